Context: an optimization exercise on an open-source flow, tuned for a short achievable clock period and few clock cycles. The choices shown serve that exercise and are no tape-out recipe. Where RTL was checked, it was by simulation tests only, not by an equivalence proof against the original. Order is by start time. A run may have started before the one above it ended, and the first run may already hold edits. Not every run is shown, and edits may drop behaviour that the tests do not exercise. Function not checked in run 2: the RTL went through the layout flow alone.

==> design.v <==
`default_nettype none
package backend_pkg;
    localparam int unsigned xlen = 32;
    typedef logic [xlen-1:0] word_t;
    typedef logic [4:0]      reg_idx_t;
    typedef enum logic [6:0] {
        op_reg    = 7'b0110011,
        op_imm    = 7'b0010011,
        op_load   = 7'b0000011,
        op_store  = 7'b0100011,
        op_branch = 7'b1100011,
        op_jal    = 7'b1101111,
        op_jalr   = 7'b1100111,
        op_lui    = 7'b0110111,
        op_auipc  = 7'b0010111
    } opcode_e;
    typedef enum logic [3:0] {
        alu_add,
        alu_sub,
        alu_sll,
        alu_slt,
        alu_sltu,
        alu_xor,
        alu_srl,
        alu_sra,
        alu_or,
        alu_and
    } alu_op_e;
    typedef enum logic [2:0] {
        mem_byte   = 3'b000,
        mem_half   = 3'b001,
        mem_word   = 3'b010,
        mem_byte_u = 3'b100,
        mem_half_u = 3'b101
    } mem_size_e;
    typedef enum logic [1:0] {
        fwd_reg,
        fwd_mem,
        fwd_wb
    } fwd_sel_e;
endpackage
`default_nettype wire
`default_nettype none
import backend_pkg::*;
module register_file (
    input  logic                  clk,
    input  logic                  rst_n,
    input  backend_pkg::reg_idx_t rs1,
    input  backend_pkg::reg_idx_t rs2,
    output backend_pkg::word_t    rs1_value,
    output backend_pkg::word_t    rs2_value,
    input  backend_pkg::reg_idx_t wb_rd,
    input  logic                  wb_write,
    input  backend_pkg::word_t    wb_data
);
    logic [backend_pkg::xlen-1:0] regs [1:31];
    logic            write_en;
    assign write_en = wb_write && (wb_rd != '0);
    function automatic logic [backend_pkg::xlen-1:0] read_port(logic [4:0] idx);
        if (idx == '0)
            read_port = '0;
        else if (write_en && (idx == wb_rd))
            read_port = wb_data;
        else
            read_port = regs[idx];
    endfunction
    always_comb begin
        rs1_value = read_port(rs1);
        rs2_value = read_port(rs2);
    end
    always_ff @(posedge clk) begin
        if (rst_n && write_en)
            regs[wb_rd] <= wb_data;
    end
endmodule
`default_nettype wire
`default_nettype none
import backend_pkg::*;
module decode_stage #(
    parameter logic [31:0] reset_pc = '0
) (
    input  logic                  clk,
    input  logic                  rst_n,
    input  logic                  instruction_valid,
    input  backend_pkg::word_t    pc_in,
    input  backend_pkg::word_t    instruction,
    output backend_pkg::reg_idx_t rs1,
    output backend_pkg::reg_idx_t rs2,
    input  backend_pkg::word_t    rs1_value,
    input  backend_pkg::word_t    rs2_value,
    input  logic                  hold,
    input  logic                  redirect,
    output logic                  load_use_stall,
    output backend_pkg::word_t    id_ex_pc,
    output backend_pkg::word_t    id_ex_rs1_value,
    output backend_pkg::word_t    id_ex_rs2_value,
    output backend_pkg::reg_idx_t id_ex_rs1,
    output backend_pkg::reg_idx_t id_ex_rs2,
    output backend_pkg::reg_idx_t id_ex_rd,
    output backend_pkg::word_t    id_ex_imm,
    output backend_pkg::alu_op_e  id_ex_alu_op,
    output logic                  id_ex_a_is_pc,
    output logic                  id_ex_b_is_imm,
    output logic                  id_ex_branch,
    output logic [2:0]            id_ex_funct3,
    output logic                  id_ex_jal,
    output logic                  id_ex_jalr,
    output logic                  id_ex_mem_read,
    output logic                  id_ex_mem_write,
    output backend_pkg::mem_size_e id_ex_mem_size,
    output logic                  id_ex_reg_write
);
    backend_pkg::opcode_e    opcode;
    logic [2:0] funct3;
    backend_pkg::word_t      imm_i;
    backend_pkg::word_t      imm_s;
    backend_pkg::word_t      imm_b;
    backend_pkg::word_t      imm_u;
    backend_pkg::word_t      imm_j;
    backend_pkg::word_t      imm;
    backend_pkg::alu_op_e    alu_op;
    logic       a_is_pc;
    logic       b_is_imm;
    logic       branch;
    logic       jal;
    logic       jalr;
    logic       mem_read;
    logic       mem_write;
    logic       reg_write;
    logic       bubble;
    function automatic logic [3:0] alu_from_funct(logic [2:0] f3, logic alt);
        case (f3)
            3'b000:  alu_from_funct = alt ? backend_pkg::alu_sub : backend_pkg::alu_add;
            3'b001:  alu_from_funct = backend_pkg::alu_sll;
            3'b010:  alu_from_funct = backend_pkg::alu_slt;
            3'b011:  alu_from_funct = backend_pkg::alu_sltu;
            3'b100:  alu_from_funct = backend_pkg::alu_xor;
            3'b101:  alu_from_funct = alt ? backend_pkg::alu_sra : backend_pkg::alu_srl;
            3'b110:  alu_from_funct = backend_pkg::alu_or;
            default: alu_from_funct = backend_pkg::alu_and;
        endcase
    endfunction
    assign opcode = backend_pkg::opcode_e'(instruction[6:0]);
    assign funct3 = instruction[14:12];
    assign rs1    = (opcode == backend_pkg::op_lui) ? '0 : instruction[19:15];
    assign rs2    = instruction[24:20];
    assign imm_i = {{(backend_pkg::xlen-12){instruction[31]}}, instruction[31:20]};
    assign imm_s = {{(backend_pkg::xlen-12){instruction[31]}}, instruction[31:25], instruction[11:7]};
    assign imm_b = {{(backend_pkg::xlen-13){instruction[31]}}, instruction[31], instruction[7],
                    instruction[30:25], instruction[11:8], 1'b0};
    assign imm_u = {instruction[31:12], 12'b0};
    assign imm_j = {{(backend_pkg::xlen-21){instruction[31]}}, instruction[31], instruction[19:12],
                    instruction[20], instruction[30:21], 1'b0};
    always_comb begin
        alu_op    = backend_pkg::alu_add;
        imm       = imm_i;
        a_is_pc   = 1'b0;
        b_is_imm  = 1'b1;
        branch    = 1'b0;
        jal       = 1'b0;
        jalr      = 1'b0;
        mem_read  = 1'b0;
        mem_write = 1'b0;
        reg_write = 1'b0;
        case (opcode)
            backend_pkg::op_reg: begin
                alu_op    = backend_pkg::alu_op_e'(alu_from_funct(funct3, instruction[30]));
                b_is_imm  = 1'b0;
                reg_write = 1'b1;
            end
            backend_pkg::op_imm: begin
                alu_op    = backend_pkg::alu_op_e'(alu_from_funct(funct3, (funct3 == 3'b101) && instruction[30]));
                reg_write = 1'b1;
            end
            backend_pkg::op_load: begin
                mem_read  = 1'b1;
                reg_write = 1'b1;
            end
            backend_pkg::op_store: begin
                imm       = imm_s;
                mem_write = 1'b1;
            end
            backend_pkg::op_branch: begin
                imm      = imm_b;
                b_is_imm = 1'b0;
                branch   = 1'b1;
            end
            backend_pkg::op_jal: begin
                imm       = imm_j;
                jal       = 1'b1;
                reg_write = 1'b1;
            end
            backend_pkg::op_jalr: begin
                jalr      = 1'b1;
                reg_write = 1'b1;
            end
            backend_pkg::op_lui: begin
                imm       = imm_u;
                reg_write = 1'b1;
            end
            backend_pkg::op_auipc: begin
                imm       = imm_u;
                a_is_pc   = 1'b1;
                reg_write = 1'b1;
            end
            default: ;
        endcase
    end
    assign load_use_stall = instruction_valid && id_ex_mem_read && (id_ex_rd != '0)
                            && ((id_ex_rd == rs1) || (id_ex_rd == rs2));
    assign bubble = redirect || load_use_stall || !instruction_valid;
    always_ff @(posedge clk or negedge rst_n) begin
        if (!rst_n) begin
            id_ex_pc        <= reset_pc;
            id_ex_branch    <= 1'b0;
            id_ex_jal       <= 1'b0;
            id_ex_jalr      <= 1'b0;
            id_ex_mem_read  <= 1'b0;
            id_ex_mem_write <= 1'b0;
            id_ex_reg_write <= 1'b0;
        end else if (!hold) begin
            id_ex_pc        <= bubble ? reset_pc : pc_in;
            id_ex_branch    <= branch && !bubble;
            id_ex_jal       <= jal && !bubble;
            id_ex_jalr      <= jalr && !bubble;
            id_ex_mem_read  <= mem_read && !bubble;
            id_ex_mem_write <= mem_write && !bubble;
            id_ex_reg_write <= reg_write && !bubble;
        end
    end
    always_ff @(posedge clk) begin
        if (!hold) begin
            id_ex_rs1_value <= rs1_value;
            id_ex_rs2_value <= rs2_value;
            id_ex_rs1       <= rs1;
            id_ex_rs2       <= rs2;
            id_ex_rd        <= instruction[11:7];
            id_ex_imm       <= imm;
            id_ex_alu_op    <= alu_op;
            id_ex_a_is_pc   <= a_is_pc;
            id_ex_b_is_imm  <= b_is_imm;
            id_ex_funct3    <= funct3;
            id_ex_mem_size  <= backend_pkg::mem_size_e'(funct3);
        end
    end
endmodule
`default_nettype wire
`default_nettype none
import backend_pkg::*;
module execute_stage (
    input  logic                  clk,
    input  logic                  rst_n,
    input  logic                  hold,
    input  backend_pkg::word_t    id_ex_pc,
    input  backend_pkg::word_t    id_ex_rs1_value,
    input  backend_pkg::word_t    id_ex_rs2_value,
    input  backend_pkg::reg_idx_t id_ex_rs1,
    input  backend_pkg::reg_idx_t id_ex_rs2,
    input  backend_pkg::reg_idx_t id_ex_rd,
    input  backend_pkg::word_t    id_ex_imm,
    input  backend_pkg::alu_op_e  id_ex_alu_op,
    input  logic                  id_ex_a_is_pc,
    input  logic                  id_ex_b_is_imm,
    input  logic                  id_ex_branch,
    input  logic [2:0]            id_ex_funct3,
    input  logic                  id_ex_jal,
    input  logic                  id_ex_jalr,
    input  logic                  id_ex_mem_read,
    input  logic                  id_ex_mem_write,
    input  backend_pkg::mem_size_e id_ex_mem_size,
    input  logic                  id_ex_reg_write,
    output backend_pkg::word_t    ex_mem_result,
    output backend_pkg::word_t    ex_mem_store_data,
    output backend_pkg::reg_idx_t ex_mem_rd,
    output logic                  ex_mem_reg_write,
    output logic                  ex_mem_mem_read,
    output logic                  ex_mem_mem_write,
    output backend_pkg::mem_size_e ex_mem_mem_size,
    input  backend_pkg::reg_idx_t wb_rd,
    input  logic                  wb_write,
    input  backend_pkg::word_t    wb_data,
    output logic                  redirect,
    output backend_pkg::word_t    redirect_pc
);
    localparam int shamt_w = $clog2(backend_pkg::xlen);
    backend_pkg::fwd_sel_e           fwd_a;
    backend_pkg::fwd_sel_e           fwd_b;
    backend_pkg::word_t              rs1_fwd;
    backend_pkg::word_t              rs2_fwd;
    backend_pkg::word_t              op_a;
    backend_pkg::word_t              op_b;
    backend_pkg::word_t              alu_out;
    logic [shamt_w-1:0] shamt;
    logic               cond;
    function automatic logic [1:0] fwd_select(logic [4:0] rs);
        if (ex_mem_reg_write && (ex_mem_rd != '0) && (ex_mem_rd == rs))
            fwd_select = backend_pkg::fwd_mem;
        else if (wb_write && (wb_rd != '0) && (wb_rd == rs))
            fwd_select = backend_pkg::fwd_wb;
        else
            fwd_select = backend_pkg::fwd_reg;
    endfunction
    function automatic logic [backend_pkg::xlen-1:0] fwd_value(logic [1:0] sel, logic [backend_pkg::xlen-1:0] reg_value);
        case (sel)
            backend_pkg::fwd_mem: fwd_value = ex_mem_result;
            backend_pkg::fwd_wb:  fwd_value = wb_data;
            default: fwd_value = reg_value;
        endcase
    endfunction
    always_comb begin
        fwd_a   = backend_pkg::fwd_sel_e'(fwd_select(id_ex_rs1));
        fwd_b   = backend_pkg::fwd_sel_e'(fwd_select(id_ex_rs2));
        rs1_fwd = fwd_value(fwd_a, id_ex_rs1_value);
        rs2_fwd = fwd_value(fwd_b, id_ex_rs2_value);
    end
    assign op_a  = id_ex_a_is_pc ? id_ex_pc : rs1_fwd;
    assign op_b  = id_ex_b_is_imm ? id_ex_imm : rs2_fwd;
    assign shamt = op_b[shamt_w-1:0];
    always_comb begin
        case (id_ex_alu_op)
            backend_pkg::alu_sub:  alu_out = op_a - op_b;
            backend_pkg::alu_sll:  alu_out = op_a << shamt;
            backend_pkg::alu_slt:  alu_out = {{(backend_pkg::xlen-1){1'b0}}, $signed(op_a) < $signed(op_b)};
            backend_pkg::alu_sltu: alu_out = {{(backend_pkg::xlen-1){1'b0}}, op_a < op_b};
            backend_pkg::alu_xor:  alu_out = op_a ^ op_b;
            backend_pkg::alu_srl:  alu_out = op_a >> shamt;
            backend_pkg::alu_sra:  alu_out = $signed(op_a) >>> shamt;
            backend_pkg::alu_or:   alu_out = op_a | op_b;
            backend_pkg::alu_and:  alu_out = op_a & op_b;
            default:  alu_out = op_a + op_b;
        endcase
    end
    always_comb begin
        case (id_ex_funct3)
            3'b000:  cond = rs1_fwd == rs2_fwd;
            3'b001:  cond = rs1_fwd != rs2_fwd;
            3'b100:  cond = $signed(rs1_fwd) < $signed(rs2_fwd);
            3'b101:  cond = $signed(rs1_fwd) >= $signed(rs2_fwd);
            3'b110:  cond = rs1_fwd < rs2_fwd;
            3'b111:  cond = rs1_fwd >= rs2_fwd;
            default: cond = 1'b0;
        endcase
    end
    assign redirect    = id_ex_jal || id_ex_jalr || (id_ex_branch && cond);
    assign redirect_pc = id_ex_jalr ? ((rs1_fwd + id_ex_imm) & ~backend_pkg::word_t'(1))
                                    : (id_ex_pc + id_ex_imm);
    always_ff @(posedge clk or negedge rst_n) begin
        if (!rst_n) begin
            ex_mem_reg_write <= 1'b0;
            ex_mem_mem_read  <= 1'b0;
            ex_mem_mem_write <= 1'b0;
        end else if (!hold) begin
            ex_mem_reg_write <= id_ex_reg_write;
            ex_mem_mem_read  <= id_ex_mem_read;
            ex_mem_mem_write <= id_ex_mem_write;
        end
    end
    always_ff @(posedge clk) begin
        if (!hold) begin
            ex_mem_result     <= (id_ex_jal || id_ex_jalr) ? id_ex_pc + backend_pkg::word_t'(4) : alu_out;
            ex_mem_store_data <= rs2_fwd;
            ex_mem_rd         <= id_ex_rd;
            ex_mem_mem_size   <= id_ex_mem_size;
        end
    end
endmodule
`default_nettype wire
`default_nettype none
import backend_pkg::*;
module memory_stage (
    input  logic                                clk,
    input  logic                                rst_n,
    input  logic                                hold,
    input  backend_pkg::word_t                  ex_mem_result,
    input  backend_pkg::word_t                  ex_mem_store_data,
    input  backend_pkg::reg_idx_t               ex_mem_rd,
    input  logic                                ex_mem_reg_write,
    input  logic                                ex_mem_mem_read,
    input  logic                                ex_mem_mem_write,
    input  backend_pkg::mem_size_e              ex_mem_mem_size,
    output backend_pkg::word_t                  mem_address,
    output backend_pkg::word_t                  mem_write_data,
    output logic [backend_pkg::xlen/8-1:0]      mem_byte_enable,
    output logic                                mem_write,
    output logic                                mem_read,
    input  backend_pkg::word_t                  mem_read_data,
    output backend_pkg::reg_idx_t               wb_rd,
    output logic                                wb_write,
    output backend_pkg::word_t                  wb_data
);
    localparam int lanes = backend_pkg::xlen / 8;
    logic [1:0] lane;
    backend_pkg::word_t      shifted;
    backend_pkg::word_t      load_data;
    backend_pkg::word_t      wb_load;
    backend_pkg::word_t      wb_result;
    logic       wb_is_load;
    assign mem_address = ex_mem_result;
    assign mem_write   = ex_mem_mem_write;
    assign mem_read    = ex_mem_mem_read;
    assign lane        = ex_mem_result[1:0];
    always_comb begin
        case (ex_mem_mem_size)
            backend_pkg::mem_byte, backend_pkg::mem_byte_u: begin
                mem_write_data  = {lanes{ex_mem_store_data[7:0]}};
                mem_byte_enable = {{(lanes-1){1'b0}}, 1'b1} << lane;
            end
            backend_pkg::mem_half, backend_pkg::mem_half_u: begin
                mem_write_data  = {(lanes/2){ex_mem_store_data[15:0]}};
                mem_byte_enable = {{(lanes-2){1'b0}}, 2'b11} << {lane[1], 1'b0};
            end
            default: begin
                mem_write_data  = ex_mem_store_data;
                mem_byte_enable = '1;
            end
        endcase
    end
    assign shifted = mem_read_data >> {lane, 3'b000};
    always_comb begin
        case (ex_mem_mem_size)
            backend_pkg::mem_byte:   load_data = {{(backend_pkg::xlen-8){shifted[7]}}, shifted[7:0]};
            backend_pkg::mem_byte_u: load_data = {{(backend_pkg::xlen-8){1'b0}}, shifted[7:0]};
            backend_pkg::mem_half:   load_data = {{(backend_pkg::xlen-16){shifted[15]}}, shifted[15:0]};
            backend_pkg::mem_half_u: load_data = {{(backend_pkg::xlen-16){1'b0}}, shifted[15:0]};
            default:    load_data = mem_read_data;
        endcase
    end
    always_ff @(posedge clk or negedge rst_n) begin
        if (!rst_n)
            wb_write <= 1'b0;
        else if (!hold)
            wb_write <= ex_mem_reg_write;
    end
    always_ff @(posedge clk) begin
        if (!hold) begin
            wb_rd      <= ex_mem_rd;
            wb_load    <= load_data;
            wb_result  <= ex_mem_result;
            wb_is_load <= ex_mem_mem_read;
        end
    end
    assign wb_data = wb_is_load ? wb_load : wb_result;
endmodule
`default_nettype wire
`default_nettype none
import backend_pkg::*;
module backend #(
    parameter logic [31:0] reset_pc = '0
) (
    input  logic                           clk,
    input  logic                           rst_n,
    input  logic                           instruction_valid,
    input  backend_pkg::word_t             pc_in,
    input  backend_pkg::word_t             instruction,
    output backend_pkg::word_t             mem_address,
    output backend_pkg::word_t             mem_write_data,
    output logic [backend_pkg::xlen/8-1:0] mem_byte_enable,
    output logic                           mem_write,
    output logic                           mem_read,
    input  backend_pkg::word_t             mem_read_data,
    input  logic                           mem_busy,
    output logic                           stall,
    output logic                           redirect,
    output backend_pkg::word_t             redirect_pc
);
    backend_pkg::reg_idx_t rs1;
    backend_pkg::reg_idx_t rs2;
    backend_pkg::word_t    rs1_value;
    backend_pkg::word_t    rs2_value;
    backend_pkg::reg_idx_t wb_rd;
    logic     wb_write;
    backend_pkg::word_t    wb_data;
    logic     load_use_stall;
    backend_pkg::word_t      id_ex_pc;
    backend_pkg::word_t      id_ex_rs1_value;
    backend_pkg::word_t      id_ex_rs2_value;
    backend_pkg::reg_idx_t   id_ex_rs1;
    backend_pkg::reg_idx_t   id_ex_rs2;
    backend_pkg::reg_idx_t   id_ex_rd;
    backend_pkg::word_t      id_ex_imm;
    backend_pkg::alu_op_e    id_ex_alu_op;
    logic       id_ex_a_is_pc;
    logic       id_ex_b_is_imm;
    logic       id_ex_branch;
    logic [2:0] id_ex_funct3;
    logic       id_ex_jal;
    logic       id_ex_jalr;
    logic       id_ex_mem_read;
    logic       id_ex_mem_write;
    backend_pkg::mem_size_e  id_ex_mem_size;
    logic       id_ex_reg_write;
    backend_pkg::word_t      ex_mem_result;
    backend_pkg::word_t      ex_mem_store_data;
    backend_pkg::reg_idx_t   ex_mem_rd;
    logic       ex_mem_reg_write;
    logic       ex_mem_mem_read;
    logic       ex_mem_mem_write;
    backend_pkg::mem_size_e  ex_mem_mem_size;
    assign stall = load_use_stall || mem_busy;
    register_file i_register_file (
        .clk       (clk),
        .rst_n     (rst_n),
        .rs1       (rs1),
        .rs2       (rs2),
        .rs1_value (rs1_value),
        .rs2_value (rs2_value),
        .wb_rd     (wb_rd),
        .wb_write  (wb_write),
        .wb_data   (wb_data)
    );
    decode_stage #(
        .reset_pc (reset_pc)
    ) i_decode_stage (
        .clk               (clk),
        .rst_n             (rst_n),
        .instruction_valid (instruction_valid),
        .pc_in             (pc_in),
        .instruction       (instruction),
        .rs1               (rs1),
        .rs2               (rs2),
        .rs1_value         (rs1_value),
        .rs2_value         (rs2_value),
        .hold              (mem_busy),
        .redirect          (redirect),
        .load_use_stall    (load_use_stall),
        .id_ex_pc           (id_ex_pc),
        .id_ex_rs1_value    (id_ex_rs1_value),
        .id_ex_rs2_value    (id_ex_rs2_value),
        .id_ex_rs1          (id_ex_rs1),
        .id_ex_rs2          (id_ex_rs2),
        .id_ex_rd           (id_ex_rd),
        .id_ex_imm          (id_ex_imm),
        .id_ex_alu_op       (id_ex_alu_op),
        .id_ex_a_is_pc      (id_ex_a_is_pc),
        .id_ex_b_is_imm     (id_ex_b_is_imm),
        .id_ex_branch       (id_ex_branch),
        .id_ex_funct3       (id_ex_funct3),
        .id_ex_jal          (id_ex_jal),
        .id_ex_jalr         (id_ex_jalr),
        .id_ex_mem_read     (id_ex_mem_read),
        .id_ex_mem_write    (id_ex_mem_write),
        .id_ex_mem_size     (id_ex_mem_size),
        .id_ex_reg_write    (id_ex_reg_write)
    );
    execute_stage i_execute_stage (
        .clk         (clk),
        .rst_n       (rst_n),
        .hold        (mem_busy),
        .id_ex_pc           (id_ex_pc),
        .id_ex_rs1_value    (id_ex_rs1_value),
        .id_ex_rs2_value    (id_ex_rs2_value),
        .id_ex_rs1          (id_ex_rs1),
        .id_ex_rs2          (id_ex_rs2),
        .id_ex_rd           (id_ex_rd),
        .id_ex_imm          (id_ex_imm),
        .id_ex_alu_op       (id_ex_alu_op),
        .id_ex_a_is_pc      (id_ex_a_is_pc),
        .id_ex_b_is_imm     (id_ex_b_is_imm),
        .id_ex_branch       (id_ex_branch),
        .id_ex_funct3       (id_ex_funct3),
        .id_ex_jal          (id_ex_jal),
        .id_ex_jalr         (id_ex_jalr),
        .id_ex_mem_read     (id_ex_mem_read),
        .id_ex_mem_write    (id_ex_mem_write),
        .id_ex_mem_size     (id_ex_mem_size),
        .id_ex_reg_write    (id_ex_reg_write),
        .ex_mem_result      (ex_mem_result),
        .ex_mem_store_data  (ex_mem_store_data),
        .ex_mem_rd          (ex_mem_rd),
        .ex_mem_reg_write   (ex_mem_reg_write),
        .ex_mem_mem_read    (ex_mem_mem_read),
        .ex_mem_mem_write   (ex_mem_mem_write),
        .ex_mem_mem_size    (ex_mem_mem_size),
        .wb_rd       (wb_rd),
        .wb_write    (wb_write),
        .wb_data     (wb_data),
        .redirect    (redirect),
        .redirect_pc (redirect_pc)
    );
    memory_stage i_memory_stage (
        .clk             (clk),
        .rst_n           (rst_n),
        .hold            (mem_busy),
        .ex_mem_result      (ex_mem_result),
        .ex_mem_store_data  (ex_mem_store_data),
        .ex_mem_rd          (ex_mem_rd),
        .ex_mem_reg_write   (ex_mem_reg_write),
        .ex_mem_mem_read    (ex_mem_mem_read),
        .ex_mem_mem_write   (ex_mem_mem_write),
        .ex_mem_mem_size    (ex_mem_mem_size),
        .mem_address     (mem_address),
        .mem_write_data  (mem_write_data),
        .mem_byte_enable (mem_byte_enable),
        .mem_write       (mem_write),
        .mem_read        (mem_read),
        .mem_read_data   (mem_read_data),
        .wb_rd           (wb_rd),
        .wb_write        (wb_write),
        .wb_data         (wb_data)
    );
endmodule
`default_nettype wire
==> run.sh <==
#!/bin/bash
# synth_recipe.tcl (not shown) runs the flow's synth.tcl, then flattens the netlist and writes it again
# the make line also repeats each setting of config.mk as NAME=value (left out here)
make -C /OpenROAD-flow-scripts/flow DESIGN_CONFIG=/design/flow/config.mk WORK_HOME=/design/flow/orfs CLKGATE_MAP_FILE= SYNTH_SCRIPT=/design/flow/synth_recipe.tcl finish
==> config.mk <==
export PLATFORM = sky130hd
export DESIGN_NAME = backend
export DESIGN_NICKNAME = backend
export VERILOG_FILES = /design/flow/design.v
export SDC_FILE = /design/flow/constraint.sdc
export NUM_CORES = 4
export LEC_CHECK = 0
export CAP_MARGIN = 20
export CORE_MARGIN = 2
export CORE_UTILIZATION = 40
export SLEW_MARGIN = 20
==> constraint.sdc <==
create_clock -name core_clock -period 8.5 [get_ports {clk}]
set_input_delay 1.7000 -clock core_clock [delete_from_list [all_inputs] [get_ports {clk}]]
set_output_delay 1.7000 -clock core_clock [all_outputs]
set_load 0.01 [all_outputs]
==> results of run 1 <==
==> stage by stage <==
stage	hold WS (ns)	std cells	instance area [um^2]	setup WS [ns]	TNS, ns
CTS	0.513	8878	84500	0.0248	0
finish	0.513	8898	84700	0.307	0
global placement	0.493	8611	79600	0.455	0
global route	0.525	8892	84700	-0.0349	-0.0349
detailed placement	0.498	8612	79600	0.501	0
floorplan	0.464	6217	74200	0.761	0
==> layout make-up <==
cell class	count	area (um^2)
Multi-Input combinational cell	4239	33300
Timing Repair Buffer	438	4010
Clock inverter	81	995
Antenna cell	7	17.5
Clock buffer	183	3910
Inverter	174	681
Sequential cell	1296	38700
Tap cell	2480	3100
Fill cell	16782	100000
==> cells by family after synthesis <==
logic type / Yosys count / synth area share (%)
compound gates: 1911 / 17.3
xor+xnor: 144 / 1.70
fa+ha+maj: 195 / 3.33
buf+inv: 682 / 3.64
flops: 1296 / 52.1
mux: 781 / 14.5
simple gates: 1208 / 7.40
==> metal layers <==
metal | global-route usage (%) | up-vias | wire length (um)
li1 | - | 24816 | -
met1 | 43.1 | 30053 | 125000
met2 | 53.5 | 3761 | 151000
met3 | 6.01 | 881 | 28900
met4 | 21.0 | 0 | 24300
met5 | 0 | - | 0
==> state kept, by name, indices dropped and copies added (netlist names), 3 cells and up <==
name                               cells
i_execute_stage.ex_mem_result         32
i_decode_stage.id_ex_rs2_value        32
i_execute_stage.ex_mem_rd              5
i_decode_stage.id_ex_rs1               5
i_register_file.regs                 992
i_decode_stage.id_ex_rs2               5
i_execute_stage.ex_mem_mem_size        3
i_memory_stage.wb_result              32
i_decode_stage.id_ex_rs1_value        32
i_decode_stage.id_ex_imm              32
i_decode_stage.id_ex_funct3            3
i_memory_stage.wb_load                32
i_decode_stage.id_ex_rd                5
i_decode_stage.id_ex_alu_op            4
i_memory_stage.wb_rd                   5
i_decode_stage.id_ex_pc               32
i_execute_stage.ex_mem_store_data     32
==> how the worst max path moves through the flow <==
stage | cells past startpoint | slack (ns) | endpoint | from
detailed placement | 20 | 0.50 | redirect_pc[31] | i_memory_stage.wb_rd[1]
floorplan | 3 | 0.76 | i_decode_stage.id_ex_a_is_pc | mem_busy
CTS | 18 | 0.02 | redirect_pc[30] | i_execute_stage.ex_mem_rd[1]
finish | 20 | 0.31 | redirect_pc[31] | i_memory_stage.wb_rd[1]
global route | 18 | -0.03 | redirect_pc[30] | i_memory_stage.wb_rd[1]
global placement | 20 | 0.46 | redirect_pc[31] | i_memory_stage.wb_rd[1]
==> layout by cell type (no fill, tap or decap), drive strengths merged, types with 61 or more instances in the layout <==
cell	synthesis	routed
ha	191	191
inv	172	184
o211ai	91	91
clkbuf	383	184
a21oi	391	391
a21o	71	71
mux2i	486	486
edfxtp	1254	1254
a211oi	169	169
buf	125	241
o22ai	170	170
a22oi	72	72
o21ai	352	352
mux4	227	227
xnor2	98	98
clkdlybuf4s50	0	196
nor3	61	61
nand2	320	320
o221ai	228	228
nor2	487	487
mux2	68	68
==> repair_timing <==
| item | CTS | global route |
|---|---|---|
| gates resized for setup | 5 | 9 |
| pin swaps | 1 | 2 |
| setup buffers | 2 | 12 |
| hold buffers | 0 | 0 |
| endpoints found under the setup margin | 8 | 7 |
==> results_dict.tcl, run 1 <==
set metrics [dict create \
    synthArstFlopShare_pct 3.24 \
    cts.sinks 1296 \
    hold_class "reg -> reg" \
    crit_chain "or2_4, o41ai_4, buf_4, buf_4, nor4_1, o31ai_2, ha_1, a21o_1, a21o_1, a221oi_1, o21a_1, o21ai_0, a31oi_2, o21ai_1, a21oi_1, nor2b_1, nor4b_1, nand4b_1, xnor2_1, clkdlybuf4s50_1" \
    drv_cap 0 \
    antenna_found_initial 18 \
    critPathCaptureType "output port" \
    arrival_ns 6.49 \
    clock_latency_ns 0.84 \
    cts_tree "done" \
    worst_pin_slew_ns 1.19 \
    wl_per_cell_um 37.0 \
    drive_above_1_share_pct 13.6 \
    crit_buf_inv 3 \
    path_clk_slew_ns 0.06 \
    ant_nets 0 \
    min_path_cells 1 \
    yosys.cell_types.count 91 \
    final_max_slew_viol_count 0 \
    num_rows 158 \
    r2r_slack_ns 1.28 \
    final_util_pct 45.8 \
    numCtsBuffers 146 \
    final.period_utilization_pct 96.4 \
    critPathTopFamily "compound AO/OA/AOI/OAI gates" \
    hold_viol_final 0 \
    place_congestion 1.06 \
    dr_total_vias 59511 \
    grtUsageTotal_pct 33.8 \
    wl_mm 329 \
    syn_area_per_cell_um2 11.9 \
    r2r_start "i_memory_stage.wb_rd[1]" \
    crit_required_ns 6.80 \
    die_width_um 435 \
    cts_root_buf "clkbuf_16" \
    htree_num_levels 4 \
    hp-start "i_decode_stage.id_ex_mem_write" \
    grt_pass1_vias 56614 \
    grt_pass1_wl_mm 454 \
    start_util_pct 40.2 \
    max_freq_mhz 122 \
    min_to "i_execute_stage.ex_mem_mem_write" \
    core_region_area_um2 185000 \
    yosysWarnings 4 \
    post-synth-top-count-cell "edfxtp_1" \
    cp_slowest_cell "clkdlybuf4s50_1" \
    drtIter0Drc 8291 \
    synth_edf_count 1254 \
    ios 204 \
    synth_ff_type "edfxtp_1" \
    netlist_instances 6217 \
    die_area_um2 189000 \
    synth_top_cell_by_area "edfxtp_1" \
    die_h_um 435 \
    netlist.area_leader.share_pct 50.7 \
    rr_endpoint "i_execute_stage.ex_mem_result[13]" \
    critPathLaunchType "register" \
    synthTopCellsByArea "edfxtp_1 (51%), mux4_2 (6.9%), mux2i_1 (6.6%)" \
    outcome "no timing/DRC/antenna violations" \
    ys_ff_latch 1296 \
    skew_ns 0.0457 \
    syn-num-nets 6512 \
    viasPerCell 6.69 \
    relSlewSlack_pct 20.3 \
    fin_crit_ns 8.19 \
    yosysSeqAreaShare_pct 52.1 \
    first_pass_iters 8 \
    path_class "reg -> out" \
    slowest_delay_ns 0.56 \
    grt_overflow 0 \
    drc_errors 0 \
    io_buffers 203 \
    hpwl_mm 220 \
    syn_area_um2 74200 \
    syn_to_final_growth_pct 14.1 \
    setup-violations-final 0 \
    cts_max_path_buffers 3 \
    rsz0062_at_grt "yes" \
    rr_worst_depth 21 \
    final_nets 6590 \
    ys_top_cells_by_count "edfxtp_1 (1254), mux2i_1 (486), nor2_1 (484)" \
    cp_max_fo 10 \
    grt_max_degree 159 \
]
Testbench counts, summed over its fixed seeds: cycles 8,957.
Power of run 1 is not shown: the default activity estimate is doubtful for this run.
==> run 2, diff against run 1 <==
==> design.v (replaced) <==
`default_nettype none
package backend_pkg;
    localparam int unsigned xlen = 32;
    typedef logic [xlen-1:0] word_t;
    typedef logic [4:0]      reg_idx_t;
    typedef enum logic [6:0] {
        op_reg    = 7'b0110011,
        op_imm    = 7'b0010011,
        op_load   = 7'b0000011,
        op_store  = 7'b0100011,
        op_branch = 7'b1100011,
        op_jal    = 7'b1101111,
        op_jalr   = 7'b1100111,
        op_lui    = 7'b0110111,
        op_auipc  = 7'b0010111
    } opcode_e;
    typedef enum logic [3:0] {
        alu_add,
        alu_sub,
        alu_sll,
        alu_slt,
        alu_sltu,
        alu_xor,
        alu_srl,
        alu_sra,
        alu_or,
        alu_and
    } alu_op_e;
    typedef enum logic [2:0] {
        mem_byte   = 3'b000,
        mem_half   = 3'b001,
        mem_word   = 3'b010,
        mem_byte_u = 3'b100,
        mem_half_u = 3'b101
    } mem_size_e;
    typedef enum logic [1:0] {
        fwd_reg,
        fwd_mem,
        fwd_wb
    } fwd_sel_e;
endpackage
`default_nettype wire
`default_nettype none
module backend #(
    parameter logic [31:0] reset_pc = '0
) (
    input  logic        clk,
    input  logic        rst_n,
    input  logic        instruction_valid,
    input  logic [31:0] pc_in,
    input  logic [31:0] instruction,
    output logic [31:0] mem_address,
    output logic [31:0] mem_write_data,
    output logic [3:0]  mem_byte_enable,
    output logic        mem_write,
    output logic        mem_read,
    input  logic [31:0] mem_read_data,
    input  logic        mem_busy,
    output logic        stall,
    output logic        redirect,
    output logic [31:0] redirect_pc
);
    localparam logic [6:0] OP_REG    = 7'b0110011;
    localparam logic [6:0] OP_IMM    = 7'b0010011;
    localparam logic [6:0] OP_LOAD   = 7'b0000011;
    localparam logic [6:0] OP_STORE  = 7'b0100011;
    localparam logic [6:0] OP_BRANCH = 7'b1100011;
    localparam logic [6:0] OP_JAL    = 7'b1101111;
    localparam logic [6:0] OP_JALR   = 7'b1100111;
    localparam logic [6:0] OP_LUI    = 7'b0110111;
    localparam logic [6:0] OP_AUIPC  = 7'b0010111;
    localparam int R_ADD  = 0;
    localparam int R_SLT  = 1;
    localparam int R_SLTU = 2;
    localparam int R_XOR  = 3;
    localparam int R_OR   = 4;
    localparam int R_AND  = 5;
    localparam int R_SLL  = 6;
    localparam int R_SR   = 7;
    localparam int R_LINK = 8;
    localparam int NR     = 9;
    function automatic logic [18:0] inc19(logic [18:0] x);
        for (int i = 0; i < 19; i++) inc19[i] = x[i] ^ ((x & ((19'd1 << i) - 19'd1)) == ((19'd1 << i) - 19'd1));
    endfunction
    function automatic logic [18:0] dec19(logic [18:0] x);
        for (int i = 0; i < 19; i++) dec19[i] = x[i] ^ ((x & ((19'd1 << i) - 19'd1)) == 19'd0);
    endfunction
    function automatic logic [10:0] inc11(logic [10:0] x);
        for (int i = 0; i < 11; i++) inc11[i] = x[i] ^ ((x & ((11'd1 << i) - 11'd1)) == ((11'd1 << i) - 11'd1));
    endfunction
    function automatic logic [10:0] dec11(logic [10:0] x);
        for (int i = 0; i < 11; i++) dec11[i] = x[i] ^ ((x & ((11'd1 << i) - 11'd1)) == 11'd0);
    endfunction
    function automatic logic [31:0] target_b(logic [31:0] pc, logic [31:0] ins);
        logic [13:0] lo;
        logic [18:0] hi;
        lo = {1'b0, pc[12:0]} + {1'b0, ins[31], ins[7], ins[30:25], ins[11:8], 1'b0};
        if (lo[13] == ins[31])
            hi = pc[31:13];
        else if (lo[13])
            hi = inc19(pc[31:13]);
        else
            hi = dec19(pc[31:13]);
        target_b = {hi, lo[12:0]};
    endfunction
    function automatic logic [31:0] target_j(logic [31:0] pc, logic [31:0] ins);
        logic [21:0] lo;
        logic [10:0] hi;
        lo = {1'b0, pc[20:0]} + {1'b0, ins[31], ins[19:12], ins[20], ins[30:21], 1'b0};
        if (lo[21] == ins[31])
            hi = pc[31:21];
        else if (lo[21])
            hi = inc11(pc[31:21]);
        else
            hi = dec11(pc[31:21]);
        target_j = {hi, lo[20:0]};
    endfunction
    logic        stall_r, redirect_r;
    logic [31:0] redirect_pc_r;
    logic        q0_v, q1_v;
    logic [31:0] q0_pc, q1_pc, q0_ins, q1_ins;
    logic        q0_pred, q1_pred;
    logic        q0_btb, q1_btb;      
    logic        bt_v, bt_pend;
    logic [31:0] bt_key, bt_jpc, bt_tgt, bt_ins;
    logic        e_v;             
    logic        e_wr;            
    logic [4:0]  e_rd;
    logic        e_load, e_store, e_jalr;
    logic        e_may_fire;      
    logic        e_k_always, e_k_eq, e_k_ne, e_k_lt, e_k_ge, e_k_ltu, e_k_geu;
    logic [2:0]  e_f3;
    logic        e_sub, e_sra;
    logic [NR-1:0] e_rsel;
    logic [31:0] e_a, e_b, e_s;   
    logic [31:0] e_pc4, e_cand;    
    logic        m_wr, m_load, m_store;
    logic [4:0]  m_rd;
    logic [2:0]  m_f3;
    logic [31:0] m_res, m_wdata;
    logic [3:0]  m_be;
    logic        w_wr;
    logic [4:0]  w_rd;
    logic [31:0] w_data;
    logic [31:0] x_res;    
    logic [31:0] m_wbv;    
    logic [31:0] regs [1:31];
    assign stall           = stall_r;
    assign redirect        = redirect_r;
    assign redirect_pc     = redirect_pc_r;
    assign mem_address     = m_res;
    assign mem_read        = m_load;
    assign mem_write       = m_store;
    assign mem_write_data  = m_wdata;
    assign mem_byte_enable = m_be;
    logic freeze;       
    logic load_use;     
    logic d_go;         
    logic e_fire;       
    logic accept;       
    assign freeze = mem_busy && (m_load || m_store);
    logic [6:0]  in_op;
    logic        in_jal, in_jump, in_pred;
    logic [31:0] in_target;
    logic        push, push_pred, bt_take;
    logic        bt_match, bt_hit, d_may_fire;
    assign in_op   = instruction[6:0];
    assign accept  = instruction_valid && !stall_r && !redirect_r;
    assign in_jal  = (in_op == OP_JAL);
    assign in_jump = in_jal || ((in_op == OP_BRANCH) && instruction[31]);
    assign in_pred = !e_may_fire && in_jump;
    assign in_target = in_jal ? target_j(pc_in, instruction) : target_b(pc_in, instruction);
    assign bt_take   = bt_pend && instruction_valid && !stall_r;
    assign push      = accept || bt_take;
    assign push_pred = bt_pend || in_pred;
    logic pop, full_next;
    assign pop       = q0_v && d_go;
    assign full_next = q0_v && !pop && (q1_v || push);
    assign bt_match = bt_v && (pc_in == bt_key);
    assign bt_hit   = accept && bt_match && !in_jump && !e_may_fire && !d_may_fire
                      && (!q0_v || d_go);
    always_ff @(posedge clk or negedge rst_n) begin
        if (!rst_n) begin
            q0_v       <= 1'b0;
            q1_v       <= 1'b0;
            stall_r    <= 1'b0;
            redirect_r <= 1'b0;
            bt_pend    <= 1'b0;
        end else begin
            if (e_fire) begin
                q0_v <= 1'b0;
                q1_v <= 1'b0;
            end else begin
                if (!q0_v || pop) begin
                    q0_v <= q1_v || push;
                    q1_v <= q1_v && push;
                end else begin
                    q1_v <= q1_v || push;
                end
            end
            stall_r    <= !e_fire && full_next;
            redirect_r <= e_fire || (accept && in_pred) || bt_hit || (bt_pend && !bt_take);
            bt_pend    <= bt_hit;
        end
    end
    always_ff @(posedge clk) begin
        if (!q0_v || pop) begin
            if (q1_v) begin
                q0_pc   <= q1_pc;
                q0_ins  <= q1_ins;
                q0_pred <= q1_pred;
                q0_btb  <= q1_btb;
            end else begin
                q0_pc   <= pc_in;
                q0_ins  <= instruction;
                q0_pred <= push_pred;
                q0_btb  <= bt_pend;
            end
        end
        if (!q1_v || (!q0_v || pop)) begin
            q1_pc   <= pc_in;
            q1_ins  <= instruction;
            q1_pred <= push_pred;
            q1_btb  <= bt_pend;
        end
    end
    logic [6:0]  d_op;
    logic [2:0]  d_f3;
    logic [4:0]  d_rs1, d_rs2, d_rd;
    logic [31:0] d_imm_i, d_imm_s, d_imm_b, d_imm_u, d_imm_j;
    logic        d_use1, d_use2, d_wr, d_load, d_store, d_branch, d_jal, d_jalr;
    logic        d_a_pc, d_a_zero, d_b_imm, d_sub, d_sra;
    logic [31:0] d_imm;
    logic [NR-1:0] d_rsel;
    logic [31:0] d_rv1, d_rv2;
    assign d_op    = q0_ins[6:0];
    assign d_f3    = q0_ins[14:12];
    assign d_rs1   = q0_ins[19:15];
    assign d_rs2   = q0_ins[24:20];
    assign d_rd    = q0_ins[11:7];
    assign d_imm_i = {{20{q0_ins[31]}}, q0_ins[31:20]};
    assign d_imm_s = {{20{q0_ins[31]}}, q0_ins[31:25], q0_ins[11:7]};
    assign d_imm_b = {{20{q0_ins[31]}}, q0_ins[7], q0_ins[30:25], q0_ins[11:8], 1'b0};
    assign d_imm_u = {q0_ins[31:12], 12'b0};
    assign d_imm_j = {{12{q0_ins[31]}}, q0_ins[19:12], q0_ins[20], q0_ins[30:21], 1'b0};
    function automatic logic [NR-1:0] rsel_of(logic [2:0] f3);
        rsel_of = '0;
        case (f3)
            3'b000:  rsel_of[R_ADD]  = 1'b1;
            3'b001:  rsel_of[R_SLL]  = 1'b1;
            3'b010:  rsel_of[R_SLT]  = 1'b1;
            3'b011:  rsel_of[R_SLTU] = 1'b1;
            3'b100:  rsel_of[R_XOR]  = 1'b1;
            3'b101:  rsel_of[R_SR]   = 1'b1;
            3'b110:  rsel_of[R_OR]   = 1'b1;
            default: rsel_of[R_AND]  = 1'b1;
        endcase
    endfunction
    always_comb begin
        d_use1   = 1'b0;
        d_use2   = 1'b0;
        d_wr     = 1'b0;
        d_load   = 1'b0;
        d_store  = 1'b0;
        d_branch = 1'b0;
        d_jal    = 1'b0;
        d_jalr   = 1'b0;
        d_a_pc   = 1'b0;
        d_a_zero = 1'b0;
        d_b_imm  = 1'b1;
        d_sub    = 1'b0;
        d_sra    = 1'b0;
        d_imm    = d_imm_i;
        d_rsel   = '0;
        d_rsel[R_ADD] = 1'b1;
        case (d_op)
            OP_REG: begin
                d_use1  = 1'b1;
                d_use2  = 1'b1;
                d_wr    = 1'b1;
                d_b_imm = 1'b0;
                d_rsel  = rsel_of(d_f3);
                d_sub   = q0_ins[30] && (d_f3 == 3'b000);
                d_sra   = q0_ins[30];
            end
            OP_IMM: begin
                d_use1 = 1'b1;
                d_wr   = 1'b1;
                d_rsel = rsel_of(d_f3);
                d_sra  = q0_ins[30];
            end
            OP_LOAD: begin
                d_use1 = 1'b1;
                d_wr   = 1'b1;
                d_load = 1'b1;
            end
            OP_STORE: begin
                d_use1  = 1'b1;
                d_use2  = 1'b1;
                d_store = 1'b1;
                d_imm   = d_imm_s;
            end
            OP_BRANCH: begin
                d_use1   = 1'b1;
                d_use2   = 1'b1;
                d_branch = 1'b1;
                d_b_imm  = 1'b0;
                d_imm    = d_imm_b;
            end
            OP_JAL: begin
                d_wr   = 1'b1;
                d_jal  = 1'b1;
                d_imm  = d_imm_j;
                d_rsel = '0;
                d_rsel[R_LINK] = 1'b1;
            end
            OP_JALR: begin
                d_use1 = 1'b1;
                d_wr   = 1'b1;
                d_jalr = 1'b1;
                d_rsel = '0;
                d_rsel[R_LINK] = 1'b1;
            end
            OP_LUI: begin
                d_wr     = 1'b1;
                d_a_zero = 1'b1;
                d_imm    = d_imm_u;
            end
            OP_AUIPC: begin
                d_wr   = 1'b1;
                d_a_pc = 1'b1;
                d_imm  = d_imm_u;
            end
            default: ;
        endcase
        if (d_rd == 5'd0) d_wr = 1'b0;
        if (d_rs1 == 5'd0) d_use1 = 1'b0;
        if (d_rs2 == 5'd0) d_use2 = 1'b0;
    end
    function automatic logic [31:0] rf_read(logic [4:0] idx);
        if (idx == 5'd0)
            rf_read = '0;
        else if (w_wr && (w_rd == idx))
            rf_read = w_data;
        else
            rf_read = regs[idx];
    endfunction
    assign d_rv1 = rf_read(d_rs1);
    assign d_rv2 = rf_read(d_rs2);
    logic d_fa_m, d_fa_w, d_fb_m, d_fb_w;
    assign d_fa_m = d_use1 && e_v && e_wr && (e_rd == d_rs1);
    assign d_fa_w = d_use1 && m_wr && (m_rd == d_rs1) && !d_fa_m;
    assign d_fb_m = d_use2 && e_v && e_wr && (e_rd == d_rs2);
    assign d_fb_w = d_use2 && m_wr && (m_rd == d_rs2) && !d_fb_m;
    assign load_use = q0_v && e_v && e_load && ((d_fa_m) || (d_fb_m));
    assign d_go     = !freeze && !load_use;
    assign d_may_fire = q0_v && (d_branch || d_jal || d_jalr || q0_btb);
    logic d_bad, bt_alloc;
    assign d_bad    = q0_btb && (q0_ins != bt_ins);
    assign bt_alloc = q0_v && q0_pred && !q0_btb && (d_jal || d_branch)
                      && !bt_pend && !(q1_v && q1_btb);
    always_ff @(posedge clk or negedge rst_n) begin
        if (!rst_n)
            bt_v <= 1'b0;
        else if (bt_alloc)
            bt_v <= 1'b1;
        else if (q0_v && d_go && d_bad)
            bt_v <= 1'b0;
    end
    always_ff @(posedge clk) begin
        if (bt_alloc) begin
            bt_key <= q0_pc - 32'd4;
            bt_jpc <= q0_pc;
            bt_tgt <= d_branch ? target_b(q0_pc, q0_ins) : target_j(q0_pc, q0_ins);
            bt_ins <= q0_ins;
        end
    end
    logic d_k_always, d_k_eq, d_k_ne, d_k_lt, d_k_ge, d_k_ltu, d_k_geu;
    always_comb begin
        d_k_always = d_jalr || (d_jal && !q0_pred);
        d_k_eq  = 1'b0;
        d_k_ne  = 1'b0;
        d_k_lt  = 1'b0;
        d_k_ge  = 1'b0;
        d_k_ltu = 1'b0;
        d_k_geu = 1'b0;
        if (d_branch) begin
            case (d_f3)
                3'b000: if (q0_pred) d_k_ne  = 1'b1; else d_k_eq  = 1'b1;
                3'b001: if (q0_pred) d_k_eq  = 1'b1; else d_k_ne  = 1'b1;
                3'b100: if (q0_pred) d_k_ge  = 1'b1; else d_k_lt  = 1'b1;
                3'b101: if (q0_pred) d_k_lt  = 1'b1; else d_k_ge  = 1'b1;
                3'b110: if (q0_pred) d_k_geu = 1'b1; else d_k_ltu = 1'b1;
                3'b111: if (q0_pred) d_k_ltu = 1'b1; else d_k_geu = 1'b1;
                default: d_k_always = q0_pred;
            endcase
        end
    end
    always_ff @(posedge clk or negedge rst_n) begin
        if (!rst_n) begin
            e_v        <= 1'b0;
            e_wr       <= 1'b0;
            e_load     <= 1'b0;
            e_store    <= 1'b0;
            e_jalr     <= 1'b0;
            e_may_fire <= 1'b0;
            e_k_always <= 1'b0;
            e_k_eq     <= 1'b0;
            e_k_ne     <= 1'b0;
            e_k_lt     <= 1'b0;
            e_k_ge     <= 1'b0;
            e_k_ltu    <= 1'b0;
            e_k_geu    <= 1'b0;
        end else if (!freeze) begin
            if (e_fire || !q0_v || load_use) begin
                e_v        <= 1'b0;
                e_wr       <= 1'b0;
                e_load     <= 1'b0;
                e_store    <= 1'b0;
                e_jalr     <= 1'b0;
                e_may_fire <= 1'b0;
                e_k_always <= 1'b0;
                e_k_eq     <= 1'b0;
                e_k_ne     <= 1'b0;
                e_k_lt     <= 1'b0;
                e_k_ge     <= 1'b0;
                e_k_ltu    <= 1'b0;
                e_k_geu    <= 1'b0;
            end else if (d_bad) begin
                e_v        <= 1'b1;
                e_wr       <= 1'b0;
                e_load     <= 1'b0;
                e_store    <= 1'b0;
                e_jalr     <= 1'b0;
                e_may_fire <= 1'b1;
                e_k_always <= 1'b1;
                e_k_eq     <= 1'b0;
                e_k_ne     <= 1'b0;
                e_k_lt     <= 1'b0;
                e_k_ge     <= 1'b0;
                e_k_ltu    <= 1'b0;
                e_k_geu    <= 1'b0;
            end else begin
                e_v        <= 1'b1;
                e_wr       <= d_wr;
                e_load     <= d_load;
                e_store    <= d_store;
                e_jalr     <= d_jalr;
                e_may_fire <= d_branch || d_jalr || (d_jal && !q0_pred);
                e_k_always <= d_k_always;
                e_k_eq     <= d_k_eq;
                e_k_ne     <= d_k_ne;
                e_k_lt     <= d_k_lt;
                e_k_ge     <= d_k_ge;
                e_k_ltu    <= d_k_ltu;
                e_k_geu    <= d_k_geu;
            end
        end
    end
    always_ff @(posedge clk) begin
        if (d_go) begin
            e_rd     <= d_rd;
            e_f3     <= d_f3;
            e_sub    <= d_sub;
            e_sra    <= d_sra;
            e_rsel   <= d_rsel;
            e_a      <= d_fa_m ? x_res
                                : (d_fa_w ? m_wbv : (d_a_pc ? q0_pc : (d_a_zero ? 32'd0 : d_rv1)));
            e_b      <= (d_fb_m && !d_b_imm) ? (x_res ^ {32{d_sub}})
                                : ((d_b_imm ? d_imm : (d_fb_w ? m_wbv : d_rv2)) ^ {32{d_sub}});
            e_s      <= d_fb_m ? x_res : (d_fb_w ? m_wbv : d_rv2);
            e_pc4    <= q0_pc + 32'd4;
            e_cand   <= d_bad ? q0_pc
                        : (d_branch ? (q0_pred ? q0_pc + 32'd4 : target_b(q0_pc, q0_ins)) : target_j(q0_pc, q0_ins));
        end
    end
    logic [31:0] x_a, x_b, x_s, x_sum;
    logic        x_lt, x_ltu, x_eq;
    logic [31:0] x_sll, x_sr;
    logic [NR-1:0] x_rsel;
    assign x_a = e_a;
    assign x_b = e_b;
    assign x_s = e_s;
    assign x_sum = x_a + x_b + {31'd0, e_sub};
    assign x_ltu = x_a < x_b;
    assign x_lt  = (x_a[31] ^ x_b[31]) ? x_a[31] : x_ltu;
    assign x_eq  = (x_a == x_b);
    assign x_sll = x_a << x_b[4:0];
    assign x_sr  = 32'($signed({e_sra && x_a[31], x_a}) >>> x_b[4:0]);
    always_comb begin
        x_res = ({32{e_rsel[R_ADD]}}  & x_sum)
              | ({32{e_rsel[R_SLT]}}  & {31'd0, x_lt})
              | ({32{e_rsel[R_SLTU]}} & {31'd0, x_ltu})
              | ({32{e_rsel[R_XOR]}}  & (x_a ^ x_b))
              | ({32{e_rsel[R_OR]}}   & (x_a | x_b))
              | ({32{e_rsel[R_AND]}}  & (x_a & x_b))
              | ({32{e_rsel[R_SLL]}}  & x_sll)
              | ({32{e_rsel[R_SR]}}   & x_sr)
              | ({32{e_rsel[R_LINK]}} & e_pc4);
    end
    assign e_fire = !freeze && (e_k_always
                                || (e_k_eq  && x_eq)  || (e_k_ne  && !x_eq)
                                || (e_k_lt  && x_lt)  || (e_k_ge  && !x_lt)
                                || (e_k_ltu && x_ltu) || (e_k_geu && !x_ltu));
    always_ff @(posedge clk) begin
        if (e_may_fire)
            redirect_pc_r <= e_jalr ? {x_sum[31:1], 1'b0} : e_cand;
        else if (bt_pend)
            redirect_pc_r <= bt_jpc;
        else if (bt_match && !in_jump)
            redirect_pc_r <= bt_tgt;
        else
            redirect_pc_r <= in_target;
    end
    logic [31:0] x_wdata;
    logic [3:0]  x_be;
    always_comb begin
        case (e_f3[1:0])
            2'b00: begin
                x_wdata = {4{x_s[7:0]}};
                x_be    = 4'b0001 << x_sum[1:0];
            end
            2'b01: begin
                x_wdata = {2{x_s[15:0]}};
                x_be    = x_sum[1] ? 4'b1100 : 4'b0011;
            end
            default: begin
                x_wdata = x_s;
                x_be    = 4'b1111;
            end
        endcase
    end
    always_ff @(posedge clk or negedge rst_n) begin
        if (!rst_n) begin
            m_wr    <= 1'b0;
            m_load  <= 1'b0;
            m_store <= 1'b0;
        end else if (!freeze) begin
            m_wr    <= e_wr;
            m_load  <= e_load;
            m_store <= e_store;
        end
    end
    always_ff @(posedge clk) begin
        if (!freeze) begin
            m_rd    <= e_rd;
            m_f3    <= e_f3;
            m_res   <= x_res;
            m_wdata <= x_wdata;
            m_be    <= x_be;
        end
    end
    logic [31:0] m_shifted, m_ldata;
    assign m_shifted = mem_read_data >> {m_res[1:0], 3'b000};
    assign m_wbv = m_load ? m_ldata : m_res;
    always_comb begin
        case (m_f3)
            3'b000:  m_ldata = {{24{m_shifted[7]}}, m_shifted[7:0]};
            3'b100:  m_ldata = {24'd0, m_shifted[7:0]};
            3'b001:  m_ldata = {{16{m_shifted[15]}}, m_shifted[15:0]};
            3'b101:  m_ldata = {16'd0, m_shifted[15:0]};
            default: m_ldata = mem_read_data;
        endcase
    end
    always_ff @(posedge clk or negedge rst_n) begin
        if (!rst_n)
            w_wr <= 1'b0;
        else if (!freeze)
            w_wr <= m_wr;
    end
    always_ff @(posedge clk) begin
        if (!freeze) begin
            w_rd   <= m_rd;
            w_data <= m_wbv;
        end
    end
    always_ff @(posedge clk) begin
        if (w_wr)
            regs[w_rd] <= w_data;
    end
endmodule
`default_nettype wire
--- a/config.mk
+++ b/config.mk
@@ -5,7 +5,10 @@
 export SDC_FILE = /design/flow/constraint.sdc
 export NUM_CORES = 4
 export LEC_CHECK = 0
+export ABC_CLOCK_PERIOD_IN_PS = 3000
 export CAP_MARGIN = 20
 export CORE_MARGIN = 2
 export CORE_UTILIZATION = 40
+export SETUP_SLACK_MARGIN = 5
 export SLEW_MARGIN = 20
+export TNS_END_PERCENT = 100
==> run 2 against run 1 <==
Non-clock buffer count rose by 304. First-iteration DRC count rose by 2.3%. Via count rose by 7.7%. Hold slack got worse by 0.087 ns. Maximum frequency rose by 120%. Critical path type is now reg -> reg. Largest cell class unchanged. Highest routed layer is now met5.
==> results_dict.tcl, run 2 <==
set metrics [dict create \
    first_pass_iters 6 \
    multi_input_area_um2 40400 \
    post-place-ws_ns 2.73 \
    cts_tree "done" \
    yosysWarnings 1 \
    hold_class "reg -> reg" \
    slowest_delay_ns 0.41 \
    die_area_um2 222000 \
    post-synth-top-count-cell "edfxtp_1" \
    num_rows 171 \
    synth_top_cell_by_area "edfxtp_1" \
    hpwl_mm 220 \
    htree_num_levels 4 \
    cts_max_path_buffers 3 \
    die_h_um 471 \
    critPathTopFamily "compound AO/OA/AOI/OAI gates" \
    core_region_area_um2 217000 \
    path_clk_slew_ns 0.07 \
    yosys.cell_types.count 105 \
    place_congestion 0.975 \
    ios 204 \
    final.period_utilization_pct 43.8 \
    worst_pin_slew_ns 1.23 \
    drv_cap 0 \
    grtUsageTotal_pct 30.0 \
    dp.cells 9096 \
    ys_ff_latch 1605 \
    critPathLaunchType "register" \
    io_buffers 203 \
    cts_root_buf "clkbuf_16" \
    numCtsBuffers 173 \
    critPathCaptureType "register" \
    dr_total_vias 64098 \
    path_class "reg -> reg" \
    final_cell_mix "edfxtp_1 (1540), mux4_2 (611), nor2_1 (417), nand2_1 (407), buf_4 (400)" \
    netlist.area_leader.share_pct 52.9 \
    crit_buf_inv 2 \
    setup-violations-final 0 \
    register_area_um2 47700 \
    yosysSeqAreaShare_pct 54.5 \
    antenna_found_initial 17 \
    netlist_instances 6361 \
    syn_to_final_growth_pct 20.7 \
    wl_mm 345 \
    hold_viol_final 0 \
    arrival_ns 4.32 \
    grt_pass1_wl_mm 473 \
    drtIter0Drc 8483 \
    grt_pass1_vias 61957 \
    largest_register_ffs 992 \
    synth_ff_type "edfxtp_1" \
    clock_latency_ns 0.87 \
    synthArstFlopShare_pct 1.43 \
    cp_slowest_cell "a211oi_4" \
    cp_max_fo 7 \
    final_common_cell "edfxtp_1" \
    syn_area_per_cell_um2 13.7 \
    hold_buffers 0 \
    grt_max_degree 104 \
    fin_ws_ns 4.78 \
    worst_path_most_repeated_cell "fa_2" \
    drive_above_1_share_pct 30.2 \
    relSlewSlack_pct 17.6 \
    crit_chain "buf_12, fa_2, inv_2, fa_2, nand2b_4, a21o_4, a211o_4, a211oi_4, o211ai_1, a211o_1, nand4_1, and2_4, a211oi_2" \
    wl_per_cell_um 35.2 \
    final_max_slew_viol_count 0 \
    die_width_um 471 \
    final_nets 7050 \
    max_freq_mhz 269 \
    tns_ns 0 \
    rsz0062_at_grt "yes" \
    start_util_pct 40.3 \
    stdcell_count 9804 \
    skew_ns 0.0940 \
    syn_area_um2 87400 \
    cts.sinks 1605 \
    syn-num-nets 6618 \
    outcome "no timing/DRC/antenna violations" \
    fillers 18600 \
    crit_required_ns 9.10 \
    viasPerCell 6.54 \
    ant_nets 0 \
    synthTopCellsByArea "edfxtp_1 (53%), mux4_2 (16%), mux2i_1 (2.5%)" \
    fin_crit_ns 3.72 \
    ys_top_cells_by_count "edfxtp_1 (1540), mux4_2 (611), nor2_1 (466)" \
    drc_errors 0 \
    grt_overflow 0 \
    top_register "regs" \
    synth_edf_count 1540 \
]
[run 2: changes by cell type after synthesis, sizes merged, moves of 64 or more]
cell,before,now
mux4,227,611
edfxtp,1254,1540
mux2i,486,220
o221ai,228,12
o22ai,170,48
nand2,320,418
o21ai,352,275
xor2,46,113
a21oi,391,327
[run 2: routing by layer]
metal | routed length [um] | vias up | track usage (%)
met1 | 127000 | 32993 | 37.7
met2 | 161000 | 3935 | 47.9
met5 | 75 | - | 0
met4 | 25500 | 10 | 17.9
met3 | 31800 | 951 | 6.14
li1 | - | 26209 | -
[run 2: stage by stage]
step / hold slack, ns / area [um^2] / utilization [%]
2_1_floorplan: 0.400 / 88100 / -
3_3_place_gp: 0.417 / 93100 / 42.9
3_5_place_dp: 0.423 / 93100 / 42.9
4_1_cts: 0.426 / 103000 / 47.5
5_1_grt: 0.444 / 106000 / 48.6
6_report: 0.425 / 106000 / 48.6
[run 2: final cells by class]
type,instances,share of cell area (%)
clock buffer,215,4.32
timing repair inverter,2,0.00949
clock inverter,107,1.03
timing repair buffer,742,7.09
sequential,1605,45.2
antenna,10,0.0237
multi-input combinational,4105,38.3
inverter,164,0.632
tap,2854,3.38
[run 2: cell families after synthesis]
kind of cell | share of synthesized area [%]
buffers and inverters | 3.18
adders and majority gates | 2.30
AOI/OAI and AO/OA | 10.3
and+or+nand+nor | 7.19
xor gates and xnor gates | 2.67
DFF | 54.5
muxes | 19.8
[run 2: final timing paths]
path                         start    endpoint  slack (ns)  cells after the start
max in group asynchronous    rst_n      m_load        6.91                      2
hold reg to reg            e_f3[2]     m_f3[2]        0.43                      0
setup reg to reg            e_b[0]     e_b[30]        4.78                     13
hold / removal             e_f3[2]     m_f3[2]        0.43                      0
min in group asynchronous    rst_n  redirect_r        1.24                      2
setup / recovery            e_b[0]     e_b[30]        4.78                     13
[run 2: timing repair]
item / in CTS / in global routing
endpoints found under the setup margin: 749 / 473
pin swaps: 108 / 118
gates resized for setup: 684 / 239
gates cloned: 18 / 13
setup buffers: 225 / 109
Power of run 2 is not shown: the default activity estimate is doubtful for this run.
==> run 3, diff against run 2 <==
--- a/design.v
+++ b/design.v
@@ -79,50 +79,11 @@
     localparam int R_SR   = 7;
     localparam int R_LINK = 8;
     localparam int NR     = 9;
-    function automatic logic [18:0] inc19(logic [18:0] x);
-        for (int i = 0; i < 19; i++) inc19[i] = x[i] ^ ((x & ((19'd1 << i) - 19'd1)) == ((19'd1 << i) - 19'd1));
-    endfunction
-    function automatic logic [18:0] dec19(logic [18:0] x);
-        for (int i = 0; i < 19; i++) dec19[i] = x[i] ^ ((x & ((19'd1 << i) - 19'd1)) == 19'd0);
-    endfunction
-    function automatic logic [10:0] inc11(logic [10:0] x);
-        for (int i = 0; i < 11; i++) inc11[i] = x[i] ^ ((x & ((11'd1 << i) - 11'd1)) == ((11'd1 << i) - 11'd1));
-    endfunction
-    function automatic logic [10:0] dec11(logic [10:0] x);
-        for (int i = 0; i < 11; i++) dec11[i] = x[i] ^ ((x & ((11'd1 << i) - 11'd1)) == 11'd0);
-    endfunction
-    function automatic logic [31:0] target_b(logic [31:0] pc, logic [31:0] ins);
-        logic [13:0] lo;
-        logic [18:0] hi;
-        lo = {1'b0, pc[12:0]} + {1'b0, ins[31], ins[7], ins[30:25], ins[11:8], 1'b0};
-        if (lo[13] == ins[31])
-            hi = pc[31:13];
-        else if (lo[13])
-            hi = inc19(pc[31:13]);
-        else
-            hi = dec19(pc[31:13]);
-        target_b = {hi, lo[12:0]};
-    endfunction
-    function automatic logic [31:0] target_j(logic [31:0] pc, logic [31:0] ins);
-        logic [21:0] lo;
-        logic [10:0] hi;
-        lo = {1'b0, pc[20:0]} + {1'b0, ins[31], ins[19:12], ins[20], ins[30:21], 1'b0};
-        if (lo[21] == ins[31])
-            hi = pc[31:21];
-        else if (lo[21])
-            hi = inc11(pc[31:21]);
-        else
-            hi = dec11(pc[31:21]);
-        target_j = {hi, lo[20:0]};
-    endfunction
     logic        stall_r, redirect_r;
     logic [31:0] redirect_pc_r;
     logic        q0_v, q1_v;
     logic [31:0] q0_pc, q1_pc, q0_ins, q1_ins;
     logic        q0_pred, q1_pred;
-    logic        q0_btb, q1_btb;      
-    logic        bt_v, bt_pend;
-    logic [31:0] bt_key, bt_jpc, bt_tgt, bt_ins;
     logic        e_v;             
     logic        e_wr;            
     logic [4:0]  e_rd;
@@ -160,47 +121,41 @@
     logic accept;       
     assign freeze = mem_busy && (m_load || m_store);
     logic [6:0]  in_op;
-    logic        in_jal, in_jump, in_pred;
-    logic [31:0] in_target;
-    logic        push, push_pred, bt_take;
-    logic        bt_match, bt_hit, d_may_fire;
+    logic        in_jal, in_pred;
+    logic [31:0] in_imm_j, in_imm_b, in_target;
     assign in_op   = instruction[6:0];
     assign accept  = instruction_valid && !stall_r && !redirect_r;
     assign in_jal  = (in_op == OP_JAL);
-    assign in_jump = in_jal || ((in_op == OP_BRANCH) && instruction[31]);
-    assign in_pred = !e_may_fire && in_jump;
-    assign in_target = in_jal ? target_j(pc_in, instruction) : target_b(pc_in, instruction);
-    assign bt_take   = bt_pend && instruction_valid && !stall_r;
-    assign push      = accept || bt_take;
-    assign push_pred = bt_pend || in_pred;
-    logic pop, full_next;
-    assign pop       = q0_v && d_go;
-    assign full_next = q0_v && !pop && (q1_v || push);
-    assign bt_match = bt_v && (pc_in == bt_key);
-    assign bt_hit   = accept && bt_match && !in_jump && !e_may_fire && !d_may_fire
-                      && (!q0_v || d_go);
+    assign in_pred = !e_may_fire && (in_jal || ((in_op == OP_BRANCH) && instruction[31]));
+    assign in_imm_j = {{12{instruction[31]}}, instruction[19:12], instruction[20], instruction[30:21], 1'b0};
+    assign in_imm_b = {{20{instruction[31]}}, instruction[7], instruction[30:25], instruction[11:8], 1'b0};
+    assign in_target = in_jal ? (pc_in + in_imm_j) : (pc_in + in_imm_b);
+    logic pop;
+    logic [1:0] occ_next;
+    assign pop = q0_v && d_go;
+    always_comb begin
+        occ_next = 2'({1'b0, q0_v} + {1'b0, q1_v} + {1'b0, accept} - {1'b0, pop});
+    end
     always_ff @(posedge clk or negedge rst_n) begin
         if (!rst_n) begin
             q0_v       <= 1'b0;
             q1_v       <= 1'b0;
             stall_r    <= 1'b0;
             redirect_r <= 1'b0;
-            bt_pend    <= 1'b0;
         end else begin
             if (e_fire) begin
                 q0_v <= 1'b0;
                 q1_v <= 1'b0;
             end else begin
                 if (!q0_v || pop) begin
-                    q0_v <= q1_v || push;
-                    q1_v <= q1_v && push;
+                    q0_v <= q1_v || accept;
+                    q1_v <= q1_v && accept;
                 end else begin
-                    q1_v <= q1_v || push;
+                    q1_v <= q1_v || accept;
                 end
             end
-            stall_r    <= !e_fire && full_next;
-            redirect_r <= e_fire || (accept && in_pred) || bt_hit || (bt_pend && !bt_take);
-            bt_pend    <= bt_hit;
+            stall_r    <= !e_fire && (occ_next == 2'd2);
+            redirect_r <= e_fire || (accept && in_pred);
         end
     end
     always_ff @(posedge clk) begin
@@ -209,19 +164,16 @@
                 q0_pc   <= q1_pc;
                 q0_ins  <= q1_ins;
                 q0_pred <= q1_pred;
-                q0_btb  <= q1_btb;
             end else begin
                 q0_pc   <= pc_in;
                 q0_ins  <= instruction;
-                q0_pred <= push_pred;
-                q0_btb  <= bt_pend;
+                q0_pred <= in_pred;
             end
         end
         if (!q1_v || (!q0_v || pop)) begin
             q1_pc   <= pc_in;
             q1_ins  <= instruction;
-            q1_pred <= push_pred;
-            q1_btb  <= bt_pend;
+            q1_pred <= in_pred;
         end
     end
     logic [6:0]  d_op;
@@ -280,13 +232,14 @@
                 d_wr    = 1'b1;
                 d_b_imm = 1'b0;
                 d_rsel  = rsel_of(d_f3);
-                d_sub   = q0_ins[30] && (d_f3 == 3'b000);
+                d_sub   = (q0_ins[30] && (d_f3 == 3'b000)) || (d_f3[2:1] == 2'b01);
                 d_sra   = q0_ins[30];
             end
             OP_IMM: begin
                 d_use1 = 1'b1;
                 d_wr   = 1'b1;
                 d_rsel = rsel_of(d_f3);
+                d_sub  = (d_f3[2:1] == 2'b01);
                 d_sra  = q0_ins[30];
             end
             OP_LOAD: begin
@@ -305,6 +258,7 @@
                 d_use2   = 1'b1;
                 d_branch = 1'b1;
                 d_b_imm  = 1'b0;
+                d_sub    = 1'b1;
                 d_imm    = d_imm_b;
             end
             OP_JAL: begin
@@ -354,27 +308,6 @@
     assign d_fb_w = d_use2 && m_wr && (m_rd == d_rs2) && !d_fb_m;
     assign load_use = q0_v && e_v && e_load && ((d_fa_m) || (d_fb_m));
     assign d_go     = !freeze && !load_use;
-    assign d_may_fire = q0_v && (d_branch || d_jal || d_jalr || q0_btb);
-    logic d_bad, bt_alloc;
-    assign d_bad    = q0_btb && (q0_ins != bt_ins);
-    assign bt_alloc = q0_v && q0_pred && !q0_btb && (d_jal || d_branch)
-                      && !bt_pend && !(q1_v && q1_btb);
-    always_ff @(posedge clk or negedge rst_n) begin
-        if (!rst_n)
-            bt_v <= 1'b0;
-        else if (bt_alloc)
-            bt_v <= 1'b1;
-        else if (q0_v && d_go && d_bad)
-            bt_v <= 1'b0;
-    end
-    always_ff @(posedge clk) begin
-        if (bt_alloc) begin
-            bt_key <= q0_pc - 32'd4;
-            bt_jpc <= q0_pc;
-            bt_tgt <= d_branch ? target_b(q0_pc, q0_ins) : target_j(q0_pc, q0_ins);
-            bt_ins <= q0_ins;
-        end
-    end
     logic d_k_always, d_k_eq, d_k_ne, d_k_lt, d_k_ge, d_k_ltu, d_k_geu;
     always_comb begin
         d_k_always = d_jalr || (d_jal && !q0_pred);
@@ -426,20 +359,6 @@
                 e_k_ge     <= 1'b0;
                 e_k_ltu    <= 1'b0;
                 e_k_geu    <= 1'b0;
-            end else if (d_bad) begin
-                e_v        <= 1'b1;
-                e_wr       <= 1'b0;
-                e_load     <= 1'b0;
-                e_store    <= 1'b0;
-                e_jalr     <= 1'b0;
-                e_may_fire <= 1'b1;
-                e_k_always <= 1'b1;
-                e_k_eq     <= 1'b0;
-                e_k_ne     <= 1'b0;
-                e_k_lt     <= 1'b0;
-                e_k_ge     <= 1'b0;
-                e_k_ltu    <= 1'b0;
-                e_k_geu    <= 1'b0;
             end else begin
                 e_v        <= 1'b1;
                 e_wr       <= d_wr;
@@ -464,24 +383,22 @@
             e_sub    <= d_sub;
             e_sra    <= d_sra;
             e_rsel   <= d_rsel;
-            e_a      <= d_fa_m ? x_res
-                                : (d_fa_w ? m_wbv : (d_a_pc ? q0_pc : (d_a_zero ? 32'd0 : d_rv1)));
-            e_b      <= (d_fb_m && !d_b_imm) ? (x_res ^ {32{d_sub}})
-                                : ((d_b_imm ? d_imm : (d_fb_w ? m_wbv : d_rv2)) ^ {32{d_sub}});
+            e_a      <= d_fa_m ? x_res : (d_fa_w ? m_wbv : (d_a_pc ? q0_pc : (d_a_zero ? 32'd0 : d_rv1)));
+            e_b      <= d_b_imm ? d_imm : (d_fb_m ? x_res : (d_fb_w ? m_wbv : d_rv2));
             e_s      <= d_fb_m ? x_res : (d_fb_w ? m_wbv : d_rv2);
             e_pc4    <= q0_pc + 32'd4;
-            e_cand   <= d_bad ? q0_pc
-                        : (d_branch ? (q0_pred ? q0_pc + 32'd4 : target_b(q0_pc, q0_ins)) : target_j(q0_pc, q0_ins));
+            e_cand   <= (d_branch && q0_pred) ? q0_pc + 32'd4 : q0_pc + d_imm;
         end
     end
-    logic [31:0] x_a, x_b, x_s, x_sum;
+    logic [31:0] x_a, x_b, x_s, x_bn, x_sum;
     logic        x_lt, x_ltu, x_eq;
     logic [31:0] x_sll, x_sr;
     logic [NR-1:0] x_rsel;
     assign x_a = e_a;
     assign x_b = e_b;
     assign x_s = e_s;
-    assign x_sum = x_a + x_b + {31'd0, e_sub};
+    assign x_bn = e_sub ? ~x_b : x_b;
+    assign x_sum = x_a + x_bn + {31'd0, e_sub};
     assign x_ltu = x_a < x_b;
     assign x_lt  = (x_a[31] ^ x_b[31]) ? x_a[31] : x_ltu;
     assign x_eq  = (x_a == x_b);
@@ -505,10 +422,6 @@
     always_ff @(posedge clk) begin
         if (e_may_fire)
             redirect_pc_r <= e_jalr ? {x_sum[31:1], 1'b0} : e_cand;
-        else if (bt_pend)
-            redirect_pc_r <= bt_jpc;
-        else if (bt_match && !in_jump)
-            redirect_pc_r <= bt_tgt;
         else
             redirect_pc_r <= in_target;
     end
==> run 3 against run 2 <==
Synthesized cell count shrank 15%. Worst setup slack worse by 0.54 ns. Final cell count decreased by 11%. Core utilization is 2.0 points higher. Largest cell class unchanged. Non-clock buffer count up 69. Count of clock-buffer cells in the layout decreased by 17. Register-to-register slack worse by 0.22 ns. Still clean on timing, DRC and antenna. Area after synthesis decreased by 9.9%. Maximum frequency is 13% lower. Sequential share of layout area is 0.75 points lower. Highest routed layer unchanged. Final area shrank 6.5%.
==> results_dict.tcl, run 3 <==
set metrics [dict create \
    synth_top_cell_by_area "edfxtp_1" \
    worst_path_most_repeated_cell "buf_6" \
    syn_area_um2 78700 \
    critPathLaunchType "primary input" \
    tns_ns 0 \
    wl_per_cell_um 35.1 \
    ant_nets 0 \
    slowest_delay_ns 0.20 \
    grt_pass1_vias 54351 \
    syn-num-nets 5708 \
    netlist_instances 5414 \
    grt_pass1_wl_mm 419 \
    r2r_start "e_sub" \
    ios 204 \
    fin_crit_ns 4.25 \
    drv_cap 0 \
    post-synth-top-count-cell "edfxtp_1" \
    drtIter0Drc 7289 \
    synthArstFlopShare_pct 1.42 \
    arrival_ns 5.02 \
    cts.sinks 1477 \
    top_register "regs" \
    critPathLaunch "instruction[4]" \
    clock_latency_ns 0.85 \
    drc_errors 0 \
    cts_max_path_buffers 3 \
    critPathTopFamily "buffers and inverters" \
    grt_max_degree 101 \
    relSlewSlack_pct 18.2 \
    antenna_found_initial 11 \
    hp-start "e_cand[0]" \
    cts_root_buf "clkbuf_16" \
    grtUsageTotal_pct 29.8 \
    fillers 16210 \
    yosysSeqAreaShare_pct 55.7 \
    viasPerCell 6.40 \
    max_freq_mhz 235 \
    path_clk_slew_ns 0.06 \
    ys_ff_latch 1477 \
    final.period_utilization_pct 50.1 \
    cp_slowest_cell "buf_4" \
    outcome "no timing/DRC/antenna violations" \
    synthTopCellsByArea "edfxtp_1 (54%), mux4_2 (17%), ha_1 (3.0%)" \
    numCtsBuffers 159 \
    yosysWarnings 1 \
    core_region_area_um2 195000 \
    syn_to_final_growth_pct 25.3 \
    die_area_um2 200000 \
    hpwl_mm 187 \
    final_max_slew_viol_count 0 \
    htree_num_levels 4 \
    cp_max_fo 3 \
    final_nets 6294 \
    skew_ns 0.0593 \
    critPathCaptureType "register" \
    start_util_pct 40.3 \
    drive_above_1_share_pct 35.0 \
    hold_viol_final 0 \
    yosys.cell_types.count 86 \
    largest_register_ffs 992 \
    io_buffers 203 \
    syn_area_per_cell_um2 14.5 \
    netlist.area_leader.share_pct 53.9 \
    ys_top_cells_by_count "edfxtp_1 (1414), mux4_2 (589), nor2_1 (334)" \
    final_common_cell "edfxtp_1" \
    path_class "in -> reg" \
    place_congestion 1.00 \
    synth_ff_type "edfxtp_1" \
    final_cell_mix "edfxtp_1 (1414), mux4_2 (589), buf_4 (372), nand2_1 (284), nor2_1 (280)" \
    die_h_um 448 \
    worst_pin_slew_ns 1.23 \
    grt_overflow 0 \
    die_width_um 448 \
    dr_total_vias 56091 \
    cts_tree "done" \
    synth_edf_count 1414 \
    first_pass_iters 6 \
    hold_class "reg -> reg" \
    num_rows 162 \
    setup-violations-final 0 \
    crit_required_ns 9.27 \
    wl_mm 307 \
    crit_buf_inv 25 \
    rsz0062_at_grt "yes" \
]
-- run 3: changes by cell type in the layout (fill, tap and decap cells not counted), moves of 34 or more --
cell,previous run,this run
nor2_1,417,280
edfxtp_1,1540,1414
nand2_1,407,284
a21oi_1,280,161
buf_6,32,133
a211oi_1,94,182
xnor2_1,134,54
clkdlybuf4s50_1,64,138
nand3_1,94,40
o211ai_1,85,38
dlygate4sd2_1,98,52
o22ai_1,43,4
nor3_1,73,35
ha_1,98,132
-- run 3: final timing paths --
check	endpoint	cells after the start	slack, ns
max in group asynchronous	e_jalr	1	7.25
worst min-delay path	redirect_pc_r[0]	1	0.46
worst max register to register	e_b[25]	16	4.56
min in group asynchronous	w_wr	1	0.85
worst max-delay path	redirect_r	29	4.25
worst min register to register	redirect_pc_r[0]	1	0.46
-- run 3: layer usage --
metal	share of wire [%]	track usage (%)	wire [um]
met4	7.9	19.7	24200
met5	0.011	0	33
met3	9.1	6.25	27900
met2	47	47.3	144000
met1	36	37.0	111000
-- run 3: logic make-up after synthesis --
kind of cell               Yosys count  share of synthesized area, %
AOI/OAI and AO/OA                 1163                          9.76
xor gates and xnor gates           175                          1.95
adders and majority gates          194                          3.12
buffers and inverters              535                          2.71
DFF                               1477                          55.7
muxes                              938                          21.5
and+or+nand+nor                    932                          5.29
-- run 3: timing repair --
action | 4_1_cts | 5_1_grt
setup buffers | 302 | 127
cloned | 24 | 5
endpoints found under the setup margin | 547 | 432
resized for setup | 776 | 295
hold buffers | 0 | 0
pin swaps | 193 | 180
-- run 3: per-stage QoR --
step | worst slack (ns) | util (%) | cell area (um^2) | std cells | hold WS (ns)
2_1_floorplan | 3.16 | - | 79400 | 5414 | 0.400
3_3_place_gp | 2.51 | 43.2 | 84400 | 7987 | 0.452
3_5_place_dp | 2.55 | 43.2 | 84400 | 7987 | 0.445
4_1_cts | 4.35 | 49.1 | 95900 | 8605 | 0.459
5_1_grt | 4.13 | 50.5 | 98700 | 8755 | 0.470
6_report | 4.25 | 50.6 | 98700 | 8759 | 0.460
-- run 3: worst reg2reg max path, delay by kind of cell (launching register included) --
kind            cells  cell delay, ns
flops               1            0.48
fa+ha+maj           1            0.31
simple gates        1            0.14
buf+inv             6            0.93
xor+xnor            1            0.15
compound gates      6            1.34
mux                 1            0.29
-- run 3: cell type report --
cell class                 count  area (um^2)  area share (%)
antenna                        4         10.0          0.0101
clock inverter                94          937           0.950
timing repair inverter         1         8.76         0.00888
multi-input combinational   3403        37200            37.7
timing repair buffer         811         8540            8.65
tap                         2624         3280            3.33
sequential                  1477        43900            44.5
inverter                     147          606           0.614
clock buffer                 198         4190            4.24
Testbench counts for the RTL of run 3, summed over its fixed seeds: cycles 8,765.
Power of run 3 is not shown: the default activity estimate is doubtful for this run.
==> run 4, diff against run 3 <==
--- a/design.v
+++ b/design.v
@@ -79,17 +79,58 @@
     localparam int R_SR   = 7;
     localparam int R_LINK = 8;
     localparam int NR     = 9;
+    function automatic logic [18:0] inc19(logic [18:0] x);
+        for (int i = 0; i < 19; i++) inc19[i] = x[i] ^ ((x & ((19'd1 << i) - 19'd1)) == ((19'd1 << i) - 19'd1));
+    endfunction
+    function automatic logic [18:0] dec19(logic [18:0] x);
+        for (int i = 0; i < 19; i++) dec19[i] = x[i] ^ ((x & ((19'd1 << i) - 19'd1)) == 19'd0);
+    endfunction
+    function automatic logic [10:0] inc11(logic [10:0] x);
+        for (int i = 0; i < 11; i++) inc11[i] = x[i] ^ ((x & ((11'd1 << i) - 11'd1)) == ((11'd1 << i) - 11'd1));
+    endfunction
+    function automatic logic [10:0] dec11(logic [10:0] x);
+        for (int i = 0; i < 11; i++) dec11[i] = x[i] ^ ((x & ((11'd1 << i) - 11'd1)) == 11'd0);
+    endfunction
+    function automatic logic [31:0] target_b(logic [31:0] pc, logic [31:0] ins);
+        logic [13:0] lo;
+        logic [18:0] hi;
+        lo = {1'b0, pc[12:0]} + {1'b0, ins[31], ins[7], ins[30:25], ins[11:8], 1'b0};
+        if (lo[13] == ins[31])
+            hi = pc[31:13];
+        else if (lo[13])
+            hi = inc19(pc[31:13]);
+        else
+            hi = dec19(pc[31:13]);
+        target_b = {hi, lo[12:0]};
+    endfunction
+    function automatic logic [31:0] target_j(logic [31:0] pc, logic [31:0] ins);
+        logic [21:0] lo;
+        logic [10:0] hi;
+        lo = {1'b0, pc[20:0]} + {1'b0, ins[31], ins[19:12], ins[20], ins[30:21], 1'b0};
+        if (lo[21] == ins[31])
+            hi = pc[31:21];
+        else if (lo[21])
+            hi = inc11(pc[31:21]);
+        else
+            hi = dec11(pc[31:21]);
+        target_j = {hi, lo[20:0]};
+    endfunction
     logic        stall_r, redirect_r;
     logic [31:0] redirect_pc_r;
     logic        q0_v, q1_v;
     logic [31:0] q0_pc, q1_pc, q0_ins, q1_ins;
     logic        q0_pred, q1_pred;
+    logic        q0_btb, q1_btb;      
+    logic        bt_v, bt_pend;
+    logic [31:0] bt_key, bt_jpc, bt_tgt, bt_ins;
     logic        e_v;             
     logic        e_wr;            
     logic [4:0]  e_rd;
     logic        e_load, e_store, e_jalr;
     logic        e_may_fire;      
     logic        e_k_always, e_k_eq, e_k_ne, e_k_lt, e_k_ge, e_k_ltu, e_k_geu;
+    logic        e_kill;
+    logic        ev, ewr, eload, estore, emay;
     logic [2:0]  e_f3;
     logic        e_sub, e_sra;
     logic [NR-1:0] e_rsel;
@@ -121,41 +162,47 @@
     logic accept;       
     assign freeze = mem_busy && (m_load || m_store);
     logic [6:0]  in_op;
-    logic        in_jal, in_pred;
-    logic [31:0] in_imm_j, in_imm_b, in_target;
+    logic        in_jal, in_jump, in_pred;
+    logic [31:0] in_target;
+    logic        push, push_pred, bt_take;
+    logic        bt_match, bt_hit, d_may_fire;
     assign in_op   = instruction[6:0];
     assign accept  = instruction_valid && !stall_r && !redirect_r;
     assign in_jal  = (in_op == OP_JAL);
-    assign in_pred = !e_may_fire && (in_jal || ((in_op == OP_BRANCH) && instruction[31]));
-    assign in_imm_j = {{12{instruction[31]}}, instruction[19:12], instruction[20], instruction[30:21], 1'b0};
-    assign in_imm_b = {{20{instruction[31]}}, instruction[7], instruction[30:25], instruction[11:8], 1'b0};
-    assign in_target = in_jal ? (pc_in + in_imm_j) : (pc_in + in_imm_b);
-    logic pop;
-    logic [1:0] occ_next;
-    assign pop = q0_v && d_go;
-    always_comb begin
-        occ_next = 2'({1'b0, q0_v} + {1'b0, q1_v} + {1'b0, accept} - {1'b0, pop});
-    end
+    assign in_jump = in_jal || ((in_op == OP_BRANCH) && instruction[31]);
+    assign in_pred = !emay && in_jump;
+    assign in_target = in_jal ? target_j(pc_in, instruction) : target_b(pc_in, instruction);
+    assign bt_take   = bt_pend && instruction_valid && !stall_r;
+    assign push      = accept || bt_take;
+    assign push_pred = bt_pend || in_pred;
+    logic pop, full_next;
+    assign pop       = q0_v && d_go;
+    assign full_next = q0_v && !pop && (q1_v || push);
+    assign bt_match = bt_v && (pc_in == bt_key);
+    assign bt_hit   = accept && bt_match && !in_jump && !emay && !d_may_fire
+                      && (!q0_v || d_go);
     always_ff @(posedge clk or negedge rst_n) begin
         if (!rst_n) begin
             q0_v       <= 1'b0;
             q1_v       <= 1'b0;
             stall_r    <= 1'b0;
             redirect_r <= 1'b0;
+            bt_pend    <= 1'b0;
         end else begin
             if (e_fire) begin
                 q0_v <= 1'b0;
                 q1_v <= 1'b0;
             end else begin
                 if (!q0_v || pop) begin
-                    q0_v <= q1_v || accept;
-                    q1_v <= q1_v && accept;
+                    q0_v <= q1_v || push;
+                    q1_v <= q1_v && push;
                 end else begin
-                    q1_v <= q1_v || accept;
+                    q1_v <= q1_v || push;
                 end
             end
-            stall_r    <= !e_fire && (occ_next == 2'd2);
-            redirect_r <= e_fire || (accept && in_pred);
+            stall_r    <= !e_fire && full_next;
+            redirect_r <= e_fire || (accept && in_pred) || bt_hit || (bt_pend && !bt_take);
+            bt_pend    <= bt_hit;
         end
     end
     always_ff @(posedge clk) begin
@@ -164,16 +211,19 @@
                 q0_pc   <= q1_pc;
                 q0_ins  <= q1_ins;
                 q0_pred <= q1_pred;
+                q0_btb  <= q1_btb;
             end else begin
                 q0_pc   <= pc_in;
                 q0_ins  <= instruction;
-                q0_pred <= in_pred;
+                q0_pred <= push_pred;
+                q0_btb  <= bt_pend;
             end
         end
         if (!q1_v || (!q0_v || pop)) begin
             q1_pc   <= pc_in;
             q1_ins  <= instruction;
-            q1_pred <= in_pred;
+            q1_pred <= push_pred;
+            q1_btb  <= bt_pend;
         end
     end
     logic [6:0]  d_op;
@@ -232,14 +282,13 @@
                 d_wr    = 1'b1;
                 d_b_imm = 1'b0;
                 d_rsel  = rsel_of(d_f3);
-                d_sub   = (q0_ins[30] && (d_f3 == 3'b000)) || (d_f3[2:1] == 2'b01);
+                d_sub   = q0_ins[30] && (d_f3 == 3'b000);
                 d_sra   = q0_ins[30];
             end
             OP_IMM: begin
                 d_use1 = 1'b1;
                 d_wr   = 1'b1;
                 d_rsel = rsel_of(d_f3);
-                d_sub  = (d_f3[2:1] == 2'b01);
                 d_sra  = q0_ins[30];
             end
             OP_LOAD: begin
@@ -258,7 +307,6 @@
                 d_use2   = 1'b1;
                 d_branch = 1'b1;
                 d_b_imm  = 1'b0;
-                d_sub    = 1'b1;
                 d_imm    = d_imm_b;
             end
             OP_JAL: begin
@@ -302,12 +350,33 @@
     assign d_rv1 = rf_read(d_rs1);
     assign d_rv2 = rf_read(d_rs2);
     logic d_fa_m, d_fa_w, d_fb_m, d_fb_w;
-    assign d_fa_m = d_use1 && e_v && e_wr && (e_rd == d_rs1);
+    assign d_fa_m = d_use1 && ewr && (e_rd == d_rs1);
     assign d_fa_w = d_use1 && m_wr && (m_rd == d_rs1) && !d_fa_m;
-    assign d_fb_m = d_use2 && e_v && e_wr && (e_rd == d_rs2);
+    assign d_fb_m = d_use2 && ewr && (e_rd == d_rs2);
     assign d_fb_w = d_use2 && m_wr && (m_rd == d_rs2) && !d_fb_m;
-    assign load_use = q0_v && e_v && e_load && ((d_fa_m) || (d_fb_m));
+    assign load_use = q0_v && eload && ((d_fa_m) || (d_fb_m));
     assign d_go     = !freeze && !load_use;
+    assign d_may_fire = q0_v && (d_branch || d_jal || d_jalr || q0_btb);
+    logic d_bad, bt_alloc;
+    assign d_bad    = q0_btb && (q0_ins != bt_ins);
+    assign bt_alloc = q0_v && q0_pred && !q0_btb && (d_jal || d_branch)
+                      && !bt_pend && !(q1_v && q1_btb);
+    always_ff @(posedge clk or negedge rst_n) begin
+        if (!rst_n)
+            bt_v <= 1'b0;
+        else if (bt_alloc)
+            bt_v <= 1'b1;
+        else if (q0_v && d_go && d_bad)
+            bt_v <= 1'b0;
+    end
+    always_ff @(posedge clk) begin
+        if (bt_alloc) begin
+            bt_key <= q0_pc - 32'd4;
+            bt_jpc <= q0_pc;
+            bt_tgt <= d_branch ? target_b(q0_pc, q0_ins) : target_j(q0_pc, q0_ins);
+            bt_ins <= q0_ins;
+        end
+    end
     logic d_k_always, d_k_eq, d_k_ne, d_k_lt, d_k_ge, d_k_ltu, d_k_geu;
     always_comb begin
         d_k_always = d_jalr || (d_jal && !q0_pred);
@@ -345,7 +414,7 @@
             e_k_ltu    <= 1'b0;
             e_k_geu    <= 1'b0;
         end else if (!freeze) begin
-            if (e_fire || !q0_v || load_use) begin
+            if (!q0_v || load_use) begin
                 e_v        <= 1'b0;
                 e_wr       <= 1'b0;
                 e_load     <= 1'b0;
@@ -359,6 +428,20 @@
                 e_k_ge     <= 1'b0;
                 e_k_ltu    <= 1'b0;
                 e_k_geu    <= 1'b0;
+            end else if (d_bad) begin
+                e_v        <= 1'b1;
+                e_wr       <= 1'b0;
+                e_load     <= 1'b0;
+                e_store    <= 1'b0;
+                e_jalr     <= 1'b0;
+                e_may_fire <= 1'b1;
+                e_k_always <= 1'b1;
+                e_k_eq     <= 1'b0;
+                e_k_ne     <= 1'b0;
+                e_k_lt     <= 1'b0;
+                e_k_ge     <= 1'b0;
+                e_k_ltu    <= 1'b0;
+                e_k_geu    <= 1'b0;
             end else begin
                 e_v        <= 1'b1;
                 e_wr       <= d_wr;
@@ -383,30 +466,33 @@
             e_sub    <= d_sub;
             e_sra    <= d_sra;
             e_rsel   <= d_rsel;
-            e_a      <= d_fa_m ? x_res : (d_fa_w ? m_wbv : (d_a_pc ? q0_pc : (d_a_zero ? 32'd0 : d_rv1)));
-            e_b      <= d_b_imm ? d_imm : (d_fb_m ? x_res : (d_fb_w ? m_wbv : d_rv2));
+            e_a      <= d_fa_m ? x_res
+                                : (d_fa_w ? m_wbv : (d_a_pc ? q0_pc : (d_a_zero ? 32'd0 : d_rv1)));
+            e_b      <= (d_fb_m && !d_b_imm) ? (x_res ^ {32{d_sub}})
+                                : ((d_b_imm ? d_imm : (d_fb_w ? m_wbv : d_rv2)) ^ {32{d_sub}});
             e_s      <= d_fb_m ? x_res : (d_fb_w ? m_wbv : d_rv2);
             e_pc4    <= q0_pc + 32'd4;
-            e_cand   <= (d_branch && q0_pred) ? q0_pc + 32'd4 : q0_pc + d_imm;
+            e_cand   <= d_bad ? q0_pc
+                        : (d_branch ? (q0_pred ? q0_pc + 32'd4 : target_b(q0_pc, q0_ins)) : target_j(q0_pc, q0_ins));
         end
     end
-    logic [31:0] x_a, x_b, x_s, x_bn, x_sum;
+    logic [31:0] x_a, x_b, x_s, x_sum;
     logic        x_lt, x_ltu, x_eq;
     logic [31:0] x_sll, x_sr;
     logic [NR-1:0] x_rsel;
     assign x_a = e_a;
     assign x_b = e_b;
     assign x_s = e_s;
-    assign x_bn = e_sub ? ~x_b : x_b;
-    assign x_sum = x_a + x_bn + {31'd0, e_sub};
+    assign x_sum = x_a + x_b + {31'd0, e_sub};
     assign x_ltu = x_a < x_b;
     assign x_lt  = (x_a[31] ^ x_b[31]) ? x_a[31] : x_ltu;
     assign x_eq  = (x_a == x_b);
     assign x_sll = x_a << x_b[4:0];
     assign x_sr  = 32'($signed({e_sra && x_a[31], x_a}) >>> x_b[4:0]);
+    logic [31:0] x_other;
+    assign x_res = e_rsel[R_ADD] ? x_sum : x_other;
     always_comb begin
-        x_res = ({32{e_rsel[R_ADD]}}  & x_sum)
-              | ({32{e_rsel[R_SLT]}}  & {31'd0, x_lt})
+        x_other = ({32{e_rsel[R_SLT]}}  & {31'd0, x_lt})
               | ({32{e_rsel[R_SLTU]}} & {31'd0, x_ltu})
               | ({32{e_rsel[R_XOR]}}  & (x_a ^ x_b))
               | ({32{e_rsel[R_OR]}}   & (x_a | x_b))
@@ -415,13 +501,28 @@
               | ({32{e_rsel[R_SR]}}   & x_sr)
               | ({32{e_rsel[R_LINK]}} & e_pc4);
     end
-    assign e_fire = !freeze && (e_k_always
+    assign ev     = e_v && !e_kill;
+    assign ewr    = e_wr && !e_kill;
+    assign eload  = e_load && !e_kill;
+    assign estore = e_store && !e_kill;
+    assign emay   = e_may_fire && !e_kill;
+    always_ff @(posedge clk or negedge rst_n) begin
+        if (!rst_n)
+            e_kill <= 1'b0;
+        else if (!freeze)
+            e_kill <= e_fire;
+    end
+    assign e_fire = !freeze && !e_kill && (e_k_always
                                 || (e_k_eq  && x_eq)  || (e_k_ne  && !x_eq)
                                 || (e_k_lt  && x_lt)  || (e_k_ge  && !x_lt)
                                 || (e_k_ltu && x_ltu) || (e_k_geu && !x_ltu));
     always_ff @(posedge clk) begin
-        if (e_may_fire)
+        if (emay)
             redirect_pc_r <= e_jalr ? {x_sum[31:1], 1'b0} : e_cand;
+        else if (bt_pend)
+            redirect_pc_r <= bt_jpc;
+        else if (bt_match && !in_jump)
+            redirect_pc_r <= bt_tgt;
         else
             redirect_pc_r <= in_target;
     end
@@ -449,9 +550,9 @@
             m_load  <= 1'b0;
             m_store <= 1'b0;
         end else if (!freeze) begin
-            m_wr    <= e_wr;
-            m_load  <= e_load;
-            m_store <= e_store;
+            m_wr    <= ewr;
+            m_load  <= eload;
+            m_store <= estore;
         end
     end
     always_ff @(posedge clk) begin
==> run 4 against run 3 <==
Still clean on timing, DRC and antenna. Hold slack gained 0.013 ns. Area after synthesis rose by 9.5%. Count of clock-buffer cells in the layout grew 12. Die area is 9.4% higher. Core utilization decreased by 1.5 points.
==> results_dict.tcl, run 4 <==
set metrics [dict create \
    worst_pin_slew_ns 1.14 \
    synthArstFlopShare_pct 1.43 \
    wl_met1_mm 125 \
    synth_ff_type "edfxtp_1" \
    first_pass_iters 10 \
    top_layer "met5" \
    syn_to_final_growth_pct 22.1 \
    critPathCaptureType "register" \
    syn_area_per_cell_um2 13.9 \
    cts_root_buf "clkbuf_16" \
    hold_viol_final 0 \
    netlist.area_leader.share_pct 53.7 \
    hold_buffers 0 \
    wl_per_cell_um 34.7 \
    final_max_slew_viol_count 0 \
    cts_max_path_buffers 3 \
    path_class "in -> reg" \
    path_clk_slew_ns 0.07 \
    io_buffers 203 \
    yosysWarnings 1 \
    fin_area_um2 105000 \
    max_freq_mhz 273 \
    grt_overflow 0 \
    hold_class "reg -> reg" \
    critPathLaunchType "primary input" \
    yosysSeqAreaShare_pct 55.3 \
    relSlewSlack_pct 23.9 \
    synth_top_cell_by_area "edfxtp_1" \
    wl_met3_mm 31.6 \
    final_cell_mix "edfxtp_1 (1540), mux4_2 (600), nand2_1 (432), buf_4 (384), nor2_1 (358)" \
    ys_ff_latch 1605 \
    yosys.cell_types.count 88 \
    core_region_area_um2 214000 \
    register_area_um2 47700 \
    ios 204 \
    largest_register_ffs 992 \
    place_congestion 0.979 \
    die_h_um 468 \
    die_width_um 468 \
    start_util_pct 40.2 \
    cts.sinks 1605 \
    grt_pass1_vias 59530 \
    ant_nets 0 \
    final.period_utilization_pct 43.1 \
    outcome "no timing/DRC/antenna violations" \
    grtUsageTotal_pct 29.8 \
    tns_ns 0 \
    rsz0062_at_grt "yes" \
    htree_num_levels 4 \
    numCtsBuffers 176 \
    multi_input_area_um2 40000 \
    syn-num-nets 6478 \
    placed_area_um2 92300 \
    fin_crit_ns 3.67 \
    grt_max_degree 179 \
    cts_tree "done" \
    r2r_slack_ns 4.88 \
    drive_above_1_share_pct 31.7 \
    syn_area_um2 86200 \
    hpwl_mm 211 \
    drtIter0Drc 8913 \
    crit_required_ns 9.27 \
    top_register "regs" \
    hold-worst-slack_ns 0.473 \
    setup-violations-final 0 \
    dr_total_vias 62302 \
    wl_mm 335 \
    viasPerCell 6.46 \
    arrival_ns 4.44 \
    route.met2.wl_mm 156 \
    fillers 18191 \
    clock_latency_ns 0.87 \
    cp_max_fo 9 \
    drc_errors 0 \
    skew_ns 0.0916 \
    drv_cap 0 \
    synthTopCellsByArea "edfxtp_1 (54%), mux4_2 (16%), mux2i_1 (2.7%)" \
    final_common_cell "edfxtp_1" \
    num_rows 170 \
    post-synth-top-count-cell "edfxtp_1" \
    antenna_found_initial 24 \
    synth_edf_count 1540 \
    grt_pass1_wl_mm 459 \
    final_nets 6910 \
    die_area_um2 219000 \
    netlist_instances 6221 \
    ys_top_cells_by_count "edfxtp_1 (1540), mux4_2 (600), nand2_1 (444)" \
]
## run 4: changes by cell type after synthesis, moves of 43 or more
| cell | previous run | this run |
|---|---|---|
| nand2_1 | 307 | 444 |
| a21oi_1 | 248 | 383 |
| a22oi_1 | 15 | 58 |
| nor2_1 | 334 | 406 |
| xnor2_1 | 73 | 150 |
| edfxtp_1 | 1414 | 1540 |
| buf_1 | 24 | 69 |
| a211oi_1 | 224 | 102 |
| clkbuf_1 | 288 | 351 |
## run 4: final timing paths
check	startpoint	endpoint	cells past startpoint
max in group asynchronous	rst_n	m_load	2
setup reg to reg	e_a[6]	e_b[19]	13
min in group asynchronous	rst_n	m_store	2
setup / recovery	pc_in[22]	redirect_pc_r[31]	10
hold reg to reg	e_f3[2]	m_f3[2]	0
hold / removal	e_f3[2]	m_f3[2]	0
## run 4: what timing repair did
item / CTS / global route
resized for setup: 652 / 369
setup endpoints to repair: 673 / 478
setup buffers: 213 / 92
cloned: 18 / 15
pin swaps: 86 / 119
hold endpoints to repair: 0 / 0
## run 4: logic make-up after synthesis
group,share of synthesized area [%]
compound gates,9.71
xor+xnor,2.88
fa+ha+maj,2.33
buf+inv,2.95
flops,55.3
mux,20.2
simple gates,6.67
## run 4: layer usage
| metal | GRT usage [%] | vias to the layer above |
|---|---|---|
| met2 | 47.1 | 3775 |
| met3 | 5.51 | 808 |
| met5 | 0 | - |
| li1 | - | 25539 |
| met1 | 38.8 | 32170 |
| met4 | 16.2 | 10 |
## run 4: worst max-delay path, stage by stage
cell	delay (ns)
buf_4	0.15
or3_4	0.40
or2_4	0.26
or3_4	0.34
or3_4	0.36
or3_4	0.34
or3_4	0.34
a31oi_2	0.20
xnor2_1	0.12
a221oi_2	0.25
## run 4: final cells by class
type | count | area share (%)
multi-input cells | 3976 | 38.0
well taps | 2838 | 3.37
clock inverters | 116 | 1.22
clock buffers | 210 | 4.38
inverters | 162 | 0.609
repair inverters | 1 | 0.00476
flip-flops and latches | 1605 | 45.3
diodes | 8 | 0.0190
repair buffers | 731 | 7.08
## run 4: through the flow
step | util, % | worst slack, ns | instances
CTS | 47.8 | 4.89 | 9515
global route | 49.1 | 4.78 | 9641
global placement | 43.0 | 2.88 | 8956
finish | 49.1 | 4.83 | 9647
floorplan | - | 2.40 | 6221
detailed placement | 43.0 | 2.87 | 8958
Testbench counts for the RTL of run 4, summed over its fixed seeds: cycles 8,606.
Power of run 4 is not shown: the default activity estimate is doubtful for this run.
==> run 5, diff against run 4 <==
--- a/design.v
+++ b/design.v
@@ -160,6 +160,8 @@
     logic d_go;         
     logic e_fire;       
     logic accept;       
+    logic d_fuse;       
+    logic d_fire;       
     assign freeze = mem_busy && (m_load || m_store);
     logic [6:0]  in_op;
     logic        in_jal, in_jump, in_pred;
@@ -170,7 +172,7 @@
     assign accept  = instruction_valid && !stall_r && !redirect_r;
     assign in_jal  = (in_op == OP_JAL);
     assign in_jump = in_jal || ((in_op == OP_BRANCH) && instruction[31]);
-    assign in_pred = !emay && in_jump;
+    assign in_pred = !emay && !d_fuse && in_jump;
     assign in_target = in_jal ? target_j(pc_in, instruction) : target_b(pc_in, instruction);
     assign bt_take   = bt_pend && instruction_valid && !stall_r;
     assign push      = accept || bt_take;
@@ -189,7 +191,7 @@
             redirect_r <= 1'b0;
             bt_pend    <= 1'b0;
         end else begin
-            if (e_fire) begin
+            if (e_fire || d_fire) begin
                 q0_v <= 1'b0;
                 q1_v <= 1'b0;
             end else begin
@@ -200,8 +202,8 @@
                     q1_v <= q1_v || push;
                 end
             end
-            stall_r    <= !e_fire && full_next;
-            redirect_r <= e_fire || (accept && in_pred) || bt_hit || (bt_pend && !bt_take);
+            stall_r    <= !e_fire && !d_fire && full_next;
+            redirect_r <= e_fire || d_fire || (accept && in_pred) || bt_hit || (bt_pend && !bt_take);
             bt_pend    <= bt_hit;
         end
     end
@@ -448,10 +450,10 @@
                 e_load     <= d_load;
                 e_store    <= d_store;
                 e_jalr     <= d_jalr;
-                e_may_fire <= d_branch || d_jalr || (d_jal && !q0_pred);
+                e_may_fire <= (d_branch && !d_fuse) || d_jalr || (d_jal && !q0_pred);
                 e_k_always <= d_k_always;
-                e_k_eq     <= d_k_eq;
-                e_k_ne     <= d_k_ne;
+                e_k_eq     <= d_k_eq && !d_fuse;
+                e_k_ne     <= d_k_ne && !d_fuse;
                 e_k_lt     <= d_k_lt;
                 e_k_ge     <= d_k_ge;
                 e_k_ltu    <= d_k_ltu;
@@ -501,6 +503,13 @@
               | ({32{e_rsel[R_SR]}}   & x_sr)
               | ({32{e_rsel[R_LINK]}} & e_pc4);
     end
+    logic [31:0] z_r;
+    logic        x_zero;
+    assign z_r    = x_a ^ x_b;
+    assign x_zero = (z_r[0] == e_sub) && (z_r[31:1] == (x_a[30:0] | x_b[30:0]));
+    assign d_fuse = q0_v && d_branch && (d_f3[2:1] == 2'b00) && (d_rs2 == 5'd0)
+                    && d_fa_m && e_rsel[R_ADD] && !bt_pend;
+    assign d_fire = d_fuse && d_go && ((d_f3[0] ? !x_zero : x_zero) != q0_pred);
     assign ev     = e_v && !e_kill;
     assign ewr    = e_wr && !e_kill;
     assign eload  = e_load && !e_kill;
@@ -519,6 +528,8 @@
     always_ff @(posedge clk) begin
         if (emay)
             redirect_pc_r <= e_jalr ? {x_sum[31:1], 1'b0} : e_cand;
+        else if (d_fuse)
+            redirect_pc_r <= q0_pred ? q0_pc + 32'd4 : target_b(q0_pc, q0_ins);
         else if (bt_pend)
             redirect_pc_r <= bt_jpc;
         else if (bt_match && !in_jump)
==> run 5 against run 4 <==
Critical path depth rose by 2. Synthesized cell count is 3.6% higher. Final area up 2.4%. Non-clock buffer count up 100. Register-to-register slack worse by 0.08 ns. Sequential share of layout area fell by 1.0 points. Clock skew down 0.013 ns. Count of clock-buffer cells in the layout increased by 2. Critical path type is now reg -> reg. Largest cell class unchanged.
==> results_dict.tcl, run 5 <==
set metrics [dict create \
    outcome "no timing/DRC/antenna violations" \
    wl_per_cell_um 36.2 \
    r2r_start "e_a[27]" \
    grt_max_degree 109 \
    rr_endpoint "redirect_r" \
    crit_required_ns 9.23 \
    io_buffers 203 \
    die_h_um 473 \
    netlist_instances 6442 \
    syn_area_um2 88000 \
    hold_viol_final 0 \
    grt_overflow 0 \
    max_freq_mhz 270 \
    grt_pass1_vias 62678 \
    final_max_slew_viol_count 0 \
    final_common_cell "edfxtp_1" \
    yosys.cell_types.count 103 \
    path_class "reg -> reg" \
    arrival_ns 4.44 \
    syn_area_per_cell_um2 13.7 \
    core_region_area_um2 219000 \
    drv_cap 0 \
    place_congestion 0.995 \
    hpwl_mm 229 \
    setup-violations-final 0 \
    grt_pass1_wl_mm 491 \
    die_width_um 473 \
    min_path_cells 0 \
    synthArstFlopShare_pct 1.43 \
    drc_errors 0 \
    htree_num_levels 4 \
    ant_nets 0 \
    cts_max_path_buffers 3 \
    drtIter0Drc 9031 \
    r2r_slack_ns 4.80 \
    multi_input_area_um2 41600 \
    critPathLaunchType "register" \
    cp_max_fo 3 \
    start_util_pct 40.2 \
    final_nets 7203 \
    ys_top_cells_by_count "edfxtp_1 (1540), mux4_2 (604), nor2_1 (472)" \
    cts_root_buf "clkbuf_16" \
    syn_to_final_growth_pct 22.5 \
    syn-num-nets 6699 \
    final.period_utilization_pct 43.6 \
    path_clk_slew_ns 0.06 \
    rsz0062_at_grt "yes" \
    synth_edf_count 1540 \
    register_area_um2 47700 \
    fin_crit_ns 3.70 \
    antenna_found_initial 25 \
    synthTopCellsByArea "edfxtp_1 (53%), mux4_2 (15%), mux2i_1 (2.6%)" \
    relSlewSlack_pct 23.4 \
    critPathLaunch "e_a[27]" \
    fillers 18818 \
    skew_ns 0.0785 \
    viasPerCell 6.57 \
    clock_latency_ns 0.88 \
    largest_register_ffs 992 \
    netlist.area_leader.share_pct 52.6 \
    grtUsageTotal_pct 31.2 \
    post-synth-top-count-cell "edfxtp_1" \
    top_register "regs" \
    hold_class "reg -> reg" \
    wl_mm 361 \
    numCtsBuffers 176 \
    tns_ns 0 \
    cts.sinks 1605 \
    drive_above_1_share_pct 31.7 \
    rr_worst_depth 12 \
    synth_top_cell_by_area "edfxtp_1" \
    synth_ff_type "edfxtp_1" \
    cts_tree "done" \
    yosysSeqAreaShare_pct 54.2 \
    die_area_um2 224000 \
    first_pass_iters 12 \
    worst_pin_slew_ns 1.15 \
    yosysWarnings 1 \
    num_rows 172 \
    final_cell_mix "edfxtp_1 (1540), mux4_2 (604), buf_4 (476), nor2_1 (424), nand2_1 (375)" \
    ys_ff_latch 1605 \
    dr_total_vias 65514 \
    ios 204 \
    setup.worst_path.end "redirect_r" \
    critPathCaptureType "register" \
]
[run 5: logic make-up (layout without fill, tap and decap cells)]
kind of cell	Yosys count	after routing	share of synthesized area (%)
xor+xnor	316	316	3.15
compound gates	1360	1362	10.3
other cells	0	10	0
fa+ha+maj	157	157	2.28
simple gates	1386	1388	7.35
mux	953	953	19.6
buf+inv	665	1308	3.10
flops	1605	1605	54.2
[run 5: layout make-up]
| type | instances | area share [%] |
|---|---|---|
| diodes | 10 | 0.0232 |
| clock buffers | 212 | 4.26 |
| clock inverters | 109 | 1.21 |
| inverters | 156 | 0.579 |
| multi-input cells | 4176 | 38.6 |
| flip-flops and latches | 1605 | 44.3 |
| well taps | 2871 | 3.33 |
| repair buffers | 831 | 7.71 |
[run 5: layer usage]
| layer | share of wire, % | global-route usage, % |
|---|---|---|
| met1 | 37 | 40.7 |
| met2 | 46 | 49.2 |
| met3 | 9.8 | 6.01 |
| met4 | 6.7 | 16.7 |
| met5 | 0.022 | 0 |
[run 5: stage by stage]
step	cell area [um^2]	util (%)	hold WS, ns	instances	setup slack [ns]
after floorplan	88900	-	0.400	6442	-0.454
after global placement	93900	42.9	0.429	9179	3.07
after detailed placement	94000	42.9	0.417	9182	3.06
after CTS	105000	47.9	0.461	9806	4.77
after global routing	108000	49.2	0.464	9962	4.77
final	108000	49.2	0.456	9970	4.80
[run 5: worst min-delay path by stage]
stage                     startpoint      end  slack (ns)
after floorplan              e_f3[2]  m_f3[2]        0.40
after global placement       e_f3[2]  m_f3[2]        0.43
after detailed placement     e_f3[2]  m_f3[2]        0.42
after CTS                    e_f3[2]  m_f3[2]        0.46
after global routing         e_f3[2]  m_f3[2]        0.46
final                        e_f3[2]  m_f3[2]        0.46
[run 5: repair_timing]
item / in CTS / in global routing
hold buffers: 0 / 0
gates cloned: 22 / 11
setup buffers: 281 / 128
pin swaps: 121 / 127
hold endpoints to repair: 0 / 0
gates resized for setup: 696 / 318
endpoints found under the setup margin: 690 / 277
[run 5: worst max-delay path: stages (launching register included)]
cell and delay, ns:
edfxtp_1 0.53, inv_2 0.19, ha_4 0.23, or4_4 0.51, nor4_4 0.21, and4b_2 0.36, and3_4 0.23, o311a_4 0.24
nor3_2 0.05, mux2i_1 0.20, a41oi_2 0.11, buf_4 0.18, or4_1 0.50
Testbench counts for the RTL of run 5, summed over its fixed seeds: cycles 8,514.
Power of run 5 is not shown: the default activity estimate is doubtful for this run.
==> run 6, diff against run 5 <==
--- a/design.v
+++ b/design.v
@@ -117,10 +117,22 @@
     endfunction
     logic        stall_r, redirect_r;
     logic [31:0] redirect_pc_r;
-    logic        q0_v, q1_v;
-    logic [31:0] q0_pc, q1_pc, q0_ins, q1_ins;
-    logic        q0_pred, q1_pred;
-    logic        q0_btb, q1_btb;      
+    localparam int QN = 3;            
+    logic          qv    [QN];
+    logic [31:0]   qpc   [QN];
+    logic [31:0]   qins  [QN];
+    logic          qpred [QN];
+    logic          qbtb  [QN];        
+    logic [31:0]   qtgt  [QN];        
+    logic          q0_v, q0_pred, q0_btb;
+    logic [31:0]   q0_pc, q0_ins, q0_tgt;
+    logic          qt_btb;            
+    assign q0_v    = qv[0];
+    assign q0_pc   = qpc[0];
+    assign q0_ins  = qins[0];
+    assign q0_pred = qpred[0];
+    assign q0_btb  = qbtb[0];
+    assign q0_tgt  = qtgt[0];
     logic        bt_v, bt_pend;
     logic [31:0] bt_key, bt_jpc, bt_tgt, bt_ins;
     logic        e_v;             
@@ -145,6 +157,8 @@
     logic [4:0]  w_rd;
     logic [31:0] w_data;
     logic [31:0] x_res;    
+    logic [31:0] x_sum;    
+    logic [31:0] x_other;  
     logic [31:0] m_wbv;    
     logic [31:0] regs [1:31];
     assign stall           = stall_r;
@@ -155,6 +169,8 @@
     assign mem_write       = m_store;
     assign mem_write_data  = m_wdata;
     assign mem_byte_enable = m_be;
+    logic m_block;      
+    logic e_skip;       
     logic freeze;       
     logic load_use;     
     logic d_go;         
@@ -162,7 +178,9 @@
     logic accept;       
     logic d_fuse;       
     logic d_fire;       
-    assign freeze = mem_busy && (m_load || m_store);
+    assign m_block = mem_busy && (m_load || m_store);
+    assign e_skip  = !eload && !estore && !(ewr && m_load && (e_rd == m_rd));
+    assign freeze  = m_block && !e_skip;
     logic [6:0]  in_op;
     logic        in_jal, in_jump, in_pred;
     logic [31:0] in_target;
@@ -178,29 +196,31 @@
     assign push      = accept || bt_take;
     assign push_pred = bt_pend || in_pred;
     logic pop, full_next;
-    assign pop       = q0_v && d_go;
-    assign full_next = q0_v && !pop && (q1_v || push);
+    logic qa [QN];                    
+    assign pop = q0_v && d_go;
+    always_comb begin
+        for (int i = 0; i < QN; i++)
+            qa[i] = pop ? ((i + 1 < QN) ? qv[(i + 1) % QN] : 1'b0) : qv[i];
+        qt_btb = 1'b0;
+        for (int i = 1; i < QN; i++)
+            qt_btb = qt_btb || (qv[i] && qbtb[i]);
+    end
+    assign full_next = qa[QN-1] || (qa[QN-2] && push);
     assign bt_match = bt_v && (pc_in == bt_key);
     assign bt_hit   = accept && bt_match && !in_jump && !emay && !d_may_fire
-                      && (!q0_v || d_go);
+                      && !qa[QN-2];
     always_ff @(posedge clk or negedge rst_n) begin
         if (!rst_n) begin
-            q0_v       <= 1'b0;
-            q1_v       <= 1'b0;
+            for (int i = 0; i < QN; i++) qv[i] <= 1'b0;
             stall_r    <= 1'b0;
             redirect_r <= 1'b0;
             bt_pend    <= 1'b0;
         end else begin
             if (e_fire || d_fire) begin
-                q0_v <= 1'b0;
-                q1_v <= 1'b0;
+                for (int i = 0; i < QN; i++) qv[i] <= 1'b0;
             end else begin
-                if (!q0_v || pop) begin
-                    q0_v <= q1_v || push;
-                    q1_v <= q1_v && push;
-                end else begin
-                    q1_v <= q1_v || push;
-                end
+                for (int i = 0; i < QN; i++)
+                    qv[i] <= qa[i] || (push && ((i == 0) || qa[(i + QN - 1) % QN]));
             end
             stall_r    <= !e_fire && !d_fire && full_next;
             redirect_r <= e_fire || d_fire || (accept && in_pred) || bt_hit || (bt_pend && !bt_take);
@@ -208,25 +228,21 @@
         end
     end
     always_ff @(posedge clk) begin
-        if (!q0_v || pop) begin
-            if (q1_v) begin
-                q0_pc   <= q1_pc;
-                q0_ins  <= q1_ins;
-                q0_pred <= q1_pred;
-                q0_btb  <= q1_btb;
-            end else begin
-                q0_pc   <= pc_in;
-                q0_ins  <= instruction;
-                q0_pred <= push_pred;
-                q0_btb  <= bt_pend;
+        for (int i = 0; i < QN; i++) begin
+            if (pop && (i + 1 < QN) && qv[(i + 1) % QN]) begin
+                qpc[i]   <= qpc[(i + 1) % QN];
+                qins[i]  <= qins[(i + 1) % QN];
+                qpred[i] <= qpred[(i + 1) % QN];
+                qbtb[i]  <= qbtb[(i + 1) % QN];
+                qtgt[i]  <= qtgt[(i + 1) % QN];
+            end else if (!qa[i]) begin
+                qpc[i]   <= pc_in;
+                qins[i]  <= instruction;
+                qpred[i] <= push_pred;
+                qbtb[i]  <= bt_pend;
+                qtgt[i]  <= in_target;
             end
         end
-        if (!q1_v || (!q0_v || pop)) begin
-            q1_pc   <= pc_in;
-            q1_ins  <= instruction;
-            q1_pred <= push_pred;
-            q1_btb  <= bt_pend;
-        end
     end
     logic [6:0]  d_op;
     logic [2:0]  d_f3;
@@ -357,12 +373,14 @@
     assign d_fb_m = d_use2 && ewr && (e_rd == d_rs2);
     assign d_fb_w = d_use2 && m_wr && (m_rd == d_rs2) && !d_fb_m;
     assign load_use = q0_v && eload && ((d_fa_m) || (d_fb_m));
-    assign d_go     = !freeze && !load_use;
+    logic d_wait;
+    assign d_wait   = load_use || (m_block && (d_fa_w || d_fb_w));
+    assign d_go     = !freeze && !d_wait;
     assign d_may_fire = q0_v && (d_branch || d_jal || d_jalr || q0_btb);
     logic d_bad, bt_alloc;
     assign d_bad    = q0_btb && (q0_ins != bt_ins);
     assign bt_alloc = q0_v && q0_pred && !q0_btb && (d_jal || d_branch)
-                      && !bt_pend && !(q1_v && q1_btb);
+                      && !bt_pend && !qt_btb;
     always_ff @(posedge clk or negedge rst_n) begin
         if (!rst_n)
             bt_v <= 1'b0;
@@ -375,7 +393,7 @@
         if (bt_alloc) begin
             bt_key <= q0_pc - 32'd4;
             bt_jpc <= q0_pc;
-            bt_tgt <= d_branch ? target_b(q0_pc, q0_ins) : target_j(q0_pc, q0_ins);
+            bt_tgt <= q0_tgt;
             bt_ins <= q0_ins;
         end
     end
@@ -416,7 +434,7 @@
             e_k_ltu    <= 1'b0;
             e_k_geu    <= 1'b0;
         end else if (!freeze) begin
-            if (!q0_v || load_use) begin
+            if (!q0_v || d_wait) begin
                 e_v        <= 1'b0;
                 e_wr       <= 1'b0;
                 e_load     <= 1'b0;
@@ -468,17 +486,19 @@
             e_sub    <= d_sub;
             e_sra    <= d_sra;
             e_rsel   <= d_rsel;
-            e_a      <= d_fa_m ? x_res
-                                : (d_fa_w ? m_wbv : (d_a_pc ? q0_pc : (d_a_zero ? 32'd0 : d_rv1)));
-            e_b      <= (d_fb_m && !d_b_imm) ? (x_res ^ {32{d_sub}})
-                                : ((d_b_imm ? d_imm : (d_fb_w ? m_wbv : d_rv2)) ^ {32{d_sub}});
-            e_s      <= d_fb_m ? x_res : (d_fb_w ? m_wbv : d_rv2);
+            e_a      <= (d_fa_m && e_rsel[R_ADD]) ? x_sum
+                        : (d_fa_m ? x_other
+                                  : (d_fa_w ? m_wbv : (d_a_pc ? q0_pc : (d_a_zero ? 32'd0 : d_rv1))));
+            e_b      <= (d_fb_m && !d_b_imm && e_rsel[R_ADD]) ? (x_sum ^ {32{d_sub}})
+                        : (((d_fb_m && !d_b_imm) ? x_other
+                                                 : (d_b_imm ? d_imm : (d_fb_w ? m_wbv : d_rv2))) ^ {32{d_sub}});
+            e_s      <= (d_fb_m && e_rsel[R_ADD]) ? x_sum
+                        : (d_fb_m ? x_other : (d_fb_w ? m_wbv : d_rv2));
             e_pc4    <= q0_pc + 32'd4;
-            e_cand   <= d_bad ? q0_pc
-                        : (d_branch ? (q0_pred ? q0_pc + 32'd4 : target_b(q0_pc, q0_ins)) : target_j(q0_pc, q0_ins));
+            e_cand   <= d_bad ? q0_pc : ((d_branch && q0_pred) ? q0_pc + 32'd4 : q0_tgt);
         end
     end
-    logic [31:0] x_a, x_b, x_s, x_sum;
+    logic [31:0] x_a, x_b, x_s;
     logic        x_lt, x_ltu, x_eq;
     logic [31:0] x_sll, x_sr;
     logic [NR-1:0] x_rsel;
@@ -491,7 +511,6 @@
     assign x_eq  = (x_a == x_b);
     assign x_sll = x_a << x_b[4:0];
     assign x_sr  = 32'($signed({e_sra && x_a[31], x_a}) >>> x_b[4:0]);
-    logic [31:0] x_other;
     assign x_res = e_rsel[R_ADD] ? x_sum : x_other;
     always_comb begin
         x_other = ({32{e_rsel[R_SLT]}}  & {31'd0, x_lt})
@@ -525,17 +544,22 @@
                                 || (e_k_eq  && x_eq)  || (e_k_ne  && !x_eq)
                                 || (e_k_lt  && x_lt)  || (e_k_ge  && !x_lt)
                                 || (e_k_ltu && x_ltu) || (e_k_geu && !x_ltu));
-    always_ff @(posedge clk) begin
+    logic        rp_jalr, rp_in;
+    logic [31:0] rp_other;
+    assign rp_jalr = emay && e_jalr;
+    assign rp_in   = !emay && !d_fuse && !bt_pend && !(bt_match && !in_jump);
+    always_comb begin
         if (emay)
-            redirect_pc_r <= e_jalr ? {x_sum[31:1], 1'b0} : e_cand;
+            rp_other = e_cand;
         else if (d_fuse)
-            redirect_pc_r <= q0_pred ? q0_pc + 32'd4 : target_b(q0_pc, q0_ins);
+            rp_other = q0_pred ? q0_pc + 32'd4 : q0_tgt;
         else if (bt_pend)
-            redirect_pc_r <= bt_jpc;
-        else if (bt_match && !in_jump)
-            redirect_pc_r <= bt_tgt;
+            rp_other = bt_jpc;
         else
-            redirect_pc_r <= in_target;
+            rp_other = bt_tgt;
+    end
+    always_ff @(posedge clk) begin
+        redirect_pc_r <= rp_jalr ? {x_sum[31:1], 1'b0} : (rp_in ? in_target : rp_other);
     end
     logic [31:0] x_wdata;
     logic [3:0]  x_be;
@@ -560,14 +584,14 @@
             m_wr    <= 1'b0;
             m_load  <= 1'b0;
             m_store <= 1'b0;
-        end else if (!freeze) begin
+        end else if (!m_block) begin
             m_wr    <= ewr;
             m_load  <= eload;
             m_store <= estore;
         end
     end
     always_ff @(posedge clk) begin
-        if (!freeze) begin
+        if (!m_block) begin
             m_rd    <= e_rd;
             m_f3    <= e_f3;
             m_res   <= x_res;
@@ -590,13 +614,18 @@
     always_ff @(posedge clk or negedge rst_n) begin
         if (!rst_n)
             w_wr <= 1'b0;
-        else if (!freeze)
+        else if (!m_block)
             w_wr <= m_wr;
+        else
+            w_wr <= e_skip && ewr;
     end
     always_ff @(posedge clk) begin
-        if (!freeze) begin
+        if (!m_block) begin
             w_rd   <= m_rd;
             w_data <= m_wbv;
+        end else begin
+            w_rd   <= e_rd;
+            w_data <= x_res;
         end
     end
     always_ff @(posedge clk) begin
==> run 6 against run 5 <==
Synthesized cell count grew 6.2%. Maximum frequency down 0.53%. Core utilization is essentially flat. Highest routed layer unchanged. Final cell count is 4.9% higher.
==> results_dict.tcl, run 6 <==
set metrics [dict create \
    final_cell_mix "edfxtp_1 (1663), nand2_1 (819), mux4_2 (582), buf_4 (407), nor2_1 (375)" \
    yosys.cell_types.count 88 \
    numCtsBuffers 188 \
    critPathCaptureType "register" \
    rsz0062_at_grt "yes" \
    setup-violations-final 0 \
    drc_errors 0 \
    ant_nets 0 \
    grt_pass1_vias 64407 \
    tns_ns 0 \
    hold_class "reg -> reg" \
    largest_register_ffs 992 \
    syn_area_per_cell_um2 13.4 \
    path_clk_slew_ns 0.06 \
    synth_ff_type "edfxtp_1" \
    grtUsageTotal_pct 30.7 \
    skew_ns 0.0941 \
    syn_to_final_growth_pct 22.1 \
    cts_max_path_buffers 3 \
    die_width_um 483 \
    die_area_um2 233000 \
    min_path_cells 0 \
    cp.depth 15 \
    critPathTopFamily "compound AO/OA/AOI/OAI gates" \
    cts_tree "done" \
    cp_slowest_cell "or3b_4" \
    crit_buf_inv 3 \
    final.period_utilization_pct 43.8 \
    synthTopCellsByArea "edfxtp_1 (54%), mux4_2 (14%), nand2_1 (3.4%)" \
    dr_total_vias 67432 \
    hpwl_mm 224 \
    clock_latency_ns 0.89 \
    arrival_ns 4.34 \
    yosysWarnings 8 \
    worst_pin_slew_ns 1.24 \
    outcome "no timing/DRC/antenna violations" \
    first_pass_iters 8 \
    place_congestion 0.998 \
    ys_ff_latch 1765 \
    die_h_um 483 \
    r2r_start "e_a[0]" \
    wl_mm 367 \
    cts.sinks 1765 \
    grt_pass1_wl_mm 502 \
    num_rows 175 \
    antenna_found_initial 20 \
    hold_buffers 0 \
    hold_viol_final 0 \
    grt_overflow 0 \
    critPathLaunchType "primary input" \
    cts_root_buf "clkbuf_16" \
    hp-start "e_f3[2]" \
    netlist.area_leader.share_pct 54.5 \
    yosysSeqAreaShare_pct 56.9 \
    final_max_slew_viol_count 0 \
    relSlewSlack_pct 17.3 \
    crit_chain "buf_8, ha_4, inv_2, fa_2, nor2b_4, o311a_4, o21a_1, o22a_4, buf_12, o32ai_4, a21oi_2, or3b_4, a21oi_4, xor2_2, mux2_4" \
    start_util_pct 40.3 \
    max_freq_mhz 269 \
    crit_required_ns 9.11 \
    final_nets 7510 \
    grt_max_degree 84 \
    stdcell_count 10456 \
    fin_crit_ns 3.72 \
    drive_above_1_share_pct 29.7 \
    synth_edf_count 1663 \
    path_class "in -> reg" \
    viasPerCell 6.45 \
    drv_cap 0 \
    final_common_cell "edfxtp_1" \
    wl_per_cell_um 35.1 \
    syn_area_um2 91600 \
    drtIter0Drc 10001 \
    ys_top_cells_by_count "edfxtp_1 (1663), nand2_1 (839), mux4_2 (582)" \
    syn-num-nets 7071 \
    dp.cells 9735 \
    ios 204 \
    rr_worst_depth 16 \
    critPathLaunch "instruction[21]" \
    synthArstFlopShare_pct 1.30 \
    cp_max_fo 4 \
    top_register "regs" \
    slowest_delay_ns 0.39 \
    synth_top_cell_by_area "edfxtp_1" \
    final_util_pct 49.2 \
    io_buffers 203 \
    reg_top3 "regs (992), qins (96), qpc (96)" \
    post-synth-top-count-cell "edfxtp_1" \
    core_region_area_um2 227000 \
    htree_num_levels 4 \
    netlist_instances 6842 \
]
==> run 6: cell types whose count changed after synthesis, sizes merged, moves of 23 or more <==
cell    before   now
inv        153   187
mux2i      227   271
a21oi      338   396
dfxtp       42    79
buf        145   168
nand3       96    66
xnor2      180   141
a21o        72    38
ha         151   125
edfxtp    1540  1663
nor2       475   434
nand2      387   839
o21ai      247   311
==> run 6: worst paths after layout <==
| check | to | slack, ns |
|---|---|---|
| min in group asynchronous | bt_v | 1.25 |
| setup / recovery | qtgt[1][30] | 4.78 |
| hold / removal | m_f3[2] | 0.45 |
| setup reg to reg | e_s[30] | 4.84 |
| max in group asynchronous | stall_r | 6.89 |
| hold reg to reg | m_f3[2] | 0.45 |
==> run 6: logic make-up after synthesis <==
group,count (synthesis),share of synthesized area (%)
xor gates and xnor gates,274,2.62
DFF,1765,56.9
AOI/OAI and AO/OA,1349,9.36
adders and majority gates,129,1.79
and+or+nand+nor,1648,7.69
buffers and inverters,722,3.17
muxes,955,18.5
==> run 6: area by class of cell <==
| type | count | area [um^2] |
|---|---|---|
| diodes | 10 | 25.0 |
| clock buffers | 237 | 5030 |
| clock inverters | 109 | 1250 |
| fillers | 19381 | 116000 |
| inverters | 190 | 768 |
| multi-input cells | 4370 | 40900 |
| flip-flops and latches | 1765 | 52200 |
| well taps | 3009 | 3760 |
| repair buffers | 765 | 7930 |
| repair inverters | 1 | 8.76 |
==> run 6: what timing repair did <==
item	CTS	global route
resized for setup	916	381
setup endpoints to repair	1002	604
setup buffers	224	93
cloned	38	9
pin swaps	137	158
==> run 6: per-layer routing <==
metal / wire (um) / vias to the layer above / global-route usage [%]
met1: 135000 / 34695 / 39.4
met2: 166000 / 4296 / 47.1
li1: - / 27423 / -
met4: 28100 / 12 / 19.5
met5: 94 / - / 0
met3: 37600 / 1006 / 6.84
==> run 6: per-stage QoR <==
stage / worst slack (ns) / hold slack (ns) / cell area (um^2)
4_1_cts: 4.83 / 0.455 / 110000
6_report: 4.78 / 0.448 / 112000
2_1_floorplan: 1.95 / 0.400 / 91800
5_1_grt: 4.69 / 0.484 / 112000
3_5_place_dp: 2.45 / 0.418 / 97500
3_3_place_gp: 2.25 / 0.424 / 97400
Testbench counts for the RTL of run 6, summed over its fixed seeds: cycles 8,259.
Power of run 6 is not shown: the default activity estimate is doubtful for this run.
==> run 7, diff against run 6 <==
--- a/config.mk
+++ b/config.mk
@@ -8,7 +8,8 @@
 export ABC_CLOCK_PERIOD_IN_PS = 3000
 export CAP_MARGIN = 20
 export CORE_MARGIN = 2
-export CORE_UTILIZATION = 40
+export CORE_UTILIZATION = 55
+export PLACE_DENSITY = 0.75
 export SETUP_SLACK_MARGIN = 5
 export SLEW_MARGIN = 20
 export TNS_END_PERCENT = 100
==> run 7 against run 6 <==
Still clean. Final cell count fell by 7.8%. Core utilization rose by 18 points. Register-to-register slack got worse by 0.04 ns.
==> results_dict.tcl, run 7 <==
set metrics [dict create \
    outcome "no timing/DRC/antenna violations" \
    rr_worst_depth 17 \
    grtUsageMet2_pct 61.0 \
    yosysWarnings 8 \
    final.period_utilization_pct 44.4 \
    fin_crit_ns 3.77 \
    syn_to_final_growth_pct 21.2 \
    setup-violations-final 0 \
    viasPerCell 7.32 \
    grt_overflow 0 \
    critPathLaunchType "primary input" \
    start_util_pct 55.5 \
    post-place-ws_ns 2.66 \
    grt_pass1_vias 65888 \
    arrival_ns 4.35 \
    skew_ns 0.0889 \
    reg_top3 "regs (992), qins (96), qpc (96)" \
    die_h_um 412 \
    cts_max_path_buffers 3 \
    final_common_cell "edfxtp_1" \
    relSlewSlack_pct 13.4 \
    syn-num-nets 7071 \
    synthArstFlopShare_pct 1.30 \
    synthTopCellsByArea "edfxtp_1 (54%), mux4_2 (14%), nand2_1 (3.4%)" \
    min_path_cells 0 \
    r2r_slack_ns 4.80 \
    ys_ff_latch 1765 \
    syn_area_um2 91600 \
    cp_max_fo 4 \
    max_freq_mhz 265 \
    top_register "regs" \
    netlist_instances 6842 \
    hpwl_mm 211 \
    core_region_area_um2 165000 \
    io_buffers 203 \
    ios 204 \
    path_class "in -> reg" \
    first_pass_iters 8 \
    htree_num_levels 4 \
    final_max_slew_viol_count 0 \
    hold-worst-slack_ns 0.450 \
    hold_viol_final 0 \
    tns_ns 0 \
    yosysSeqAreaShare_pct 56.9 \
    netlist.area_leader.share_pct 54.5 \
    wl_mm 368 \
    dr_total_vias 70577 \
    path_clk_slew_ns 0.07 \
    drive_above_1_share_pct 30.4 \
    synth_edf_count 1663 \
    met1_usage_pct 51.5 \
    ant_nets 0 \
    antenna_found_initial 17 \
    post-synth-top-count-cell "edfxtp_1" \
    drv_cap 0 \
    drc_errors 0 \
    cts_root_buf "clkbuf_16" \
    clock_latency_ns 0.87 \
    place_congestion 1.04 \
    ys_top_cells_by_count "edfxtp_1 (1663), nand2_1 (839), mux4_2 (582)" \
    drtIter0Drc 12979 \
    final_nets 7524 \
    hold_buffers 0 \
    grtUsageTotal_pct 40.9 \
    synth_top_cell_by_area "edfxtp_1" \
    critPathCaptureType "register" \
    numCtsBuffers 176 \
    wl_per_cell_um 38.1 \
    cts_tree "done" \
    crit_required_ns 9.08 \
    synth_ff_type "edfxtp_1" \
    final_cell_mix "edfxtp_1 (1663), nand2_1 (823), mux4_2 (582), buf_4 (424), nor2_1 (382)" \
    cts.sinks 1765 \
    largest_register_ffs 992 \
    grt_most_used_layer "met2" \
    final_util_pct 67.3 \
    grt_pass1_wl_mm 490 \
    fin_ws_ns 4.73 \
    use_met3_pct 12.9 \
    worst_pin_slew_ns 1.30 \
    syn_area_per_cell_um2 13.4 \
    yosys.cell_types.count 88 \
    num_rows 149 \
    die_width_um 412 \
    hold_class "reg -> reg" \
    rsz0062_at_grt "yes" \
    grt_max_degree 130 \
    die_area_um2 170000 \
]
[run 7: logic make-up (layout without fill, tap and decap cells)]
| logic type | after synthesis | after routing | share of synthesized area, % |
|---|---|---|---|
| AOI/OAI and AO/OA | 1349 | 1350 | 9.36 |
| xor gates and xnor gates | 274 | 274 | 2.62 |
| adders and majority gates | 129 | 129 | 1.79 |
| buffers and inverters | 722 | 1310 | 3.17 |
| DFF | 1765 | 1765 | 56.9 |
| muxes | 955 | 955 | 18.5 |
| other | 0 | 13 | 0 |
| and+or+nand+nor | 1648 | 1660 | 7.69 |
[run 7: critical path: stages]
cell and delay, ns:
buf_12 0.11, ha_4 0.15, inv_2 0.05, fa_2 0.21, nor2b_2 0.06, o311a_4 0.33
o21a_1 0.22, o22a_4 0.25, buf_6 0.12, a21o_1 0.16, a211oi_2 0.24, a21oi_2 0.07
o32ai_2 0.34, xnor2_2 0.21, o21ai_1 0.12
[run 7: final timing paths]
| kind | from | endpoint |
|---|---|---|
| worst max-delay path | pc_in[1] | qtgt[0][24] |
| worst min-delay path | e_f3[2] | m_f3[2] |
| worst max register to register | e_b[0] | e_b[22] |
| worst min register to register | e_f3[2] | m_f3[2] |
| max in group asynchronous | rst_n | m_store |
| min in group asynchronous | rst_n | bt_pend |
[run 7: metrics by stage]
step	instance area (um^2)	instances
2_1_floorplan	91800	6842
3_3_place_gp	96300	8896
3_5_place_dp	96300	8896
4_1_cts	107000	9452
5_1_grt	111000	9633
6_report	111000	9645
[run 7: cell type report]
type	count	area [um^2]
antenna	13	32.5
clock buffer	211	4680
clock inverter	115	1200
fill	11088	54100
inverter	190	768
multi-input combinational	4368	41100
sequential	1765	52200
tap	2189	2740
timing repair buffer	794	8420
[run 7: timing repair]
action	CTS	global route
endpoints found under the setup margin	1102	451
resized for setup	844	482
pin swaps	117	154
setup buffers	202	155
gates cloned	28	25
[run 7: layer usage]
layer,vias to the layer above,share of wire (%)
li1,27381,-
met1,34640,32
met2,6762,44
met3,1778,15
met4,16,9.1
met5,-,0.027
Power of run 7 is not shown: the default activity estimate is doubtful for this run.
==> run 8, diff against run 7 <==
--- a/design.v
+++ b/design.v
@@ -85,34 +85,42 @@
     function automatic logic [18:0] dec19(logic [18:0] x);
         for (int i = 0; i < 19; i++) dec19[i] = x[i] ^ ((x & ((19'd1 << i) - 19'd1)) == 19'd0);
     endfunction
+    function automatic logic [19:0] inc20(logic [19:0] x);
+        for (int i = 0; i < 20; i++) inc20[i] = x[i] ^ ((x & ((20'd1 << i) - 20'd1)) == ((20'd1 << i) - 20'd1));
+    endfunction
+    function automatic logic [19:0] dec20(logic [19:0] x);
+        for (int i = 0; i < 20; i++) dec20[i] = x[i] ^ ((x & ((20'd1 << i) - 20'd1)) == 20'd0);
+    endfunction
     function automatic logic [10:0] inc11(logic [10:0] x);
         for (int i = 0; i < 11; i++) inc11[i] = x[i] ^ ((x & ((11'd1 << i) - 11'd1)) == ((11'd1 << i) - 11'd1));
     endfunction
     function automatic logic [10:0] dec11(logic [10:0] x);
         for (int i = 0; i < 11; i++) dec11[i] = x[i] ^ ((x & ((11'd1 << i) - 11'd1)) == 11'd0);
     endfunction
-    function automatic logic [31:0] target_b(logic [31:0] pc, logic [31:0] ins);
+    function automatic logic [31:0] target_b(logic [31:0] pc, logic [31:0] ins,
+                                             logic [18:0] pc_inc, logic [18:0] pc_dec);
         logic [13:0] lo;
         logic [18:0] hi;
         lo = {1'b0, pc[12:0]} + {1'b0, ins[31], ins[7], ins[30:25], ins[11:8], 1'b0};
         if (lo[13] == ins[31])
             hi = pc[31:13];
         else if (lo[13])
-            hi = inc19(pc[31:13]);
+            hi = pc_inc;
         else
-            hi = dec19(pc[31:13]);
+            hi = pc_dec;
         target_b = {hi, lo[12:0]};
     endfunction
-    function automatic logic [31:0] target_j(logic [31:0] pc, logic [31:0] ins);
+    function automatic logic [31:0] target_j(logic [31:0] pc, logic [31:0] ins,
+                                             logic [10:0] pc_inc, logic [10:0] pc_dec);
         logic [21:0] lo;
         logic [10:0] hi;
         lo = {1'b0, pc[20:0]} + {1'b0, ins[31], ins[19:12], ins[20], ins[30:21], 1'b0};
         if (lo[21] == ins[31])
             hi = pc[31:21];
         else if (lo[21])
-            hi = inc11(pc[31:21]);
+            hi = pc_inc;
         else
-            hi = dec11(pc[31:21]);
+            hi = pc_dec;
         target_j = {hi, lo[20:0]};
     endfunction
     logic        stall_r, redirect_r;
@@ -141,6 +149,7 @@
     logic        e_load, e_store, e_jalr;
     logic        e_may_fire;      
     logic        e_k_always, e_k_eq, e_k_ne, e_k_lt, e_k_ge, e_k_ltu, e_k_geu;
+    logic        e_k_jv;          
     logic        e_kill;
     logic        ev, ewr, eload, estore, emay;
     logic [2:0]  e_f3;
@@ -182,16 +191,68 @@
     assign e_skip  = !eload && !estore && !(ewr && m_load && (e_rd == m_rd));
     assign freeze  = m_block && !e_skip;
     logic [6:0]  in_op;
-    logic        in_jal, in_jump, in_pred;
+    logic        in_jal, in_jump, in_pred, in_jalr_p;
     logic [31:0] in_target;
     logic        push, push_pred, bt_take;
     logic        bt_match, bt_hit, d_may_fire;
     assign in_op   = instruction[6:0];
     assign accept  = instruction_valid && !stall_r && !redirect_r;
     assign in_jal  = (in_op == OP_JAL);
-    assign in_jump = in_jal || ((in_op == OP_BRANCH) && instruction[31]);
+    logic        au_v;
+    logic [4:0]  au_rd;
+    logic [31:0] au_val;
+    logic [31:0] in_jalr_tgt;
+    assign in_jalr_p = au_v && (in_op == OP_JALR) && (instruction[19:15] == au_rd);
+    assign in_jump   = in_jal || ((in_op == OP_BRANCH) && instruction[31]) || in_jalr_p;
     assign in_pred = !emay && !d_fuse && in_jump;
-    assign in_target = in_jal ? target_j(pc_in, instruction) : target_b(pc_in, instruction);
+    logic [31:0] fe_pc, fe_pc_next;
+    logic [18:0] fe_inc13, fe_dec13;
+    logic [10:0] fe_inc21, fe_dec21;
+    assign fe_pc_next = redirect_r ? redirect_pc_r
+                                   : ((instruction_valid && !stall_r) ? fe_pc + 32'd4 : fe_pc);
+    always_ff @(posedge clk or negedge rst_n) begin
+        if (!rst_n) begin
+            fe_pc    <= reset_pc;
+            fe_inc13 <= inc19(reset_pc[31:13]);
+            fe_dec13 <= dec19(reset_pc[31:13]);
+            fe_inc21 <= inc11(reset_pc[31:21]);
+            fe_dec21 <= dec11(reset_pc[31:21]);
+        end else begin
+            fe_pc    <= fe_pc_next;
+            fe_inc13 <= inc19(fe_pc_next[31:13]);
+            fe_dec13 <= dec19(fe_pc_next[31:13]);
+            fe_inc21 <= inc11(fe_pc_next[31:21]);
+            fe_dec21 <= dec11(fe_pc_next[31:21]);
+        end
+    end
+    always_comb begin
+        logic [12:0] lo;
+        logic [19:0] hi;
+        lo = {1'b0, au_val[11:0]} + {1'b0, instruction[31:20]};
+        if (lo[12] == instruction[31])
+            hi = au_val[31:12];
+        else if (lo[12])
+            hi = inc20(au_val[31:12]);
+        else
+            hi = dec20(au_val[31:12]);
+        in_jalr_tgt = {hi, lo[11:1], 1'b0};
+    end
+    assign in_target = !in_op[2] ? target_b(pc_in, instruction, fe_inc13, fe_dec13)
+                     : (in_op[3] ? target_j(pc_in, instruction, fe_inc21, fe_dec21) : in_jalr_tgt);
+    always_ff @(posedge clk or negedge rst_n) begin
+        if (!rst_n)
+            au_v <= 1'b0;
+        else if (push)
+            au_v <= accept && (in_op == OP_AUIPC) && (instruction[11:7] != 5'd0);
+        else if (redirect_r)
+            au_v <= 1'b0;
+    end
+    always_ff @(posedge clk) begin
+        if (push) begin
+            au_rd  <= instruction[11:7];
+            au_val <= {pc_in[31:12] + instruction[31:12], pc_in[11:0]};
+        end
+    end
     assign bt_take   = bt_pend && instruction_valid && !stall_r;
     assign push      = accept || bt_take;
     assign push_pred = bt_pend || in_pred;
@@ -399,7 +460,7 @@
     end
     logic d_k_always, d_k_eq, d_k_ne, d_k_lt, d_k_ge, d_k_ltu, d_k_geu;
     always_comb begin
-        d_k_always = d_jalr || (d_jal && !q0_pred);
+        d_k_always = (d_jalr || d_jal) && !q0_pred;
         d_k_eq  = 1'b0;
         d_k_ne  = 1'b0;
         d_k_lt  = 1'b0;
@@ -427,6 +488,7 @@
             e_jalr     <= 1'b0;
             e_may_fire <= 1'b0;
             e_k_always <= 1'b0;
+            e_k_jv     <= 1'b0;
             e_k_eq     <= 1'b0;
             e_k_ne     <= 1'b0;
             e_k_lt     <= 1'b0;
@@ -442,6 +504,7 @@
                 e_jalr     <= 1'b0;
                 e_may_fire <= 1'b0;
                 e_k_always <= 1'b0;
+                e_k_jv     <= 1'b0;
                 e_k_eq     <= 1'b0;
                 e_k_ne     <= 1'b0;
                 e_k_lt     <= 1'b0;
@@ -456,6 +519,7 @@
                 e_jalr     <= 1'b0;
                 e_may_fire <= 1'b1;
                 e_k_always <= 1'b1;
+                e_k_jv     <= 1'b0;
                 e_k_eq     <= 1'b0;
                 e_k_ne     <= 1'b0;
                 e_k_lt     <= 1'b0;
@@ -470,6 +534,7 @@
                 e_jalr     <= d_jalr;
                 e_may_fire <= (d_branch && !d_fuse) || d_jalr || (d_jal && !q0_pred);
                 e_k_always <= d_k_always;
+                e_k_jv     <= d_jalr && q0_pred;
                 e_k_eq     <= d_k_eq && !d_fuse;
                 e_k_ne     <= d_k_ne && !d_fuse;
                 e_k_lt     <= d_k_lt;
@@ -540,7 +605,12 @@
         else if (!freeze)
             e_kill <= e_fire;
     end
-    assign e_fire = !freeze && !e_kill && (e_k_always
+    logic [31:0] t_r;
+    logic        x_teq;
+    assign t_r   = x_a ^ x_b ^ e_cand;
+    assign x_teq = (t_r[1] == (x_a[0] && x_b[0]))
+                   && (t_r[31:2] == ((x_a[30:1] & x_b[30:1]) | ((x_a[30:1] | x_b[30:1]) & t_r[30:1])));
+    assign e_fire = !freeze && !e_kill && ((e_k_jv && !x_teq) || e_k_always
                                 || (e_k_eq  && x_eq)  || (e_k_ne  && !x_eq)
                                 || (e_k_lt  && x_lt)  || (e_k_ge  && !x_lt)
                                 || (e_k_ltu && x_ltu) || (e_k_geu && !x_ltu));
--- a/config.mk
+++ b/config.mk
@@ -8,8 +8,7 @@
 export ABC_CLOCK_PERIOD_IN_PS = 3000
 export CAP_MARGIN = 20
 export CORE_MARGIN = 2
-export CORE_UTILIZATION = 55
-export PLACE_DENSITY = 0.75
+export CORE_UTILIZATION = 40
 export SETUP_SLACK_MARGIN = 5
 export SLEW_MARGIN = 20
 export TNS_END_PERCENT = 100
==> run 8 against run 7 <==
Critical endpoint is now redirect_pc_r[13]. Highest routed layer unchanged. Final area is 12% higher. Non-clock buffer count is 184 higher. Critical path depth is 1 higher. Area after synthesis is 9.3% higher. Global-route usage is 10 points lower. Final cell count is 21% higher. Core utilization is 17 points lower. Worst setup slack worse by 0.12 ns. First-iteration DRC count is 18% lower. Clock skew is 0.0065 ns higher. Via count is 5.7% higher. Hold slack worse by 0.00054 ns.
==> results_dict.tcl, run 8 <==
set metrics [dict create \
    first_pass_iters 6 \
    slowest_delay_ns 0.41 \
    drive_above_1_share_pct 32.2 \
    cp_slowest_cell "fa_2" \
    max_freq_mhz 257 \
    ios 204 \
    syn_area_um2 100000 \
    hold_buffers 0 \
    htree_num_levels 4 \
    grt_max_degree 94 \
    final.period_utilization_pct 45.8 \
    grt_overflow 0 \
    antenna_found_initial 20 \
    critPathLaunchType "primary input" \
    numCtsBuffers 204 \
    worst_path_most_repeated_cell "o31a_1" \
    cts_max_path_buffers 3 \
    rr_endpoint "e_s[24]" \
    grt_pass1_vias 71366 \
    setup.worst_path.end "redirect_pc_r[13]" \
    r2r_slack_ns 4.64 \
    relSlewSlack_pct 9.26 \
    dr_total_vias 74600 \
    final_nets 8493 \
    cp.depth 16 \
    worst_pin_slew_ns 1.36 \
    stdcell_count 11707 \
    place_congestion 0.997 \
    drtIter0Drc 10671 \
    io_buffers 203 \
    cts.sinks 1896 \
    post-synth-top-count-cell "edfxtp_1" \
    num_rows 183 \
    clock_latency_ns 0.90 \
    hold_class "reg -> reg" \
    final_common_cell "edfxtp_1" \
    die_area_um2 254000 \
    cts_tree "done" \
    critPathLaunch "instruction[21]" \
    die_h_um 504 \
    crit_required_ns 9.28 \
    start_util_pct 40.2 \
    final_cell_mix "edfxtp_1 (1704), nand2_1 (716), mux4_2 (596), buf_4 (561), nor2_1 (443)" \
    final_max_slew_viol_count 0 \
    wl_per_cell_um 34.6 \
    yosysWarnings 8 \
    hold_viol_final 0 \
    drc_errors 0 \
    viasPerCell 6.37 \
    dp.cells 10753 \
    wl_mm 405 \
    syn-num-nets 7827 \
    rsz0062_at_grt "yes" \
    rr_worst_depth 15 \
    critPathCaptureType "register" \
    path_clk_slew_ns 0.06 \
    core_region_area_um2 249000 \
    cts_root_buf "clkbuf_16" \
    netlist.area_leader.share_pct 51.1 \
    setup-violations-final 0 \
    die_width_um 504 \
    yosys.cell_types.count 107 \
    grtUsageTotal_pct 30.6 \
    largest_register_ffs 992 \
    top_register "regs" \
    tns_ns 0 \
    path_class "in -> reg" \
    crit_chain "buf_12, inv_8, fa_2, nor2b_4, o31a_1, o41a_1, o211ai_1, buf_4, buf_8, buf_6, a21bo_4, and3_4, o31a_1, a31oi_4, a211oi_2, a21oi_1" \
    grt_pass1_wl_mm 554 \
    fin_crit_ns 3.89 \
    cp_max_fo 6 \
    crit_buf_inv 5 \
    ys_top_cells_by_count "edfxtp_1 (1704), nand2_1 (741), mux4_2 (596)" \
    skew_ns 0.0954 \
    synth_ff_type "edfxtp_1" \
    drv_cap 0 \
    syn_area_per_cell_um2 13.3 \
    outcome "no timing/DRC/antenna violations" \
    ys_ff_latch 1896 \
    ant_nets 0 \
    synthTopCellsByArea "edfxtp_1 (51%), mux4_2 (13%), nand2_1 (2.8%)" \
    critPathTopFamily "compound AO/OA/AOI/OAI gates" \
    synthArstFlopShare_pct 5.96 \
    arrival_ns 4.68 \
    netlist_instances 7525 \
    hpwl_mm 251 \
    yosysSeqAreaShare_pct 55.5 \
    syn_to_final_growth_pct 24.4 \
    r2r_start "e_a[0]" \
    synth_top_cell_by_area "edfxtp_1" \
    synth_edf_count 1704 \
]
-- run 8: cell types whose count changed in the layout (fill, tap and decap cells not counted), sizes merged, moves of 40 or more --
| cell | change |
|---|---|
| ha | +41 |
| xnor2 | +90 |
| dlygate4sd2 | +47 |
| nor2 | +77 |
| mux2 | +44 |
| nand3 | +47 |
| nand2 | -96 |
| edfxtp | +41 |
| dfrtp | +60 |
| buf | +196 |
| o21ai | +42 |
| xor2 | +40 |
-- run 8: metrics by stage --
stage	util (%)	setup slack (ns)	instance area [um^2]	hold WS (ns)
6_report	50.0	4.61	125000	0.450
3_5_place_dp	42.8	1.95	106000	0.465
2_1_floorplan	-	2.10	100000	0.400
3_3_place_gp	42.8	2.01	106000	0.459
4_1_cts	48.5	4.62	121000	0.455
5_1_grt	50.0	4.56	125000	0.472
-- run 8: final cells by class --
type | count | area (um^2)
fill | 21091 | 124000
sequential | 1896 | 55700
multi-input combinational | 4873 | 46800
timing repair buffer | 978 | 10100
clock buffer | 260 | 5350
tap | 3330 | 4170
clock inverter | 120 | 1390
inverter | 238 | 990
antenna | 12 | 30.0
-- run 8: per-layer routing --
layer | vias to the layer above | share of wire, % | GRT usage (%)
li1 | 30421 | - | -
met1 | 38152 | 37 | 39.5
met2 | 4896 | 46 | 47.4
met3 | 1123 | 11 | 7.00
met4 | 8 | 7.1 | 17.8
met5 | - | 0.014 | 0
-- run 8: worst reg2reg max path: stages (launching register included) --
cell and delay [ns]:
edfxtp_1 0.47, fa_2 0.27, inv_2 0.04, fa_2 0.35, nand2b_4 0.16, a21o_4 0.22
a211o_4 0.36, buf_6 0.13, a211oi_4 0.26, o21ai_2 0.11, o21bai_1 0.17, a21oi_1 0.10
xnor2_1 0.15, buf_4 0.21, a21oi_4 0.09, a22oi_2 0.54
-- run 8: kinds of logic after synthesis --
| kind of cell | Yosys count | synth area share, % |
|---|---|---|
| DFF | 1896 | 55.5 |
| and+or+nand+nor | 1796 | 7.99 |
| AOI/OAI and AO/OA | 1458 | 9.41 |
| muxes | 991 | 17.5 |
| buffers and inverters | 778 | 3.20 |
| xor gates and xnor gates | 404 | 3.53 |
| adders and majority gates | 202 | 2.79 |
-- run 8: worst min path at each step --
stage | cells past startpoint | endpoint | slack (ns) | startpoint
after detailed placement | 0 | bt_tgt[6] | 0.47 | qtgt[0][6]
after floorplan | 0 | m_f3[2] | 0.40 | e_f3[2]
final | 2 | qpc[0][8] | 0.45 | qpc[1][8]
after CTS | 2 | qpc[0][8] | 0.46 | qpc[1][8]
after global routing | 2 | qpc[0][8] | 0.47 | qpc[1][8]
after global placement | 2 | e_k_ge | 0.46 | e_k_ge
-- run 8: what timing repair did --
action,4_1_cts,5_1_grt
setup buffers,302,196
resized for setup,1241,454
pin swaps,220,225
cloned,50,14
setup endpoints to repair,1094,650
Testbench counts for the RTL of run 8, summed over its fixed seeds: cycles 8,149.
Power of run 8 is not shown: the default activity estimate is doubtful for this run.
==> run 9, diff against run 8 <==
--- a/design.v
+++ b/design.v
@@ -85,12 +85,6 @@
     function automatic logic [18:0] dec19(logic [18:0] x);
         for (int i = 0; i < 19; i++) dec19[i] = x[i] ^ ((x & ((19'd1 << i) - 19'd1)) == 19'd0);
     endfunction
-    function automatic logic [19:0] inc20(logic [19:0] x);
-        for (int i = 0; i < 20; i++) inc20[i] = x[i] ^ ((x & ((20'd1 << i) - 20'd1)) == ((20'd1 << i) - 20'd1));
-    endfunction
-    function automatic logic [19:0] dec20(logic [19:0] x);
-        for (int i = 0; i < 20; i++) dec20[i] = x[i] ^ ((x & ((20'd1 << i) - 20'd1)) == 20'd0);
-    endfunction
     function automatic logic [10:0] inc11(logic [10:0] x);
         for (int i = 0; i < 11; i++) inc11[i] = x[i] ^ ((x & ((11'd1 << i) - 11'd1)) == ((11'd1 << i) - 11'd1));
     endfunction
@@ -149,7 +143,6 @@
     logic        e_load, e_store, e_jalr;
     logic        e_may_fire;      
     logic        e_k_always, e_k_eq, e_k_ne, e_k_lt, e_k_ge, e_k_ltu, e_k_geu;
-    logic        e_k_jv;          
     logic        e_kill;
     logic        ev, ewr, eload, estore, emay;
     logic [2:0]  e_f3;
@@ -191,19 +184,14 @@
     assign e_skip  = !eload && !estore && !(ewr && m_load && (e_rd == m_rd));
     assign freeze  = m_block && !e_skip;
     logic [6:0]  in_op;
-    logic        in_jal, in_jump, in_pred, in_jalr_p;
+    logic        in_jal, in_jump, in_pred;
     logic [31:0] in_target;
     logic        push, push_pred, bt_take;
     logic        bt_match, bt_hit, d_may_fire;
     assign in_op   = instruction[6:0];
     assign accept  = instruction_valid && !stall_r && !redirect_r;
     assign in_jal  = (in_op == OP_JAL);
-    logic        au_v;
-    logic [4:0]  au_rd;
-    logic [31:0] au_val;
-    logic [31:0] in_jalr_tgt;
-    assign in_jalr_p = au_v && (in_op == OP_JALR) && (instruction[19:15] == au_rd);
-    assign in_jump   = in_jal || ((in_op == OP_BRANCH) && instruction[31]) || in_jalr_p;
+    assign in_jump = in_jal || ((in_op == OP_BRANCH) && instruction[31]);
     assign in_pred = !emay && !d_fuse && in_jump;
     logic [31:0] fe_pc, fe_pc_next;
     logic [18:0] fe_inc13, fe_dec13;
@@ -225,34 +213,8 @@
             fe_dec21 <= dec11(fe_pc_next[31:21]);
         end
     end
-    always_comb begin
-        logic [12:0] lo;
-        logic [19:0] hi;
-        lo = {1'b0, au_val[11:0]} + {1'b0, instruction[31:20]};
-        if (lo[12] == instruction[31])
-            hi = au_val[31:12];
-        else if (lo[12])
-            hi = inc20(au_val[31:12]);
-        else
-            hi = dec20(au_val[31:12]);
-        in_jalr_tgt = {hi, lo[11:1], 1'b0};
-    end
-    assign in_target = !in_op[2] ? target_b(pc_in, instruction, fe_inc13, fe_dec13)
-                     : (in_op[3] ? target_j(pc_in, instruction, fe_inc21, fe_dec21) : in_jalr_tgt);
-    always_ff @(posedge clk or negedge rst_n) begin
-        if (!rst_n)
-            au_v <= 1'b0;
-        else if (push)
-            au_v <= accept && (in_op == OP_AUIPC) && (instruction[11:7] != 5'd0);
-        else if (redirect_r)
-            au_v <= 1'b0;
-    end
-    always_ff @(posedge clk) begin
-        if (push) begin
-            au_rd  <= instruction[11:7];
-            au_val <= {pc_in[31:12] + instruction[31:12], pc_in[11:0]};
-        end
-    end
+    assign in_target = in_jal ? target_j(pc_in, instruction, fe_inc21, fe_dec21)
+                              : target_b(pc_in, instruction, fe_inc13, fe_dec13);
     assign bt_take   = bt_pend && instruction_valid && !stall_r;
     assign push      = accept || bt_take;
     assign push_pred = bt_pend || in_pred;
@@ -460,7 +422,7 @@
     end
     logic d_k_always, d_k_eq, d_k_ne, d_k_lt, d_k_ge, d_k_ltu, d_k_geu;
     always_comb begin
-        d_k_always = (d_jalr || d_jal) && !q0_pred;
+        d_k_always = d_jalr || (d_jal && !q0_pred);
         d_k_eq  = 1'b0;
         d_k_ne  = 1'b0;
         d_k_lt  = 1'b0;
@@ -488,7 +450,6 @@
             e_jalr     <= 1'b0;
             e_may_fire <= 1'b0;
             e_k_always <= 1'b0;
-            e_k_jv     <= 1'b0;
             e_k_eq     <= 1'b0;
             e_k_ne     <= 1'b0;
             e_k_lt     <= 1'b0;
@@ -504,7 +465,6 @@
                 e_jalr     <= 1'b0;
                 e_may_fire <= 1'b0;
                 e_k_always <= 1'b0;
-                e_k_jv     <= 1'b0;
                 e_k_eq     <= 1'b0;
                 e_k_ne     <= 1'b0;
                 e_k_lt     <= 1'b0;
@@ -519,7 +479,6 @@
                 e_jalr     <= 1'b0;
                 e_may_fire <= 1'b1;
                 e_k_always <= 1'b1;
-                e_k_jv     <= 1'b0;
                 e_k_eq     <= 1'b0;
                 e_k_ne     <= 1'b0;
                 e_k_lt     <= 1'b0;
@@ -534,7 +493,6 @@
                 e_jalr     <= d_jalr;
                 e_may_fire <= (d_branch && !d_fuse) || d_jalr || (d_jal && !q0_pred);
                 e_k_always <= d_k_always;
-                e_k_jv     <= d_jalr && q0_pred;
                 e_k_eq     <= d_k_eq && !d_fuse;
                 e_k_ne     <= d_k_ne && !d_fuse;
                 e_k_lt     <= d_k_lt;
@@ -605,12 +563,7 @@
         else if (!freeze)
             e_kill <= e_fire;
     end
-    logic [31:0] t_r;
-    logic        x_teq;
-    assign t_r   = x_a ^ x_b ^ e_cand;
-    assign x_teq = (t_r[1] == (x_a[0] && x_b[0]))
-                   && (t_r[31:2] == ((x_a[30:1] & x_b[30:1]) | ((x_a[30:1] | x_b[30:1]) & t_r[30:1])));
-    assign e_fire = !freeze && !e_kill && ((e_k_jv && !x_teq) || e_k_always
+    assign e_fire = !freeze && !e_kill && (e_k_always
                                 || (e_k_eq  && x_eq)  || (e_k_ne  && !x_eq)
                                 || (e_k_lt  && x_lt)  || (e_k_ge  && !x_lt)
                                 || (e_k_ltu && x_ltu) || (e_k_geu && !x_ltu));
==> run 9 against run 8 <==
Still clean on timing, DRC and antenna. Critical path depth shrank 3. Clock skew is 0.0015 ns lower. Flip-flop and latch count shrank 43. Global-route usage decreased by 0.74 points. Worst setup slack improved by 0.048 ns. Final area shrank 4.7%. Maximum frequency is 1.3% higher. Register-to-register slack about the same. Non-clock buffer count down 178. Die area shrank 3.7%. Count of clock-buffer cells in the layout shrank 9. Highest routed layer unchanged.
==> results_dict.tcl, run 9 <==
set metrics [dict create \
    netlist.area_leader.share_pct 51.8 \
    critPathTopFamily "simple AND/OR/NAND/NOR gates" \
    final_max_slew_viol_count 0 \
    synth_ff_type "edfxtp_1" \
    ys_ff_latch 1853 \
    hp-start "qpc[2][19]" \
    synthTopCellsByArea "edfxtp_1 (52%), mux4_2 (14%), nand2_1 (3.2%)" \
    netlist_instances 7280 \
    yosysWarnings 8 \
    yosysSeqAreaShare_pct 56.4 \
    grt_overflow 0 \
    synthArstFlopShare_pct 5.99 \
    grt_pass1_vias 67437 \
    first_pass_iters 6 \
    ys_top_cells_by_count "edfxtp_1 (1663), nand2_1 (831), mux4_2 (584)" \
    cp_slowest_cell "edfxtp_1" \
    drv_cap 0 \
    min_path_cells 2 \
    die_area_um2 245000 \
    fillers 20525 \
    drtIter0Drc 9455 \
    hpwl_mm 237 \
    slowest_delay_ns 0.56 \
    grt_pass1_wl_mm 519 \
    cts_root_buf "clkbuf_16" \
    place_congestion 0.992 \
    antenna_found_initial 16 \
    final.period_utilization_pct 45.2 \
    cp_max_fo 4 \
    arrival_ns 4.60 \
    syn_to_final_growth_pct 23.1 \
    worst_pin_slew_ns 1.25 \
    htree_num_levels 4 \
    min_to "qpc[1][19]" \
    wl_per_cell_um 34.2 \
    crit_chain "inv_2, ha_4, or4_4, or4_4, buf_6, nor3_4, o41ai_4, buf_6, a32oi_4, mux2i_2, a311oi_2, o21bai_4, or3_1" \
    drive_above_1_share_pct 30.4 \
    max_freq_mhz 260 \
    io_buffers 203 \
    r2r_slack_ns 4.65 \
    crit_buf_inv 3 \
    reg_top3 "regs (992), qins (96), qtgt (96)" \
    core_region_area_um2 240000 \
    tns_ns 0 \
    setup-violations-final 0 \
    numCtsBuffers 199 \
    grt_max_degree 98 \
    syn_area_um2 96400 \
    cts_max_path_buffers 3 \
    largest_register_ffs 992 \
    grtUsageTotal_pct 29.9 \
    wl_mm 380 \
    skew_ns 0.0939 \
    path_clk_slew_ns 0.06 \
    synth_top_cell_by_area "edfxtp_1" \
    final_cell_mix "edfxtp_1 (1663), nand2_1 (794), mux4_2 (584), buf_4 (407), nor2_1 (382)" \
    critPathLaunchType "register" \
    die_h_um 495 \
    hold_viol_final 0 \
    cp.depth 13 \
    post-synth-top-count-cell "edfxtp_1" \
    synth_edf_count 1663 \
    hold_class "reg -> reg" \
    critPathCaptureType "register" \
    outcome "no timing/DRC/antenna violations" \
    path_class "reg -> reg" \
    die_width_um 495 \
    dr_total_vias 70723 \
    ios 204 \
    r2r_start "e_b[24]" \
    viasPerCell 6.36 \
    start_util_pct 40.1 \
    rr_worst_depth 13 \
    cts_tree "done" \
    yosys.cell_types.count 105 \
    final_nets 7993 \
    clock_latency_ns 0.89 \
    rsz0062_at_grt "yes" \
    num_rows 180 \
    cts.sinks 1853 \
    crit_required_ns 9.25 \
    final_common_cell "edfxtp_1" \
    syn_area_per_cell_um2 13.2 \
    top_register "regs" \
    rr_endpoint "redirect_r" \
    relSlewSlack_pct 15.8 \
    fin_crit_ns 3.85 \
    ant_nets 0 \
    syn-num-nets 7528 \
    drc_errors 0 \
]
-- run 9: how the worst max path moves through the flow --
stage	startpoint	to	slack [ns]
floorplan	mem_busy	e_a[0]	3.21
global placement	pc_in[0]	redirect_pc_r[21]	2.44
detailed placement	pc_in[0]	redirect_pc_r[21]	2.49
CTS	e_a[27]	redirect_r	4.70
global route	e_a[27]	redirect_r	4.60
finish	e_b[24]	redirect_r	4.65
-- run 9: final cells by class --
cell class | instances | area (um^2) | share of cell area (%)
inverters | 230 | 891 | 0.751
clock inverters | 127 | 1600 | 1.35
well taps | 3185 | 3990 | 3.36
diodes | 7 | 17.5 | 0.0148
multi-input cells | 4661 | 43800 | 36.9
repair buffers | 800 | 8630 | 7.28
flip-flops and latches | 1853 | 54400 | 45.9
clock buffers | 251 | 5310 | 4.47
-- run 9: tightest hold or removal path, stage by stage, from the launching register on --
cell and delay (ns):
edfxtp_1 0.32, nand2_1 0.04, nand2_1 0.04
-- run 9: metrics by stage --
step / instances / hold slack (ns) / instance area (um^2) / worst slack (ns) / util [%]
6_report: 11114 / 0.464 / 119000 / 4.65 / 49.4
2_1_floorplan: 7280 / 0.400 / 97700 / 3.21 / -
3_5_place_dp: 10317 / 0.422 / 103000 / 2.49 / 43.0
3_3_place_gp: 10316 / 0.450 / 103000 / 2.44 / 43.0
4_1_cts: 10964 / 0.462 / 116000 / 4.70 / 48.2
5_1_grt: 11109 / 0.480 / 119000 / 4.60 / 49.4
-- run 9: repair_timing --
| item | 4_1_cts | 5_1_grt |
|---|---|---|
| hold buffers | 0 | 0 |
| setup buffers | 236 | 123 |
| resized for setup | 830 | 350 |
| pin swaps | 109 | 169 |
| setup endpoints to repair | 1105 | 574 |
| gates cloned | 33 | 20 |
-- run 9: kinds of logic after synthesis --
| logic type | share of synthesized area, % |
|---|---|
| muxes | 17.4 |
| AOI/OAI and AO/OA | 9.72 |
| adders and majority gates | 1.95 |
| and+or+nand+nor | 8.47 |
| xor gates and xnor gates | 2.84 |
| DFF | 56.4 |
| buffers and inverters | 3.23 |
-- run 9: layer usage --
metal	global-route usage, %	vias to the layer above	part of all wire [%]
li1	-	29134	-
met1	38.1	36180	36
met2	47.1	4439	46
met3	5.85	960	9.8
met4	18.2	10	7.3
met5	0	-	0.015
Testbench counts for the RTL of run 9, summed over its fixed seeds: cycles 8,259.
Power of run 9 is not shown: the default activity estimate is doubtful for this run.
==> run 10, diff against run 9 <==
--- a/design.v
+++ b/design.v
@@ -85,6 +85,12 @@
     function automatic logic [18:0] dec19(logic [18:0] x);
         for (int i = 0; i < 19; i++) dec19[i] = x[i] ^ ((x & ((19'd1 << i) - 19'd1)) == 19'd0);
     endfunction
+    function automatic logic [19:0] inc20(logic [19:0] x);
+        for (int i = 0; i < 20; i++) inc20[i] = x[i] ^ ((x & ((20'd1 << i) - 20'd1)) == ((20'd1 << i) - 20'd1));
+    endfunction
+    function automatic logic [19:0] dec20(logic [19:0] x);
+        for (int i = 0; i < 20; i++) dec20[i] = x[i] ^ ((x & ((20'd1 << i) - 20'd1)) == 20'd0);
+    endfunction
     function automatic logic [10:0] inc11(logic [10:0] x);
         for (int i = 0; i < 11; i++) inc11[i] = x[i] ^ ((x & ((11'd1 << i) - 11'd1)) == ((11'd1 << i) - 11'd1));
     endfunction
@@ -143,6 +149,7 @@
     logic        e_load, e_store, e_jalr;
     logic        e_may_fire;      
     logic        e_k_always, e_k_eq, e_k_ne, e_k_lt, e_k_ge, e_k_ltu, e_k_geu;
+    logic        e_k_jv;          
     logic        e_kill;
     logic        ev, ewr, eload, estore, emay;
     logic [2:0]  e_f3;
@@ -184,14 +191,20 @@
     assign e_skip  = !eload && !estore && !(ewr && m_load && (e_rd == m_rd));
     assign freeze  = m_block && !e_skip;
     logic [6:0]  in_op;
-    logic        in_jal, in_jump, in_pred;
+    logic        in_jal, in_jump, in_pred, in_jalr_p;
     logic [31:0] in_target;
     logic        push, push_pred, bt_take;
     logic        bt_match, bt_hit, d_may_fire;
     assign in_op   = instruction[6:0];
     assign accept  = instruction_valid && !stall_r && !redirect_r;
     assign in_jal  = (in_op == OP_JAL);
-    assign in_jump = in_jal || ((in_op == OP_BRANCH) && instruction[31]);
+    logic        au_v;
+    logic [4:0]  au_rd;
+    logic [11:0] au_lo;
+    logic [19:0] au_hi, au_hip, au_him;    
+    logic [31:0] in_jalr_tgt;
+    assign in_jalr_p = au_v && (in_op == OP_JALR) && (instruction[19:15] == au_rd);
+    assign in_jump   = in_jal || ((in_op == OP_BRANCH) && instruction[31]) || in_jalr_p;
     assign in_pred = !emay && !d_fuse && in_jump;
     logic [31:0] fe_pc, fe_pc_next;
     logic [18:0] fe_inc13, fe_dec13;
@@ -213,8 +226,37 @@
             fe_dec21 <= dec11(fe_pc_next[31:21]);
         end
     end
-    assign in_target = in_jal ? target_j(pc_in, instruction, fe_inc21, fe_dec21)
-                              : target_b(pc_in, instruction, fe_inc13, fe_dec13);
+    always_comb begin
+        logic [12:0] lo;
+        logic [19:0] hi;
+        lo = {1'b0, au_lo} + {1'b0, instruction[31:20]};
+        if (lo[12] == instruction[31])
+            hi = au_hi;
+        else if (lo[12])
+            hi = au_hip;
+        else
+            hi = au_him;
+        in_jalr_tgt = {hi, lo[11:1], 1'b0};
+    end
+    assign in_target = !in_op[2] ? target_b(pc_in, instruction, fe_inc13, fe_dec13)
+                     : (in_op[3] ? target_j(pc_in, instruction, fe_inc21, fe_dec21) : in_jalr_tgt);
+    always_ff @(posedge clk or negedge rst_n) begin
+        if (!rst_n)
+            au_v <= 1'b0;
+        else if (push)
+            au_v <= accept && (in_op == OP_AUIPC) && (instruction[11:7] != 5'd0);
+        else if (redirect_r)
+            au_v <= 1'b0;
+    end
+    always_ff @(posedge clk) begin
+        if (push) begin
+            au_rd  <= instruction[11:7];
+            au_lo  <= pc_in[11:0];
+            au_hi  <= pc_in[31:12] + instruction[31:12];
+            au_hip <= pc_in[31:12] + instruction[31:12] + 20'd1;
+            au_him <= pc_in[31:12] + instruction[31:12] - 20'd1;
+        end
+    end
     assign bt_take   = bt_pend && instruction_valid && !stall_r;
     assign push      = accept || bt_take;
     assign push_pred = bt_pend || in_pred;
@@ -422,7 +464,7 @@
     end
     logic d_k_always, d_k_eq, d_k_ne, d_k_lt, d_k_ge, d_k_ltu, d_k_geu;
     always_comb begin
-        d_k_always = d_jalr || (d_jal && !q0_pred);
+        d_k_always = (d_jalr || d_jal) && !q0_pred;
         d_k_eq  = 1'b0;
         d_k_ne  = 1'b0;
         d_k_lt  = 1'b0;
@@ -450,6 +492,7 @@
             e_jalr     <= 1'b0;
             e_may_fire <= 1'b0;
             e_k_always <= 1'b0;
+            e_k_jv     <= 1'b0;
             e_k_eq     <= 1'b0;
             e_k_ne     <= 1'b0;
             e_k_lt     <= 1'b0;
@@ -465,6 +508,7 @@
                 e_jalr     <= 1'b0;
                 e_may_fire <= 1'b0;
                 e_k_always <= 1'b0;
+                e_k_jv     <= 1'b0;
                 e_k_eq     <= 1'b0;
                 e_k_ne     <= 1'b0;
                 e_k_lt     <= 1'b0;
@@ -479,6 +523,7 @@
                 e_jalr     <= 1'b0;
                 e_may_fire <= 1'b1;
                 e_k_always <= 1'b1;
+                e_k_jv     <= 1'b0;
                 e_k_eq     <= 1'b0;
                 e_k_ne     <= 1'b0;
                 e_k_lt     <= 1'b0;
@@ -493,6 +538,7 @@
                 e_jalr     <= d_jalr;
                 e_may_fire <= (d_branch && !d_fuse) || d_jalr || (d_jal && !q0_pred);
                 e_k_always <= d_k_always;
+                e_k_jv     <= d_jalr && q0_pred;
                 e_k_eq     <= d_k_eq && !d_fuse;
                 e_k_ne     <= d_k_ne && !d_fuse;
                 e_k_lt     <= d_k_lt;
@@ -563,7 +609,12 @@
         else if (!freeze)
             e_kill <= e_fire;
     end
-    assign e_fire = !freeze && !e_kill && (e_k_always
+    logic [31:0] t_r;
+    logic        x_teq;
+    assign t_r   = x_a ^ x_b ^ e_cand;
+    assign x_teq = (t_r[1] == (x_a[0] && x_b[0]))
+                   && (t_r[31:2] == ((x_a[30:1] & x_b[30:1]) | ((x_a[30:1] | x_b[30:1]) & t_r[30:1])));
+    assign e_fire = !freeze && !e_kill && ((e_k_jv && !x_teq) || e_k_always
                                 || (e_k_eq  && x_eq)  || (e_k_ne  && !x_eq)
                                 || (e_k_lt  && x_lt)  || (e_k_ge  && !x_lt)
                                 || (e_k_ltu && x_ltu) || (e_k_geu && !x_ltu));
==> run 10 against run 9 <==
Non-clock buffer count increased by 190. Core utilization increased by 0.98 points. Worst setup slack got worse by 0.23 ns. Area after synthesis increased by 7.3%. Register-to-register slack improved by 0.06 ns.
==> results_dict.tcl, run 10 <==
set metrics [dict create \
    top_register "regs" \
    hold_viol_final 0 \
    final_cell_mix "edfxtp_1 (1743), nand2_1 (837), mux4_2 (608), buf_4 (547), nor2_1 (403)" \
    crit_chain "buf_12, buf_12, ha_4, inv_2, fa_2, nand2b_4, a211oi_4, o211ai_1, buf_4, a21o_4, buf_6, and3_4, a211oi_2, a311o_1, o211ai_1, mux2_4" \
    crit_required_ns 9.08 \
    outcome "no timing/DRC/antenna violations" \
    die_width_um 513 \
    htree_num_levels 4 \
    hold_buffers 0 \
    dr_total_vias 77874 \
    critPathLaunchType "primary input" \
    final_max_slew_viol_count 0 \
    critPathTopFamily "compound AO/OA/AOI/OAI gates" \
    die_h_um 513 \
    numCtsBuffers 206 \
    relSlewSlack_pct 19.9 \
    synth_top_cell_by_area "edfxtp_1" \
    syn_to_final_growth_pct 25.2 \
    cp_max_fo 6 \
    num_rows 186 \
    cts_root_buf "clkbuf_16" \
    ys_top_cells_by_count "edfxtp_1 (1743), nand2_1 (877), mux4_2 (608)" \
    wl_per_cell_um 36.1 \
    final_common_cell "edfxtp_1" \
    wl_mm 435 \
    fillers 21617 \
    cts_tree "done" \
    viasPerCell 6.45 \
    fin_crit_ns 4.08 \
    rsz0062_at_grt "yes" \
    synth_ff_type "edfxtp_1" \
    cp_slowest_cell "fa_2" \
    post-synth-top-count-cell "edfxtp_1" \
    netlist_instances 7849 \
    clock_latency_ns 0.94 \
    yosysWarnings 8 \
    critPathCaptureType "register" \
    tns_ns 0 \
    synthTopCellsByArea "edfxtp_1 (51%), mux4_2 (13%), nand2_1 (3.2%)" \
    drv_cap 0 \
    cts.sinks 1935 \
    grtUsageTotal_pct 32.2 \
    stdcell_count 12071 \
    post-place-ws_ns 2.31 \
    netlist.area_leader.share_pct 50.6 \
    dp.cells 11102 \
    slowest_delay_ns 0.35 \
    final_nets 8799 \
    die_area_um2 263000 \
    worst_pin_slew_ns 1.19 \
    crit_buf_inv 5 \
    synth_edf_count 1743 \
    cts_max_path_buffers 3 \
    start_util_pct 40.3 \
    grt_max_degree 90 \
    core_region_area_um2 257000 \
    ys_ff_latch 1935 \
    yosysSeqAreaShare_pct 54.9 \
    final.period_utilization_pct 48.0 \
    drive_above_1_share_pct 32.6 \
    syn_area_per_cell_um2 13.2 \
    hold_class "reg -> reg" \
    max_freq_mhz 245 \
    grt_pass1_vias 74657 \
    skew_ns 0.121 \
    arrival_ns 4.66 \
    path_clk_slew_ns 0.06 \
    grt_overflow 0 \
    syn-num-nets 8153 \
    drtIter0Drc 11335 \
    setup-violations-final 0 \
    fin_ws_ns 4.42 \
    place_congestion 1.03 \
    ios 204 \
    hold-worst-slack_ns 0.428 \
    synthArstFlopShare_pct 5.84 \
    antenna_found_initial 26 \
    drc_errors 0 \
    path_class "in -> reg" \
    hpwl_mm 274 \
    largest_register_ffs 992 \
    yosys.cell_types.count 125 \
    first_pass_iters 6 \
    ant_nets 0 \
    syn_area_um2 103000 \
    io_buffers 203 \
    grt_pass1_wl_mm 597 \
]
==> run 10: changes by cell type after synthesis, moves of 33 or more <==
| cell | before | now |
|---|---|---|
| xnor2_1 | 185 | 241 |
| a211oi_1 | 143 | 210 |
| edfxtp_1 | 1663 | 1743 |
| o211ai_1 | 102 | 55 |
| mux2_2 | 92 | 133 |
| nand2_1 | 831 | 877 |
| nor2_1 | 437 | 470 |
| buf_2 | 91 | 128 |
==> run 10: repair_timing <==
item,in CTS,in global routing
hold endpoints to repair,0,0
setup endpoints to repair,1219,415
setup buffers,376,135
resized for setup,1154,378
pin swaps,219,206
cloned,48,10
==> run 10: final cells by class <==
class / count / area, um^2 / area share (%)
Antenna cell: 12 / 30.0 / 0.0232
Timing Repair inverter: 3 / 26.3 / 0.0203
Inverter: 262 / 1090 / 0.845
Timing Repair Buffer: 990 / 10600 / 8.22
Clock inverter: 109 / 1310 / 1.01
Multi-Input combinational cell: 5097 / 49500 / 38.2
Clock buffer: 279 / 5710 / 4.41
Tap cell: 3384 / 4230 / 3.27
Sequential cell: 1935 / 56900 / 44.0
==> run 10: cell families after synthesis <==
logic type	after synthesis	share of synthesized area, %
compound gates	1488	9.61
xor+xnor	393	3.33
fa+ha+maj	204	2.73
buf+inv	832	3.39
flops	1935	54.9
mux	1015	17.3
simple gates	1982	8.71
==> run 10: through the flow <==
step	area, um^2	util, %
floorplan	105000	-
global placement	111000	43.2
detailed placement	111000	43.2
CTS	126000	49.2
global route	129000	50.4
finish	130000	50.4
==> run 10: metal layers <==
metal | GRT usage [%] | vias up | share of wire, %
met2 | 48.6 | 5194 | 45
met5 | 0 | - | 0.036
met4 | 20.6 | 16 | 7.7
li1 | - | 31608 | -
met3 | 7.65 | 1201 | 11
met1 | 41.7 | 39855 | 37
==> run 10: final timing paths <==
kind                       startpoint     endpoint  slack, ns  depth (start not counted)
setup / recovery             pc_in[1]  qtgt[0][15]       4.42                         16
hold / removal                e_f3[2]      m_f3[2]       0.43                          0
setup reg to reg              e_a[10]    m_res[27]       4.71                         14
hold reg to reg               e_f3[2]      m_f3[2]       0.43                          0
max in group asynchronous       rst_n    fe_pc[13]       6.26                          2
min in group asynchronous       rst_n  fe_inc21[9]       0.76                          1
Testbench counts for the RTL of run 10, summed over its fixed seeds: cycles 8,149.
Power of run 10 is not shown: the default activity estimate is doubtful for this run.

what the ideal ports hide:
No port has a modelled driver above. Below, the same layouts with a new extraction and two added sets of constraints. Step 1, drivers: a clkbuf_16 drives clk and a buf_2 each remaining input, both assumed. Step 2 times the ports against the registers' clock, not the clock port: input delays grow and output delays shrink by t, the midpoint of the rising clock arrivals with the driver on. Three values: no drivers, after step 1, after step 2; two values: the first two.
run	t (ns)	setup WS [ns]	worst register clock-pin slew, ns	worst slew at a driven data input, ns
run 1	0.897	0.307 / 0.227 / 1.124	0.08 / 0.08	0.09
run 2	0.914	4.780 / 4.780 / 4.056	0.07 / 0.07	0.13
run 3	0.904	4.245 / 4.290 / 3.385	0.07 / 0.07	0.11
run 4	0.934	4.834 / 4.884 / 3.981	0.07 / 0.07	0.11
run 5	0.927	4.796 / 4.796 / 4.023	0.07 / 0.07	0.19
run 6	0.931	4.776 / 4.813 / 3.882	0.07 / 0.07	0.15
run 7	0.912	4.729 / 4.766 / 3.853	0.07 / 0.07	0.06
run 8	0.948	4.606 / 4.632 / 3.684	0.07 / 0.07	0.20
run 9	0.936	4.654 / 4.654 / 3.899	0.08 / 0.08	0.18
run 10	0.978	4.420 / 4.441 / 3.464	0.07 / 0.07	0.22
After both steps setup and hold are still met in every run listed. The setup slack of run 10, which loses most, moves by +0.021 ns with the drivers and by -0.956 ns with both steps.
